Background: an optimization exercise with open tools, aiming at a short achievable clock period and few clock cycles per item. Do not read the settings as production practice.
The RTL was checked by simulation tests, not by an equivalence proof against the original design.
The runs stand in the order in which they began. Some may have run side by side, so a run need not build on the results above it, and the first need not be the original design.
Some runs may be left out. An edit can pass the tests and still lose a function that they never use.
Power is estimated from default activity; no workload was simulated.

==> design/flow/constraint.sdc <==
create_clock -name core_clock -period 8.5 [get_ports {clock}]
set_input_delay 1.7000 -clock core_clock [delete_from_list [all_inputs] [get_ports {clock}]]
set_output_delay 1.7000 -clock core_clock [all_outputs]
set_load 0.01 [all_outputs]
==> design/flow/design.v <==
`default_nettype none
package cpu_pkg;
    localparam int XLEN = 32;
    typedef logic [XLEN-1:0] word_t;
    typedef logic [4:0]      reg_addr_t;
    localparam reg_addr_t REG_RA = 5'd31;
    localparam word_t NOP_INSTR = '0;
    localparam int OPC_MSB   = 31;
    localparam int OPC_LSB   = 27;
    localparam int RD_MSB    = 26;
    localparam int RD_LSB    = 22;
    localparam int RS_MSB    = 21;
    localparam int RS_LSB    = 17;
    localparam int RT_MSB    = 16;
    localparam int RT_LSB    = 12;
    localparam int SHAMT_MSB = 11;
    localparam int SHAMT_LSB = 7;
    localparam int ALUOP_MSB = 6;
    localparam int ALUOP_LSB = 2;
    localparam int IMM_MSB   = 16;
    localparam int IMM_LSB   = 0;
    localparam int TGT_MSB   = 26;
    localparam int TGT_LSB   = 0;
    typedef enum logic [4:0] {
        OPC_ALU  = 5'd0,
        OPC_J    = 5'd1,
        OPC_BNE  = 5'd2,
        OPC_JAL  = 5'd3,
        OPC_JR   = 5'd4,
        OPC_ADDI = 5'd5,
        OPC_BLT  = 5'd6,
        OPC_SW   = 5'd7,
        OPC_LW   = 5'd8
    } opcode_e;
    typedef enum logic [4:0] {
        ALU_ADD = 5'd0,
        ALU_SUB = 5'd1,
        ALU_AND = 5'd2,
        ALU_OR  = 5'd3,
        ALU_SLL = 5'd4,
        ALU_SRA = 5'd5
    } alu_op_e;
    typedef struct packed {
        word_t pc_plus1;
        word_t ir;
    } fd_t;
    typedef struct packed {
        word_t pc_plus1;
        word_t ir;
        word_t a;
        word_t b;
    } dx_t;
    typedef struct packed {
        word_t ir;
        word_t o;
        word_t b;
    } xm_t;
    typedef struct packed {
        word_t ir;
        word_t o;
        word_t d;
    } mw_t;
    typedef struct packed {
        logic  taken;
        word_t target;
    } redirect_t;
    typedef struct packed {
        logic xm_a;
        logic mw_a;
        logic xm_b;
        logic mw_b;
        logic mw_dm;
    } bypass_t;
    function automatic logic writes_reg(input logic [4:0] op);
        writes_reg = (op == cpu_pkg::OPC_ALU) || (op == cpu_pkg::OPC_ADDI) || (op == cpu_pkg::OPC_LW) || (op == cpu_pkg::OPC_JAL);
    endfunction
    function automatic logic reads_rs(input logic [4:0] op);
        reads_rs = (op == cpu_pkg::OPC_ALU) || (op == cpu_pkg::OPC_BNE) || (op == cpu_pkg::OPC_ADDI) ||
                   (op == cpu_pkg::OPC_BLT) || (op == cpu_pkg::OPC_SW) || (op == cpu_pkg::OPC_LW);
    endfunction
    function automatic logic reads_rd(input logic [4:0] op);
        reads_rd = (op == cpu_pkg::OPC_SW) || (op == cpu_pkg::OPC_BNE) || (op == cpu_pkg::OPC_JR) || (op == cpu_pkg::OPC_BLT);
    endfunction
endpackage
`default_nettype wire
`default_nettype none
`timescale 1ns/1ps
module pipeline_cpu (
    input  wire                 clock,
    input  wire                 arst_n,
    output cpu_pkg::word_t      address_imem,
    input  cpu_pkg::word_t      q_imem,
    output cpu_pkg::word_t      address_dmem,
    output cpu_pkg::word_t      data,
    output logic                wren,
    input  cpu_pkg::word_t      q_dmem,
    output logic                ctrl_write_enable,
    output cpu_pkg::reg_addr_t  ctrl_write_reg,
    output cpu_pkg::reg_addr_t  ctrl_read_reg_a,
    output cpu_pkg::reg_addr_t  ctrl_read_reg_b,
    output cpu_pkg::word_t      data_write_reg,
    input  cpu_pkg::word_t      data_read_reg_a,
    input  cpu_pkg::word_t      data_read_reg_b
);
    localparam logic [4:0] OP_ALU = 5'd0, OP_J = 5'd1, OP_BNE = 5'd2, OP_JAL = 5'd3,
                           OP_JR = 5'd4, OP_ADDI = 5'd5, OP_BLT = 5'd6, OP_SW = 5'd7,
                           OP_LW = 5'd8;
    logic [31:0] pc;
    logic [31:0] ras;           
    logic        fd_valid;
    logic [31:0] fd_ir;
    logic [31:0] fd_pc1;
    logic [31:0] fd_jr_pred;
    logic [4:0]  fd_rb;
    logic [31:0] dx_a, dx_b, dx_sd;
    logic        dx_a_m, dx_a_w, dx_b_m, dx_b_w, dx_s_m, dx_s_w;
    logic        dx_add, dx_sub, dx_and, dx_or, dx_sll, dx_sra;
    logic [4:0]  dx_sh;
    logic        dx_wr, dx_lw, dx_sw, dx_dmfwd;
    logic [4:0]  dx_rd;
    logic        dx_br, dx_bne, dx_pred;
    logic        dx_jr;
    logic [31:0] dx_alt;        
    logic [31:0] dx_jr_pred;
    logic [31:0] xm_o, xm_sd;
    logic        xm_wr, xm_lw, xm_sw, xm_dmfwd;
    logic [4:0]  xm_rd;
    logic [31:0] mw_data;
    logic        mw_wr;
    logic [4:0]  mw_rd;
    logic [31:0] pc_plus1;
    logic [4:0]  f_opc;
    logic        f_jump, f_jal, f_jr;
    logic [31:0] f_next;
    logic [4:0]  f_rb;
    assign address_imem = pc;
    assign pc_plus1     = pc + 32'd1;
    assign f_opc        = q_imem[31:27];
    assign f_jump       = (f_opc == OP_J) || (f_opc == OP_JAL);
    assign f_jal        = (f_opc == OP_JAL);
    assign f_jr         = (f_opc == OP_JR);
    assign f_next       = f_jump ? {5'd0, q_imem[26:0]} :
                          f_jr   ? ras : pc_plus1;
    assign f_rb = ((f_opc == OP_SW) || (f_opc == OP_BNE) || (f_opc == OP_JR) || (f_opc == OP_BLT))
                  ? q_imem[26:22] : q_imem[16:12];
    logic [4:0]  d_opc, d_rd, d_rs, d_rt, d_fn, d_dest;
    logic        d_alu, d_addi, d_lw, d_sw, d_bne, d_blt, d_jal, d_jr;
    logic        d_rd_rs, d_rd_rt, d_rd_b, d_use_imm, d_wr;
    logic [31:0] d_imm, d_btarget;
    logic        d_br, d_pred, d_redirect, stall;
    logic [4:0]  d_bsrc;
    assign d_opc  = fd_ir[31:27];
    assign d_rd   = fd_ir[26:22];
    assign d_rs   = fd_ir[21:17];
    assign d_rt   = fd_ir[16:12];
    assign d_fn   = fd_ir[6:2];
    assign d_imm  = {{15{fd_ir[16]}}, fd_ir[16:0]};
    assign d_alu  = fd_valid && (d_opc == OP_ALU);
    assign d_addi = fd_valid && (d_opc == OP_ADDI);
    assign d_lw   = fd_valid && (d_opc == OP_LW);
    assign d_sw   = fd_valid && (d_opc == OP_SW);
    assign d_bne  = fd_valid && (d_opc == OP_BNE);
    assign d_blt  = fd_valid && (d_opc == OP_BLT);
    assign d_jal  = fd_valid && (d_opc == OP_JAL);
    assign d_jr   = fd_valid && (d_opc == OP_JR);
    assign ctrl_read_reg_a = d_rs;
    assign ctrl_read_reg_b = fd_rb;
    assign d_rd_rs   = d_alu || d_addi || d_lw || d_sw || d_bne || d_blt;
    assign d_rd_rt   = d_alu && (d_fn[4:2] == 3'd0);
    assign d_rd_b    = d_bne || d_blt || d_jr;
    assign d_bsrc    = d_alu ? d_rt : d_rd;
    assign d_use_imm = d_addi || d_lw || d_sw;
    assign d_dest    = d_jal ? 5'd31 : d_rd;
    assign d_wr      = (d_alu || d_addi || d_lw || d_jal) && (d_dest != 5'd0);
    assign stall = dx_lw && (
                   (d_rd_rs && (d_rs == dx_rd)) ||
                   (d_rd_rt && (d_rt == dx_rd)) ||
                   (d_rd_b  && (d_rd == dx_rd)));
    assign d_btarget  = fd_pc1 + d_imm;
    assign d_br       = (d_bne || d_blt) && (fd_ir[16:0] != 17'd0);
    assign d_pred     = d_br;
    assign d_redirect = d_pred && !stall;
    logic [31:0] w_data;
    logic [31:0] opa, opb, sd;
    logic [31:0] sum, diff, res, shl, shr;
    logic        ne, lt, x_taken, x_mis;
    logic [31:0] x_target;
    assign w_data = mw_data;
    assign opa = dx_a_m ? xm_o : dx_a_w ? w_data : dx_a;
    assign opb = dx_b_m ? xm_o : dx_b_w ? w_data : dx_b;
    assign sd  = dx_s_m ? xm_o : dx_s_w ? w_data : dx_sd;
    assign sum  = opa + opb;
    assign diff = opa - opb;
    assign shl  = opa << dx_sh;
    assign shr  = $signed(opa) >>> dx_sh;
    assign res  = ({32{dx_add}} & sum) |
                  ({32{dx_sub}} & diff) |
                  ({32{dx_and}} & (opa & opb)) |
                  ({32{dx_or}}  & (opa | opb)) |
                  ({32{dx_sll}} & shl) |
                  ({32{dx_sra}} & shr);
    assign ne      = (opa != opb);
    assign lt      = ($signed(opb) < $signed(opa));
    assign x_taken = dx_bne ? ne : lt;
    assign x_mis   = (dx_br && (x_taken != dx_pred)) ||
                     (dx_jr && (opb != dx_jr_pred));
    assign x_target = dx_jr ? opb : dx_alt;
    assign address_dmem = xm_o;
    assign wren         = xm_sw;
    assign data         = xm_dmfwd ? w_data : xm_sd;
    assign ctrl_write_enable = mw_wr;
    assign ctrl_write_reg    = mw_rd;
    assign data_write_reg    = mw_data;
    always_ff @(posedge clock or negedge arst_n) begin
        if (!arst_n) begin
            pc         <= '0;
            ras        <= '0;
            fd_valid   <= 1'b0;
            fd_ir      <= '0;
            fd_pc1     <= '0;
            fd_jr_pred <= '0;
            fd_rb      <= '0;
        end else begin
            if (x_mis) begin
                pc       <= x_target;
                fd_valid <= 1'b0;
            end else if (d_redirect) begin
                pc       <= d_btarget;
                fd_valid <= 1'b0;
            end else if (!stall) begin
                pc       <= f_next;
                fd_valid <= 1'b1;
            end
            if (!stall) begin
                fd_ir      <= q_imem;
                fd_pc1     <= pc_plus1;
                fd_jr_pred <= ras;
                fd_rb      <= f_rb;
            end
            if (!x_mis && !d_redirect && !stall && f_jal)
                ras <= pc_plus1;
        end
    end
    always_ff @(posedge clock or negedge arst_n) begin
        if (!arst_n) begin
            dx_a <= '0; dx_b <= '0; dx_sd <= '0;
            dx_a_m <= 1'b0; dx_a_w <= 1'b0; dx_b_m <= 1'b0; dx_b_w <= 1'b0;
            dx_s_m <= 1'b0; dx_s_w <= 1'b0;
            dx_add <= 1'b0; dx_sub <= 1'b0; dx_and <= 1'b0; dx_or <= 1'b0;
            dx_sll <= 1'b0; dx_sra <= 1'b0; dx_sh <= '0;
            dx_wr <= 1'b0; dx_lw <= 1'b0; dx_sw <= 1'b0; dx_dmfwd <= 1'b0; dx_rd <= '0;
            dx_br <= 1'b0; dx_bne <= 1'b0; dx_pred <= 1'b0; dx_jr <= 1'b0;
            dx_alt <= '0; dx_jr_pred <= '0;
        end else begin
            dx_a  <= d_jal ? fd_pc1 : data_read_reg_a;
            dx_b  <= d_use_imm ? d_imm : d_jal ? 32'd0 : data_read_reg_b;
            dx_sd <= data_read_reg_b;
            dx_a_m <= d_rd_rs && dx_wr && (dx_rd == d_rs);
            dx_a_w <= d_rd_rs && xm_wr && (xm_rd == d_rs);
            dx_b_m <= (d_rd_rt || d_rd_b) && dx_wr && (dx_rd == d_bsrc);
            dx_b_w <= (d_rd_rt || d_rd_b) && xm_wr && (xm_rd == d_bsrc);
            dx_s_m <= d_sw && dx_wr && !dx_lw && (dx_rd == d_rd);
            dx_s_w <= d_sw && xm_wr && (xm_rd == d_rd);
            dx_dmfwd <= d_sw && dx_wr && dx_lw && (dx_rd == d_rd);
            dx_add <= d_use_imm || d_jal || (d_alu && d_fn == 5'd0);
            dx_sub <= d_alu && (d_fn == 5'd1);
            dx_and <= d_alu && (d_fn == 5'd2);
            dx_or  <= d_alu && (d_fn == 5'd3);
            dx_sll <= d_alu && (d_fn == 5'd4);
            dx_sra <= d_alu && (d_fn == 5'd5);
            dx_sh  <= fd_ir[11:7];
            dx_rd  <= d_dest;
            dx_bne <= d_bne;
            dx_pred <= d_pred;
            dx_alt <= d_pred ? fd_pc1 : d_btarget;
            dx_jr_pred <= fd_jr_pred;
            if (x_mis || stall) begin
                dx_wr <= 1'b0; dx_lw <= 1'b0; dx_sw <= 1'b0; dx_br <= 1'b0; dx_jr <= 1'b0;
            end else begin
                dx_wr <= d_wr; dx_lw <= d_lw; dx_sw <= d_sw; dx_br <= d_br; dx_jr <= d_jr;
            end
        end
    end
    always_ff @(posedge clock or negedge arst_n) begin
        if (!arst_n) begin
            xm_o <= '0; xm_sd <= '0;
            xm_wr <= 1'b0; xm_lw <= 1'b0; xm_sw <= 1'b0; xm_dmfwd <= 1'b0; xm_rd <= '0;
            mw_data <= '0; mw_wr <= 1'b0; mw_rd <= '0;
        end else begin
            xm_o     <= res;
            xm_sd    <= sd;
            xm_wr    <= dx_wr;
            xm_lw    <= dx_lw;
            xm_sw    <= dx_sw;
            xm_dmfwd <= dx_dmfwd;
            xm_rd    <= dx_rd;
            mw_data  <= xm_lw ? q_dmem : xm_o;
            mw_wr    <= xm_wr;
            mw_rd    <= xm_rd;
        end
    end
endmodule
`default_nettype wire
==> design/flow/run.sh <==
#!/bin/bash
# synth_recipe.tcl (not shown) runs the flow's synth.tcl, then flattens the netlist and writes it again
# the make line also repeats each setting of config.mk as NAME=value (left out here)
make -C /OpenROAD-flow-scripts/flow DESIGN_CONFIG=/design/flow/config.mk WORK_HOME=/design/flow/orfs CLKGATE_MAP_FILE= SYNTH_SCRIPT=/design/flow/synth_recipe.tcl finish
==> design/flow/config.mk <==
export PLATFORM = sky130hd
export DESIGN_NAME = pipeline_cpu
export DESIGN_NICKNAME = pipeline_cpu
export VERILOG_FILES = /design/flow/design.v
export SDC_FILE = /design/flow/constraint.sdc
export NUM_CORES = 4
export LEC_CHECK = 0
export CAP_MARGIN = 20
export CORE_MARGIN = 2
export CORE_UTILIZATION = 40
export PLACE_DENSITY = 0.6
export SLEW_MARGIN = 20
==> results.txt, run 1 <==
The height of the die is 282.2 um. Of all nets on the critical path, the largest fanout is 26. The first-iteration detailed-routing DRC count came out at between 2000 and 3000. The clock-pin slew on the worst setup and hold paths is around 60 ps.

The cell count after synthesis is between 3000 and 4000. For this run, the post-layout net count is approximately 3900. The number of register bits inferred by synthesis came out at about 470. The critical path in this run is classified as reg -> reg. The post-synth design cell area is ~31000 um2.

The via density per instance is around 6. Summing all placed instances gives a cell area of approximately 35000 um2. The number of different library cells in the post-synthesis netlist is 78. Among all flip-flop cells after synthesis, the most frequent one is sky130_fd_sc_hd__dfrtp_1. The worst register-to-register path begins at dx_a_w. The clock network latency to the later pin of the worst-skew pair came out at 630 ps. Setup repair after global routing left no endpoint under its margin. The deepest level of the CTS H-tree came out at 2. Buffers added to address setup during post-CTS repair amount to 0.

The tightest min-delay check is of the reg -> reg type. At the pin with the least slew margin, the transition time is around 1100 ps. The area added between synthesis and finish came out at 18.76%.

The clock arrives with approximately 20 ps of skew. With fillers left out, the area of the finished cells amounts to about 37000 um2. For this run, the top clock speed supported by timing is roughly 160 MHz. Counting I/O delays and the setup requirement, the final critical path takes 6151 ps. The end point of the critical path is ras[5]. The top-level I/O count came out at approximately 280. The effective utilization at floorplan came out at about 40%. In the routed design, unresolved DRC markers number 0.

The total routing usage reported by global routing is between 30% and 40%. The share of post-route cells with drive strength above 1 came out at 10.13%. Data arrives at the worst endpoint at about 6700 ps. The core footprint is 76330 um2. The average instance area after synthesis came out at roughly 9 um2. The post-CTS resize count is 0. Hold repair after CTS inserted 0 buffers. The number of optimization iterations in the first detailed-route pass came out at 8. The number of maximum-capacitance violations is 0.

The clock tree buffer depth is 3. The post-synthesis net count came out at around 3700. The sequential cell area in the final layout came out at between 10000 and 15000 um2. STA classifies the critical path startpoint as a flop. The number of antenna violations at the first check in global routing is 6. For the worst setup path, the data required time is 9010 ps. The root buffer cell chosen for the clock tree is sky130_fd_sc_hd__clkbuf_16. CTS saw 467 sinks. The placer congestion estimate came out at slightly above 1.

The final HPWL from detailed placement is roughly 90 mm. The first global-routing pass estimated 179.2 mm of wire. The worst register-to-register path ends at ras[5].

The quantity of I/O buffers inserted on ports is between 200 and 300. The total routed wirelength is around 120 mm. The number of synthesis warnings came out at 1. The register-to-register path setup slack came out at approximately 2300 ps. The final number of hold-violating endpoints came out at 0. The startpoint of the worst setup timing path is dx_a_w.

In this run the horizontal extent of the chip is between 200 and 300 um. The flow ran to the end and the layout has no timing, DRC or antenna violations. The number of nets with antenna violations after routing is 0. In this run the tightest slew margin relative to its limit is about 26%. The total count of max-transition violations in the final report was 0. The residual overflow from global routing is 0. The post-route clock period utilization came out at 72.36%. The power density relative to cell area is around 250 nW/um2. The floorplan step defined a die boundary enclosing about 80000 um2. Of all flip-flops after synthesis, the portion carrying an async set or reset was 100.0%. TritonCTS built the clock tree. STA classifies the critical path endpoint as a flop. The minimum setup slack after placement is roughly 2400 ps.

The via count is roughly 27000. The static power due to leakage is about 16 nW. The count of cells along the worst register-to-register path came out at 15. The area of the multi-input gates came out at around 18000 um2. Counting the fill cells in the layout gives roughly 7300.

The number of buffers inserted during clock tree synthesis came out at 53. The average wire per standard cell came out at between 20 and 30 um. The total setup violations reported at the end of the flow is 0. The initialized floorplan defines roughly 100 standard-cell rows.

The worst path meets setup with about 2300 ps of slack. The via count of the first global-routing pass is about 26000. The worst voltage drop across the vdd grid came out at ~0.17 mV. The count of flip-flops with a built-in enable after synthesis came out at 0. Entering global routing, the biggest net connects between 150 and 200 pins. Adding up every negative setup slack in the final design gives 0 ps. The hold slack came out at about 350 ps. For this run, the register share of the synthesized area comes to between 30% and 40%.
## cells by family (layout without fill, tap and decap cells)
logic type | Yosys count | after routing | share of synthesized area (%)
compound gates | 876 | 876 | 18.24
xor+xnor | 126 | 126 | 3.566
fa+ha+maj | 168 | 168 | 6.857
buf+inv | 361 | 571 | 4.455
flops | 467 | 467 | 37.76
mux | 404 | 404 | 14.71
other cells | 0 | 1 | 0
simple gates | 1032 | 1032 | 14.41
## cell type report
cell class,count,area share [%]
multi-input cells,2606,48.84
flip-flops and latches,467,31.86
repair buffers,337,8.831
clock buffers,68,4.061
well taps,1030,3.506
clock inverters,29,1.494
inverters,137,1.399
diodes,1,0.006809
## state kept, by name, summed over array words and instances, names as in the netlist, 32 cells and up
register    cells
dx_alt         32
fd_jr_pred     32
xm_sd          32
dx_b           32
fd_pc1         32
dx_a           32
pc             32
mw_data        32
ras            32
dx_sd          32
fd_ir          32
xm_o           32
dx_jr_pred     32
## routing by layer
layer	track usage [%]	wire length (um)	vias up
met5	0	42	-
met1	43.21	54040	13580
met2	46.56	54220	1187
met4	9.266	3949	8
met3	5.394	9690	203
li1	-	-	12510
## where the power goes
group          switching [mW]  internal [mW]
logic                    1.71           1.31
clock network            1.02           1.67
registers               0.626           2.78
## synthesized netlist by cell type (52+ instances only)
| cell type | n | area, um2 |
|---|---|---|
| sky130_fd_sc_hd__nor2_1 | 271 | 1017 |
| sky130_fd_sc_hd__a211oi_1 | 52 | 390.4 |
| sky130_fd_sc_hd__xnor2_1 | 76 | 665.6 |
| sky130_fd_sc_hd__mux2_2 | 140 | 1577 |
| sky130_fd_sc_hd__inv_1 | 132 | 495.5 |
| sky130_fd_sc_hd__mux2i_1 | 216 | 2162 |
| sky130_fd_sc_hd__a21o_1 | 56 | 420.4 |
| sky130_fd_sc_hd__dfrtp_1 | 467 | 11690 |
| sky130_fd_sc_hd__ha_1 | 164 | 2052 |
| sky130_fd_sc_hd__nand2_1 | 510 | 1914 |
| sky130_fd_sc_hd__clkbuf_1 | 174 | 653.1 |
| sky130_fd_sc_hd__o21ai_0 | 264 | 1321 |
| sky130_fd_sc_hd__a21oi_1 | 197 | 986.0 |
## worst min-delay path by stage
stage,to,from,cells past startpoint,slack [ps]
after floorplan,xm_dmfwd,dx_dmfwd,0,330
after CTS,xm_dmfwd,dx_dmfwd,0,350
after global placement,xm_dmfwd,dx_dmfwd,0,330
after global routing,xm_dmfwd,dx_dmfwd,0,350
after detailed placement,xm_dmfwd,dx_dmfwd,0,340
final,xm_dmfwd,dx_dmfwd,0,350
## placed cells by master, fill, tap and decap left out, types with 52 or more instances in the layout
cell,n
sky130_fd_sc_hd__a21oi_1,195
sky130_fd_sc_hd__nor2_1,271
sky130_fd_sc_hd__a21o_1,56
sky130_fd_sc_hd__nand2_1,509
sky130_fd_sc_hd__o21ai_0,264
sky130_fd_sc_hd__buf_4,61
sky130_fd_sc_hd__xnor2_1,76
sky130_fd_sc_hd__clkdlybuf4s50_1,273
sky130_fd_sc_hd__clkbuf_16,53
sky130_fd_sc_hd__a211oi_1,52
sky130_fd_sc_hd__inv_1,131
sky130_fd_sc_hd__mux2i_1,216
sky130_fd_sc_hd__dfrtp_1,455
sky130_fd_sc_hd__mux2_2,140
sky130_fd_sc_hd__ha_1,164
## worst max-delay path, stage by stage (launching register included)
cell	delay, ps
sky130_fd_sc_hd__dfrtp_2	830
sky130_fd_sc_hd__buf_4	310
sky130_fd_sc_hd__mux2_2	350
sky130_fd_sc_hd__mux2i_1	490
sky130_fd_sc_hd__ha_1	420
sky130_fd_sc_hd__or3_1	430
sky130_fd_sc_hd__nor2_1	300
sky130_fd_sc_hd__a21boi_0	250
sky130_fd_sc_hd__o41ai_1	110
sky130_fd_sc_hd__o211ai_1	210
sky130_fd_sc_hd__o2bb2ai_1	220
sky130_fd_sc_hd__o211ai_1	300
sky130_fd_sc_hd__o311ai_4	210
sky130_fd_sc_hd__nor3_4	640
sky130_fd_sc_hd__buf_4	480
sky130_fd_sc_hd__mux2_1	380
## metrics by stage
step,power [mW],utilization (%),cells
floorplan,5.089,-,3434
global placement,6.357,45.47,4577
detailed placement,6.374,45.47,4577
finish,9.111,48.15,4675
CTS,9.085,48.15,4674
global route,9.557,48.15,4674
Testbench counts, summed over its fixed seeds: cycles 11,461, instrs 9,364.
==> run 2, diff against run 1 <==
--- a/design/flow/design.v
+++ b/design/flow/design.v
@@ -118,7 +118,7 @@
     logic [4:0]  dx_sh;
     logic        dx_wr, dx_lw, dx_sw, dx_dmfwd;
     logic [4:0]  dx_rd;
-    logic        dx_br, dx_bne, dx_pred;
+    logic        dx_br, dx_bne;
     logic        dx_jr;
     logic [31:0] dx_alt;        
     logic [31:0] dx_jr_pred;
@@ -132,6 +132,10 @@
     logic [4:0]  f_opc;
     logic        f_jump, f_jal, f_jr;
     logic [31:0] f_next;
+    logic        f_br;
+    logic [17:0] f_lo;
+    logic [14:0] hi_inc, hi_dec;
+    logic [31:0] f_btarget;
     logic [4:0]  f_rb;
     assign address_imem = pc;
     assign pc_plus1     = pc + 32'd1;
@@ -139,15 +143,22 @@
     assign f_jump       = (f_opc == OP_J) || (f_opc == OP_JAL);
     assign f_jal        = (f_opc == OP_JAL);
     assign f_jr         = (f_opc == OP_JR);
+    assign f_br         = ((f_opc == OP_BNE) || (f_opc == OP_BLT)) && (q_imem[16:0] != 17'd0);
+    assign f_lo         = {1'b0, pc_plus1[16:0]} + {1'b0, q_imem[16:0]};
+    assign hi_inc       = pc_plus1[31:17] + 15'd1;
+    assign hi_dec       = pc_plus1[31:17] - 15'd1;
+    assign f_btarget    = {(f_lo[17] == q_imem[16]) ? pc_plus1[31:17] :
+                           f_lo[17] ? hi_inc : hi_dec, f_lo[16:0]};
     assign f_next       = f_jump ? {5'd0, q_imem[26:0]} :
-                          f_jr   ? ras : pc_plus1;
+                          f_jr   ? ras :
+                          f_br   ? f_btarget : pc_plus1;
     assign f_rb = ((f_opc == OP_SW) || (f_opc == OP_BNE) || (f_opc == OP_JR) || (f_opc == OP_BLT))
                   ? q_imem[26:22] : q_imem[16:12];
     logic [4:0]  d_opc, d_rd, d_rs, d_rt, d_fn, d_dest;
     logic        d_alu, d_addi, d_lw, d_sw, d_bne, d_blt, d_jal, d_jr;
     logic        d_rd_rs, d_rd_rt, d_rd_b, d_use_imm, d_wr;
-    logic [31:0] d_imm, d_btarget;
-    logic        d_br, d_pred, d_redirect, stall;
+    logic [31:0] d_imm;
+    logic        d_br, stall;
     logic [4:0]  d_bsrc;
     assign d_opc  = fd_ir[31:27];
     assign d_rd   = fd_ir[26:22];
@@ -176,10 +187,7 @@
                    (d_rd_rs && (d_rs == dx_rd)) ||
                    (d_rd_rt && (d_rt == dx_rd)) ||
                    (d_rd_b  && (d_rd == dx_rd)));
-    assign d_btarget  = fd_pc1 + d_imm;
     assign d_br       = (d_bne || d_blt) && (fd_ir[16:0] != 17'd0);
-    assign d_pred     = d_br;
-    assign d_redirect = d_pred && !stall;
     logic [31:0] w_data;
     logic [31:0] opa, opb, sd;
     logic [31:0] sum, diff, res, shl, shr;
@@ -202,7 +210,7 @@
     assign ne      = (opa != opb);
     assign lt      = ($signed(opb) < $signed(opa));
     assign x_taken = dx_bne ? ne : lt;
-    assign x_mis   = (dx_br && (x_taken != dx_pred)) ||
+    assign x_mis   = (dx_br && !x_taken) ||
                      (dx_jr && (opb != dx_jr_pred));
     assign x_target = dx_jr ? opb : dx_alt;
     assign address_dmem = xm_o;
@@ -224,9 +232,6 @@
             if (x_mis) begin
                 pc       <= x_target;
                 fd_valid <= 1'b0;
-            end else if (d_redirect) begin
-                pc       <= d_btarget;
-                fd_valid <= 1'b0;
             end else if (!stall) begin
                 pc       <= f_next;
                 fd_valid <= 1'b1;
@@ -237,7 +242,7 @@
                 fd_jr_pred <= ras;
                 fd_rb      <= f_rb;
             end
-            if (!x_mis && !d_redirect && !stall && f_jal)
+            if (!x_mis && !stall && f_jal)
                 ras <= pc_plus1;
         end
     end
@@ -249,7 +254,7 @@
             dx_add <= 1'b0; dx_sub <= 1'b0; dx_and <= 1'b0; dx_or <= 1'b0;
             dx_sll <= 1'b0; dx_sra <= 1'b0; dx_sh <= '0;
             dx_wr <= 1'b0; dx_lw <= 1'b0; dx_sw <= 1'b0; dx_dmfwd <= 1'b0; dx_rd <= '0;
-            dx_br <= 1'b0; dx_bne <= 1'b0; dx_pred <= 1'b0; dx_jr <= 1'b0;
+            dx_br <= 1'b0; dx_bne <= 1'b0; dx_jr <= 1'b0;
             dx_alt <= '0; dx_jr_pred <= '0;
         end else begin
             dx_a  <= d_jal ? fd_pc1 : data_read_reg_a;
@@ -271,8 +276,7 @@
             dx_sh  <= fd_ir[11:7];
             dx_rd  <= d_dest;
             dx_bne <= d_bne;
-            dx_pred <= d_pred;
-            dx_alt <= d_pred ? fd_pc1 : d_btarget;
+            dx_alt <= fd_pc1;
             dx_jr_pred <= fd_jr_pred;
             if (x_mis || stall) begin
                 dx_wr <= 1'b0; dx_lw <= 1'b0; dx_sw <= 1'b0; dx_br <= 1'b0; dx_jr <= 1'b0;
--- a/design/flow/config.mk
+++ b/design/flow/config.mk
@@ -9,4 +9,5 @@
 export CORE_MARGIN = 2
 export CORE_UTILIZATION = 40
 export PLACE_DENSITY = 0.6
+export SETUP_SLACK_MARGIN = 5
 export SLEW_MARGIN = 20
==> results.txt, run 2 <==
The run finished with no timing, DRC or antenna violations. The sum of negative setup slack came out at 0 ps (unchanged). The average instance area after synthesis is 9.509 um2 (+5.5%). The final number of hold-violating endpoints came to 0 (unchanged). The number of optimization iterations in the first detailed-route pass is 6 (-2).

The clock network latency to the later pin of the worst-skew pair came out at 640 ps (about the same). The met2 track demand over resource in global routing is 48.68% (+2.1 points). The number of antenna violations at the first check in global routing is 2 (-4). TritonCTS built the clock tree. The number of synthesis warnings came out at 1 (unchanged). The quantity of I/O buffers inserted on ports is 274 (unchanged).

The standard cell with the maximum stage delay on the critical path is sky130_fd_sc_hd__or3_4. The number of register bits inferred by synthesis came out at 466 (-0.21%). The clock-pin slew on the worst setup and hold paths was 60 ps (about the same).

The number of maximum-capacitance violations came out at 0 (unchanged). The required time reported for the critical path endpoint came out at 9040 ps (+30 ps). The area growth from synthesis to layout is 37.96%. The via count of the first global-routing pass was 27880 (+5.5%).

In this run the most used layer during global routing was met2. By area the synthesized netlist is led by sky130_fd_sc_hd__dfrtp_1 (37%), sky130_fd_sc_hd__mux2_2 (6.8%), sky130_fd_sc_hd__ha_1 (6.1%). The area of the multi-input gates is 21060 um2 (+17%). The minimum period implied by the final worst setup slack came out at 5069 ps (-1082 ps).

The number of DRC violations after detailed routing is 0 (unchanged). The sequential element share of the synthesized area came out at 37.15% (-0.61 points). The number of sinks on the clock net came out at 466 (-0.21%).

The number of different library cells in the post-synthesis netlist is 98 (+26%). The post-synthesis net count is 3589 (-3.8%). The row count is 102 (+0.99%). The share of synthesized flip-flops with an asynchronous set or reset is 100.0% (unchanged). The via density per instance came out at 6.102 (+3.8%). The x dimension of the die came out at 284.1 um (+0.70%).

The number of hold-repair buffers added at the cts stage is 0 (unchanged). The static power due to leakage is 18.10 nW (+15%). The hold slack was 350.6 ps (+0.7820 ps).

STA classifies the critical path startpoint as a primary input. For this run, the leading register cell type out of synthesis is sky130_fd_sc_hd__dfrtp_1. The minimum setup slack after placement came out at 1911 ps (-525.5 ps). The global-route track usage on met3 was 5.811% (+0.42 points). The fmax is 197.3 MHz (+21%). The worst-case clock skew came out at 28.03 ps (+7.754 ps). The transition time at the pin with the least slew margin is 1066 ps (-45.24 ps). By count the netlist is led by sky130_fd_sc_hd__dfrtp_1 (466), sky130_fd_sc_hd__nand2_1 (325), sky130_fd_sc_hd__o21ai_0 (220). The cell count after synthesis was 3301 (-3.9%).

The share of post-route cells with drive strength above 1 is 33.33% (+23 points). The largest net degree at the start of global routing is 122 (-22%). The via count came out at 29830 (+8.5%).

The sequential cell area in the final layout came out at 11750 um2 (+0.37%). The count of fill cells added during filler insertion is 6795 (-6.9%). The headroom to the max-slew limit came out at 28.91% (+3.0 points). Leaving out fill and tap cells, the most frequent cell in the layout is sky130_fd_sc_hd__dfrtp_1. The final HPWL from detailed placement is 93.49 mm (+3.7%).

The library cell with the largest summed area after synthesis is sky130_fd_sc_hd__dfrtp_1. The area share of the largest cell type after synthesis was 37.15% (-0.61 points). The residual overflow from global routing is 0 (unchanged). The total count of max-transition violations in the final report is 0 (unchanged). The first-iteration detailed-routing DRC count is 3214 (+11%). STA classifies the critical path endpoint as a flop.

The data arrival at the endpoint of the critical path is 5610 ps (-1050 ps). The global-route wire length before repair came out at 194.4 mm (+8.5%). The die area is 80730 um2 (+1.4%). The total routed wirelength is 136.7 mm (+12%). The post-route clock period utilization is 59.64% (-13 points). The number of nets with antenna violations after routing was 0 (unchanged). The post-synth design cell area is 31390 um2 (+1.4%).

The worst hold path belongs to the class reg -> reg. The total setup violations reported at the end of the flow is 0 (unchanged). The power density relative to cell area is 225.8 nW/um2 (-8.9%). The core footprint is 77590 um2 (+1.7%).

The library cells used most frequently in the layout, excluding fill and tap cells, are sky130_fd_sc_hd__dfrtp_1 (403), sky130_fd_sc_hd__nand2_1 (302), sky130_fd_sc_hd__buf_4 (268), sky130_fd_sc_hd__clkdlybuf4s50_1 (221), sky130_fd_sc_hd__nor2_1 (205). The clock tree buffer depth is 3 (unchanged). The average wire per standard cell was 27.98 um (+7.3%).

The count of flip-flops with a built-in enable after synthesis came to 0 (unchanged). The type of the worst setup path is in -> reg. The met1 track demand over resource is 45.40% (+2.2 points). The critical path's largest stage delay was 420 ps (-410 ps). The effective utilization at floorplan is 40.45% (-0.094 points). The height of the die was 284.1 um (+0.70%). The number of buffers inserted during clock tree synthesis is 54 (+1.9%). The deepest level of the CTS H-tree came out at 2 (unchanged).

The placer congestion estimate was 1.037 (+2.6%). The net total in the final layout came out at 4092 (+4.9%). The top-level I/O count is 275 (unchanged). The largest fanout on the critical path came out at 7 (-73%). Setup repair after global routing could not meet its margin everywhere. The total routing usage reported by global routing was 32.20% (+2.0 points).

The instance area after placement came out at 35450 um2 (+2.1%). In this run the clock root is driven by a sky130_fd_sc_hd__clkbuf_16. The worst voltage drop across the vdd grid is 0.1833 mV (+7.6%). sky130_fd_sc_hd__dfrtp_1 is the most common cell in the netlist.

The signal on the critical path passes through clkdlybuf4s15_2 > ha_4 > o21ai_2 > o211a_1 > or3_4 > a31oi_4 > or3_4 > inv_8 > ha_4 > and2_4 > or2_4 > a21o_1 > or2_4 > o31ai_4 > mux2_4 > a22o_1 > a211oi_2 > a21oi_1 > o211ai_1. The post-route worst setup slack is 3431 ps (+1082 ps). The area of all placed cells without fillers is 43310 um2 (+18%).
[run 2: cell count changes after synthesis, sizes merged, moves of 21 or more]
cell and delta:
a211o +21, buf +30, clkbuf -36, mux2 +45
nand2 -185, nor2 -55, nor2b +33, o211ai +37
xnor2 -23
[run 2: report_power, final]
part | internal (mW) | switching, mW
combinational | 1.91 | 2.08
clock | 1.47 | 1.03
sequential | 2.71 | 0.577
[run 2: final timing paths]
check,depth (start not counted),start,endpoint,slack [ps]
max,19,q_imem[2],pc[26],3430
min,0,dx_dmfwd,xm_dmfwd,350
max reg2reg,23,pc[1],pc[26],3440
min reg2reg,0,dx_dmfwd,xm_dmfwd,350
max in group asynchronous,2,arst_n,dx_b_m,5830
min in group asynchronous,1,arst_n,fd_rb[1],1070
[run 2: routing by layer]
metal	wire, um	vias to the layer above
met5	0	-
met4	6952	0
met3	11890	332
met2	60150	1585
met1	57750	14860
li1	-	13050
[run 2: kinds of logic after synthesis]
family	share of synthesized area, %
compound gates	18.71
xor+xnor	2.623
fa+ha+maj	6.426
buf+inv	4.871
flops	37.15
mux	17.37
simple gates	12.85
[run 2: repair_timing]
item	4_1_cts	5_1_grt
pin swaps	151	161
setup buffers	205	116
gates resized for setup	567	318
gates cloned	16	4
endpoints found under the setup margin	219	185
[run 2: layout make-up]
| cell class | count | area share (%) |
|---|---|---|
| multi-input combinational | 2468 | 48.63 |
| antenna | 2 | 0.01156 |
| tap | 1040 | 3.005 |
| clock buffer | 75 | 3.603 |
| timing repair inverter | 1 | 0.02600 |
| clock inverter | 23 | 0.7945 |
| sequential | 466 | 27.14 |
| timing repair buffer | 658 | 15.25 |
| inverter | 155 | 1.540 |
[run 2: stage by stage]
stage	utilization (%)	instances	total power [mW]
after global placement	45.68	4447	6.294
after CTS	52.84	4766	9.285
final	55.81	4888	9.780
after global routing	55.81	4888	10.18
after detailed placement	45.68	4447	6.302
after floorplan	-	3301	5.067
[run 2: worst max-delay path: cells and delay by family]
kind | cells | cell delay, ps
AND/OR/NAND/NOR | 5 | 1210
AO/OA/AOI/OAI | 9 | 1580
buffers and inverters | 2 | 280
multiplexers | 1 | 320
adder cells (fa/ha/maj) | 2 | 510
Testbench counts for the RTL of run 2, summed over its fixed seeds: cycles 10,374, instrs 9,364.
==> run 3, diff against run 2 <==
--- a/design/flow/design.v
+++ b/design/flow/design.v
@@ -107,6 +107,12 @@
                            OP_LW = 5'd8;
     logic [31:0] pc;
     logic [31:0] ras;           
+    localparam int BHT_BITS = 6;
+    logic [1:0]  bht [0:(1<<BHT_BITS)-1];
+    logic        fd_pred;
+    logic        dx_pred;
+    logic [BHT_BITS-1:0] dx_bidx;
+    logic [BHT_BITS-1:0] fd_bidx;
     logic        fd_valid;
     logic [31:0] fd_ir;
     logic [31:0] fd_pc1;
@@ -133,7 +139,6 @@
     logic        f_jump, f_jal, f_jr;
     logic [31:0] f_next;
     logic        f_br;
-    logic [17:0] f_lo;
     logic [14:0] hi_inc, hi_dec;
     logic [31:0] f_btarget;
     logic [4:0]  f_rb;
@@ -143,12 +148,18 @@
     assign f_jump       = (f_opc == OP_J) || (f_opc == OP_JAL);
     assign f_jal        = (f_opc == OP_JAL);
     assign f_jr         = (f_opc == OP_JR);
-    assign f_br         = ((f_opc == OP_BNE) || (f_opc == OP_BLT)) && (q_imem[16:0] != 17'd0);
-    assign f_lo         = {1'b0, pc_plus1[16:0]} + {1'b0, q_imem[16:0]};
+    logic f_bht;
+    assign f_bht        = bht[pc[BHT_BITS-1:0]][1];
+    assign f_br         = ((f_opc == OP_BNE) || (f_opc == OP_BLT)) && (q_imem[16:0] != 17'd0) && f_bht;
     assign hi_inc       = pc_plus1[31:17] + 15'd1;
     assign hi_dec       = pc_plus1[31:17] - 15'd1;
-    assign f_btarget    = {(f_lo[17] == q_imem[16]) ? pc_plus1[31:17] :
-                           f_lo[17] ? hi_inc : hi_dec, f_lo[16:0]};
+    branch_target u_branch_target (
+        .base   (pc_plus1),
+        .hi_inc (hi_inc),
+        .hi_dec (hi_dec),
+        .imm    (q_imem[16:0]),
+        .target (f_btarget)
+    );
     assign f_next       = f_jump ? {5'd0, q_imem[26:0]} :
                           f_jr   ? ras :
                           f_br   ? f_btarget : pc_plus1;
@@ -210,7 +221,7 @@
     assign ne      = (opa != opb);
     assign lt      = ($signed(opb) < $signed(opa));
     assign x_taken = dx_bne ? ne : lt;
-    assign x_mis   = (dx_br && !x_taken) ||
+    assign x_mis   = (dx_br && (x_taken != dx_pred)) ||
                      (dx_jr && (opb != dx_jr_pred));
     assign x_target = dx_jr ? opb : dx_alt;
     assign address_dmem = xm_o;
@@ -227,6 +238,8 @@
             fd_ir      <= '0;
             fd_pc1     <= '0;
             fd_jr_pred <= '0;
+            fd_pred <= 1'b0; fd_bidx <= '0;
+            for (int i = 0; i < (1<<BHT_BITS); i++) bht[i] <= 2'd2;
             fd_rb      <= '0;
         end else begin
             if (x_mis) begin
@@ -240,8 +253,14 @@
                 fd_ir      <= q_imem;
                 fd_pc1     <= pc_plus1;
                 fd_jr_pred <= ras;
+                fd_pred    <= f_bht;
+                fd_bidx    <= pc[BHT_BITS-1:0];
                 fd_rb      <= f_rb;
             end
+            if (dx_br) begin
+                if (x_taken && bht[dx_bidx] != 2'd3) bht[dx_bidx] <= bht[dx_bidx] + 2'd1;
+                if (!x_taken && bht[dx_bidx] != 2'd0) bht[dx_bidx] <= bht[dx_bidx] - 2'd1;
+            end
             if (!x_mis && !stall && f_jal)
                 ras <= pc_plus1;
         end
@@ -256,6 +275,7 @@
             dx_wr <= 1'b0; dx_lw <= 1'b0; dx_sw <= 1'b0; dx_dmfwd <= 1'b0; dx_rd <= '0;
             dx_br <= 1'b0; dx_bne <= 1'b0; dx_jr <= 1'b0;
             dx_alt <= '0; dx_jr_pred <= '0;
+            dx_pred <= 1'b0; dx_bidx <= '0;
         end else begin
             dx_a  <= d_jal ? fd_pc1 : data_read_reg_a;
             dx_b  <= d_use_imm ? d_imm : d_jal ? 32'd0 : data_read_reg_b;
@@ -276,7 +296,9 @@
             dx_sh  <= fd_ir[11:7];
             dx_rd  <= d_dest;
             dx_bne <= d_bne;
-            dx_alt <= fd_pc1;
+            dx_alt <= fd_pred ? fd_pc1 : (fd_pc1 + d_imm);
+            dx_pred <= fd_pred;
+            dx_bidx <= fd_bidx;
             dx_jr_pred <= fd_jr_pred;
             if (x_mis || stall) begin
                 dx_wr <= 1'b0; dx_lw <= 1'b0; dx_sw <= 1'b0; dx_br <= 1'b0; dx_jr <= 1'b0;
@@ -305,3 +327,16 @@
     end
 endmodule
 `default_nettype wire
+module branch_target (
+    input  wire [31:0] base,
+    input  wire [14:0] hi_inc,
+    input  wire [14:0] hi_dec,
+    input  wire [16:0] imm,
+    output wire [31:0] target
+);
+    wire [17:0] lo;
+    assign lo     = {1'b0, base[16:0]} + {1'b0, imm};
+    assign target = {(lo[17] == imm[16]) ? base[31:17] :
+                     lo[17] ? hi_inc : hi_dec, lo[16:0]};
+endmodule
+`default_nettype wire
--- a/design/flow/config.mk
+++ b/design/flow/config.mk
@@ -11,3 +11,5 @@
 export PLACE_DENSITY = 0.6
 export SETUP_SLACK_MARGIN = 5
 export SLEW_MARGIN = 20
+export SYNTH_HIERARCHICAL = 1
+export SYNTH_MINIMUM_KEEP_SIZE = 0
==> results.txt, run 3 <==
The flow ran to the end and the layout has no timing, DRC or antenna violations. The clock network latency to the later pin of the worst-skew pair is 680 ps (+40 ps). The number of nets with antenna violations after routing came out at 0 (unchanged).

The most common cell after layout, fill and taps aside is sky130_fd_sc_hd__dfrtp_1. The via count of the first global-routing pass came out at 38610 (+39%). The leading cell type by number of instances after synthesis is sky130_fd_sc_hd__dfrtp_1. The final number of hold-violating endpoints came out at 0 (unchanged). The height of the die came out at 327.2 um (+15%). The worst hold path class is reg -> reg.

The sequential element share of the synthesized area is 36.60% (-0.55 points). The number of optimization iterations in the first detailed-route pass was 6 (unchanged). The via density per instance is 6.346 (+4.0%). The power density relative to cell area is 253.1 nW/um2 (+12%). The largest net degree at the start of global routing was 196 (+61%). The post-synth design cell area came out at 41780 um2 (+33%).

The area added between synthesis and finish came out at 30.07%. The average instance area after synthesis came to 9.147 um2 (-3.8%). The required time reported for the critical path endpoint was 9010 ps (-30 ps).

The number of antenna violations at the first check in global routing is 12 (+10). The via count is 40630 (+36%). The total setup violations reported at the end of the flow was 0 (unchanged). Sorting the synthesized cells by how often they occur yields sky130_fd_sc_hd__dfrtp_1 (544), sky130_fd_sc_hd__nand2_1 (484), sky130_fd_sc_hd__a21oi_1 (392). The minimum period implied by the final worst setup slack came out at 4581 ps (-488.2 ps). The sequential cell area in the final layout is 15420 um2 (+31%).

The clock-pin slew on the worst setup and hold paths came out at 60 ps (about the same). The number of synthesis warnings is 8 (+7). The average wire per standard cell came out at 32.33 um (+16%).

In the layout the commonest cells are sky130_fd_sc_hd__dfrtp_1 (462), sky130_fd_sc_hd__nand2_1 (429), sky130_fd_sc_hd__nor2_1 (360), sky130_fd_sc_hd__a21oi_1 (269), sky130_fd_sc_hd__o21ai_0 (255). The quantity of I/O buffers inserted on ports is 274 (unchanged). The effective utilization at floorplan was 40.37% (-0.080 points).

The top-level I/O count came to 275 (unchanged). The sum of negative setup slack is 0 ps (unchanged). The final HPWL from detailed placement came to 145.4 mm (+55%). The worst voltage drop across the vdd grid was 0.2570 mV (+40%). The x dimension of the die is 327.2 um (+15%). The placer congestion estimate is 1.049 (+1.1%). The row count was 118 (+16%). Summed over all instances, the cell type with the most area after synthesis is sky130_fd_sc_hd__dfrtp_1. The number of buffers inserted during clock tree synthesis is 72 (+33%). The share of post-route cells with drive strength above 1 is 28.01% (-5.3 points).

The number of maximum-capacitance violations came out at 0 (unchanged). The total routing usage reported by global routing came out at 37.65% (+5.4 points). The root buffer cell chosen for the clock tree is sky130_fd_sc_hd__clkbuf_16. STA classifies the critical path endpoint as a flop. The area of the multi-input gates was 27150 um2 (+29%). The share of synthesized flip-flops with an asynchronous set or reset is 100.0% (unchanged).

The clock tree buffer depth came out at 3 (unchanged). The number of DRC violations after detailed routing came out at 0 (unchanged). The static power due to leakage is 23.48 nW (+30%). The global-route wire length before repair is 291.5 mm (+50%). Among all stages on the critical path, the largest delay is contributed by sky130_fd_sc_hd__dfrtp_4. For this run, the leading register cell type out of synthesis is sky130_fd_sc_hd__dfrtp_1. The number of hold-repair buffers added at the cts stage came out at 0 (unchanged). Sorting the synthesized cells by area gives the leading types as sky130_fd_sc_hd__dfrtp_1 (33%), sky130_fd_sc_hd__ha_1 (6.0%), sky130_fd_sc_hd__mux2i_1 (6.0%). The deepest level of the CTS H-tree came out at 3 (+1).

The post-route clock period utilization is 53.90% (-5.7 points). The number of register bits inferred by synthesis came to 608 (+30%). The net total in the final layout was 5294 (+29%). The critical path goes through buf_4 > buf_16 > mux2i_1 > o21a_2 > ha_4 > or4_4 > nor3_2 > a221o_2 > o221ai_4 > o41a_1 > o221a_4 > buf_12 > a311o_1 > a211oi_1 > o21ai_1. The cell count after synthesis came out at 4568 (+38%). The residual overflow from global routing is 0 (unchanged).

The die area came to 107100 um2 (+33%). The total routed wirelength came out at 207.0 mm (+51%). The total count of max-transition violations in the final report is 0 (unchanged).

The data arrival at the endpoint of the critical path is 5100 ps (-510 ps). The largest fanout on the critical path is 9 (+2). The post-route worst setup slack was 3919 ps (+488.2 ps). Setup repair after global routing could not meet its margin everywhere. TritonCTS built the clock tree. The type of the worst setup path is reg -> reg.

The number of different library cells in the post-synthesis netlist came out at 110 (+12%). The first-iteration detailed-routing DRC count is 5246 (+63%). The minimum setup slack after placement is 2001 ps (+89.65 ps).

The core footprint came to 103500 um2 (+33%). The type of element launching the critical path is a flop. The fmax came out at 218.3 MHz (+11%).

The count of fill cells added during filler insertion came out at 9398 (+38%). The critical path's largest stage delay came out at 610 ps (+190 ps). The area share of the largest cell type after synthesis came out at 32.58% (-4.6 points). The count of flip-flops with a built-in enable after synthesis is 0 (unchanged). The post-synthesis net count is 4903 (+37%). The number of sinks on the clock net is 608 (+30%). The transition time at the pin with the least slew margin is 1237 ps (+170.4 ps). The worst-case clock skew is 39.81 ps (+11.78 ps).

The headroom to the max-slew limit is 16.68% (-12 points).
run 3: worst paths after layout:
path / start / endpoint / slack (ps) / cells past startpoint
worst max-delay path: dx_b_w / xm_o[30] / 3920 / 15
worst min register to register: dx_dmfwd / xm_dmfwd / 350 / 0
min in group asynchronous: arst_n / dx_alt[25] / 1040 / 1
worst min-delay path: dx_dmfwd / xm_dmfwd / 350 / 0
max in group asynchronous: arst_n / bht[1][1] / 5740 / 3
worst max register to register: dx_b_w / xm_o[30] / 3920 / 15
run 3: kinds of logic after synthesis:
group                      after synthesis  share of synthesized area, %
DFF                                    608                         36.60
xor gates and xnor gates               160                         3.372
adders and majority gates              205                         6.211
AOI/OAI and AO/OA                     1249                         19.21
and+or+nand+nor                       1288                         13.90
buffers and inverters                  496                         5.103
muxes                                  562                         15.60
run 3: worst max-delay path: cells and delay by family, from the launching register on:
| family | cells | cell delay [ps] |
|---|---|---|
| multiplexers | 1 | 230 |
| AND/OR/NAND/NOR | 2 | 680 |
| buffers and inverters | 3 | 490 |
| adder cells (fa/ha/maj) | 1 | 250 |
| AO/OA/AOI/OAI | 8 | 2130 |
| flip-flops | 1 | 610 |
run 3: cell type report:
type                       count  share of cell area [%]
tap                         1380                   3.177
clock buffer                 107                   3.877
antenna                        3                 0.01381
inverter                     196                   1.388
clock inverter                27                  0.4766
multi-input combinational   3468                   49.96
sequential                   608                   28.37
timing repair buffer         613                   12.74
run 3: Yosys stat by module (local to each module, per instance):
module / flops+latches / area, um2 / cells / copies in the design
branch_target: 0 / 1400 / 170 / 1
pipeline_cpu: 608 / 40380 / 4398 / 1
run 3: through the flow:
step / utilization, % / hold slack, ps / cells / instance area, um2 / power [mW]
after floorplan: - / 331.2 / 4568 / 42630 / 7.325
after CTS: 51.63 / 349.8 / 6362 / 53430 / 13.48
after detailed placement: 44.84 / 337.1 / 6007 / 46410 / 9.423
final: 52.51 / 348.5 / 6402 / 54350 / 13.76
after global routing: 52.51 / 366.1 / 6401 / 54340 / 14.28
after global placement: 44.84 / 335.8 / 6007 / 46400 / 9.398
run 3: timing repair:
item,in CTS,in global routing
hold endpoints to repair,0,0
cloned,30,4
setup endpoints to repair,355,365
setup buffers,191,33
pin swaps,104,29
resized for setup,718,141
run 3: routing by layer:
layer  track usage (%)  up-vias  routed length, um
li1                  -    17250                  -
met2             54.74     2458              86980
met1             50.56    20400              84200
met5                 0        -                 92
met3             11.48      516              23260
met4             18.95       12              12430
run 3: where the power goes:
group | internal (mW) | switching, mW
combinational | 2.54 | 3.78
clock | 1.80 | 1.36
sequential | 3.54 | 0.737
total | 7.88 | 5.88
Testbench counts for the RTL of run 3, summed over its fixed seeds: cycles 10,170, instrs 9,364.
==> run 4, diff against run 3 <==
==> design/flow/design.v (replaced) <==
`default_nettype none
package cpu_pkg;
    localparam int XLEN = 32;
    typedef logic [XLEN-1:0] word_t;
    typedef logic [4:0]      reg_addr_t;
    localparam reg_addr_t REG_RA = 5'd31;
    localparam word_t NOP_INSTR = '0;
    localparam int OPC_MSB   = 31;
    localparam int OPC_LSB   = 27;
    localparam int RD_MSB    = 26;
    localparam int RD_LSB    = 22;
    localparam int RS_MSB    = 21;
    localparam int RS_LSB    = 17;
    localparam int RT_MSB    = 16;
    localparam int RT_LSB    = 12;
    localparam int SHAMT_MSB = 11;
    localparam int SHAMT_LSB = 7;
    localparam int ALUOP_MSB = 6;
    localparam int ALUOP_LSB = 2;
    localparam int IMM_MSB   = 16;
    localparam int IMM_LSB   = 0;
    localparam int TGT_MSB   = 26;
    localparam int TGT_LSB   = 0;
    typedef enum logic [4:0] {
        OPC_ALU  = 5'd0,
        OPC_J    = 5'd1,
        OPC_BNE  = 5'd2,
        OPC_JAL  = 5'd3,
        OPC_JR   = 5'd4,
        OPC_ADDI = 5'd5,
        OPC_BLT  = 5'd6,
        OPC_SW   = 5'd7,
        OPC_LW   = 5'd8
    } opcode_e;
    typedef enum logic [4:0] {
        ALU_ADD = 5'd0,
        ALU_SUB = 5'd1,
        ALU_AND = 5'd2,
        ALU_OR  = 5'd3,
        ALU_SLL = 5'd4,
        ALU_SRA = 5'd5
    } alu_op_e;
    typedef struct packed {
        word_t pc_plus1;
        word_t ir;
    } fd_t;
    typedef struct packed {
        word_t pc_plus1;
        word_t ir;
        word_t a;
        word_t b;
    } dx_t;
    typedef struct packed {
        word_t ir;
        word_t o;
        word_t b;
    } xm_t;
    typedef struct packed {
        word_t ir;
        word_t o;
        word_t d;
    } mw_t;
    typedef struct packed {
        logic  taken;
        word_t target;
    } redirect_t;
    typedef struct packed {
        logic xm_a;
        logic mw_a;
        logic xm_b;
        logic mw_b;
        logic mw_dm;
    } bypass_t;
    function automatic logic writes_reg(input logic [4:0] op);
        writes_reg = (op == cpu_pkg::OPC_ALU) || (op == cpu_pkg::OPC_ADDI) || (op == cpu_pkg::OPC_LW) || (op == cpu_pkg::OPC_JAL);
    endfunction
    function automatic logic reads_rs(input logic [4:0] op);
        reads_rs = (op == cpu_pkg::OPC_ALU) || (op == cpu_pkg::OPC_BNE) || (op == cpu_pkg::OPC_ADDI) ||
                   (op == cpu_pkg::OPC_BLT) || (op == cpu_pkg::OPC_SW) || (op == cpu_pkg::OPC_LW);
    endfunction
    function automatic logic reads_rd(input logic [4:0] op);
        reads_rd = (op == cpu_pkg::OPC_SW) || (op == cpu_pkg::OPC_BNE) || (op == cpu_pkg::OPC_JR) || (op == cpu_pkg::OPC_BLT);
    endfunction
endpackage
`default_nettype wire
`default_nettype none
`timescale 1ns/1ps
module pipeline_cpu #(
    parameter bit USE_BTB  = 1'b0,
    parameter int BTB_BITS = 4,
    parameter int BHT_BITS = 6,
    parameter bit F_JUMP   = 1'b1,
    parameter bit F_BR     = 1'b1,
    parameter int F_BR_BITS = 8
) (
    input  wire                 clock,
    input  wire                 arst_n,
    output cpu_pkg::word_t      address_imem,
    input  cpu_pkg::word_t      q_imem,
    output cpu_pkg::word_t      address_dmem,
    output cpu_pkg::word_t      data,
    output logic                wren,
    input  cpu_pkg::word_t      q_dmem,
    output logic                ctrl_write_enable,
    output cpu_pkg::reg_addr_t  ctrl_write_reg,
    output cpu_pkg::reg_addr_t  ctrl_read_reg_a,
    output cpu_pkg::reg_addr_t  ctrl_read_reg_b,
    output cpu_pkg::word_t      data_write_reg,
    input  cpu_pkg::word_t      data_read_reg_a,
    input  cpu_pkg::word_t      data_read_reg_b
);
    localparam logic [4:0] OP_ALU = 5'd0, OP_J = 5'd1, OP_BNE = 5'd2, OP_JAL = 5'd3,
                           OP_JR = 5'd4, OP_ADDI = 5'd5, OP_BLT = 5'd6, OP_SW = 5'd7,
                           OP_LW = 5'd8;
    localparam int NBTB = 1 << BTB_BITS;
    localparam int NBHT = 1 << BHT_BITS;
    localparam logic [1:0] K_JUMP = 2'd0, K_BR = 2'd1, K_RET = 2'd2;
    logic [31:0] pc;
    logic [31:0] ras;           
    logic [NBTB-1:0]                      btb_v;
    logic [NBTB-1:0][31-BTB_BITS:0]       btb_tag;
    logic [NBTB-1:0][1:0]                 btb_kind;
    logic [NBTB-1:0][31:0]                btb_tgt;
    logic [NBHT-1:0][1:0]                 bht;
    logic        fd_valid;
    logic [31:0] fd_ir;
    logic [31:0] fd_pc;
    logic [31:0] fd_pc1;
    logic        fd_fpred;      
    logic        fd_bht;        
    logic        fd_near;       
    logic [31:0] fd_ras;
    logic [4:0]  fd_rb;
    logic [31:0] dx_a, dx_b, dx_sd;
    logic        dx_a_m, dx_a_w, dx_a_r;
    logic        dx_b_m, dx_b_w, dx_b_r;
    logic        dx_s_m, dx_s_w, dx_s_r;
    logic        dx_add, dx_sub, dx_and, dx_or, dx_sll, dx_sra;
    logic [4:0]  dx_sh;
    logic        dx_wr, dx_lw, dx_sw, dx_dmfwd;
    logic [4:0]  dx_rd;
    logic        dx_bne, dx_blt, dx_pred, dx_jr;
    logic [31:0] dx_alt;        
    logic [31:0] dx_jr_pred;
    logic [BHT_BITS-1:0] dx_bidx;
    logic [31:0] xm_o, xm_sd;
    logic        xm_wr, xm_lw, xm_sw;
    logic        xm_bne, xm_blt, xm_jr, xm_pred;
    logic [3:0]  xm_eq, xm_lt, xm_jreq;    
    logic [31:0] xm_target;
    logic [BHT_BITS-1:0] xm_bidx;
    logic        mw_br, mw_taken;
    logic [BHT_BITS-1:0] mw_bidx;
    logic [4:0]  xm_rd;
    logic [31:0] mw_data;
    logic        mw_wr;
    logic [4:0]  mw_rd;
    logic [31:0]          pc_plus1;
    logic [BTB_BITS-1:0]  f_idx;
    logic                 f_hit, f_bht, f_pred;
    logic [1:0]           f_kind;
    logic [31:0]          f_target, f_seq, f_next;
    logic [4:0]           f_opc, f_rb;
    logic                 f_dec_jump, f_dec_jr, f_dec_br, f_dec;
    logic [31:0]          f_btarget;
    logic                 f_near;
    assign address_imem = pc;
    assign pc_plus1     = pc + 32'd1;
    assign f_idx    = pc[BTB_BITS-1:0];
    assign f_hit    = USE_BTB && btb_v[f_idx] && (btb_tag[f_idx] == pc[31:BTB_BITS]);
    assign f_kind   = btb_kind[f_idx];
    assign f_bht    = bht[pc[BHT_BITS-1:0]][1];
    assign f_pred   = f_hit && ((f_kind != K_BR) || f_bht);
    assign f_target = (f_kind == K_RET) ? ras : btb_tgt[f_idx];
    assign f_seq    = f_pred ? f_target : pc_plus1;
    assign f_opc      = q_imem[31:27];
    assign f_dec_jump = F_JUMP && ((f_opc == OP_J) || (f_opc == OP_JAL));
    assign f_dec_jr   = F_JUMP && (f_opc == OP_JR);
    assign f_dec_br   = F_BR && ((f_opc == OP_BNE) || (f_opc == OP_BLT)) &&
                        (q_imem[16:0] != 17'd0) && f_bht && f_near;
    assign f_dec      = f_dec_jump || f_dec_jr || f_dec_br;
    near_target #(.NB(F_BR_BITS)) u_near_target (
        .base   (pc_plus1),
        .imm    (q_imem[16:0]),
        .target (f_btarget),
        .near   (f_near)
    );
    assign f_next = f_dec_jump ? {5'd0, q_imem[26:0]} :
                    f_dec_jr   ? ras :
                    f_dec_br   ? f_btarget : f_seq;
    assign f_rb = ((f_opc == OP_SW) || (f_opc == OP_BNE) || (f_opc == OP_JR) || (f_opc == OP_BLT))
                  ? q_imem[26:22] : q_imem[16:12];
    logic [4:0]  d_opc, d_rd, d_rs, d_rt, d_fn, d_dest, d_bsrc;
    logic        d_alu, d_addi, d_lw, d_sw, d_bne, d_blt, d_j, d_jal, d_jr;
    logic        d_rd_rs, d_rd_b, d_use_imm, d_wr;
    logic [31:0] d_imm, d_btarget, d_target, d_jr_pred;
    logic        d_br, d_pred, d_redirect, stall;
    logic        d_a_m, d_a_w, d_b_m, d_b_w, d_s_m, d_s_w;
    logic [1:0]  d_kind;
    assign d_opc  = fd_ir[31:27];
    assign d_rd   = fd_ir[26:22];
    assign d_rs   = fd_ir[21:17];
    assign d_rt   = fd_ir[16:12];
    assign d_fn   = fd_ir[6:2];
    assign d_imm  = {{15{fd_ir[16]}}, fd_ir[16:0]};
    assign d_alu  = fd_valid && (d_opc == OP_ALU);
    assign d_addi = fd_valid && (d_opc == OP_ADDI);
    assign d_lw   = fd_valid && (d_opc == OP_LW);
    assign d_sw   = fd_valid && (d_opc == OP_SW);
    assign d_bne  = fd_valid && (d_opc == OP_BNE);
    assign d_blt  = fd_valid && (d_opc == OP_BLT);
    assign d_j    = fd_valid && ((d_opc == OP_J) || (d_opc == OP_JAL));
    assign d_jal  = fd_valid && (d_opc == OP_JAL);
    assign d_jr   = fd_valid && (d_opc == OP_JR);
    assign ctrl_read_reg_a = d_rs;
    assign ctrl_read_reg_b = fd_rb;
    assign d_rd_rs   = d_alu || d_addi || d_lw || d_sw || d_bne || d_blt;
    assign d_rd_b    = (d_alu && (d_fn[4:2] == 3'd0)) || d_bne || d_blt || d_jr;
    assign d_bsrc    = d_alu ? d_rt : d_rd;
    assign d_use_imm = d_addi || d_lw || d_sw;
    assign d_dest    = d_jal ? 5'd31 : d_rd;
    assign d_wr      = (d_alu || d_addi || d_lw || d_jal) && (d_dest != 5'd0);
    assign d_a_m = d_rd_rs && dx_wr && (dx_rd == d_rs);
    assign d_a_w = d_rd_rs && xm_wr && (xm_rd == d_rs) && !d_a_m;
    assign d_b_m = d_rd_b  && dx_wr && (dx_rd == d_bsrc);
    assign d_b_w = d_rd_b  && xm_wr && (xm_rd == d_bsrc) && !d_b_m;
    assign d_s_m = d_sw    && dx_wr && (dx_rd == d_rd);
    assign d_s_w = d_sw    && xm_wr && (xm_rd == d_rd) && !d_s_m;
    assign stall = dx_lw && (d_a_m || d_b_m);
    assign d_br      = (d_bne || d_blt) && (fd_ir[16:0] != 17'd0);
    assign d_btarget = fd_pc1 + d_imm;
    assign d_jr_pred = fd_fpred ? fd_ras : ras;
    assign d_pred    = d_j || d_jr || (d_br && fd_bht && fd_near);
    assign d_target  = d_j  ? {5'd0, fd_ir[26:0]} :
                       d_jr ? d_jr_pred : d_btarget;
    assign d_kind    = d_jr ? K_RET : d_br ? K_BR : K_JUMP;
    assign d_redirect = !(F_JUMP && F_BR && !USE_BTB) &&
                        fd_valid && !stall && (d_pred != fd_fpred);
    logic [31:0] opb, sd;
    logic [31:0] sum, diff, logic_res, res;
    logic [3:0]  x_eq, x_lt, x_jreq;
    logic [31:0] x_target;
    bypass_mux u_bypass_b (
        .m (xm_o), .w (mw_data), .r (dx_b),
        .sel_m (dx_b_m), .sel_w (dx_b_w), .sel_r (dx_b_r), .o (opb)
    );
    bypass_mux u_bypass_s (
        .m (xm_o), .w (mw_data), .r (dx_sd),
        .sel_m (dx_s_m), .sel_w (dx_s_w), .sel_r (dx_s_r), .o (sd)
    );
    alu_add u_alu_add (
        .xm_o (xm_o), .mw_data (mw_data), .dx_a (dx_a), .dx_b (dx_b),
        .a_m (dx_a_m), .a_w (dx_a_w), .a_r (dx_a_r),
        .b_m (dx_b_m), .b_w (dx_b_w), .b_r (dx_b_r),
        .sum (sum), .diff (diff)
    );
    alu_logic u_alu_logic (
        .xm_o (xm_o), .mw_data (mw_data), .dx_a (dx_a), .dx_b (dx_b),
        .a_m (dx_a_m), .a_w (dx_a_w), .a_r (dx_a_r),
        .b_m (dx_b_m), .b_w (dx_b_w), .b_r (dx_b_r),
        .sh (dx_sh), .op_and (dx_and), .op_or (dx_or), .op_sll (dx_sll), .op_sra (dx_sra),
        .o (logic_res)
    );
    assign res = ({32{dx_add}} & sum) | ({32{dx_sub}} & diff) | logic_res;
    branch_compare u_branch_compare (
        .xm_o    (xm_o),
        .mw_data (mw_data),
        .dx_a    (dx_a),
        .dx_b    (dx_b),
        .jr_pred (dx_jr_pred),
        .a_m     (dx_a_m),
        .a_w     (dx_a_w),
        .a_r     (dx_a_r),
        .b_m     (dx_b_m),
        .b_w     (dx_b_w),
        .b_r     (dx_b_r),
        .eq      (x_eq),
        .lt      (x_lt),
        .jr_eq   (x_jreq)
    );
    assign x_target = dx_jr ? opb : dx_alt;
    logic m_ne, m_lt, m_taken, kill;
    assign m_ne    = !(&xm_eq);
    assign m_lt    = xm_lt[3] || (xm_eq[3] && xm_lt[2]) ||
                     (xm_eq[3] && xm_eq[2] && xm_lt[1]) ||
                     (xm_eq[3] && xm_eq[2] && xm_eq[1] && xm_lt[0]);
    assign m_taken = xm_bne ? m_ne : m_lt;
    assign kill    = (xm_bne && (m_ne != xm_pred)) ||
                     (xm_blt && (m_lt != xm_pred)) ||
                     (xm_jr && !(&xm_jreq));
    assign address_dmem = xm_o;
    assign wren         = xm_sw;
    assign data         = xm_sd;
    assign ctrl_write_enable = mw_wr;
    assign ctrl_write_reg    = mw_rd;
    assign data_write_reg    = mw_data;
    always_ff @(posedge clock or negedge arst_n) begin
        if (!arst_n) begin
            pc       <= '0;
            ras      <= '0;
            fd_valid <= 1'b0;
            fd_fpred <= 1'b0;
            for (int i = 0; i < NBTB; i++)
                btb_v[i] <= 1'b0;
            for (int i = 0; i < NBHT; i++)
                bht[i] <= 2'd2;
        end else begin
            if (kill) begin
                pc       <= xm_target;
                fd_valid <= 1'b0;
            end else if (d_redirect) begin
                pc       <= d_pred ? d_target : fd_pc1;
                fd_valid <= 1'b0;
            end else if (!stall) begin
                pc       <= f_next;
                fd_valid <= 1'b1;
            end
            if (!stall)
                fd_fpred <= f_pred || f_dec;
            for (int i = 0; i < NBTB; i++)
                if (d_redirect && d_pred && (fd_pc[BTB_BITS-1:0] == i))
                    btb_v[i] <= 1'b1;
            for (int i = 0; i < NBHT; i++) begin
                if (mw_br && (mw_bidx == i)) begin
                    if (mw_taken && bht[i] != 2'd3) bht[i] <= bht[i] + 2'd1;
                    if (!mw_taken && bht[i] != 2'd0) bht[i] <= bht[i] - 2'd1;
                end
            end
            if (d_jal && !stall)
                ras <= fd_pc1;
        end
    end
    always_ff @(posedge clock) begin
        if (!stall) begin
            fd_ir  <= q_imem;
            fd_pc  <= pc;
            fd_pc1 <= pc_plus1;
            fd_bht <= f_bht;
            fd_near <= f_near || !F_BR;
            fd_ras <= ras;
            fd_rb  <= f_rb;
        end
        for (int i = 0; i < NBTB; i++) begin
            if (d_redirect && d_pred && (fd_pc[BTB_BITS-1:0] == i)) begin
                btb_tag[i]  <= fd_pc[31:BTB_BITS];
                btb_kind[i] <= d_kind;
                btb_tgt[i]  <= d_target;
            end
        end
    end
    always_ff @(posedge clock or negedge arst_n) begin
        if (!arst_n) begin
            dx_wr <= 1'b0; dx_lw <= 1'b0; dx_sw <= 1'b0;
            dx_bne <= 1'b0; dx_blt <= 1'b0; dx_jr <= 1'b0;
        end else begin
            if (kill || stall) begin
                dx_wr <= 1'b0; dx_lw <= 1'b0; dx_sw <= 1'b0;
                dx_bne <= 1'b0; dx_blt <= 1'b0; dx_jr <= 1'b0;
            end else begin
                dx_wr <= d_wr; dx_lw <= d_lw; dx_sw <= d_sw;
                dx_bne <= d_br && d_bne; dx_blt <= d_br && d_blt; dx_jr <= d_jr;
            end
        end
    end
    always_ff @(posedge clock) begin
        dx_a  <= d_jal ? fd_pc1 : data_read_reg_a;
        dx_b  <= d_use_imm ? d_imm : d_jal ? 32'd0 : data_read_reg_b;
        dx_sd <= data_read_reg_b;
        dx_a_m <= d_a_m;
        dx_a_w <= d_a_w;
        dx_a_r <= !d_a_m && !d_a_w;
        dx_b_m <= d_b_m;
        dx_b_w <= d_b_w;
        dx_b_r <= !d_b_m && !d_b_w;
        dx_s_m <= d_s_m && !dx_lw;
        dx_s_w <= d_s_w;
        dx_s_r <= !d_s_m && !d_s_w;
        dx_dmfwd <= d_s_m && dx_lw;
        dx_add <= d_use_imm || d_jal || (d_alu && d_fn == 5'd0);
        dx_sub <= d_alu && (d_fn == 5'd1);
        dx_and <= d_alu && (d_fn == 5'd2);
        dx_or  <= d_alu && (d_fn == 5'd3);
        dx_sll <= d_alu && (d_fn == 5'd4);
        dx_sra <= d_alu && (d_fn == 5'd5);
        dx_sh  <= fd_ir[11:7];
        dx_rd  <= d_dest;
        dx_pred <= d_pred;
        dx_alt  <= d_pred ? fd_pc1 : d_btarget;
        dx_jr_pred <= d_jr_pred;
        dx_bidx <= fd_pc[BHT_BITS-1:0];
    end
    always_ff @(posedge clock or negedge arst_n) begin
        if (!arst_n) begin
            xm_wr <= 1'b0; xm_lw <= 1'b0; xm_sw <= 1'b0;
            xm_bne <= 1'b0; xm_blt <= 1'b0; xm_jr <= 1'b0;
            mw_wr <= 1'b0; mw_br <= 1'b0;
        end else begin
            xm_wr   <= dx_wr && !kill;
            xm_lw   <= dx_lw && !kill;
            xm_sw   <= dx_sw && !kill;
            xm_bne  <= dx_bne && !kill;
            xm_blt  <= dx_blt && !kill;
            xm_jr   <= dx_jr && !kill;
            mw_wr   <= xm_wr;
            mw_br   <= xm_bne || xm_blt;
        end
    end
    always_ff @(posedge clock) begin
        xm_o      <= res;
        xm_sd     <= dx_dmfwd ? q_dmem : sd;
        xm_rd     <= dx_rd;
        xm_target <= x_target;
        xm_pred   <= dx_pred;
        xm_eq     <= x_eq;
        xm_lt     <= x_lt;
        xm_jreq   <= x_jreq;
        xm_bidx   <= dx_bidx;
        mw_taken  <= m_taken;
        mw_bidx   <= xm_bidx;
        mw_data   <= xm_lw ? q_dmem : xm_o;
        mw_rd     <= xm_rd;
    end
endmodule
module near_target #(
    parameter int NB = 10
) (
    input  wire [31:0] base,
    input  wire [16:0] imm,
    output wire [31:0] target,
    output wire        near
);
    wire [NB:0] lo;
    assign lo     = {1'b0, base[NB-1:0]} + {1'b0, imm[NB-1:0]};
    assign near   = (imm[16:NB-1] == {(18-NB){imm[16]}}) && (lo[NB] == imm[16]);
    assign target = {base[31:NB], lo[NB-1:0]};
endmodule
module branch_compare (
    input  wire [31:0] xm_o,
    input  wire [31:0] mw_data,
    input  wire [31:0] dx_a,
    input  wire [31:0] dx_b,
    input  wire [31:0] jr_pred,
    input  wire        a_m,
    input  wire        a_w,
    input  wire        a_r,
    input  wire        b_m,
    input  wire        b_w,
    input  wire        b_r,
    output wire [3:0]  eq,
    output wire [3:0]  lt,
    output wire [3:0]  jr_eq
);
    genvar g;
    generate
        for (g = 0; g < 4; g++) begin : grp
            wire [7:0] m, w, ra, rb, p;
            wire eq_mw, eq_mb, eq_wb, eq_am, eq_aw, eq_ab;
            wire lt_wm, lt_bm, lt_mw, lt_bw, lt_ma, lt_wa, lt_ba;
            assign m  = xm_o[8*g+7:8*g];
            assign w  = mw_data[8*g+7:8*g];
            assign ra = dx_a[8*g+7:8*g];
            assign rb = dx_b[8*g+7:8*g];
            assign p  = jr_pred[8*g+7:8*g];
            assign eq_mw = (m == w);
            assign eq_mb = (m == rb);
            assign eq_wb = (w == rb);
            assign eq_am = (ra == m);
            assign eq_aw = (ra == w);
            assign eq_ab = (ra == rb);
            if (g == 3) begin : sgn
                assign lt_wm = ($signed(w)  < $signed(m));
                assign lt_bm = ($signed(rb) < $signed(m));
                assign lt_mw = ($signed(m)  < $signed(w));
                assign lt_bw = ($signed(rb) < $signed(w));
                assign lt_ma = ($signed(m)  < $signed(ra));
                assign lt_wa = ($signed(w)  < $signed(ra));
                assign lt_ba = ($signed(rb) < $signed(ra));
            end else begin : uns
                assign lt_wm = (w  < m);
                assign lt_bm = (rb < m);
                assign lt_mw = (m  < w);
                assign lt_bw = (rb < w);
                assign lt_ma = (m  < ra);
                assign lt_wa = (w  < ra);
                assign lt_ba = (rb < ra);
            end
            assign eq[g] = (a_m && b_m) || (a_w && b_w) ||
                           (a_m && b_w && eq_mw) || (a_m && b_r && eq_mb) ||
                           (a_w && b_m && eq_mw) || (a_w && b_r && eq_wb) ||
                           (a_r && b_m && eq_am) || (a_r && b_w && eq_aw) ||
                           (a_r && b_r && eq_ab);
            assign lt[g] = (a_m && b_w && lt_wm) || (a_m && b_r && lt_bm) ||
                           (a_w && b_m && lt_mw) || (a_w && b_r && lt_bw) ||
                           (a_r && b_m && lt_ma) || (a_r && b_w && lt_wa) ||
                           (a_r && b_r && lt_ba);
            assign jr_eq[g] = (b_m && (m == p)) || (b_w && (w == p)) || (b_r && (rb == p));
        end
    endgenerate
endmodule
module bypass_mux (
    input  wire [31:0] m,
    input  wire [31:0] w,
    input  wire [31:0] r,
    input  wire        sel_m,
    input  wire        sel_w,
    input  wire        sel_r,
    output wire [31:0] o
);
    assign o = ({32{sel_m}} & m) | ({32{sel_w}} & w) | ({32{sel_r}} & r);
endmodule
module alu_add (
    input  wire [31:0] xm_o,
    input  wire [31:0] mw_data,
    input  wire [31:0] dx_a,
    input  wire [31:0] dx_b,
    input  wire        a_m,
    input  wire        a_w,
    input  wire        a_r,
    input  wire        b_m,
    input  wire        b_w,
    input  wire        b_r,
    output wire [31:0] sum,
    output wire [31:0] diff
);
    wire [31:0] a, b;
    assign a    = ({32{a_m}} & xm_o) | ({32{a_w}} & mw_data) | ({32{a_r}} & dx_a);
    assign b    = ({32{b_m}} & xm_o) | ({32{b_w}} & mw_data) | ({32{b_r}} & dx_b);
    assign sum  = a + b;
    assign diff = a - b;
endmodule
module alu_logic (
    input  wire [31:0] xm_o,
    input  wire [31:0] mw_data,
    input  wire [31:0] dx_a,
    input  wire [31:0] dx_b,
    input  wire        a_m,
    input  wire        a_w,
    input  wire        a_r,
    input  wire        b_m,
    input  wire        b_w,
    input  wire        b_r,
    input  wire [4:0]  sh,
    input  wire        op_and,
    input  wire        op_or,
    input  wire        op_sll,
    input  wire        op_sra,
    output wire [31:0] o
);
    wire [31:0] a, b, shl, shr;
    assign a   = ({32{a_m}} & xm_o) | ({32{a_w}} & mw_data) | ({32{a_r}} & dx_a);
    assign b   = ({32{b_m}} & xm_o) | ({32{b_w}} & mw_data) | ({32{b_r}} & dx_b);
    assign shl = a << sh;
    assign shr = $signed(a) >>> sh;
    assign o   = ({32{op_and}} & (a & b)) |
                 ({32{op_or}}  & (a | b)) |
                 ({32{op_sll}} & shl) |
                 ({32{op_sra}} & shr);
endmodule
`default_nettype wire
==> results.txt, run 4 <==
The via count of the first global-routing pass was 40680 (+5.3%). The clock tree from TritonCTS is done. The core footprint came out at 112300 um2 (+8.5%). The final HPWL from detailed placement came out at 129.6 mm (-11%). The sum of negative setup slack is 0 ps (unchanged). The total setup violations reported at the end of the flow came to 0 (unchanged). The cell count after synthesis is 5092 (+11%). The number of synthesis warnings is 7 (-1). The worst setup path is of the reg -> reg kind. The largest net degree at the start of global routing is 130 (-34%). The top cell family by delay on the critical path is compound AO/OA/AOI/OAI gates. Leaving out fill and tap cells, the most frequent cells in the layout are sky130_fd_sc_hd__nand2_1 (521), sky130_fd_sc_hd__nor2_1 (439), sky130_fd_sc_hd__a21oi_1 (329), sky130_fd_sc_hd__inv_1 (307), sky130_fd_sc_hd__dfxtp_1 (301). The path with the worst hold slack has its endpoint at xm_bidx[4]. The number of maximum-capacitance violations came out at 0 (unchanged).

The quantity of I/O buffers inserted on ports is 274 (unchanged). The total routing usage reported by global routing is 30.11% (-7.5 points). Ranked by total cell area, the synthesized netlist is headed by sky130_fd_sc_hd__dfxtp_1 (16%), sky130_fd_sc_hd__ha_1 (8.1%), sky130_fd_sc_hd__dfrtp_1 (8.0%). The headroom to the max-slew limit came to 15.25% (-1.4 points). The number of register bits inferred by synthesis came out at 674 (+11%). The number of nets with antenna violations after routing is 0 (unchanged). By count the netlist is led by sky130_fd_sc_hd__nand2_1 (523), sky130_fd_sc_hd__nor2_1 (443), sky130_fd_sc_hd__a21oi_1 (363). The number of hold-repair buffers added at the cts stage is 0 (unchanged). The required time reported for the critical path endpoint is 9050 ps (+40 ps). The clock network latency to the later pin of the worst-skew pair is 680 ps (about the same). The multiplexer fraction of the synthesized cell area came out at 8.425% (-7.2 points). Compared with the post-synthesis result, the final layout area differs by 21.47%.

The number of optimization iterations in the first detailed-route pass is 11 (+5). The biggest area contributor in the post-synthesis netlist is sky130_fd_sc_hd__dfxtp_1. The final number of hold-violating endpoints came to 0 (unchanged).

The xor and xnor fraction of the mapped netlist area is 4.414% (+1.0 points). The area share of the largest cell type after synthesis came out at 15.80% (-17 points). sky130_fd_sc_hd__nand2_1 is the most common cell in the netlist. The share of synthesized flip-flops with an asynchronous set or reset was 30.86% (-69 points). The number of sinks on the clock net is 674 (+11%). The power density relative to cell area came out at 228.1 nW/um2 (-9.9%). In this run the critical register-to-register path is captured at xm_o[21]. The worst voltage drop across the vdd grid came to 0.1870 mV (-27%). The count of flip-flops with a built-in enable after synthesis is 109 (+109). The register-to-register path setup slack is 4720 ps (+800 ps). The row count is 123 (+4.2%). The net total in the final layout came out at 5828 (+10%).

The clock-pin slew on the worst setup and hold paths is 60 ps (about the same). The minimum period implied by the final worst setup slack is 3784 ps (-797.6 ps). The transition time at the pin with the least slew margin came out at 1271 ps (+34.51 ps). The share of post-route cells with drive strength above 1 came to 18.68% (-9.3 points). The data arrival at the endpoint of the critical path is 4330 ps (-770 ps).

The static power due to leakage is 23.43 nW (-0.19%). The cell depth of the worst hold path is 0 (unchanged). In this run the worst hold path is classified as reg -> reg. The residual overflow from global routing was 0 (unchanged).

The die area is 115800 um2 (+8.2%). The most used cell along the critical path is sky130_fd_sc_hd__buf_6. The startpoint identified for the worst hold timing path is dx_bidx[4]. The via density per instance is 6.191 (-2.5%). The average wire per standard cell was 26.03 um (-19%).

The effective utilization at floorplan came out at 40.27% (-0.11 points). The critical path's largest stage delay came out at 730 ps (+120 ps). Traced cell by cell, the critical path runs through buf_6 > a222oi_1 > inv_1 > ha_4 > clkbuf_2 > or2_2 > nor2_1 > nand2_1 > o41ai_4 > buf_6 > a2111o_1 > o311ai_1 > a221o_1. The height of the die came out at 340.3 um (+4.0%). The post-synthesis net count came out at 5520 (+13%). The count of cells along the worst register-to-register path was 13 (-2). The worst setup path is launched from a flop.

The deepest level of the CTS H-tree was 3 (unchanged). The adder and majority cell fraction of the synthesized area is 8.309% (+2.1 points). The first-iteration detailed-routing DRC count is 6458 (+23%).

The buffer cell driving the clock tree root is sky130_fd_sc_hd__clkbuf_16. The total count of max-transition violations in the final report is 0 (unchanged). The global-route wire length before repair is 265.9 mm (-8.8%). The library cell used most frequently in the layout, excluding fill and tap cells, is sky130_fd_sc_hd__nand2_1. The post-synth design cell area is 45240 um2 (+8.3%). The minimum setup slack after placement came out at 3301 ps (+1301 ps). The count of fill cells added during filler insertion came out at 10610 (+13%).

The number of antenna violations at the first check in global routing was 6 (-6). The clock tree buffer depth was 3 (unchanged). The standard cell with the maximum stage delay on the critical path is sky130_fd_sc_hd__a222oi_1. STA classifies the critical path endpoint as a flop.

For this run, the leading register cell type out of synthesis is sky130_fd_sc_hd__dfxtp_1. The number of different library cells in the post-synthesis netlist came out at 118 (+7.3%). The area fraction in and, or, nand and nor cells after synthesis came out at 17.94% (+4.0 points). The number of DRC violations after detailed routing came out at 0 (unchanged). Setup repair after global routing could not meet its margin everywhere. The sum of buffers and inverters on the critical path is 4 (+1). The register with the most flip-flops in the layout has around 130 of them. The run finished with no timing, DRC or antenna violations. The worst-case clock skew came out at 60.42 ps (+20.61 ps). The sequential element share of the synthesized area came to 34.72% (-1.9 points). The total routed wirelength came out at 181.4 mm (-12%).

The average instance area after synthesis came to 8.884 um2 (-2.9%). The startpoint of the lowest-slack register-to-register path is dx_a_w. The x dimension of the die is 340.3 um (+4.0%). The via count came out at 43130 (+6.2%).

The number of buffers inserted during clock tree synthesis is 79 (+9.7%). The register ranked first by flip-flop count is bht. The fmax came out at 264.3 MHz (+21%). The largest fanout on the critical path came to 7 (-2). By area, the combinational part of the netlist is dominated by compound AO/OA/AOI/OAI gates. The post-route clock period utilization was 44.51% (-9.4 points). The post-route worst setup slack came out at 4716 ps (+797.6 ps). The placer congestion estimate came out at 1.037 (-1.1%).

The top-level I/O count was 275 (unchanged). The complex-gate fraction of the synthesized area came out at 20.42% (+1.2 points).
==> run 4: cell count changes in the layout (fill, tap and decap cells not counted), moves of 107 or more <==
cell and delta:
sky130_fd_sc_hd__inv_1 +134, sky130_fd_sc_hd__dfxtp_1 +301, sky130_fd_sc_hd__a222oi_1 +179, sky130_fd_sc_hd__dfrtp_1 -328, sky130_fd_sc_hd__mux2i_1 -183, sky130_fd_sc_hd__o21ai_0 -109, sky130_fd_sc_hd__ha_1 +107, sky130_fd_sc_hd__edfxtp_1 +109
==> run 4: layout make-up <==
class	instances	area, um2	area share [%]
inverter	314	1199	2.181
timing repair buffer	524	5192	9.449
multi-input combinational	3807	27990	50.93
sequential	674	15900	28.93
clock buffer	108	2292	4.171
antenna	1	2.502	0.004554
clock inverter	39	501.7	0.9130
tap	1500	1877	3.415
==> run 4: power by group <==
| group | internal [mW] | total [mW] | switching [mW] |
|---|---|---|---|
| sequential | 3.96 | 4.68 | 0.723 |
| clock | 2.16 | 3.67 | 1.51 |
| combinational | 1.94 | 4.18 | 2.25 |
==> run 4: metrics by stage <==
| step | util [%] | hold WS, ps | total power [mW] | area, um2 | cells |
|---|---|---|---|---|---|
| floorplan | - | 309.6 | 7.046 | 45320 | 5092 |
| finish | 48.91 | 323.1 | 12.54 | 54950 | 6967 |
| global placement | 43.91 | 309.5 | 8.312 | 49330 | 6668 |
| detailed placement | 43.91 | 312.1 | 8.353 | 49330 | 6669 |
| global route | 48.91 | 328.9 | 13.13 | 54950 | 6966 |
| CTS | 48.29 | 322.2 | 12.36 | 54260 | 6925 |
==> run 4: modules after synthesis (local to each module, per instance), excerpt <==
module          cells inside  times used  flops+latches
alu_add                  673           1              0
branch_compare           746           1              0
bypass_mux                73           2              0
pipeline_cpu            2728           1            674
alu_logic                728           1              0
==> run 4: layer usage <==
metal / global-route usage [%] / routed length (um) / vias up
met5: 0 / 13 / -
met4: 10.21 / 7048 / 2
met3: 7.496 / 20620 / 358
met2: 43.76 / 75050 / 2413
met1: 43.24 / 78650 / 20860
li1: - / - / 19500
==> run 4: how the worst max path moves through the flow <==
| stage | start | endpoint | cells after the start |
|---|---|---|---|
| floorplan | q_imem[0] | pc[17] | 13 |
| global placement | q_imem[0] | pc[24] | 14 |
| detailed placement | q_imem[0] | pc[24] | 14 |
| CTS | q_imem[0] | pc[14] | 16 |
| global route | dx_a_r | xm_o[30] | 10 |
| finish | dx_a_w | xm_o[21] | 13 |
==> run 4: worst reg2reg max path: cells and delay by family (launching register included) <==
| kind | cells | cell delay, ps |
|---|---|---|
| buffers and inverters | 4 | 710 |
| adder cells (fa/ha/maj) | 1 | 280 |
| flip-flops | 1 | 380 |
| AND/OR/NAND/NOR | 3 | 610 |
| AO/OA/AOI/OAI | 5 | 1680 |
==> run 4: what timing repair did <==
| item | in CTS | in global routing |
|---|---|---|
| pin swaps | 71 | 50 |
| resized for setup | 324 | 85 |
| gates cloned | 7 | 1 |
| setup endpoints to repair | 174 | 110 |
| setup buffers | 102 | 34 |
==> run 4: kinds of logic after synthesis <==
logic type,Yosys count
AO/OA/AOI/OAI,1282
XOR/XNOR,228
adder cells (fa/ha/maj),298
buffers and inverters,611
flip-flops,674
multiplexers,294
AND/OR/NAND/NOR,1705
Testbench counts for the RTL of run 4, summed over its fixed seeds: cycles 10,423, instrs 9,364.
==> run 5, diff against run 4 <==
--- a/design/flow/design.v
+++ b/design/flow/design.v
@@ -180,7 +180,7 @@
                         (q_imem[16:0] != 17'd0) && f_bht && f_near;
     assign f_dec      = f_dec_jump || f_dec_jr || f_dec_br;
     near_target #(.NB(F_BR_BITS)) u_near_target (
-        .base   (pc_plus1),
+        .base   (pc),
         .imm    (q_imem[16:0]),
         .target (f_btarget),
         .near   (f_near)
@@ -430,7 +430,7 @@
     output wire        near
 );
     wire [NB:0] lo;
-    assign lo     = {1'b0, base[NB-1:0]} + {1'b0, imm[NB-1:0]};
+    assign lo     = {1'b0, base[NB-1:0]} + {1'b0, imm[NB-1:0]} + {{NB{1'b0}}, 1'b1};
     assign near   = (imm[16:NB-1] == {(18-NB){imm[16]}}) && (lo[NB] == imm[16]);
     assign target = {base[31:NB], lo[NB-1:0]};
 endmodule
==> design/flow/flow/run.sh (new file) <==
#!/bin/bash
# The standard layout (standard.sh, unchanged synthesis and steps),
# with plain buffers on the ports instead of the delay cells buffer_ports
# picks by default, and the setup repair aimed a little further.
# Each tool's full output stays in orfs/logs; make's own output goes to
# standard.log here.
set -euo pipefail
bash standard.sh \
    'BUFFER_PORTS_ARGS=-buffer_cell sky130_fd_sc_hd__buf_4' \
    SETUP_SLACK_MARGIN=5.5 \
    finish > standard.log 2>&1
==> design/flow/standard.sh (new file) <==
#!/bin/bash
# synth_recipe.tcl (not shown) runs the flow's synth.tcl, then flattens the netlist and writes it again
# the make line also repeats each setting of config.mk as NAME=value (left out here)
make -C /OpenROAD-flow-scripts/flow DESIGN_CONFIG=/design/flow/config.mk WORK_HOME=/design/flow/orfs CLKGATE_MAP_FILE= SYNTH_SCRIPT=/design/flow/synth_recipe.tcl "${@:-finish}"
--- a/design/flow/config.mk
+++ b/design/flow/config.mk
@@ -9,7 +9,6 @@
 export CORE_MARGIN = 2
 export CORE_UTILIZATION = 40
 export PLACE_DENSITY = 0.6
-export SETUP_SLACK_MARGIN = 5
 export SLEW_MARGIN = 20
 export SYNTH_HIERARCHICAL = 1
 export SYNTH_MINIMUM_KEEP_SIZE = 0
removed: design/flow/run.sh
==> results.txt, run 5 <==
The total routing usage reported by global routing was 32.34% (+2.2 points). The top cell types in the final layout, fill and taps aside, are sky130_fd_sc_hd__buf_4 (594), sky130_fd_sc_hd__nand2_1 (485), sky130_fd_sc_hd__nor2_1 (424), sky130_fd_sc_hd__a21oi_1 (344), sky130_fd_sc_hd__inv_1 (307). The clock-pin slew on the worst setup and hold paths was 70 ps (about the same).

The die area is 114500 um2 (-1.1%). The power consumption came out at 12.42 mW (-0.91%). The number of different library cells in the post-synthesis netlist is 113 (-4.2%). The most common cell after layout, fill and taps aside is sky130_fd_sc_hd__buf_4. The deepest level of the CTS H-tree came out at 3 (unchanged). The sequential element share of the synthesized area is 35.11% (+0.39 points). The area share of the largest cell type after synthesis is 15.98% (+0.18 points). The share of post-route cells with drive strength above 1 is 27.73% (+9.0 points). The number of nets with antenna violations after routing is 0 (unchanged). The headroom to the max-slew limit is 17.74% (+2.5 points). The worst setup path is launched from a primary input. The via count came out at 44380 (+2.9%). Counting instances in the post-synthesis netlist gives the leading cell types as sky130_fd_sc_hd__nand2_1 (493), sky130_fd_sc_hd__nor2_1 (435), sky130_fd_sc_hd__a21oi_1 (370).

The quantity of I/O buffers inserted on ports is 274 (unchanged). The data arrival at the endpoint of the critical path is 4370 ps (+40 ps). The number of antenna violations at the first check in global routing was 13 (+7). The via count of the first global-routing pass came to 42540 (+4.6%). The total routed wirelength is 194.7 mm (+7.3%). The minimum setup slack after placement is 3931 ps (+630.0 ps). The number of synthesis warnings is 7 (unchanged). The final HPWL from detailed placement came out at 133.9 mm (+3.3%). The adder and majority cell fraction of the synthesized area is 8.402% (+0.093 points). The height of the die was 338.4 um (-0.55%). The average wire per standard cell is 27.31 um (+4.9%). The global-route wire length before repair came out at 280.7 mm (+5.6%). The clock tree buffer depth came to 3 (unchanged). The row count is 122 (-0.81%). The main combinational cell family by area after synthesis is compound AO/OA/AOI/OAI gates. The worst-case clock skew is 64.11 ps (+3.699 ps). TritonCTS built the clock tree. The average instance area after synthesis came to 8.893 um2 (+0.11%). The area fraction in and, or, nand and nor cells after synthesis came to 16.99% (-0.95 points). The fmax is 263.5 MHz (-0.30%). Setup repair after global routing could not meet its margin everywhere.

The area added between synthesis and finish is 26.85%. The area of the multi-input gates was 28180 um2 (+0.69%). The share of synthesized flip-flops with an asynchronous set or reset came to 30.86% (unchanged). The transition time at the pin with the least slew margin came to 1234 ps (-37.39 ps). The root buffer cell chosen for the clock tree is sky130_fd_sc_hd__clkbuf_16. The number of DRC violations after detailed routing came out at 0 (unchanged). The required time reported for the critical path endpoint is 9070 ps (+20 ps). The xor and xnor fraction of the mapped netlist area is 4.542% (+0.13 points). The post-synthesis net count was 5458 (-1.1%). The post-route clock period utilization came to 44.65% (+0.13 points). The power density relative to cell area is 218.9 nW/um2 (-4.0%). The multiplexer fraction of the synthesized cell area was 7.678% (-0.75 points).

The total count of max-transition violations in the final report is 0 (unchanged). The worst hold path class is reg -> reg. The via density per instance is 6.225 (+0.56%). The sequential cell area in the final layout is 15960 um2 (+0.37%).

The worst voltage drop across the vdd grid was 0.1921 mV (+2.7%). The post-synth design cell area is 44730 um2 (-1.1%). The largest net degree at the start of global routing is 116 (-11%). The residual overflow from global routing is 0 (unchanged).

The number of maximum-capacitance violations came out at 0 (unchanged). The first-iteration detailed-routing DRC count came out at 6374 (-1.3%). The number of buffers inserted during clock tree synthesis came out at 79 (unchanged). The complex-gate fraction of the synthesized area came to 21.41% (+0.99 points).

The cell count after synthesis came out at 5030 (-1.2%). The post-route worst setup slack is 4705 ps (-11.31 ps). The total setup violations reported at the end of the flow came out at 0 (unchanged). The number of optimization iterations in the first detailed-route pass came out at 15 (+4). The sum of negative setup slack came out at 0 ps (unchanged).

The static power due to leakage came to 24.53 nW (+4.7%). The x dimension of the die was 338.4 um (-0.55%). The flow ran to the end and the layout has no timing, DRC or antenna violations.

The count of fill cells added during filler insertion came out at 10300 (-2.9%). The minimum period implied by the final worst setup slack came to 3795 ps (+11.31 ps). Among all cell types in the netlist, the one instantiated most often is sky130_fd_sc_hd__nand2_1. The number of register bits inferred by synthesis came out at 674 (unchanged). The core footprint is 110800 um2 (-1.4%).

The final number of hold-violating endpoints came out at 0 (unchanged). The number of sinks on the clock net was 674 (unchanged). The placer congestion estimate came to 1.034 (-0.31%). The element type at the critical path end is a flop. For this run, the leading register cell type out of synthesis is sky130_fd_sc_hd__dfxtp_1. The effective utilization at floorplan came out at 40.37% (+0.10 points). The count of flip-flops with a built-in enable after synthesis came out at 109 (unchanged). Ranked by flip-flop count, first place goes to bht.

The clock network latency to the later pin of the worst-skew pair is 710 ps (+30 ps). The number of flip-flops under the largest register name is 128 (unchanged). The largest fanout on the critical path came out at 8 (+1). By area the synthesized netlist is led by sky130_fd_sc_hd__dfxtp_1 (16%), sky130_fd_sc_hd__ha_1 (8.2%), sky130_fd_sc_hd__dfrtp_1 (8.1%). The number of hold-repair buffers added at the cts stage is 0 (unchanged).

The critical path is of the in -> reg type. The net total in the final layout is 6001 (+3.0%). The synthesized design spends more area on one cell type than any other, namely sky130_fd_sc_hd__dfxtp_1. The top-level I/O count came out at 275 (unchanged).
==> run 5: changes by cell type in the layout (fill, tap and decap cells not counted), moves of 28 or more <==
cell                              change
sky130_fd_sc_hd__clkdlybuf4s50_1    -235
sky130_fd_sc_hd__mux2_4              -28
sky130_fd_sc_hd__nor3_1              -44
sky130_fd_sc_hd__nand2_1             -36
sky130_fd_sc_hd__buf_4              +422
sky130_fd_sc_hd__buf_6               +69
==> run 5: through the flow <==
step / instances / cell area, um2 / hold WS, ps / util, %
after global placement: 6593 / 48350 / 311.6 / 43.63
after CTS: 7044 / 55420 / 331.2 / 50.01
after floorplan: 5030 / 45110 / 309.6 / -
after detailed placement: 6594 / 48360 / 317.4 / 43.64
after global routing: 7126 / 56740 / 332.2 / 51.20
final: 7129 / 56740 / 327.2 / 51.20
==> run 5: logic make-up after synthesis <==
logic type / Yosys count
AOI/OAI and AO/OA: 1340
xor gates and xnor gates: 232
adders and majority gates: 298
buffers and inverters: 615
DFF: 674
muxes: 266
and+or+nand+nor: 1605
==> run 5: worst paths after layout <==
check	startpoint	end	slack, ps	cells past startpoint
setup / recovery	q_imem[0]	pc[10]	4710	10
hold / removal	dx_bidx[3]	xm_bidx[3]	330	0
setup reg to reg	dx_a_w	xm_o[29]	4820	13
hold reg to reg	dx_bidx[3]	xm_bidx[3]	330	0
max in group asynchronous	arst_n	bht[120]	6340	2
min in group asynchronous	arst_n	bht[2]	1010	1
==> run 5: cell type report <==
cell class / instances / share of cell area (%)
timing repair buffer: 755 / 12.02
clock buffer: 114 / 4.000
antenna: 4 / 0.01764
sequential: 674 / 28.13
tap: 1488 / 3.281
multi-input combinational: 3744 / 49.66
clock inverter: 31 / 0.6769
inverter: 317 / 2.176
timing repair inverter: 2 / 0.04410
==> run 5: Yosys stat by module (local to each module, per instance), a selection <==
module / cell area (um2) / cells inside
alu_logic: 5121 / 728
branch_compare: 5793 / 746
bypass_mux: 504.2 / 73
alu_add: 4603 / 673
pipeline_cpu: 27630 / 2660
==> run 5: timing repair <==
item,CTS,global route
pin swaps,138,108
endpoints found under the setup margin,313,174
cloned,11,7
setup buffers,294,73
resized for setup,482,128
==> run 5: where the power goes <==
group | switching (mW) | internal (mW) | total, mW
Clock | 1.53 | 1.95 | 3.49
Combinational | 2.33 | 2.02 | 4.34
Sequential | 0.655 | 3.94 | 4.59
Total | 4.51 | 7.91 | 12.4
==> run 5: critical path, cell delays in order <==
cell	delay [ps]
sky130_fd_sc_hd__buf_12	110
sky130_fd_sc_hd__buf_4	130
sky130_fd_sc_hd__nor4_1	530
sky130_fd_sc_hd__nand4_1	240
sky130_fd_sc_hd__nor4_2	640
sky130_fd_sc_hd__or4_4	400
sky130_fd_sc_hd__buf_12	190
sky130_fd_sc_hd__clkinv_8	90
sky130_fd_sc_hd__a31oi_1	200
sky130_fd_sc_hd__a31oi_1	120
==> run 5: metal layers <==
metal | global-route usage [%] | wire length [um]
met3 | 7.047 | 18440
met1 | 41.06 | 76610
met4 | 16.90 | 12520
met2 | 51.48 | 87060
met5 | 0 | 57
Testbench counts for the RTL of run 5, summed over its fixed seeds: cycles 10,423, instrs 9,364.
==> run 6, diff against run 5 <==
--- a/design/flow/design.v
+++ b/design/flow/design.v
@@ -132,9 +132,9 @@
     logic [31:0] fd_ras;
     logic [4:0]  fd_rb;
     logic [31:0] dx_a, dx_b, dx_sd;
-    logic        dx_a_m, dx_a_w, dx_a_r;
-    logic        dx_b_m, dx_b_w, dx_b_r;
-    logic        dx_s_m, dx_s_w, dx_s_r;
+    logic        dx_a_m, dx_a_r;
+    logic        dx_b_m, dx_b_r;
+    logic        dx_s_m, dx_s_r;
     logic        dx_add, dx_sub, dx_and, dx_or, dx_sll, dx_sra;
     logic [4:0]  dx_sh;
     logic        dx_wr, dx_lw, dx_sw, dx_dmfwd;
@@ -161,7 +161,7 @@
     logic [1:0]           f_kind;
     logic [31:0]          f_target, f_seq, f_next;
     logic [4:0]           f_opc, f_rb;
-    logic                 f_dec_jump, f_dec_jr, f_dec_br, f_dec;
+    logic                 f_dec_jump, f_dec_jr, f_dec_br, f_dec, f_sel_br;
     logic [31:0]          f_btarget;
     logic                 f_near;
     assign address_imem = pc;
@@ -176,18 +176,18 @@
     assign f_opc      = q_imem[31:27];
     assign f_dec_jump = F_JUMP && ((f_opc == OP_J) || (f_opc == OP_JAL));
     assign f_dec_jr   = F_JUMP && (f_opc == OP_JR);
-    assign f_dec_br   = F_BR && ((f_opc == OP_BNE) || (f_opc == OP_BLT)) &&
-                        (q_imem[16:0] != 17'd0) && f_bht && f_near;
+    assign f_sel_br   = F_BR && ((f_opc == OP_BNE) || (f_opc == OP_BLT)) && f_bht;
+    assign f_dec_br   = f_sel_br && f_near;
     assign f_dec      = f_dec_jump || f_dec_jr || f_dec_br;
-    near_target #(.NB(F_BR_BITS)) u_near_target (
-        .base   (pc),
-        .imm    (q_imem[16:0]),
-        .target (f_btarget),
-        .near   (f_near)
+    br_next #(.NB(F_BR_BITS)) u_br_next (
+        .pc       (pc),
+        .pc_plus1 (pc_plus1),
+        .imm      (q_imem[16:0]),
+        .next     (f_btarget),
+        .near     (f_near)
     );
     assign f_next = f_dec_jump ? {5'd0, q_imem[26:0]} :
-                    f_dec_jr   ? ras :
-                    f_dec_br   ? f_btarget : f_seq;
+                    f_dec_jr   ? ras : f_seq;
     assign f_rb = ((f_opc == OP_SW) || (f_opc == OP_BNE) || (f_opc == OP_JR) || (f_opc == OP_BLT))
                   ? q_imem[26:22] : q_imem[16:12];
     logic [4:0]  d_opc, d_rd, d_rs, d_rt, d_fn, d_dest, d_bsrc;
@@ -226,6 +226,8 @@
     assign d_b_w = d_rd_b  && xm_wr && (xm_rd == d_bsrc) && !d_b_m;
     assign d_s_m = d_sw    && dx_wr && (dx_rd == d_rd);
     assign d_s_w = d_sw    && xm_wr && (xm_rd == d_rd) && !d_s_m;
+    logic [31:0] d_wfwd;
+    assign d_wfwd = xm_lw ? q_dmem : xm_o;
     assign stall = dx_lw && (d_a_m || d_b_m);
     assign d_br      = (d_bne || d_blt) && (fd_ir[16:0] != 17'd0);
     assign d_btarget = fd_pc1 + d_imm;
@@ -241,38 +243,35 @@
     logic [3:0]  x_eq, x_lt, x_jreq;
     logic [31:0] x_target;
     bypass_mux u_bypass_b (
-        .m (xm_o), .w (mw_data), .r (dx_b),
-        .sel_m (dx_b_m), .sel_w (dx_b_w), .sel_r (dx_b_r), .o (opb)
+        .m (xm_o), .r (dx_b),
+        .sel_m (dx_b_m), .sel_r (dx_b_r), .o (opb)
     );
     bypass_mux u_bypass_s (
-        .m (xm_o), .w (mw_data), .r (dx_sd),
-        .sel_m (dx_s_m), .sel_w (dx_s_w), .sel_r (dx_s_r), .o (sd)
+        .m (xm_o), .r (dx_sd),
+        .sel_m (dx_s_m), .sel_r (dx_s_r), .o (sd)
     );
     alu_add u_alu_add (
-        .xm_o (xm_o), .mw_data (mw_data), .dx_a (dx_a), .dx_b (dx_b),
-        .a_m (dx_a_m), .a_w (dx_a_w), .a_r (dx_a_r),
-        .b_m (dx_b_m), .b_w (dx_b_w), .b_r (dx_b_r),
+        .xm_o (xm_o), .dx_a (dx_a), .dx_b (dx_b),
+        .a_m (dx_a_m), .a_r (dx_a_r),
+        .b_m (dx_b_m), .b_r (dx_b_r),
         .sum (sum), .diff (diff)
     );
     alu_logic u_alu_logic (
-        .xm_o (xm_o), .mw_data (mw_data), .dx_a (dx_a), .dx_b (dx_b),
-        .a_m (dx_a_m), .a_w (dx_a_w), .a_r (dx_a_r),
-        .b_m (dx_b_m), .b_w (dx_b_w), .b_r (dx_b_r),
+        .xm_o (xm_o), .dx_a (dx_a), .dx_b (dx_b),
+        .a_m (dx_a_m), .a_r (dx_a_r),
+        .b_m (dx_b_m), .b_r (dx_b_r),
         .sh (dx_sh), .op_and (dx_and), .op_or (dx_or), .op_sll (dx_sll), .op_sra (dx_sra),
         .o (logic_res)
     );
     assign res = ({32{dx_add}} & sum) | ({32{dx_sub}} & diff) | logic_res;
     branch_compare u_branch_compare (
         .xm_o    (xm_o),
-        .mw_data (mw_data),
         .dx_a    (dx_a),
         .dx_b    (dx_b),
         .jr_pred (dx_jr_pred),
         .a_m     (dx_a_m),
-        .a_w     (dx_a_w),
         .a_r     (dx_a_r),
         .b_m     (dx_b_m),
-        .b_w     (dx_b_w),
         .b_r     (dx_b_r),
         .eq      (x_eq),
         .lt      (x_lt),
@@ -294,6 +293,18 @@
     assign ctrl_write_enable = mw_wr;
     assign ctrl_write_reg    = mw_rd;
     assign data_write_reg    = mw_data;
+    logic [31:0] pc_other, pc_d;
+    logic        pc_sel_br;
+    assign pc_other  = kill       ? xm_target :
+                       d_redirect ? (d_pred ? d_target : fd_pc1) :
+                       stall      ? pc : f_next;
+    assign pc_sel_br = f_sel_br && !kill && !d_redirect && !stall;
+    pc_final u_pc_final (
+        .other  (pc_other),
+        .br     (f_btarget),
+        .sel_br (pc_sel_br),
+        .pc_d   (pc_d)
+    );
     always_ff @(posedge clock or negedge arst_n) begin
         if (!arst_n) begin
             pc       <= '0;
@@ -305,16 +316,11 @@
             for (int i = 0; i < NBHT; i++)
                 bht[i] <= 2'd2;
         end else begin
-            if (kill) begin
-                pc       <= xm_target;
-                fd_valid <= 1'b0;
-            end else if (d_redirect) begin
-                pc       <= d_pred ? d_target : fd_pc1;
+            pc <= pc_d;
+            if (kill || d_redirect)
                 fd_valid <= 1'b0;
-            end else if (!stall) begin
-                pc       <= f_next;
+            else if (!stall)
                 fd_valid <= 1'b1;
-            end
             if (!stall)
                 fd_fpred <= f_pred || f_dec;
             for (int i = 0; i < NBTB; i++)
@@ -363,18 +369,15 @@
         end
     end
     always_ff @(posedge clock) begin
-        dx_a  <= d_jal ? fd_pc1 : data_read_reg_a;
-        dx_b  <= d_use_imm ? d_imm : d_jal ? 32'd0 : data_read_reg_b;
-        dx_sd <= data_read_reg_b;
+        dx_a  <= d_jal ? fd_pc1 : d_a_w ? d_wfwd : data_read_reg_a;
+        dx_b  <= d_use_imm ? d_imm : d_jal ? 32'd0 : d_b_w ? d_wfwd : data_read_reg_b;
+        dx_sd <= d_s_w ? d_wfwd : data_read_reg_b;
         dx_a_m <= d_a_m;
-        dx_a_w <= d_a_w;
-        dx_a_r <= !d_a_m && !d_a_w;
+        dx_a_r <= !d_a_m;
         dx_b_m <= d_b_m;
-        dx_b_w <= d_b_w;
-        dx_b_r <= !d_b_m && !d_b_w;
+        dx_b_r <= !d_b_m;
         dx_s_m <= d_s_m && !dx_lw;
-        dx_s_w <= d_s_w;
-        dx_s_r <= !d_s_m && !d_s_w;
+        dx_s_r <= !d_s_m;
         dx_dmfwd <= d_s_m && dx_lw;
         dx_add <= d_use_imm || d_jal || (d_alu && d_fn == 5'd0);
         dx_sub <= d_alu && (d_fn == 5'd1);
@@ -421,30 +424,36 @@
         mw_rd     <= xm_rd;
     end
 endmodule
-module near_target #(
+module br_next #(
     parameter int NB = 10
 ) (
-    input  wire [31:0] base,
+    input  wire [31:0] pc,
+    input  wire [31:0] pc_plus1,
     input  wire [16:0] imm,
-    output wire [31:0] target,
+    output wire [31:0] next,
     output wire        near
 );
     wire [NB:0] lo;
-    assign lo     = {1'b0, base[NB-1:0]} + {1'b0, imm[NB-1:0]} + {{NB{1'b0}}, 1'b1};
-    assign near   = (imm[16:NB-1] == {(18-NB){imm[16]}}) && (lo[NB] == imm[16]);
-    assign target = {base[31:NB], lo[NB-1:0]};
+    assign lo   = {1'b0, pc[NB-1:0]} + {1'b0, imm[NB-1:0]} + {{NB{1'b0}}, 1'b1};
+    assign near = (imm[16:NB-1] == {(18-NB){imm[16]}}) && (lo[NB] == imm[16]);
+    assign next = near ? {pc[31:NB], lo[NB-1:0]} : pc_plus1;
+endmodule
+module pc_final (
+    input  wire [31:0] other,
+    input  wire [31:0] br,
+    input  wire        sel_br,
+    output wire [31:0] pc_d
+);
+    assign pc_d = sel_br ? br : other;
 endmodule
 module branch_compare (
     input  wire [31:0] xm_o,
-    input  wire [31:0] mw_data,
     input  wire [31:0] dx_a,
     input  wire [31:0] dx_b,
     input  wire [31:0] jr_pred,
     input  wire        a_m,
-    input  wire        a_w,
     input  wire        a_r,
     input  wire        b_m,
-    input  wire        b_w,
     input  wire        b_r,
     output wire [3:0]  eq,
     output wire [3:0]  lt,
@@ -453,91 +462,69 @@
     genvar g;
     generate
         for (g = 0; g < 4; g++) begin : grp
-            wire [7:0] m, w, ra, rb, p;
-            wire eq_mw, eq_mb, eq_wb, eq_am, eq_aw, eq_ab;
-            wire lt_wm, lt_bm, lt_mw, lt_bw, lt_ma, lt_wa, lt_ba;
+            wire [7:0] m, ra, rb, p;
+            wire eq_mb, eq_am, eq_ab;
+            wire lt_bm, lt_ma, lt_ba;
             assign m  = xm_o[8*g+7:8*g];
-            assign w  = mw_data[8*g+7:8*g];
             assign ra = dx_a[8*g+7:8*g];
             assign rb = dx_b[8*g+7:8*g];
             assign p  = jr_pred[8*g+7:8*g];
-            assign eq_mw = (m == w);
             assign eq_mb = (m == rb);
-            assign eq_wb = (w == rb);
             assign eq_am = (ra == m);
-            assign eq_aw = (ra == w);
             assign eq_ab = (ra == rb);
             if (g == 3) begin : sgn
-                assign lt_wm = ($signed(w)  < $signed(m));
                 assign lt_bm = ($signed(rb) < $signed(m));
-                assign lt_mw = ($signed(m)  < $signed(w));
-                assign lt_bw = ($signed(rb) < $signed(w));
                 assign lt_ma = ($signed(m)  < $signed(ra));
-                assign lt_wa = ($signed(w)  < $signed(ra));
                 assign lt_ba = ($signed(rb) < $signed(ra));
             end else begin : uns
-                assign lt_wm = (w  < m);
                 assign lt_bm = (rb < m);
-                assign lt_mw = (m  < w);
-                assign lt_bw = (rb < w);
                 assign lt_ma = (m  < ra);
-                assign lt_wa = (w  < ra);
                 assign lt_ba = (rb < ra);
             end
-            assign eq[g] = (a_m && b_m) || (a_w && b_w) ||
-                           (a_m && b_w && eq_mw) || (a_m && b_r && eq_mb) ||
-                           (a_w && b_m && eq_mw) || (a_w && b_r && eq_wb) ||
-                           (a_r && b_m && eq_am) || (a_r && b_w && eq_aw) ||
+            assign eq[g] = (a_m && b_m) ||
+                           (a_m && b_r && eq_mb) ||
+                           (a_r && b_m && eq_am) ||
                            (a_r && b_r && eq_ab);
-            assign lt[g] = (a_m && b_w && lt_wm) || (a_m && b_r && lt_bm) ||
-                           (a_w && b_m && lt_mw) || (a_w && b_r && lt_bw) ||
-                           (a_r && b_m && lt_ma) || (a_r && b_w && lt_wa) ||
+            assign lt[g] = (a_m && b_r && lt_bm) ||
+                           (a_r && b_m && lt_ma) ||
                            (a_r && b_r && lt_ba);
-            assign jr_eq[g] = (b_m && (m == p)) || (b_w && (w == p)) || (b_r && (rb == p));
+            assign jr_eq[g] = (b_m && (m == p)) || (b_r && (rb == p));
         end
     endgenerate
 endmodule
 module bypass_mux (
     input  wire [31:0] m,
-    input  wire [31:0] w,
     input  wire [31:0] r,
     input  wire        sel_m,
-    input  wire        sel_w,
     input  wire        sel_r,
     output wire [31:0] o
 );
-    assign o = ({32{sel_m}} & m) | ({32{sel_w}} & w) | ({32{sel_r}} & r);
+    assign o = ({32{sel_m}} & m) | ({32{sel_r}} & r);
 endmodule
 module alu_add (
     input  wire [31:0] xm_o,
-    input  wire [31:0] mw_data,
     input  wire [31:0] dx_a,
     input  wire [31:0] dx_b,
     input  wire        a_m,
-    input  wire        a_w,
     input  wire        a_r,
     input  wire        b_m,
-    input  wire        b_w,
     input  wire        b_r,
     output wire [31:0] sum,
     output wire [31:0] diff
 );
     wire [31:0] a, b;
-    assign a    = ({32{a_m}} & xm_o) | ({32{a_w}} & mw_data) | ({32{a_r}} & dx_a);
-    assign b    = ({32{b_m}} & xm_o) | ({32{b_w}} & mw_data) | ({32{b_r}} & dx_b);
+    assign a    = ({32{a_m}} & xm_o) | ({32{a_r}} & dx_a);
+    assign b    = ({32{b_m}} & xm_o) | ({32{b_r}} & dx_b);
     assign sum  = a + b;
     assign diff = a - b;
 endmodule
 module alu_logic (
     input  wire [31:0] xm_o,
-    input  wire [31:0] mw_data,
     input  wire [31:0] dx_a,
     input  wire [31:0] dx_b,
     input  wire        a_m,
-    input  wire        a_w,
     input  wire        a_r,
     input  wire        b_m,
-    input  wire        b_w,
     input  wire        b_r,
     input  wire [4:0]  sh,
     input  wire        op_and,
@@ -547,8 +534,8 @@
     output wire [31:0] o
 );
     wire [31:0] a, b, shl, shr;
-    assign a   = ({32{a_m}} & xm_o) | ({32{a_w}} & mw_data) | ({32{a_r}} & dx_a);
-    assign b   = ({32{b_m}} & xm_o) | ({32{b_w}} & mw_data) | ({32{b_r}} & dx_b);
+    assign a   = ({32{a_m}} & xm_o) | ({32{a_r}} & dx_a);
+    assign b   = ({32{b_m}} & xm_o) | ({32{b_r}} & dx_b);
     assign shl = a << sh;
     assign shr = $signed(a) >>> sh;
     assign o   = ({32{op_and}} & (a & b)) |
==> results.txt, run 6 <==
The buffer cell driving the clock tree root is sky130_fd_sc_hd__clkbuf_16. Counting instances in the post-synthesis netlist gives the leading cell types as sky130_fd_sc_hd__nand2_1 (440), sky130_fd_sc_hd__nor2_1 (394), sky130_fd_sc_hd__dfxtp_1 (354). The post-route worst setup slack is 4990 ps (+284.5 ps). The minimum period implied by the final worst setup slack is 3510 ps (-284.5 ps).

The count of cells along the worst register-to-register path was 13 (unchanged). The cell depth of the worst hold path is 0 (unchanged). The power density relative to cell area is 237.4 nW/um2 (+8.4%). The register-to-register path setup slack came out at 4990 ps (+170 ps). The worst hold path begins at xm_bidx[5]. The number of different library cells in the post-synthesis netlist came out at 121 (+7.1%). For this design, the slowest cell found on the critical path is sky130_fd_sc_hd__dfxtp_4. TritonCTS built the clock tree. The critical path's largest stage delay is 400 ps (-240 ps). The total count of max-transition violations in the final report came out at 0 (unchanged).

sky130_fd_sc_hd__nand2_1 is the most common cell in the netlist. The endpoint of the worst register-to-register path is xm_o[26]. The signal on the critical path passes through buf_12 > a22o_4 > ha_4 > fa_2 > a211oi_2 > nor2_2 > o41ai_4 > a21o_1 > o21ai_4 > a31oi_4 > o31ai_2 > xnor2_1 > a221o_1.

The placer congestion estimate is 1.035 (+0.12%). The area of all placed cells without fillers came to 53780 um2 (-5.2%). The number of nets with antenna violations after routing is 0 (unchanged). The number of DRC violations after detailed routing came out at 0 (unchanged).

The die area is 110400 um2 (-3.6%). Setup repair after global routing could not meet its margin everywhere. The average wire per standard cell came out at 27.10 um (-0.78%). The number of flip-flops under the largest register name is 128 (unchanged). The combinational share of power is 34.8% (-0.2 points).

The end of the worst hold path is mw_bidx[5]. The final number of hold-violating endpoints is 0 (unchanged). The clock network latency to the later pin of the worst-skew pair came out at 680 ps (-30 ps). The share of the core filled with cells is 50.23% (-0.97 points). bht holds more flip-flops than any other register. The largest fanout on the critical path is 9 (+1). The area share of the largest cell type after synthesis came to 16.44% (+0.46 points).

The internal power consumption is 8.203 mW (+3.7%). The share of total power consumed by net switching is 35.74% (-0.59 points). The post-synthesis net count came out at 4997 (-8.4%). The switching power is 4.562 mW (+1.1%). The number of buffers inserted during clock tree synthesis is 79 (unchanged). The average instance area after synthesis is 9.241 um2 (+3.9%). The row count came out at 120 (-1.6%). The clock tree buffer depth is 3 (unchanged).

The total setup violations reported at the end of the flow is 0 (unchanged). The most common cell after layout, fill and taps aside is sky130_fd_sc_hd__buf_4. The total routed wirelength came out at 177.3 mm (-9.0%). The top-level I/O count came out at 275 (unchanged). The number of synthesis warnings came to 7 (unchanged). The via density per instance came out at 6.247 (+0.35%). The first-iteration detailed-routing DRC count is 5140 (-19%). The power share of the clock group came to 28.0% (about the same).

The instance area after placement is 46150 um2 (-4.6%). The residual overflow from global routing is 0 (unchanged). The effective utilization at floorplan is 40.27% (-0.095 points).

The run finished with no timing, DRC or antenna violations. STA classifies the critical path endpoint as a flop. The x dimension of the die came to 332.3 um (-1.8%). The post-route clock period utilization was 41.30% (-3.3 points). The worst-case clock skew is 54.02 ps (-10.09 ps).

The number of maximum-capacitance violations came out at 0 (unchanged). The largest net degree at the start of global routing came to 113 (-2.6%). The library cell with the largest summed area after synthesis is sky130_fd_sc_hd__dfxtp_1. The sum of negative setup slack came to 0 ps (unchanged). Relative to the synthesized area, the layout overhead comes to 24.74%.

The minimum setup slack after placement is 3898 ps (-33.49 ps). The data arrival at the endpoint of the critical path is 4060 ps (-310 ps). The flip-flop cell with the highest count after synthesis is sky130_fd_sc_hd__dfxtp_1.

In this run the critical register-to-register path is launched from dx_b_m. The share of post-route cells with drive strength above 1 was 28.43% (+0.70 points). The static power due to leakage is 22.47 nW (-8.4%). In this run the worst hold path is classified as reg -> reg. The core footprint came out at 107100 um2 (-3.4%). The sequential element share of the synthesized area was 36.29% (+1.2 points). The net total in the final layout came to 5406 (-9.9%). The sequential power share came to 37.1% (about the same).

The cell family contributing the most delay on the critical path is compound AO/OA/AOI/OAI gates. The final antenna diode count is 0 (-4). The transition time at the pin with the least slew margin came out at 1087 ps (-146.8 ps). The via count is 40870 (-7.9%). The worst voltage drop across the vdd grid came out at 0.1655 mV (-14%). The fmax came out at 284.9 MHz (+8.1%). The top cell types in the final layout, fill and taps aside, are sky130_fd_sc_hd__buf_4 (484), sky130_fd_sc_hd__nand2_1 (435), sky130_fd_sc_hd__nor2_1 (387), sky130_fd_sc_hd__dfxtp_1 (308), sky130_fd_sc_hd__o21ai_0 (306). The number of optimization iterations in the first detailed-route pass is 6 (-9). The height of the die came to 332.3 um (-1.8%). The global-route wire length before repair came out at 254.8 mm (-9.2%). The clock-pin slew on the worst setup and hold paths came out at 60 ps (about the same). The number of hold-repair buffers added at the cts stage came to 0 (unchanged). The cell count after synthesis came out at 4665 (-7.3%). The via count of the first global-routing pass is 38110 (-10%). The number of antenna violations at the first check in global routing came out at 3 (-10). The share of synthesized flip-flops with an asynchronous set or reset is 31.00% (+0.14 points).

The number of register bits inferred by synthesis is 671 (-0.45%). The post-synth design cell area is 43110 um2 (-3.6%). The deepest level of the CTS H-tree came out at 3 (unchanged). The headroom to the max-slew limit came to 27.26% (+9.5 points).

The number of sinks on the clock net came out at 671 (-0.45%). The quantity of I/O buffers inserted on ports is 274 (unchanged). After synthesis, the cell types taking the most area are sky130_fd_sc_hd__dfxtp_1 (16%), sky130_fd_sc_hd__dfrtp_1 (8.4%), sky130_fd_sc_hd__edfxtp_1 (7.6%).

The type of the worst setup path is reg -> reg. The count of flip-flops with a built-in enable after synthesis came out at 109 (unchanged). The total routing usage reported by global routing came out at 30.33% (-2.0 points). The required time reported for the critical path endpoint was 9050 ps (-20 ps). The type of element launching the critical path is a flop.

The sum of buffers and inverters on the critical path is 1 (-3). The final HPWL from detailed placement is 120.0 mm (-10%).
## run 6: changes by cell type after synthesis, sizes merged, moves of 43 or more
cell / delta
a21oi: -103
a222oi: -187
a22o: +161
ha: -96
inv: -125
mux2: +44
mux2i: +49
nand2: -54
nor3: -50
o21ai: +242
o31ai: +45
xor2: -43
## run 6: worst max-delay path by stage
stage | from | cells past startpoint | endpoint | slack (ps)
3_5_place_dp | q_imem[0] | 11 | pc[0] | 3900
3_3_place_gp | q_imem[0] | 11 | pc[0] | 3920
2_1_floorplan | fd_ir[31] | 10 | pc[0] | 4290
5_1_grt | dx_b_m | 13 | xm_o[26] | 4950
6_report | dx_b_m | 13 | xm_o[26] | 4990
4_1_cts | dx_b_m | 13 | xm_o[30] | 5020
## run 6: final cells by class
type | instances | area (um2)
Tap cell | 1403 | 1755
Multi-Input combinational cell | 3530 | 26970
Inverter | 190 | 757.0
Sequential cell | 671 | 15840
Timing Repair Buffer | 602 | 5751
Fill cell | 9831 | 53270
Clock buffer | 110 | 2223
Clock inverter | 36 | 478.0
## run 6: power by group through the flow
stage	logic [mW]	clock network, mW	registers (mW)
after global routing	4.78	3.76	4.81
after CTS	4.17	3.63	4.71
after global placement	3.53	0	4.84
after detailed placement	3.56	0	4.86
after floorplan	2.63	0	4.56
final	4.45	3.58	4.74
## run 6: cells by family after synthesis
logic type	share of synthesized area (%)
compound gates	23.34
fa+ha+maj	5.932
simple gates	13.48
buf+inv	5.204
mux	11.61
xor+xnor	4.144
flops	36.29
## run 6: what timing repair did
item                                    CTS  global route
cloned                                   16            18
endpoints found under the setup margin  292           233
resized for setup                       341           155
setup buffers                           161            79
pin swaps                                47            52
## run 6: metal layers
layer	part of all wire, %	vias to the layer above	global-route usage (%)
met5	0.0085	-	0
met4	4.3	2	10.80
met3	10	434	6.848
met2	42	2259	44.11
met1	44	19950	43.80
li1	-	18230	-
## run 6: stage by stage
stage / std cells / power [mW] / hold WS [ps]
after floorplan: 4665 / 7.184 / 309.6
after global placement: 6121 / 8.363 / 311.2
after detailed placement: 6121 / 8.419 / 312.1
after CTS: 6444 / 12.51 / 322.4
after global routing: 6542 / 13.35 / 331.1
final: 6542 / 12.76 / 321.4
## run 6: modules after synthesis, one instance, submodules excluded, a selection
| module | times used | cells inside | cell area (um2) | flops+latches |
|---|---|---|---|---|
| pipeline_cpu | 1 | 2616 | 27890 | 671 |
| alu_logic | 1 | 720 | 5096 | 0 |
| alu_add | 1 | 620 | 4404 | 0 |
| branch_compare | 1 | 405 | 3063 | 0 |
| pc_final | 1 | 36 | 544.3 | 0 |
| bypass_mux | 2 | 38 | 350.3 | 0 |
Testbench counts for the RTL of run 6, summed over its fixed seeds: cycles 10,423, instrs 9,364.
==> run 7, diff against run 6 <==
--- a/design/flow/design.v
+++ b/design/flow/design.v
@@ -513,10 +513,38 @@
     output wire [31:0] diff
 );
     wire [31:0] a, b;
-    assign a    = ({32{a_m}} & xm_o) | ({32{a_r}} & dx_a);
-    assign b    = ({32{b_m}} & xm_o) | ({32{b_r}} & dx_b);
-    assign sum  = a + b;
-    assign diff = a - b;
+    assign a = ({32{a_m}} & xm_o) | ({32{a_r}} & dx_a);
+    assign b = ({32{b_m}} & xm_o) | ({32{b_r}} & dx_b);
+    add32_ks u_sum  (.a (a), .b (b),  .cin (1'b0), .sum (sum));
+    add32_ks u_diff (.a (a), .b (~b), .cin (1'b1), .sum (diff));
+endmodule
+module add32_ks (
+    input  wire [31:0] a,
+    input  wire [31:0] b,
+    input  wire        cin,
+    output wire [31:0] sum
+);
+    wire [31:0] p;
+    wire [31:0] g [0:5];
+    wire [31:0] q [0:5];
+    assign p    = a ^ b;
+    assign g[0] = (a & b) | {31'd0, p[0] & cin};
+    assign q[0] = p;
+    genvar k, i;
+    generate
+        for (k = 0; k < 5; k++) begin : lvl
+            for (i = 0; i < 32; i++) begin : bit_
+                if (i >= (1 << k)) begin : span
+                    assign g[k+1][i] = g[k][i] | (q[k][i] & g[k][i - (1 << k)]);
+                    assign q[k+1][i] = q[k][i] & q[k][i - (1 << k)];
+                end else begin : keep
+                    assign g[k+1][i] = g[k][i];
+                    assign q[k+1][i] = q[k][i];
+                end
+            end
+        end
+    endgenerate
+    assign sum = p ^ {g[5][30:0], cin};
 endmodule
 module alu_logic (
     input  wire [31:0] xm_o,
==> results.txt, run 7 <==
The run finished with no timing, DRC or antenna violations. The number of optimization iterations in the first detailed-route pass came out at 11 (+5). The height of the die came out at 334.5 um (+0.67%). The number of buffers inserted during clock tree synthesis is 79 (unchanged).

The multiplexer fraction of the synthesized cell area was 11.66% (+0.048 points). The clock tree from TritonCTS is done. The worst setup path is launched from a flop. The via count of the first global-routing pass came out at 40830 (+7.1%).

The average wire per standard cell is 28.53 um (+5.3%). Of all cell types, the one taking the most synthesized area is sky130_fd_sc_hd__dfxtp_1. The residual overflow from global routing is 0 (unchanged). In the post-synthesis netlist, the cell with the most instances is sky130_fd_sc_hd__nand2_1.

In the layout the commonest cells are sky130_fd_sc_hd__buf_4 (587), sky130_fd_sc_hd__nand2_1 (460), sky130_fd_sc_hd__o21ai_0 (358), sky130_fd_sc_hd__dfxtp_1 (312), sky130_fd_sc_hd__nor2_1 (301). The worst hold path class is reg -> reg. The area share of the largest cell type after synthesis came to 16.22% (-0.22 points).

The total routing usage reported by global routing was 32.94% (+2.6 points). The share of synthesized flip-flops with an asynchronous set or reset came out at 31.00% (unchanged). The first-iteration detailed-routing DRC count is 5024 (-2.3%). The power density relative to cell area is 236.1 nW/um2 (-0.52%). The via count is 43320 (+6.0%). The met1 wire length came out at 78.92 mm (+2.0%).

The area added between synthesis and finish is 29.79%. The row count came out at 121 (+0.83%). The number of maximum-capacitance violations came out at 0 (unchanged). The post-route worst setup slack came out at 5126 ps (+136.6 ps). The cell count after synthesis came out at 4732 (+1.4%). After detailed routing, no signal wire sits above met5.

The sequential element share of the synthesized area came out at 35.81% (-0.48 points). The number of nets with antenna violations after routing came out at 0 (unchanged). The area fraction in and, or, nand and nor cells after synthesis came out at 13.73% (+0.25 points).

The total routed wirelength is 192.9 mm (+8.8%). The effective utilization at floorplan is 40.25% (about the same). The number of standard cells in the final layout excluding fillers is 6760 (+3.3%). The global-route wire length before repair came out at 275.3 mm (+8.1%). The number of register bits inferred by synthesis is 671 (unchanged). The minimum period implied by the final worst setup slack is 3374 ps (-136.6 ps).

The length of routed met2 wiring is 81.69 mm (+10%). The placer congestion estimate is 0.9980 (-3.6%). By area, the combinational part of the netlist is dominated by compound AO/OA/AOI/OAI gates. The data arrival at the endpoint of the critical path is 3920 ps (-140 ps). The average instance area after synthesis came out at 9.234 um2 (about the same). The die area came out at 111900 um2 (+1.3%). The element type at the critical path end is a flop.

The via density per instance is 6.408 (+2.6%). The minimum setup slack after placement came out at 3960 ps (+62.31 ps). The total count of max-transition violations in the final report was 0 (unchanged). The flip-flop cell with the highest count after synthesis is sky130_fd_sc_hd__dfxtp_1. Counting flops per register, the top entry is bht. The type of the worst setup path is reg -> reg. The xor and xnor fraction of the mapped netlist area is 4.129% (-0.015 points). The number of synthesis warnings came to 8 (+1). Clock tree synthesis selected as its root buffer the cell sky130_fd_sc_hd__clkbuf_16. The share of the core filled with cells is 52.25% (+2.0 points).

The instance count after placement with tap cells included came out at 6212 (+1.5%). The most common cell after layout, fill and taps aside is sky130_fd_sc_hd__buf_4. The worst voltage drop across the vdd grid came out at 0.1599 mV (-3.4%). The post-synthesis net count is 5064 (+1.3%). The worst-case clock skew is 34.66 ps (-19.36 ps). The count of flip-flops with a built-in enable after synthesis is 109 (unchanged). The final number of hold-violating endpoints is 0 (unchanged). The static power due to leakage is 23.60 nW (+5.1%). The headroom to the max-slew limit is 21.90% (-5.4 points).

The clock-pin slew on the worst setup and hold paths came out at 60 ps (about the same). The required time reported for the critical path endpoint came out at 9050 ps (about the same). The number of sinks on the clock net is 671 (unchanged). The core footprint is 108600 um2 (+1.4%).

The post-synth design cell area was 43690 um2 (+1.4%). The quantity of I/O buffers inserted on ports came out at 274 (unchanged). The deepest level of the CTS H-tree is 3 (unchanged). The share of post-route cells with drive strength above 1 is 32.44% (+4.0 points). The clock network latency to the later pin of the worst-skew pair is 680 ps (about the same).

After synthesis, the cell types taking the most area are sky130_fd_sc_hd__dfxtp_1 (16%), sky130_fd_sc_hd__dfrtp_1 (8.2%), sky130_fd_sc_hd__edfxtp_1 (7.5%). The total setup violations reported at the end of the flow is 0 (unchanged). The final HPWL from detailed placement was 126.9 mm (+5.7%). The number of flip-flops under the largest register name is 128 (unchanged).

The fmax is 296.4 MHz (+4.0%). The hold slack was 325.9 ps (+4.516 ps). The largest net degree at the start of global routing came out at 122 (+8.0%). The x dimension of the die came out at 334.5 um (+0.67%). The adder and majority cell fraction of the synthesized area is 5.887% (-0.045 points). The net total in the final layout is 5612 (+3.8%). The largest fanout on the critical path came out at 6 (-3).

The top-level I/O count was 275 (unchanged). The transition time at the pin with the least slew margin is 1172 ps (+84.43 ps). The number of hold-repair buffers added at the cts stage is 0 (unchanged). The sum of negative setup slack is 0 ps (unchanged).

The number of different library cells in the post-synthesis netlist is 111 (-8.3%). The number of antenna violations at the first check in global routing came out at 5 (+2). The clock tree buffer depth came to 3 (unchanged). The complex-gate fraction of the synthesized area came out at 23.88% (+0.54 points).

The number of DRC violations after detailed routing is 0 (unchanged). The post-route clock period utilization came out at 39.69% (-1.6 points). After synthesis, the most frequently instantiated cells are sky130_fd_sc_hd__nand2_1 (474), sky130_fd_sc_hd__o21ai_0 (393), sky130_fd_sc_hd__dfxtp_1 (354). The detailed route wirelength on metal3 came out at 22.76 mm (+24%). Setup repair after global routing could not meet its margin everywhere.
run 7: cell count changes in the layout (fill, tap and decap cells not counted), moves of 33 or more:
cell	change
sky130_fd_sc_hd__o21ai_0	+52
sky130_fd_sc_hd__nor2_1	-86
sky130_fd_sc_hd__a211oi_1	-46
sky130_fd_sc_hd__inv_1	-34
sky130_fd_sc_hd__a21oi_1	+33
sky130_fd_sc_hd__buf_4	+103
run 7: cells by family after synthesis:
logic type      count (synthesis)
simple gates                 1281
fa+ha+maj                     202
compound gates               1557
xor+xnor                      206
mux                           392
flops                         671
other cells                     2
buf+inv                       421
run 7: final cells by class:
type,count,area (um2)
diodes,1,2.502
clock buffers,115,2369
flip-flops and latches,671,15820
inverters,149,619.3
repair buffers,734,7234
repair inverters,3,40.04
well taps,1414,1769
multi-input cells,3642,28560
fillers,9665,51840
clock inverters,31,295.3
run 7: report_power, final:
part / internal (mW) / switching [mW]
clock network: 2.01 / 1.52
registers: 4.10 / 0.767
logic: 2.36 / 2.63
total: 8.47 / 4.92
run 7: worst max-delay path, cell delays in order (launching register included):
cell and delay [ps]:
sky130_fd_sc_hd__edfxtp_1 410, sky130_fd_sc_hd__or4b_4 600, sky130_fd_sc_hd__or2_4 290, sky130_fd_sc_hd__and3_4 170, sky130_fd_sc_hd__a221o_1 300, sky130_fd_sc_hd__nor4_4 310, sky130_fd_sc_hd__o21a_4 230, sky130_fd_sc_hd__buf_12 180
sky130_fd_sc_hd__clkinv_16 100, sky130_fd_sc_hd__nand2_8 70, sky130_fd_sc_hd__nor3_2 40, sky130_fd_sc_hd__a221o_1 270, sky130_fd_sc_hd__mux2_4 270
run 7: per-stage QoR:
| step | area (um2) | power, mW |
|---|---|---|
| after global routing | 56710 | 13.96 |
| after CTS | 55130 | 12.95 |
| after floorplan | 43800 | 7.362 |
| after global placement | 46600 | 8.675 |
| after detailed placement | 46630 | 8.734 |
| final | 56710 | 13.39 |
run 7: final timing paths:
check | from | to | slack, ps | cells after the start
worst max-delay path | fd_ir[29] | pc[26] | 5130 | 12
max in group asynchronous | arst_n | pc[21] | 5940 | 2
worst min-delay path | dx_bidx[0] | xm_bidx[0] | 330 | 0
min in group asynchronous | arst_n | bht[40] | 1070 | 1
worst min register to register | dx_bidx[0] | xm_bidx[0] | 330 | 0
worst max register to register | fd_ir[29] | pc[26] | 5130 | 12
run 7: metal layers:
layer | global-route usage, % | up-vias
li1 | - | 18940
met1 | 45.00 | 21090
met2 | 49.20 | 2725
met3 | 8.535 | 552
met4 | 13.79 | 4
met5 | 0 | -
run 7: per-module statistics from Yosys (local to each module, per instance), a selection:
| module | cells inside | flip-flops and latches | times used | cell area, um2 |
|---|---|---|---|---|
| pipeline_cpu | 2609 | 671 | 1 | 27910 |
| alu_add | 118 | 0 | 1 | 1015 |
| branch_compare | 405 | 0 | 1 | 3063 |
| add32_ks | 288 | 0 | 2 | 1977 |
| bypass_mux | 38 | 0 | 2 | 350.3 |
| pc_final | 36 | 0 | 1 | 544.3 |
| alu_logic | 720 | 0 | 1 | 5096 |
run 7: repair_timing:
action	in CTS	in global routing
setup buffers	285	70
endpoints found under the setup margin	306	273
resized for setup	600	217
cloned	41	4
pin swaps	167	103
Testbench counts for the RTL of run 7, summed over its fixed seeds: cycles 10,423, instrs 9,364.
==> run 8, diff against run 7 <==
--- a/design/flow/design.v
+++ b/design/flow/design.v
@@ -116,6 +116,7 @@
     localparam int NBHT = 1 << BHT_BITS;
     localparam logic [1:0] K_JUMP = 2'd0, K_BR = 2'd1, K_RET = 2'd2;
     logic [31:0] pc;
+    logic [31:0] pc_d;          
     logic [31:0] ras;           
     logic [NBTB-1:0]                      btb_v;
     logic [NBTB-1:0][31-BTB_BITS:0]       btb_tag;
@@ -164,12 +165,18 @@
     logic                 f_dec_jump, f_dec_jr, f_dec_br, f_dec, f_sel_br;
     logic [31:0]          f_btarget;
     logic                 f_near;
-    assign address_imem = pc;
+    logic [BHT_BITS-1:0] pc_bidx;
+    pc_copy #(.W(32)) u_pc_port (
+        .clock (clock), .arst_n (arst_n), .d (pc_d), .q (address_imem)
+    );
+    pc_copy #(.W(BHT_BITS)) u_pc_bidx (
+        .clock (clock), .arst_n (arst_n), .d (pc_d[BHT_BITS-1:0]), .q (pc_bidx)
+    );
     assign pc_plus1     = pc + 32'd1;
     assign f_idx    = pc[BTB_BITS-1:0];
     assign f_hit    = USE_BTB && btb_v[f_idx] && (btb_tag[f_idx] == pc[31:BTB_BITS]);
     assign f_kind   = btb_kind[f_idx];
-    assign f_bht    = bht[pc[BHT_BITS-1:0]][1];
+    assign f_bht    = bht[pc_bidx][1];
     assign f_pred   = f_hit && ((f_kind != K_BR) || f_bht);
     assign f_target = (f_kind == K_RET) ? ras : btb_tgt[f_idx];
     assign f_seq    = f_pred ? f_target : pc_plus1;
@@ -293,7 +300,7 @@
     assign ctrl_write_enable = mw_wr;
     assign ctrl_write_reg    = mw_rd;
     assign data_write_reg    = mw_data;
-    logic [31:0] pc_other, pc_d;
+    logic [31:0] pc_other;
     logic        pc_sel_br;
     assign pc_other  = kill       ? xm_target :
                        d_redirect ? (d_pred ? d_target : fd_pc1) :
@@ -571,4 +578,19 @@
                  ({32{op_sll}} & shl) |
                  ({32{op_sra}} & shr);
 endmodule
+module pc_copy #(
+    parameter int W = 32
+) (
+    input  wire         clock,
+    input  wire         arst_n,
+    input  wire [W-1:0] d,
+    output reg  [W-1:0] q
+);
+    always_ff @(posedge clock or negedge arst_n) begin
+        if (!arst_n)
+            q <= '0;
+        else
+            q <= d;
+    end
+endmodule
 `default_nettype wire
==> results.txt, run 8 <==
The share of post-route cells with drive strength above 1 is 30.93% (-1.5 points). The number of optimization iterations in the first detailed-route pass is 6 (-5). The sum of buffers and inverters on the critical path came out at 7 (+5). The internal power consumption came to 8.913 mW (+5.2%). The end of the worst hold path is xm_bidx[3].

The critical path's largest stage delay came out at 380 ps (-220 ps). The minimum period implied by the final worst setup slack came out at 3374 ps (+0.01000 ps). The x dimension of the die was 338.9 um (+1.3%). The total routing usage reported by global routing is 31.56% (-1.4 points).

The largest net degree at the start of global routing came out at 108 (-11%). The standard cell with the maximum stage delay on the critical path is sky130_fd_sc_hd__fa_2. The post-route clock period utilization came out at 39.69% (about the same).

The startpoint identified for the worst register-to-register timing path is fd_ir[27]. The fmax was 296.4 MHz (about the same). The area added between synthesis and finish came out at 27.98%.

The deepest level of the CTS H-tree came out at 3 (unchanged). The cell depth of the worst hold path is 0 (unchanged). Setup repair after global routing could not meet its margin everywhere. The top cell family by delay on the critical path is buffers and inverters. The number of sinks on the clock net came to 709 (+5.7%). The die area came out at 114800 um2 (+2.6%).

In the synthesized netlist the dominant register cell turns out to be sky130_fd_sc_hd__dfxtp_1. The total routed wirelength is 192.0 mm (-0.48%). The number of register bits inferred by synthesis was 709 (+5.7%).

The sequential cell area in the final layout is 16730 um2 (+5.7%). In the layout the commonest cells are sky130_fd_sc_hd__buf_4 (516), sky130_fd_sc_hd__nand2_1 (448), sky130_fd_sc_hd__o21ai_0 (319), sky130_fd_sc_hd__nor2_1 (311), sky130_fd_sc_hd__dfxtp_1 (311). The number of hold-repair buffers added at the cts stage is 0 (unchanged). The via density per instance is 6.310 (-1.5%).

After synthesis, the cell types taking the most area are sky130_fd_sc_hd__dfxtp_1 (16%), sky130_fd_sc_hd__dfrtp_1 (10%), sky130_fd_sc_hd__edfxtp_1 (7.3%). The library cell used most frequently in the layout, excluding fill and tap cells, is sky130_fd_sc_hd__buf_4. The average wire per standard cell came to 28.30 um (-0.82%). The largest total area in the synthesized netlist belongs to sky130_fd_sc_hd__dfxtp_1. The number of DRC violations after detailed routing came out at 0 (unchanged). The critical path is of the in -> reg type.

The final antenna diode count is 0 (-1). The height of the die came out at 338.9 um (+1.3%). More flip-flops sit in one register than any other, and that register is bht. The combinational share of power was 32.8% (-4.5 points). The number of standard cells in the final layout excluding fillers is 6783 (+0.34%). The number of buffers inserted during clock tree synthesis came out at 83 (+5.1%).

The row count is 122 (+0.83%). The via count of the first global-routing pass came out at 40050 (-1.9%). The total setup violations reported at the end of the flow came out at 0 (unchanged). The sum of negative setup slack came out at 0 ps (unchanged). The power share of the clock group was 29.3% (+2.9 points). The leading cell type by number of instances after synthesis is sky130_fd_sc_hd__nand2_1.

The area share of the largest cell type after synthesis was 15.80% (-0.42 points). The count of fill cells added during filler insertion came out at 10030 (+3.8%). The count of flip-flops with a built-in enable after synthesis is 109 (unchanged). The final HPWL from detailed placement came to 129.0 mm (+1.6%). The number of different library cells in the post-synthesis netlist is 116 (+4.5%). In this run the most critical hold path is launched from dx_bidx[3].

The quantity of I/O buffers inserted on ports is 274 (unchanged). The largest fanout on the critical path was 6 (unchanged). The register-to-register path setup slack came out at 5180 ps (+50 ps).

The clock tree buffer depth came out at 3 (unchanged). The worst voltage drop across the vdd grid was 0.1475 mV (-7.7%). The residual overflow from global routing came out at 0 (unchanged). The area of the multi-input gates is 28850 um2 (+1.0%). The top-level I/O count came out at 275 (unchanged).

By instance count, the cell type seen most on the critical path is sky130_fd_sc_hd__buf_6. The data arrival at the endpoint of the critical path is 3950 ps (+30 ps). The worst setup path is launched from a primary input. The first-iteration detailed-routing DRC count came out at 4846 (-3.5%).

The share of synthesized flip-flops with an asynchronous set or reset is 34.70% (+3.7 points). The switching power came out at 4.952 mW (+0.61%). The placer congestion estimate came out at 1.021 (+2.3%). The share of the core filled with cells is 51.73% (-0.51 points). The element type at the critical path end is a flop. The critical path goes through buf_12 > inv_12 > ha_4 > inv_2 > fa_2 > a211oi_4 > or3_4 > buf_6 > buf_6 > buf_6 > o2111ai_4 > clkbuf_16 > nor2_4 > a221oi_2 > mux2_4. The number of flip-flops under the largest register name is 128 (unchanged). The hold slack is 322.6 ps (-3.256 ps).

The post-synth design cell area is 44860 um2 (+2.7%). The number of antenna violations at the first check in global routing came out at 5 (unchanged). The via count came out at 42800 (-1.2%). The effective utilization at floorplan was 40.42% (+0.17 points). The buffer cell driving the clock tree root is sky130_fd_sc_hd__clkbuf_16. The final number of hold-violating endpoints is 0 (unchanged). The number of synthesis warnings came out at 10 (+2). The clock tree from TritonCTS is done. The transition time at the pin with the least slew margin came out at 1172 ps (+0.7997 ps). The number of stages on the worst setup path came to 15 (+3). The cell count after synthesis was 4773 (+0.87%). The clock-pin slew on the worst setup and hold paths is 70 ps (about the same). The worst hold path class is reg -> reg. The instance count after placement with tap cells included came to 6320 (+1.7%). The instance area after placement was 47980 um2 (+2.9%). The net total in the final layout came to 5557 (-0.98%). The sequential element share of the synthesized area was 37.00% (+1.2 points). The worst-case clock skew is 58.52 ps (+23.87 ps). The total count of max-transition violations in the final report was 0 (unchanged).

The sequential power share came out at 37.9% (+1.5 points). The endpoint identified for the worst register-to-register timing path is dx_b[15]. The clock network latency to the later pin of the worst-skew pair is 690 ps (about the same). The number of maximum-capacitance violations came to 0 (unchanged). The headroom to the max-slew limit came to 21.55% (-0.34 points).

Counting instances in the post-synthesis netlist gives the leading cell types as sky130_fd_sc_hd__nand2_1 (460), sky130_fd_sc_hd__o21ai_0 (371), sky130_fd_sc_hd__dfxtp_1 (354). The flow ran to the end and the layout has no timing, DRC or antenna violations. The required time reported for the critical path endpoint came out at 9080 ps (+30 ps). The global-route wire length before repair is 272.2 mm (-1.1%).

The area of all placed cells without fillers is 57410 um2 (+1.2%). The power density relative to cell area came out at 241.5 nW/um2 (+2.3%). The average instance area after synthesis is 9.398 um2 (+1.8%). The count of cells along the worst register-to-register path is 15 (+3). The static power due to leakage was 23.94 nW (+1.5%).

The core footprint came out at 111000 um2 (+2.2%). The share of total power consumed by net switching is 35.72% (-1.0 points). The number of nets with antenna violations after routing was 0 (unchanged). Tracing the worst setup path back leads to its startpoint at q_imem[0].

The post-synthesis net count was 5105 (+0.81%).
[run 8: cell types whose count changed after synthesis, moves of 15 or more]
cell,before,now
sky130_fd_sc_hd__dfrtp_1,144,182
sky130_fd_sc_hd__a21oi_1,317,267
sky130_fd_sc_hd__nand2b_1,33,18
sky130_fd_sc_hd__a211oi_1,41,70
sky130_fd_sc_hd__nor2_1,316,347
sky130_fd_sc_hd__mux2i_1,113,144
sky130_fd_sc_hd__o21ai_0,393,371
sky130_fd_sc_hd__o31ai_1,34,54
sky130_fd_sc_hd__o21ai_1,51,11
[run 8: modules after synthesis, one instance, submodules excluded, a selection]
module          area [um2]  cells  flip-flops and latches
add32_ks              1977    288                       0
alu_add               1015    118                       0
branch_compare        3063    405                       0
bypass_mux           350.3     38                       0
pc_final             544.3     36                       0
pipeline_cpu         28120   2612                     671
[run 8: cell type report]
type	count	area share, %
clock buffer	112	4.204
tap	1488	3.243
inverter	155	1.064
timing repair buffer	640	10.86
multi-input combinational	3636	50.25
sequential	709	29.13
clock inverter	43	1.247
[run 8: metrics by stage]
step,setup slack [ps],total power [mW]
global route,5072,14.47
detailed placement,4150,9.195
CTS,5164,13.59
global placement,4189,9.139
finish,5126,13.86
floorplan,4304,7.748
[run 8: per-layer routing]
layer | GRT usage (%) | wire (um) | part of all wire [%] | vias to the layer above
li1 | - | - | - | 18890
met1 | 41.69 | 79200 | 41 | 20940
met2 | 49.32 | 85470 | 45 | 2413
met3 | 6.023 | 16110 | 8.4 | 552
met4 | 15.64 | 11150 | 5.8 | 4
met5 | 0 | 26 | 0.014 | -
[run 8: power groups by stage]
stage / clock (mW) / combinational [mW] / sequential, mW
4_1_cts: 4.11 / 4.27 / 5.21
2_1_floorplan: 0 / 2.84 / 4.91
6_report: 4.07 / 4.55 / 5.25
3_3_place_gp: 0 / 3.85 / 5.28
5_1_grt: 4.25 / 4.89 / 5.32
3_5_place_dp: 0 / 3.90 / 5.29
[run 8: cells by family after synthesis]
kind of cell | after synthesis | share of synthesized area (%)
compound gates | 1499 | 23.01
simple gates | 1306 | 13.55
flops | 709 | 37.00
buf+inv | 431 | 4.722
mux | 422 | 12.02
fa+ha+maj | 203 | 5.757
xor+xnor | 201 | 3.924
other cells | 2 | 0.01674
[run 8: worst max-delay path by stage]
| stage | endpoint |
|---|---|
| after global placement | pc[2] |
| after CTS | xm_o[24] |
| after detailed placement | u_pc_port.q[3] |
| final | pc[14] |
| after global routing | dx_b[23] |
| after floorplan | pc[26] |
[run 8: timing repair]
| action | in CTS | in global routing |
|---|---|---|
| pin swaps | 95 | 110 |
| setup buffers | 191 | 84 |
| endpoints found under the setup margin | 333 | 307 |
| resized for setup | 501 | 257 |
| gates cloned | 25 | 8 |
[run 8: worst reg2reg max path: cells and delay by family (launching register included)]
family | cells | cell delay (ps)
flip-flops | 1 | 410
buffers and inverters | 7 | 870
AO/OA/AOI/OAI | 2 | 440
multiplexers | 2 | 380
AND/OR/NAND/NOR | 4 | 1060
Testbench counts for the RTL of run 8, summed over its fixed seeds: cycles 10,423, instrs 9,364.
==> run 9, diff against run 8 <==
--- a/design/flow/design.v
+++ b/design/flow/design.v
@@ -132,6 +132,7 @@
     logic        fd_near;       
     logic [31:0] fd_ras;
     logic [4:0]  fd_rb;
+    logic        fd_use_a, fd_use_b, fd_sw;
     logic [31:0] dx_a, dx_b, dx_sd;
     logic        dx_a_m, dx_a_r;
     logic        dx_b_m, dx_b_r;
@@ -213,7 +214,7 @@
     assign d_alu  = fd_valid && (d_opc == OP_ALU);
     assign d_addi = fd_valid && (d_opc == OP_ADDI);
     assign d_lw   = fd_valid && (d_opc == OP_LW);
-    assign d_sw   = fd_valid && (d_opc == OP_SW);
+    assign d_sw   = fd_valid && fd_sw;
     assign d_bne  = fd_valid && (d_opc == OP_BNE);
     assign d_blt  = fd_valid && (d_opc == OP_BLT);
     assign d_j    = fd_valid && ((d_opc == OP_J) || (d_opc == OP_JAL));
@@ -221,9 +222,9 @@
     assign d_jr   = fd_valid && (d_opc == OP_JR);
     assign ctrl_read_reg_a = d_rs;
     assign ctrl_read_reg_b = fd_rb;
-    assign d_rd_rs   = d_alu || d_addi || d_lw || d_sw || d_bne || d_blt;
-    assign d_rd_b    = (d_alu && (d_fn[4:2] == 3'd0)) || d_bne || d_blt || d_jr;
-    assign d_bsrc    = d_alu ? d_rt : d_rd;
+    assign d_rd_rs   = fd_valid && fd_use_a;
+    assign d_rd_b    = fd_valid && fd_use_b;
+    assign d_bsrc    = fd_rb;
     assign d_use_imm = d_addi || d_lw || d_sw;
     assign d_dest    = d_jal ? 5'd31 : d_rd;
     assign d_wr      = (d_alu || d_addi || d_lw || d_jal) && (d_dest != 5'd0);
@@ -352,6 +353,11 @@
             fd_near <= f_near || !F_BR;
             fd_ras <= ras;
             fd_rb  <= f_rb;
+            fd_use_a <= (f_opc == OP_ALU) || (f_opc == OP_ADDI) || (f_opc == OP_LW) ||
+                        (f_opc == OP_SW) || (f_opc == OP_BNE) || (f_opc == OP_BLT);
+            fd_use_b <= ((f_opc == OP_ALU) && (q_imem[6:4] == 3'd0)) || (f_opc == OP_BNE) ||
+                        (f_opc == OP_BLT) || (f_opc == OP_JR);
+            fd_sw    <= (f_opc == OP_SW);
         end
         for (int i = 0; i < NBTB; i++) begin
             if (d_redirect && d_pred && (fd_pc[BTB_BITS-1:0] == i)) begin
==> results.txt, run 9 <==
The global-route wire length before repair was 260.8 mm (-4.2%). The met1 track demand over resource is 38.78% (-2.9 points). TritonCTS built the clock tree.

The average wire per standard cell came out at 26.98 um (-4.7%). Leaving out fill and tap cells, the most frequent cell in the layout is sky130_fd_sc_hd__buf_4. The count of flip-flops with a built-in enable after synthesis is 112 (+2.8%). After synthesis, the cell types taking the most area are sky130_fd_sc_hd__dfxtp_1 (16%), sky130_fd_sc_hd__dfrtp_1 (10%), sky130_fd_sc_hd__edfxtp_1 (7.5%).

The combinational share of power came out at 31.9% (-0.9 points). Setup repair after global routing could not meet its margin everywhere. The minimum setup slack after placement is 4200 ps (+50.32 ps). The placer congestion estimate is 1.024 (+0.28%). The via count is 41700 (-2.6%).

The power density relative to cell area came to 240.3 nW/um2 (-0.52%). The sequential power share is 40.1% (+2.2 points). The post-synthesis net count came out at 5062 (-0.84%). The final number of hold-violating endpoints is 0 (unchanged). The total routed wirelength is 180.1 mm (-6.2%). The clock tree buffer depth was 3 (unchanged). The via count of the first global-routing pass is 39600 (-1.1%). The total routing usage reported by global routing came out at 29.89% (-1.7 points). The power share of the clock group is 28.0% (-1.3 points). The number of maximum-capacitance violations is 0 (unchanged). The sum of negative setup slack came out at 0 ps (unchanged).

The clock network latency to the later pin of the worst-skew pair came out at 680 ps (about the same). The share of total power consumed by net switching is 35.58% (-0.14 points). The core footprint came out at 110700 um2 (-0.27%). The effective utilization at floorplan came out at 40.35% (-0.073 points).

STA classifies the critical path startpoint as a primary input. The fmax came out at 304.8 MHz (+2.8%). The post-synth design cell area is 44650 um2 (-0.45%). The run finished with no timing, DRC or antenna violations. The met2 track demand over resource in global routing is 46.86% (-2.5 points). The startpoint of the worst setup timing path is q_imem[0]. For this run, the leading register cell type out of synthesis is sky130_fd_sc_hd__dfxtp_1. The headroom to the max-slew limit is 34.17% (+13 points).

The cell count after synthesis came to 4730 (-0.90%). The clock-pin slew on the worst setup and hold paths came to 60 ps (about the same). The post-route clock period utilization is 38.60% (-1.1 points). The area growth from synthesis to layout is 22.42%.

The share of post-route cells with drive strength above 1 came to 28.20% (-2.7 points). The number of optimization iterations in the first detailed-route pass is 6 (unchanged). The static power due to leakage came out at 22.43 nW (-6.3%). The data arrival at the endpoint of the critical path was 3820 ps (-130 ps).

The root buffer cell chosen for the clock tree is sky130_fd_sc_hd__clkbuf_16. The endpoint of the worst register-to-register path is xm_o[31]. The total setup violations reported at the end of the flow came to 0 (unchanged). The number of DRC violations after detailed routing came out at 0 (unchanged). The number of antenna violations at the first check in global routing came out at 8 (+3).

The top-level I/O count is 275 (unchanged). The largest net degree at the start of global routing was 154 (+43%). The largest fanout on the critical path is 7 (+1). The number of register bits inferred by synthesis came out at 712 (+0.42%).

The via density per instance is 6.249 (-0.98%). The switching power is 4.673 mW (-5.6%). The synthesized design spends more area on one cell type than any other, namely sky130_fd_sc_hd__dfxtp_1. The worst-case clock skew came out at 31.61 ps (-26.91 ps). The deepest level of the CTS H-tree is 3 (unchanged). The type of the worst setup path is in -> reg. The register ranked first by flip-flop count is bht. The startpoint identified for the worst register-to-register timing path is dx_a_m. The required time reported for the critical path endpoint came to 9040 ps (-40 ps). In the layout the commonest cells are sky130_fd_sc_hd__buf_4 (514), sky130_fd_sc_hd__nand2_1 (424), sky130_fd_sc_hd__nor2_1 (370), sky130_fd_sc_hd__o21ai_0 (345), sky130_fd_sc_hd__dfxtp_1 (310). The element type at the critical path end is a flop. The number of sinks on the clock net came to 712 (+0.42%). The x dimension of the die was 338.1 um (-0.22%). The startpoint of the most critical hold path is dx_bidx[1]. The minimum period implied by the final worst setup slack came out at 3281 ps (-92.74 ps). The number of different library cells in the post-synthesis netlist is 117 (+0.86%). The leading cell type by number of instances after synthesis is sky130_fd_sc_hd__nand2_1. The register-to-register path setup slack is 5260 ps (+80 ps). The sequential element share of the synthesized area was 37.37% (+0.37 points). The height of the die came out at 338.1 um (-0.22%).

The global-route track usage on met3 came out at 5.784% (-0.24 points). The worst voltage drop across the vdd grid is 0.1709 mV (+16%). The final HPWL from detailed placement is 124.3 mm (-3.6%). The area share of the largest cell type after synthesis is 15.87% (+0.072 points).

The row count came out at 122 (unchanged). The number of flip-flops under the largest register name is 128 (unchanged). The post-route worst setup slack was 5219 ps (+92.74 ps). The global routing stage identified its most utilized layer as met2. The share of synthesized flip-flops with an asynchronous set or reset was 34.55% (-0.15 points).

The number of synthesis warnings is 10 (unchanged). The die area is 114300 um2 (-0.45%). The transition time at the pin with the least slew margin is 987.4 ps (-185.0 ps).

The power consumption came out at 13.13 mW (-5.3%). The internal power consumption is 8.461 mW (-5.1%). The total count of max-transition violations in the final report is 0 (unchanged). The count of cells along the worst register-to-register path is 11 (-4). The number of buffers inserted during clock tree synthesis was 83 (unchanged). The residual overflow from global routing is 0 (unchanged).

By count the netlist is led by sky130_fd_sc_hd__nand2_1 (434), sky130_fd_sc_hd__nor2_1 (379), sky130_fd_sc_hd__o21ai_0 (367). The hold slack is 318.9 ps (-3.697 ps). The worst hold path belongs to the class reg -> reg. The net total in the final layout is 5453 (-1.9%). The average instance area after synthesis is 9.441 um2 (+0.45%). The first-iteration detailed-routing DRC count was 4433 (-8.5%). The quantity of I/O buffers inserted on ports was 274 (unchanged). The most critical setup path has its endpoint at u_pc_bidx.q[2]. The number of nets with antenna violations after routing is 0 (unchanged).
[run 9: layer usage]
| metal | share of wire, % | wire length, um |
|---|---|---|
| met3 | 8.6 | 15480 |
| met5 | 0.0050 | 9 |
| met4 | 6.4 | 11610 |
| met1 | 41 | 73010 |
| met2 | 44 | 79970 |
[run 9: power by group through the flow]
stage / Sequential, mW / Combinational (mW) / Clock, mW
4_1_cts: 5.27 / 3.97 / 3.73
5_1_grt: 5.36 / 4.54 / 3.87
6_report: 5.27 / 4.19 / 3.68
3_3_place_gp: 5.37 / 3.64 / 0
3_5_place_dp: 5.38 / 3.69 / 0
2_1_floorplan: 4.98 / 2.69 / 0
[run 9: modules after synthesis (local to each module, per instance), excerpt]
module,area (um2),flip-flops and latches
add32_ks,1977,0
alu_add,1015,0
alu_logic,5096,0
branch_compare,3063,0
bypass_mux,350.3,0
pc_final,544.3,0
pipeline_cpu,27910,674
[run 9: worst min path at each step]
stage | end | slack (ps) | cells past startpoint
final | xm_bidx[1] | 320 | 0
after global routing | xm_bidx[1] | 330 | 0
after detailed placement | mw_bidx[5] | 310 | 0
after floorplan | mw_bidx[0] | 310 | 0
after CTS | xm_bidx[1] | 320 | 0
after global placement | mw_bidx[5] | 310 | 0
[run 9: what timing repair did]
action                     in CTS  in global routing
gates cloned                    4                  9
setup buffers                 153                 77
resized for setup             312                176
setup endpoints to repair     218                154
hold buffers                    0                  0
hold endpoints to repair        0                  0
pin swaps                      55                 82
[run 9: area by class of cell]
type | count | area (um2)
clock inverters | 39 | 382.9
multi-input cells | 3604 | 27620
repair buffers | 576 | 4972
repair inverters | 1 | 11.26
fillers | 10130 | 56000
clock buffers | 110 | 2407
well taps | 1488 | 1862
inverters | 143 | 590.6
flip-flops and latches | 712 | 16820
diodes | 1 | 2.502
[run 9: cells by family after synthesis]
group	count (synthesis)	synth area share (%)
AOI/OAI and AO/OA	1502	23.00
and+or+nand+nor	1283	13.32
DFF	712	37.37
buffers and inverters	415	4.618
muxes	404	11.80
xor gates and xnor gates	210	4.119
adders and majority gates	202	5.761
other	2	0.01682
[run 9: worst max-delay path, cell delays in order]
cell	delay [ps]
sky130_fd_sc_hd__buf_12	110
sky130_fd_sc_hd__inv_12	40
sky130_fd_sc_hd__ha_4	110
sky130_fd_sc_hd__inv_2	30
sky130_fd_sc_hd__fa_2	360
sky130_fd_sc_hd__a211oi_4	270
sky130_fd_sc_hd__or3_4	200
sky130_fd_sc_hd__and3_4	180
sky130_fd_sc_hd__o21a_4	220
sky130_fd_sc_hd__mux2_4	320
sky130_fd_sc_hd__mux2_4	270
[run 9: metrics by stage]
| stage | cells | utilization (%) | instance area [um2] |
|---|---|---|---|
| floorplan | 4730 | - | 44750 |
| global placement | 6279 | 43.08 | 47680 |
| detailed placement | 6281 | 43.10 | 47690 |
| CTS | 6587 | 47.99 | 53110 |
| global route | 6673 | 49.39 | 54660 |
| finish | 6674 | 49.40 | 54670 |
Testbench counts for the RTL of run 9, summed over its fixed seeds: cycles 10,423, instrs 9,364.
==> run 10, diff against run 9 <==
==> design/flow/run.sh (new file) <==
#!/bin/bash
# synth_recipe.tcl (not shown) runs the flow's synth.tcl, then flattens the netlist and writes it again
# the make line also repeats each setting of config.mk as NAME=value (left out here)
make -C /OpenROAD-flow-scripts/flow DESIGN_CONFIG=/design/flow/config.mk WORK_HOME=/design/flow/orfs CLKGATE_MAP_FILE= SYNTH_SCRIPT=/design/flow/synth_recipe.tcl finish
--- a/design/flow/config.mk
+++ b/design/flow/config.mk
@@ -9,6 +9,7 @@
 export CORE_MARGIN = 2
 export CORE_UTILIZATION = 40
 export PLACE_DENSITY = 0.6
+export SETUP_SLACK_MARGIN = 5
 export SLEW_MARGIN = 20
 export SYNTH_HIERARCHICAL = 1
 export SYNTH_MINIMUM_KEEP_SIZE = 0
removed: design/flow/flow/run.sh
removed: design/flow/standard.sh
==> results.txt, run 10 <==
The flow ran to the end and the layout has no timing, DRC or antenna violations. The effective utilization at floorplan is 40.35% (unchanged). The static power due to leakage came out at 21.00 nW (-6.4%). The sequential element share of the synthesized area was 37.37% (unchanged). The number of nets with antenna violations after routing is 0 (unchanged).

The share of synthesized flip-flops with an asynchronous set or reset was 34.55% (unchanged). The largest fanout on the critical path was 48 (+41). The number of hold-repair buffers added at the cts stage is 0 (unchanged).

The power consumption was 13.02 mW (-0.85%). Setup repair after global routing could not meet its margin everywhere. The row count came out at 122 (unchanged). The internal power consumption came out at 8.431 mW (-0.36%). For this run, the leading register cell type out of synthesis is sky130_fd_sc_hd__dfxtp_1. The power share of the clock group came to 29.2% (+1.2 points). The via count of the first global-routing pass came out at 38410 (-3.0%).

The total setup violations reported at the end of the flow came to 0 (unchanged). The number of synthesis warnings is 10 (unchanged). The via density per instance is 6.205 (-0.71%). The global-route wire length before repair is 257.8 mm (-1.1%).

The top cell types in the final layout, fill and taps aside, are sky130_fd_sc_hd__nand2_1 (433), sky130_fd_sc_hd__nor2_1 (376), sky130_fd_sc_hd__o21ai_0 (361), sky130_fd_sc_hd__dfxtp_1 (313), sky130_fd_sc_hd__clkdlybuf4s50_1 (260). The average wire per standard cell was 27.22 um (+0.88%). The net total in the final layout is 5253 (-3.7%). The number of maximum-capacitance violations came to 0 (unchanged). The sequential power share is 40.7% (+0.6 points). The core footprint came out at 110700 um2 (unchanged).

The required time reported for the critical path endpoint is 9090 ps (+50 ps). The total count of max-transition violations in the final report came out at 0 (unchanged). The placer congestion estimate is 1.010 (-1.3%).

The worst-case clock skew came to 34.05 ps (+2.440 ps). The number of sinks on the clock net came out at 712 (unchanged). The sequential cell area in the final layout is 16810 um2 (about the same).

The share of total power consumed by net switching came to 35.26% (-0.32 points). The height of the die is 338.1 um (unchanged). In this run the critical register-to-register path is launched from dx_sh[0]. The worst setup path is captured at a flop. The worst setup path is of the reg -> reg kind.

The total routed wirelength was 176.3 mm (-2.1%). Among all stages on the critical path, the largest delay is contributed by sky130_fd_sc_hd__a221oi_1. Ranked by flip-flop count, first place goes to bht. The hold slack came out at 325.0 ps (+6.029 ps). The endpoint identified for the worst register-to-register timing path is xm_o[3]. The number of antenna violations at the first check in global routing is 5 (-3). The type of element launching the critical path is a flop. The cell depth of the worst hold path came to 0 (unchanged). The minimum period implied by the final worst setup slack was 3509 ps (+228.5 ps).

The top-level I/O count came out at 275 (unchanged). The largest net degree at the start of global routing came out at 158 (+2.6%). The clock-pin slew on the worst setup and hold paths came out at 60 ps (about the same). The post-synthesis net count came to 5062 (unchanged).

The via count was 40190 (-3.6%). The share of post-route cells with drive strength above 1 is 16.30% (-12 points). By count the netlist is led by sky130_fd_sc_hd__nand2_1 (434), sky130_fd_sc_hd__nor2_1 (379), sky130_fd_sc_hd__o21ai_0 (367). The headroom to the max-slew limit came to 26.03% (-8.1 points).

For hold timing, the worst endpoint is mw_bidx[5]. The sum of buffers and inverters on the critical path is 1 (-2). The residual overflow from global routing is 0 (unchanged). The clock network latency to the later pin of the worst-skew pair is 690 ps (about the same). The quantity of I/O buffers inserted on ports is 274 (unchanged). The worst voltage drop across the vdd grid is 0.1533 mV (-10%). The switching power came out at 4.592 mW (-1.7%).

The count of fill cells added during filler insertion is 10440 (+3.1%). The clock tree buffer depth is 3 (unchanged). The power density relative to cell area was 248.3 nW/um2 (+3.3%).

Ranked by total cell area, the synthesized netlist is headed by sky130_fd_sc_hd__dfxtp_1 (16%), sky130_fd_sc_hd__dfrtp_1 (10%), sky130_fd_sc_hd__edfxtp_1 (7.5%). The number of different library cells in the post-synthesis netlist came out at 117 (unchanged). The area share of the largest cell type after synthesis came to 15.87% (unchanged).

The final number of hold-violating endpoints is 0 (unchanged). The library cell with the largest summed area after synthesis is sky130_fd_sc_hd__dfxtp_1. The register-to-register path setup slack is 4990 ps (-270 ps).

The average instance area after synthesis came out at 9.441 um2 (unchanged). The cell count after synthesis is 4730 (unchanged). In the post-synthesis netlist, the cell with the most instances is sky130_fd_sc_hd__nand2_1.

The total routing usage reported by global routing is 29.67% (-0.23 points). CTS placed an instance of sky130_fd_sc_hd__clkbuf_16 at the clock tree root. The first-iteration detailed-routing DRC count came out at 4163 (-6.1%). The worst hold path begins at xm_bidx[5].

The post-route clock period utilization is 41.29% (+2.7 points). The number of flip-flops under the largest register name is 128 (unchanged). TritonCTS built the clock tree. The number of buffers inserted during clock tree synthesis came out at 82 (-1.2%).

The number of DRC violations after detailed routing came out at 0 (unchanged). The x dimension of the die was 338.1 um (unchanged). The transition time at the pin with the least slew margin came out at 1110 ps (+122.1 ps). The combinational share of power is 30.1% (-1.8 points). Traced cell by cell, the critical path runs through buf_6 > nand2b_1 > o22ai_1 > a221oi_1 > o22ai_1 > a21oi_1 > a221o_1 > a221o_1. The area added between synthesis and finish is 17.46%.

The area of the multi-input gates was 26380 um2 (-4.5%). The count of flip-flops with a built-in enable after synthesis came out at 112 (unchanged). The die area is 114300 um2 (unchanged). The critical path's largest stage delay came to 800 ps (+440 ps). Among cell families on the critical path, the largest total delay comes from compound AO/OA/AOI/OAI gates.

The data arrival at the endpoint of the critical path came out at 4100 ps (+280 ps). The final HPWL from detailed placement came out at 126.0 mm (+1.3%). The number of register bits inferred by synthesis came to 712 (unchanged). The path class of the tightest hold or removal check is reg -> reg. The number of optimization iterations in the first detailed-route pass came out at 7 (+1). The deepest level of the CTS H-tree is 3 (unchanged). Leaving out fill and tap cells, the most frequent cell in the layout is sky130_fd_sc_hd__nand2_1. The sum of negative setup slack is 0 ps (unchanged). The count of cells along the worst register-to-register path is 8 (-3).

The fmax is 284.9 MHz (-6.5%). The post-synth design cell area came out at 44650 um2 (unchanged).
[run 10: cell counts after synthesis]
No cell type changed its count.
[run 10: layout make-up]
class / instances / share of cell area, %
Antenna cell: 1 / 0.004771
Sequential cell: 712 / 32.06
Clock inverter: 45 / 1.026
Tap cell: 1488 / 3.550
Inverter: 143 / 1.071
Timing Repair Buffer: 379 / 7.536
Clock buffer: 107 / 4.463
Multi-Input combinational cell: 3603 / 50.29
[run 10: modules after synthesis (local to each module, per instance), a selection]
module,area (um2),cells
pipeline_cpu,27910,2569
alu_add,1015,118
branch_compare,3063,405
bypass_mux,350.3,38
add32_ks,1977,288
alu_logic,5096,720
pc_final,544.3,36
[run 10: logic make-up after synthesis]
| kind of cell | Yosys count | synth area share, % |
|---|---|---|
| AOI/OAI and AO/OA | 1502 | 23.00 |
| xor gates and xnor gates | 210 | 4.119 |
| adders and majority gates | 202 | 5.761 |
| buffers and inverters | 415 | 4.618 |
| DFF | 712 | 37.37 |
| muxes | 404 | 11.80 |
| other | 2 | 0.01682 |
| and+or+nand+nor | 1283 | 13.32 |
[run 10: repair_timing]
item                                   4_1_cts  5_1_grt
gates resized for setup                    148       68
cloned                                       4        2
endpoints found under the hold margin        0        0
pin swaps                                   12       18
setup endpoints to repair                  217      102
setup buffers                               23       16
[run 10: worst register-to-register path, cell delays in order (launching register included)]
cell,delay (ps)
sky130_fd_sc_hd__dfxtp_2,320
sky130_fd_sc_hd__buf_6,390
sky130_fd_sc_hd__nand2b_1,560
sky130_fd_sc_hd__o22ai_1,180
sky130_fd_sc_hd__a221oi_1,800
sky130_fd_sc_hd__o22ai_1,170
sky130_fd_sc_hd__a21oi_1,540
sky130_fd_sc_hd__a221o_1,350
sky130_fd_sc_hd__a221o_1,150
[run 10: power by group through the flow]
stage | registers (mW) | clock network, mW | logic (mW)
after floorplan | 4.98 | 0 | 2.68
after global placement | 5.37 | 0 | 3.68
after detailed placement | 5.38 | 0 | 3.73
after CTS | 5.31 | 3.85 | 3.83
after global routing | 5.39 | 3.98 | 4.28
final | 5.31 | 3.80 | 3.92
[run 10: layer usage]
metal	global-route usage, %	up-vias	routed length (um)
met4	13.29	0	9111
met5	0	-	0
li1	-	18190	-
met2	47.57	1757	80280
met1	39.30	19810	74820
met3	4.807	439	12120
[run 10: per-stage QoR]
stage | util (%) | std cells | area, um2 | setup WS, ps
final | 47.39 | 6478 | 52450 | 4991
after global routing | 47.39 | 6477 | 52450 | 4961
after detailed placement | 43.66 | 6280 | 48320 | 3704
after global placement | 43.66 | 6280 | 48320 | 3704
after floorplan | - | 4730 | 44690 | 4736
after CTS | 47.00 | 6459 | 52020 | 4944
[run 10: worst max-delay path by stage]
stage               slack [ps]  depth (start not counted)             end       from
floorplan                 4740                         11           pc[2]  q_imem[0]
global placement          3700                         11  u_pc_bidx.q[2]  q_imem[0]
detailed placement        3700                         11           pc[5]  q_imem[0]
CTS                       4940                         11        xm_o[24]     dx_a_m
global route              4960                         11        xm_o[27]     dx_a_r
finish                    4990                          8         xm_o[3]   dx_sh[0]

port drivers added, routing unchanged:
The flow's constraints put no driver on any port. The routed layouts listed below were extracted and timed again, unchanged, in two steps. Step 1: set_driving_cell puts a clkbuf_16 on clock and a buf_2 on each other input, an assumption about the parent block. Step 2, shift: input delay + t, output delay - t, t = (earliest + latest rising clock arrival at the registers) / 2. This alone moves slack from input paths to output paths. Slacks: no drivers / after step 1 / after step 2; pairs: no drivers / after step 1.
run	t (ns)	setup WS [ns]	worst setup path at the end	pins driven straight from the clock port
run 1	0.680	2.349 / 2.349 / 2.349	register to register	1
run 2	0.700	3.431 / 3.440 / 2.767	input to register	1
run 3	0.745	3.919 / 3.919 / 3.459	input to register	1
run 4	0.729	4.716 / 4.716 / 4.057	input to register	1
run 5	0.748	4.705 / 4.714 / 3.966	input to register	1
run 6	0.726	4.990 / 4.990 / 4.532	input to register	1
run 7	0.740	5.126 / 5.126 / 4.446	input to register	1
run 8	0.744	5.126 / 5.157 / 4.413	input to register	1
run 9	0.741	5.219 / 5.245 / 4.504	input to register	1
run 10	0.748	4.991 / 4.948 / 4.388	input to register	1
After both steps setup and hold are still met in every run listed. For run 5, which loses most, drivers alone change the setup slack by +0.009 ns; drivers and shift together by -0.739 ns.
